Source: an optimization exercise on an open RTL-to-GDS flow (aim: small area). Production flows keep margins and buffers that such runs may drop. Where RTL was checked, it was by simulation tests only, not by an equivalence proof against the original. Runs are listed by start time; runs that overlapped did not see each other's results, and the first one shown may already differ from the original design. Not every run is shown, and edits may drop behaviour that the tests do not exercise. Function not checked in runs 2 to 4: the RTL went through the layout flow alone.

--- design/flow/config.mk ---
export PLATFORM = sky130hd
export DESIGN_NAME = fp_mul_pipeline
export DESIGN_NICKNAME = fp_mul_pipeline
export VERILOG_FILES = /design/flow/design.v
export SDC_FILE = /design/flow/constraint.sdc
export NUM_CORES = 4
export LEC_CHECK = 0
export CAP_MARGIN = 20
export CORE_MARGIN = 2
export CORE_UTILIZATION = 40
export PLACE_DENSITY = 0.6
export SLEW_MARGIN = 20
--- design/flow/constraint.sdc ---
create_clock -name core_clock -period 8.0 [get_ports {clk}]
set_input_delay 1.6000 -clock core_clock [delete_from_list [all_inputs] [get_ports {clk}]]
set_output_delay 1.6000 -clock core_clock [all_outputs]
set_load 0.01 [all_outputs]
--- design/flow/design.v ---
`timescale 1ns/1ps
module fp_mul_pipeline (
  input  logic        clk,
  input  logic        rst_n,
  input  logic        valid_data_in,
  input  logic [31:0] in1,
  input  logic [31:0] in2,
  input  logic [2:0]  rounding_mode,
  output logic [31:0] out,
  output logic        overflow,
  output logic        underflow,
  output logic        inexact,
  output logic        invalid_operation,
  output logic        valid_data_out
);
  localparam logic [2:0] RM_RNE = 3'd0;
  localparam logic [2:0] RM_RTZ = 3'd1;
  localparam logic [2:0] RM_RDN = 3'd2;
  localparam logic [2:0] RM_RUP = 3'd3;
  localparam logic [2:0] RM_RMM = 3'd4;
  localparam logic [31:0] QNAN_DEFAULT = 32'h7FC0_0000;
  localparam logic [31:0] QUIET_BIT    = 32'h0040_0000;
  logic [7:0]  e1, e2;
  logic [22:0] m1, m2;
  logic        zero1, zero2, inf1, inf2, qnan1, qnan2, snan1, snan2;
  logic        s1_sign_next;
  logic [9:0]  s1_exp_next;
  logic [2:0]  s1_mode_next;
  logic        s1_special_next;
  logic [31:0] s1_spec_res_next;
  logic        s1_spec_inv_next;
  always_comb begin
    e1 = in1[30:23];
    e2 = in2[30:23];
    m1 = in1[22:0];
    m2 = in2[22:0];
    zero1 = (e1 == 8'd0);
    zero2 = (e2 == 8'd0);
    inf1  = (e1 == 8'hFF) && (m1 == 23'd0);
    inf2  = (e2 == 8'hFF) && (m2 == 23'd0);
    qnan1 = (e1 == 8'hFF) && m1[22];
    qnan2 = (e2 == 8'hFF) && m2[22];
    snan1 = (e1 == 8'hFF) && !m1[22] && (m1 != 23'd0);
    snan2 = (e2 == 8'hFF) && !m2[22] && (m2 != 23'd0);
    s1_sign_next = in1[31] ^ in2[31];
    s1_exp_next  = {2'b00, e1} + {2'b00, e2} - 10'd127;
    s1_mode_next = (rounding_mode > RM_RMM) ? RM_RNE : rounding_mode;
    s1_special_next  = 1'b1;
    s1_spec_res_next = 32'd0;
    s1_spec_inv_next = snan1 | snan2;
    if (qnan1) begin
      s1_spec_res_next = in1;
    end else if (qnan2) begin
      s1_spec_res_next = in2;
    end else if (snan1) begin
      s1_spec_res_next = in1 | QUIET_BIT;
    end else if (snan2) begin
      s1_spec_res_next = in2 | QUIET_BIT;
    end else if ((inf1 && zero2) || (zero1 && inf2)) begin
      s1_spec_res_next = QNAN_DEFAULT;
      s1_spec_inv_next = 1'b1;
    end else if (inf1 || inf2) begin
      s1_spec_res_next = {s1_sign_next, 8'hFF, 23'd0};
    end else if (zero1 || zero2) begin
      s1_spec_res_next = {s1_sign_next, 31'd0};
    end else begin
      s1_special_next = 1'b0;
    end
  end
  logic        s1_valid_reg, s1_sign_reg, s1_special_reg, s1_spec_inv_reg;
  logic [9:0]  s1_exp_reg;
  logic [22:0] s1_m1_reg, s1_m2_reg;
  logic [2:0]  s1_mode_reg;
  logic [31:0] s1_spec_res_reg;
  always_ff @(posedge clk or negedge rst_n) begin
    if (!rst_n) begin
      s1_valid_reg    <= 1'b0;
      s1_sign_reg     <= 1'b0;
      s1_special_reg  <= 1'b0;
      s1_spec_inv_reg <= 1'b0;
      s1_exp_reg      <= 10'd0;
      s1_m1_reg       <= 23'd0;
      s1_m2_reg       <= 23'd0;
      s1_mode_reg     <= 3'd0;
      s1_spec_res_reg <= 32'd0;
    end else begin
      s1_valid_reg    <= valid_data_in;
      s1_sign_reg     <= s1_sign_next;
      s1_special_reg  <= s1_special_next;
      s1_spec_inv_reg <= s1_spec_inv_next;
      s1_exp_reg      <= s1_exp_next;
      s1_m1_reg       <= m1;
      s1_m2_reg       <= m2;
      s1_mode_reg     <= s1_mode_next;
      s1_spec_res_reg <= s1_spec_res_next;
    end
  end
  logic        s2_valid_reg, s2_sign_reg, s2_special_reg, s2_spec_inv_reg;
  logic [9:0]  s2_exp_reg;
  logic [47:0] s2_prod_reg;
  logic [2:0]  s2_mode_reg;
  logic [31:0] s2_spec_res_reg;
  logic [47:0] s2_prod_next;
  assign s2_prod_next = {24'd0, 1'b1, s1_m1_reg} * {24'd0, 1'b1, s1_m2_reg};
  always_ff @(posedge clk or negedge rst_n) begin
    if (!rst_n) begin
      s2_valid_reg    <= 1'b0;
      s2_sign_reg     <= 1'b0;
      s2_special_reg  <= 1'b0;
      s2_spec_inv_reg <= 1'b0;
      s2_exp_reg      <= 10'd0;
      s2_prod_reg     <= 48'd0;
      s2_mode_reg     <= 3'd0;
      s2_spec_res_reg <= 32'd0;
    end else begin
      s2_valid_reg    <= s1_valid_reg;
      s2_sign_reg     <= s1_sign_reg;
      s2_special_reg  <= s1_special_reg;
      s2_spec_inv_reg <= s1_spec_inv_reg;
      s2_exp_reg      <= s1_exp_reg;
      s2_prod_reg     <= s2_prod_next;
      s2_mode_reg     <= s1_mode_reg;
      s2_spec_res_reg <= s1_spec_res_reg;
    end
  end
  logic               p47, guard, sticky, lsb, inc;
  logic [22:0]        mant, mant_f;
  logic [23:0]        mant_r;
  logic signed [10:0] exp_n, exp_r;
  logic [31:0]        s3_res_next;
  logic               s3_of_next, s3_uf_next, s3_ix_next, s3_inv_next;
  always_comb begin
    p47    = s2_prod_reg[47];
    mant   = p47 ? s2_prod_reg[46:24] : s2_prod_reg[45:23];
    guard  = p47 ? s2_prod_reg[23]    : s2_prod_reg[22];
    sticky = p47 ? (|s2_prod_reg[22:0]) : (|s2_prod_reg[21:0]);
    lsb    = mant[0];
    exp_n  = $signed({s2_exp_reg[9], s2_exp_reg}) + $signed({10'd0, p47});
    case (s2_mode_reg)
      RM_RNE:  inc = guard & (sticky | lsb);
      RM_RTZ:  inc = 1'b0;
      RM_RDN:  inc = (guard | sticky) & s2_sign_reg;
      RM_RUP:  inc = (guard | sticky) & ~s2_sign_reg;
      RM_RMM:  inc = guard;
      default: inc = guard & (sticky | lsb);
    endcase
    mant_r = {1'b0, mant} + {23'd0, inc};
    exp_r  = exp_n + $signed({10'd0, mant_r[23]});
    mant_f = mant_r[23] ? 23'd0 : mant_r[22:0];
    s3_res_next = {s2_sign_reg, exp_r[7:0], mant_f};
    s3_of_next  = 1'b0;
    s3_uf_next  = 1'b0;
    s3_ix_next  = guard | sticky;
    s3_inv_next = 1'b0;
    if (s2_special_reg) begin
      s3_res_next = s2_spec_res_reg;
      s3_ix_next  = 1'b0;
      s3_inv_next = s2_spec_inv_reg;
    end else if (exp_n <= 11'sd0) begin
      s3_res_next = {s2_sign_reg, 31'd0};
      s3_uf_next  = 1'b1;
      s3_ix_next  = 1'b1;
    end else if (exp_r >= 11'sd255) begin
      s3_of_next = 1'b1;
      s3_ix_next = 1'b1;
      case (s2_mode_reg)
        RM_RTZ:  s3_res_next = {s2_sign_reg, 31'h7F7F_FFFF};
        RM_RDN:  s3_res_next = s2_sign_reg ? 32'hFF80_0000 : 32'h7F7F_FFFF;
        RM_RUP:  s3_res_next = s2_sign_reg ? 32'hFF7F_FFFF : 32'h7F80_0000;
        default: s3_res_next = {s2_sign_reg, 8'hFF, 23'd0};
      endcase
    end
    if (!s2_valid_reg) begin
      s3_of_next  = 1'b0;
      s3_uf_next  = 1'b0;
      s3_ix_next  = 1'b0;
      s3_inv_next = 1'b0;
    end
  end
  logic [31:0] s3_res_reg;
  logic        s3_of_reg, s3_uf_reg, s3_ix_reg, s3_inv_reg, s3_valid_reg;
  always_ff @(posedge clk or negedge rst_n) begin
    if (!rst_n) begin
      s3_res_reg   <= 32'd0;
      s3_of_reg    <= 1'b0;
      s3_uf_reg    <= 1'b0;
      s3_ix_reg    <= 1'b0;
      s3_inv_reg   <= 1'b0;
      s3_valid_reg <= 1'b0;
    end else begin
      s3_res_reg   <= s3_res_next;
      s3_of_reg    <= s3_of_next;
      s3_uf_reg    <= s3_uf_next;
      s3_ix_reg    <= s3_ix_next;
      s3_inv_reg   <= s3_inv_next;
      s3_valid_reg <= s2_valid_reg;
    end
  end
  assign out               = s3_res_reg;
  assign overflow          = s3_of_reg;
  assign underflow         = s3_uf_reg;
  assign inexact           = s3_ix_reg;
  assign invalid_operation = s3_inv_reg;
  assign valid_data_out    = s3_valid_reg;
endmodule
--- design/flow/run.sh ---
#!/bin/bash
# synth_recipe.tcl (not shown) runs the flow's synth.tcl, then flattens the netlist and writes it again
# the make line also repeats each setting of config.mk as NAME=value (left out here)
make -C /OpenROAD-flow-scripts/flow DESIGN_CONFIG=/design/flow/config.mk WORK_HOME=/design/flow/orfs CLKGATE_MAP_FILE= SYNTH_SCRIPT=/design/flow/synth_recipe.tcl finish
==> run notes, run 1 <==
GRT Resource Usage Total: 23.3%
post_cts resized: 0
largest net degree at the start of global routing: 143
Via-to-Cell Ratio: 5.18
most frequent cells in the layout: 604 x inv_1, 483 x fa_1, 322 x nand2_1, 254 x and2_1, 228 x dfrtp_1
TritonCTS Sinks: 229
max-cap violations: 0
Worst EP arrival: 8.10 ns
unrepaired setup endpoints after global routing: false
Max Fanout on Critical Path: 14
# hold bufs at CTS: 0
vias in the first global route: 21700
cell count after synthesis: 2883
H-tree levels: 1
first-pass detailed-route iteration total: 7
Final min period: 7.66 ns
Worst Setup Path Type: flop to flop
clk slew on worst S/H paths: 0.06 ns
layout cell share with drive strength beyond 1: 4.54%
CP most frequent cell: fa_1
clock latency (worst-skew pair): 0.53 ns
Worst setup EP type: flop
Routed wire per std cell: 20.8 µm
row cnt: 96
CTS buffer count: 25
Setup WS pre-CTS: 0.465 ns
WL final: 81200 µm
Slowest Stage Delay on Critical Path: 0.70 ns
die height: 268 µm
period utilization: 95.8%
CP max-delay cell: dfrtp_1
Max transition margin: 34.3%
Final Hold Viols: 0
CTS tree: built
initial antenna violation count: 2
Detail Route Antenna Nets: 0
post-synthesis cell area: 27900 µm²
die area: 71800 µm²
post-synth top area share: 34.7%
CP Data Required Time: 8.44 ns
gpl congestion: 0.967
fin. max-slew vios: 0
area leader, netlist: fa_1
number of flip-flops under the largest register name: 48
Post-synth EDFFs: 0
Initial Util: 40.5%
worst hold stages: 0
fmax: 131 MHz
Clock Tree Root: clkbuf_16
sequential area share after synthesis: 20.6%
via count: 20200
final worst slack: 0.338 ns
critical-path cell list: buf_4, nand2_1, fa_1, fa_1, inv_1, fa_1, fa_1, fa_1, fa_1, inv_1, fa_1, inv_1, ha_1, a21o_1, o21bai_1, a221oi_1, o21ai_0, a21oi_1, o311ai_0, buf_4, a31o_2, a21oi_1, xnor2_1
Unique masters post-synth: 75
status: no timing/DRC/antenna violations
ys async rst share: 100%
Post-CTS Setup Bufs: 0
nets: 3705
DPL Wire Length: 66700 µm
final std cells w/o fill: 3903
I/O Buffers: 106
commonest non-fill, non-tap cell in the layout: inv_1
CTS max path bufs: 3
Worst Clk Skew: 0.0137 ns
Syn. warnings: 1
Ports: 107
# setup viols final: 0
Ant. Diodes: 0
FF-to-FF path depth: 23
die extent in x: 268 µm
1st-iter DRT viols: 1484
first-pass GRT wire length: 126000 µm
flops & latches, synth: 229
DRC: 0
Worst setup SP type: flop
Hold Crit Class: flop to flop
Tightest Pin Transition: 0.976 ns
top_reg_cell synth: dfrtp_1
Area contributors post-synth: fa_1 35%, dfrtp_1 21%, ha_1 8.8%
core box area: 68800 µm²
Final TNS setup: 0 ns
DP Cell Count: 3861
GRT Residual Overflow: 0
share of the core filled with cells: 45.0%
Avg Cell Area, Syn: 9.66 µm²
P&R area growth vs syn: 11.2%
metal layers:
| layer | routed length, µm | global-route usage [%] | vias up | part of all wire, % |
|---|---|---|---|---|
| li1 | - | - | 8931 | - |
| met2 | 38500 | 38.3 | 683 | 47 |
| met4 | 3740 | 8.95 | 2 | 4.6 |
| met5 | 10 | 0 | - | 0.012 |
| met3 | 4830 | 2.95 | 154 | 6.0 |
| met1 | 34100 | 31.5 | 10400 | 42 |
synth_stat cells, types with 7 or more instances:
library cell    n
xnor2_1        60
nand4_1        20
a22o_1          8
a221o_1        25
a31oi_1        10
o21a_1          7
a21oi_1        72
a21o_1         29
clkbuf_1      115
nand3_1        24
nor2_1        113
and3_1         11
nand2_1       322
fa_1          483
nor3_1         29
nor4_1         24
o21bai_1       10
dfrtp_1       229
nand2b_1       21
nor2b_1        16
inv_1         604
mux2i_1        39
and2_1        254
ha_1          195
o21ai_0        34
xor2_1         28
kinds of logic (layout without fill, tap and decap cells):
family	count (synthesis)	count (layout)	synth area share, %
xor+xnor	88	88	2.77
mux	41	41	1.48
compound gates	247	247	6.13
buf+inv	738	827	10.1
flops	229	229	20.6
simple gates	862	862	15.5
fa+ha+maj	678	678	43.5
worst max-delay path: cells and delay by family, from the launching register on:
family | cells | cell delay, ns
xor+xnor | 1 | 0.15
buf+inv | 5 | 0.67
fa+ha+maj | 8 | 3.99
compound gates | 8 | 1.95
flops | 1 | 0.70
simple gates | 1 | 0.10
through the flow:
stage	hold slack, ns	cell area [µm²]
after floorplan	0.331	27900
after global placement	0.332	30100
after detailed placement	0.335	30100
after CTS	0.344	31000
after global routing	0.355	31000
final	0.348	31000
final timing paths:
path	start	to	slack, ns
setup reg to reg	s1_m2_reg[10]$_DFF_PN0_	s2_prod_reg[45]$_DFF_PN0_	0.34
hold reg to reg	s1_spec_res_reg[1]$_DFF_PN0_	s2_spec_res_reg[1]$_DFF_PN0_	0.35
hold / removal	s1_spec_res_reg[1]$_DFF_PN0_	s2_spec_res_reg[1]$_DFF_PN0_	0.35
min in group asynchronous	rst_n	s1_valid_reg$_DFF_PN0_	1.04
max in group asynchronous	rst_n	s2_prod_reg[47]$_DFF_PN0_	5.67
setup / recovery	s1_m2_reg[10]$_DFF_PN0_	s2_prod_reg[45]$_DFF_PN0_	0.34
cell type report:
type	count	area [µm²]
Clock buffer	31	678
Sequential cell	229	5730
Tap cell	931	1160
Timing Repair Buffer	178	1620
Multi-Input combinational cell	1916	19300
Fill cell	6586	37900
Inverter	607	2280
Clock inverter	11	166
Power of run 1 is left out: the tool's default activity adds up to more than one toggle a clock period on the data nets, which glitch-free logic cannot reach.
--- run 2: outline of the changes from run 1 ---
design/flow/design.v: 205 -> 1544 lines; modules unchanged: 0
  fp_mul_pipeline: edited, 204 -> 1531 lines, shown in part
  fa_cell: new, 4 lines
  ha_cell: new, 4 lines
  hai_cell: new, 4 lines
==> module fp_mul_pipeline, changes in run 2, first 49 of 1696 lines <==
@@ -12,193 +12,1520 @@
   output logic        invalid_operation,
   output logic        valid_data_out
 );
-  localparam logic [2:0] RM_RNE = 3'd0;
-  localparam logic [2:0] RM_RTZ = 3'd1;
-  localparam logic [2:0] RM_RDN = 3'd2;
-  localparam logic [2:0] RM_RUP = 3'd3;
-  localparam logic [2:0] RM_RMM = 3'd4;
-  localparam logic [31:0] QNAN_DEFAULT = 32'h7FC0_0000;
-  localparam logic [31:0] QUIET_BIT    = 32'h0040_0000;
-  logic [7:0]  e1, e2;
-  logic [22:0] m1, m2;
-  logic        zero1, zero2, inf1, inf2, qnan1, qnan2, snan1, snan2;
-  logic        s1_sign_next;
-  logic [9:0]  s1_exp_next;
-  logic [2:0]  s1_mode_next;
-  logic        s1_special_next;
-  logic [31:0] s1_spec_res_next;
-  logic        s1_spec_inv_next;
+  wire [7:0]  e1 = in1[30:23];
+  wire [7:0]  e2 = in2[30:23];
+  wire [22:0] f1 = in1[22:0];
+  wire [22:0] f2 = in2[22:0];
+  wire z1 = ~|e1, z2 = ~|e2;
+  wire x1 = &e1,  x2 = &e2;
+  wire fz1 = ~|f1, fz2 = ~|f2;
+  wire inf1 = x1 & fz1, inf2 = x2 & fz2;
+  wire nan1 = x1 & ~fz1, nan2 = x2 & ~fz2;
+  wire qn1 = x1 & f1[22], qn2 = x2 & f2[22];
+  wire sn1 = nan1 & ~f1[22], sn2 = nan2 & ~f2[22];
+  wire sel1 = qn1 | (~qn2 & sn1);           
+  wire sel2 = nan2 & ~sel1;                 
+  wire c5   = ~(nan1 | nan2) & ((inf1 & z2) | (z1 & inf2));
+  wire isnan = nan1 | nan2 | c5;
+  wire isinf = ~isnan & (inf1 | inf2);
+  wire spec  = z1 | z2 | x1 | x2;
+  wire inv   = sn1 | sn2 | c5;
+  wire psign = in1[31] ^ in2[31];
+  wire sign_a = sel1 ? in1[31] : sel2 ? in2[31] : (psign & ~c5);
+  logic [1:0] rt_a;
   always_comb begin
-    e1 = in1[30:23];
-    e2 = in2[30:23];
-    m1 = in1[22:0];
-    m2 = in2[22:0];
-    zero1 = (e1 == 8'd0);
-    zero2 = (e2 == 8'd0);
-    inf1  = (e1 == 8'hFF) && (m1 == 23'd0);
==> module fa_cell as of run 2 <==
module fa_cell (input logic a, input logic b, input logic c, output logic s, output logic co);
  assign s  = a ^ b ^ c;
  assign co = (a & b) | (a & c) | (b & c);
endmodule
==> module ha_cell as of run 2 <==
module ha_cell (input logic a, input logic b, output logic s, output logic co);
  assign s  = a ^ b;
  assign co = a & b;
endmodule
==> module hai_cell as of run 2 <==
module hai_cell (input logic a, input logic b, output logic s, output logic co);
  assign s  = ~(a ^ b);
  assign co = a | b;
endmodule
--- a/design/flow/config.mk
+++ b/design/flow/config.mk
@@ -10,3 +10,5 @@
 export CORE_UTILIZATION = 40
 export PLACE_DENSITY = 0.6
 export SLEW_MARGIN = 20
+export SYNTH_HIERARCHICAL = 1
+export SYNTH_MINIMUM_KEEP_SIZE = 0
==> run 2 against run 1 <==
Against the previous run:
- still clean on timing, DRC and antenna
- worst hold slack got worse by 0.024 ns
- non-clock buffer count fell by 3
- critical path depth decreased by 4
- highest routed layer is now met4
==> run notes, run 2 <==
status: no timing/DRC/antenna violations
row cnt: 83 (-14%)
share of the core filled with cells: 45.5% (+0.50 points)
Ant. Diodes: 0 (unchanged)
Worst Setup Path Type: flop to flop
critical-path cell list: nand2_1, fa_1, fa_1, fa_1, fa_1, fa_1, fa_1, ha_1, o21ai_0, a21oi_1, nor3_1, nand2_1, and2_1, a21o_1, a21o_1, fa_1, nand3_1, a2111oi_0, nand3_1
Clock Tree Root: clkbuf_16
GRT Residual Overflow: 0 (unchanged)
Largest regs: out: 32 flops, pr2: 26 flops
hold_ws: 0.324 ns (-0.0240 ns)
die area: 53700 µm² (-25%)
cell count after synthesis: 2074 (-28%)
core box area: 51300 µm² (-25%)
fin. max-slew vios: 0 (unchanged)
first-pass detailed-route iteration total: 6 (-1)
most common cell in the netlist: nand2_1
Avg Cell Area, Syn: 10.0 µm² (+3.6%)
compound-gate portion of the synthesized area: 5.44% (-0.69 points)
Final TNS setup: 0 ns (unchanged)
simple-gate area share of the yosys netlist: 16.7% (+1.2 points)
Via-to-Cell Ratio: 5.37 (+3.7%)
clk slew on worst S/H paths: 0.07 ns (about the same)
Worst Clk Skew: 0.0194 ns (+0.00573 ns)
largest family of logic cells by synthesized area: adder cells
Syn. warnings: 7 (+6)
Post-CTS Setup Bufs: 0 (unchanged)
Initial Util: 40.5% (about the same)
most frequent cells in the layout: 572 x nand2_1, 506 x fa_1, 179 x inv_1, 105 x clkdlybuf4s50_1, 97 x dfxtp_1
max-cap violations: 0 (unchanged)
Routed wire per std cell: 21.7 µm (+4.2%)
sequential area share after synthesis: 14.2% (-6.3 points)
initial antenna violation count: 0 (-2)
Tightest Pin Transition: 0.968 ns (-0.00760 ns)
commonest non-fill, non-tap cell in the layout: nand2_1
TritonCTS Sinks: 138 (-40%)
H-tree levels: 4 (+3)
Final Hold Viols: 0 (unchanged)
Hold Crit Class: flop to flop
vias in the first global route: 17200 (-21%)
Worst setup SP type: flop
Final min period: 7.37 ns (-0.290 ns)
Max Fanout on Critical Path: 15 (+1)
first-pass GRT wire length: 98000 µm (-22%)
fmax: 136 MHz (+3.9%)
CP most frequent cell: fa_1
unrepaired setup endpoints after global routing: false
1st-iter DRT viols: 1210 (-18%)
Detail Route Antenna Nets: 0 (unchanged)
Adder-Cell Fraction of Synth Area: 53.9% (+10 points)
clock latency (worst-skew pair): 0.45 ns (-0.08 ns)
Slowest Stage Delay on Critical Path: 0.83 ns (+0.13 ns)
largest net degree at the start of global routing: 40 (-72%)
nets: 2816 (-24%)
flops & latches, synth: 138 (-40%)
Worst setup EP type: flop
number of flip-flops under the largest register name: 32 (-33%)
I/O Buffers: 106 (unchanged)
DPL Wire Length: 48600 µm (-27%)
DRC: 0 (unchanged)
Post-synth EDFFs: 0 (unchanged)
top_reg_cell synth: dfxtp_1
mux cell area share after synthesis: 1.31% (-0.17 points)
post-synth top area share: 48.8% (+14 points)
period utilization: 92.2% (-3.6 points)
Worst EP arrival: 7.65 ns (-0.45 ns)
final std cells w/o fill: 2848 (-27%)
Unique masters post-synth: 70 (-6.7%)
Ports: 107 (unchanged)
DP Cell Count: 2816 (-27%)
P&R area growth vs syn: 12.4%
post-synthesis cell area: 20800 µm² (-25%)
gpl congestion: 0.997 (+3.0%)
# setup viols final: 0 (unchanged)
Max transition margin: 35.4% (+1.0 points)
GRT Resource Usage Total: 24.1% (+0.78 points)
post_cts resized: 0 (unchanged)
layout cell share with drive strength beyond 1: 6.41% (+1.9 points)
via count: 15300 (-24%)
area leader, netlist: fa_1
CP max-delay cell: dfxtp_1
most instantiated cells after synthesis: 572 x nand2_1, 506 x fa_1, 179 x inv_1
Area contributors post-synth: fa_1 49%, nand2_1 10%, dfxtp_1 9.5%
xor/xnor share of the synthesized area: 2.91% (+0.14 points)
CTS buffer count: 17 (-32%)
CTS max path bufs: 2 (-1)
die extent in x: 232 µm (-13%)
WL final: 61700 µm (-24%)
die height: 232 µm (-13%)
CTS tree: built
CP Data Required Time: 8.28 ns (-0.16 ns)
# hold bufs at CTS: 0 (unchanged)
ys async rst share: 28.3% (-72 points)
-- run 2: cell types whose count changed after synthesis, sizes merged, moves of 16 or more --
cell | before | now
nor3 | 29 | 13
ha | 195 | 85
dfrtp | 229 | 39
nand2 | 323 | 572
fa | 483 | 506
nor2 | 113 | 40
a21oi | 72 | 38
dfxtp | 0 | 99
inv | 604 | 179
a221o | 25 | 2
and2 | 257 | 54
-- run 2: layer usage --
layer	share of wire [%]	GRT usage [%]
met5	0	0
met4	3.3	8.65
met3	7.3	4.35
met2	47	38.8
met1	42	32.5
-- run 2: critical path, delay by kind of cell (launching register included) --
| kind | cells | cell delay [ns] |
|---|---|---|
| AO/OA/AOI/OAI | 5 | 0.88 |
| adder cells (fa/ha/maj) | 8 | 3.83 |
| flip-flops | 1 | 0.83 |
| AND/OR/NAND/NOR | 6 | 1.67 |
-- run 2: worst paths after layout --
check                               startpoint                     endpoint  slack, ns  depth (start not counted)
worst min register to register     sp1$_DFF_P_                  sp2$_DFF_P_       0.32                          0
worst max-delay path            m1r[0]$_DFF_P_                  sl2$_DFF_P_       0.63                         19
min in group asynchronous                rst_n  invalid_operation$_DFF_PN0_       1.25                          1
worst min-delay path               sp1$_DFF_P_                  sp2$_DFF_P_       0.32                          0
worst max register to register  m1r[0]$_DFF_P_                  sl2$_DFF_P_       0.63                         19
max in group asynchronous                rst_n             out[8]$_DFF_PN0_       6.19                          1
-- run 2: area by class of cell --
| cell class | instances | area (µm²) |
|---|---|---|
| clock buffers | 17 | 425 |
| clock inverters | 15 | 173 |
| fillers | 4882 | 28000 |
| inverters | 179 | 672 |
| multi-input cells | 1644 | 16700 |
| flip-flops and latches | 138 | 2960 |
| well taps | 680 | 851 |
| repair buffers | 175 | 1590 |
-- run 2: kinds of logic (layout without fill, tap and decap cells) --
family | Yosys count | count (layout)
xor+xnor | 69 | 69
mux | 27 | 27
compound gates | 164 | 164
fa+ha+maj | 591 | 591
flops | 138 | 138
simple gates | 793 | 793
buf+inv | 292 | 386
-- run 2: per-module statistics from Yosys, one instance, submodules excluded --
module	copies in the design	flip-flops and latches	area, µm²
fp_mul_pipeline	1	138	10500
hai_cell	23	0	27.5
fa_cell	483	0	20.0
-- run 2: per-stage QoR --
stage / setup WS, ns / area, µm²
2_1_floorplan: 1.37 / 20800
6_report: 0.627 / 23300
5_1_grt: 0.252 / 23300
3_5_place_dp: 0.681 / 22700
3_3_place_gp: 0.817 / 22700
4_1_cts: 0.655 / 23300
Power of run 2 is left out for the same reason.
==> inputs of run 3 (changes only) <==
--- a/design/flow/config.mk
+++ b/design/flow/config.mk
@@ -7,8 +7,8 @@
 export LEC_CHECK = 0
 export CAP_MARGIN = 20
 export CORE_MARGIN = 2
-export CORE_UTILIZATION = 40
-export PLACE_DENSITY = 0.6
+export CORE_UTILIZATION = 65
+export PLACE_DENSITY = 0.75
 export SLEW_MARGIN = 20
 export SYNTH_HIERARCHICAL = 1
 export SYNTH_MINIMUM_KEEP_SIZE = 0
==> run 3 against run 2 <==
Against the previous run:
- routed wire length decreased by 5.2%
- clock skew decreased by 0.0086 ns
- sequential share of layout area increased by 0.18 points
- die area decreased by 38%
- flip-flop and latch count unchanged
- global-route usage increased by 13 points
- critical path depth unchanged
- largest cell class unchanged
- highest routed layer is now met5
==> run notes, run 3 <==
status: no timing/DRC/antenna violations
max-cap violations: 0 (unchanged)
Slowest Stage Delay on Critical Path: 0.74 ns (-0.09 ns)
number of flip-flops under the largest register name: 32 (unchanged)
# setup viols final: 0 (unchanged)
most common cell in the netlist: nand2_1
Area contributors post-synth: fa_1 49%, nand2_1 10%, dfxtp_1 9.5%
worst hold stages: 0 (unchanged)
commonest non-fill, non-tap cell in the layout: nand2_1
top_reg_cell synth: dfxtp_1
Largest regs: out: 32 flops, pr2: 26 flops
first-pass GRT wire length: 93000 µm (-5.1%)
final std cells w/o fill: 2574 (-9.6%)
CP most frequent cell: fa_1
Max Fanout on Critical Path: 10 (-5)
DPL Wire Length: 46400 µm (-4.5%)
Avg Cell Area, Syn: 10.0 µm² (unchanged)
clk slew on worst S/H paths: 0.06 ns (about the same)
critical-path cell list: buf_4, nand2_1, fa_1, fa_1, fa_1, fa_1, fa_1, fa_1, fa_1, ha_1, a21oi_1, nand2_1, a221oi_1, o31ai_1, o31ai_1, nor2_1, or3_1, fa_1, xnor2_1
post-synth top area share: 48.8% (unchanged)
DP Cell Count: 2542 (-9.7%)
Ant. Diodes: 0 (unchanged)
DRC: 0 (unchanged)
Worst setup SP type: flop
Detail Route Antenna Nets: 0 (unchanged)
# hold bufs at CTS: 0 (unchanged)
CTS max path bufs: 2 (unchanged)
H-tree levels: 4 (unchanged)
die height: 183 µm (-21%)
clock latency (worst-skew pair): 0.43 ns (-0.02 ns)
gpl congestion: 1.02 (+2.4%)
Final Hold Viols: 0 (unchanged)
Worst Setup Path Type: flop to flop
via count: 15800 (+3.6%)
cell count after synthesis: 2074 (unchanged)
WL final: 58500 µm (-5.2%)
I/O Buffers: 106 (unchanged)
Hold Path Sink: es2[0]$_DFF_P_
Tightest Pin Transition: 1.13 ns (+0.159 ns)
CP max-delay cell: dfxtp_1
die extent in x: 183 µm (-21%)
Crit path max-delay family: adder cells
Crit Reg-Reg Endpoint: pr2[23]$_DFF_P_
hold_sp: es1[0]$_DFF_P_
Worst setup EP type: flop
sequential area share after synthesis: 14.2% (unchanged)
layout cell share with drive strength beyond 1: 6.45% (+0.034 points)
nets: 2820 (+0.14%)
Hold Crit Class: flop to flop
row cnt: 65 (-22%)
CTS tree: built
TritonCTS Sinks: 138 (unchanged)
largest net degree at the start of global routing: 44 (+10%)
fmax: 139 MHz (+2.4%)
Worst EP arrival: 7.51 ns (-0.14 ns)
ys async rst share: 28.3% (unchanged)
initial antenna violation count: 1 (+1)
Post-CTS Setup Bufs: 0 (unchanged)
flops & latches, synth: 138 (unchanged)
die area: 33400 µm² (-38%)
post_cts resized: 0 (unchanged)
GRT Residual Overflow: 0 (unchanged)
R2R Setup Slk: 0.80 ns (+0.17 ns)
Post-synth EDFFs: 0 (unchanged)
Syn. warnings: 7 (unchanged)
Unique masters post-synth: 70 (unchanged)
CP Data Required Time: 8.31 ns (+0.03 ns)
core box area: 31500 µm² (-39%)
Worst Clk Skew: 0.0108 ns (-0.00859 ns)
Final TNS setup: 0 ns (unchanged)
Via-to-Cell Ratio: 6.16 (+15%)
FF-to-FF path depth: 19 (unchanged)
first-pass detailed-route iteration total: 8 (+2)
GRT Resource Usage Total: 37.2% (+13 points)
Routed wire per std cell: 22.7 µm (+4.9%)
WP buf/inv: 1 (+1)
R2R Path Start: m2r[18]$_DFF_P_
post-synthesis cell area: 20800 µm² (unchanged)
Initial Util: 66.0% (+25 points)
unrepaired setup endpoints after global routing: false
area leader, netlist: fa_1
1st-iter DRT viols: 1601 (+32%)
Final min period: 7.20 ns (-0.172 ns)
Clock Tree Root: clkbuf_16
CTS buffer count: 17 (unchanged)
most instantiated cells after synthesis: 572 x nand2_1, 506 x fa_1, 179 x inv_1
Filler cells: 2248 (-54%)
Ports: 107 (unchanged)
vias in the first global route: 17200 (+0.44%)
period utilization: 90.0% (-2.2 points)
Max transition margin: 24.7% (-11 points)
fin. max-slew vios: 0 (unchanged)
P&R area growth vs syn: 10.8%
most frequent cells in the layout: 572 x nand2_1, 506 x fa_1, 179 x inv_1, 105 x clkdlybuf4s50_1, 98 x dfxtp_1
-- run 3: per-module statistics from Yosys (local to each module, per instance) --
module	times used	cells inside	flops+latches	area, µm²
fa_cell	483	1	0	20.0
fp_mul_pipeline	1	1476	138	10500
hai_cell	23	5	0	27.5
-- run 3: layout make-up --
type / instances / area, µm² / area share (%)
Multi-Input combinational cell: 1644 / 16700 / 72.4
Clock inverter: 10 / 105 / 0.457
Timing Repair Buffer: 179 / 1600 / 6.97
Clock buffer: 22 / 495 / 2.15
Tap cell: 402 / 503 / 2.19
Sequential cell: 138 / 2960 / 12.9
Inverter: 179 / 672 / 2.92
-- run 3: cells by family after synthesis --
group           count (synthesis)  synth area share (%)
compound gates                164                  5.44
buf+inv                       292                  5.45
fa+ha+maj                     591                  53.9
mux                            27                  1.31
simple gates                  793                  16.7
flops                         138                  14.2
xor+xnor                       69                  2.91
-- run 3: how the worst max path moves through the flow --
| stage | startpoint | to | slack, ns | depth (start not counted) |
|---|---|---|---|---|
| floorplan | m2r[19]$_DFF_P_ | pr2[23]$_DFF_P_ | 1.37 | 20 |
| global placement | m2r[18]$_DFF_P_ | pr2[22]$_DFF_P_ | 1.04 | 19 |
| detailed placement | m2r[22]$_DFF_P_ | pr2[23]$_DFF_P_ | 0.90 | 19 |
| CTS | m2r[22]$_DFF_P_ | pr2[23]$_DFF_P_ | 0.86 | 19 |
| global route | m1r[0]$_DFF_P_ | pr2[23]$_DFF_P_ | 0.46 | 19 |
| finish | m2r[18]$_DFF_P_ | pr2[23]$_DFF_P_ | 0.80 | 19 |
-- run 3: stage by stage --
| step | instance area (µm²) | utilization, % | hold WS (ns) | setup WS (ns) |
|---|---|---|---|---|
| finish | 23000 | 73.1 | 0.326 | 0.800 |
| global placement | 22400 | 71.2 | 0.311 | 1.04 |
| global route | 23000 | 73.1 | 0.330 | 0.461 |
| detailed placement | 22400 | 71.2 | 0.312 | 0.902 |
| floorplan | 20800 | - | 0.310 | 1.37 |
| CTS | 23000 | 73.1 | 0.325 | 0.862 |
-- run 3: layer usage --
metal  global-route usage [%]  vias up  wire [µm]
met3                     10.3      217       7140
met4                     15.5        2       2930
li1                         -     6633          -
met5                        0        -          9
met2                     58.5     1057      26600
met1                     49.4     7938      21800
Power of run 3 is not shown: the default activity estimate is doubtful for this run.
--- run 4: outline of the changes from run 3 ---
design/flow/design.v: 1544 -> 1438 lines; modules unchanged: 2
  fp_mul_pipeline: edited, 1531 -> 1419 lines, shown in part
  bsel_cell: new, 4 lines
  xnor_cell: new, 3 lines
  or_cell: new, 3 lines
  removed: hai_cell
==> module fp_mul_pipeline as of run 4, first 55 of 1419 lines <==
module fp_mul_pipeline (
  input  logic        clk,
  input  logic        rst_n,
  input  logic        valid_data_in,
  input  logic [31:0] in1,
  input  logic [31:0] in2,
  input  logic [2:0]  rounding_mode,
  output logic [31:0] out,
  output logic        overflow,
  output logic        underflow,
  output logic        inexact,
  output logic        invalid_operation,
  output logic        valid_data_out
);
  wire [7:0]  e1 = in1[30:23];
  wire [7:0]  e2 = in2[30:23];
  wire [22:0] f1 = in1[22:0];
  wire [22:0] f2 = in2[22:0];
  wire z1 = ~|e1, z2 = ~|e2;
  wire x1 = &e1,  x2 = &e2;
  wire fz1 = ~|f1, fz2 = ~|f2;
  wire inf1 = x1 & fz1, inf2 = x2 & fz2;
  wire nan1 = x1 & ~fz1, nan2 = x2 & ~fz2;
  wire qn1 = x1 & f1[22], qn2 = x2 & f2[22];
  wire sn1 = nan1 & ~f1[22], sn2 = nan2 & ~f2[22];
  wire sel1 = qn1 | (~qn2 & sn1);           
  wire sel2 = nan2 & ~sel1;                 
  wire c5   = ~(nan1 | nan2) & ((inf1 & z2) | (z1 & inf2));
  wire isnan = nan1 | nan2 | c5;
  wire isinf = ~isnan & (inf1 | inf2);
  wire spec  = z1 | z2 | x1 | x2;
  wire inv   = sn1 | sn2 | c5;
  wire psign = in1[31] ^ in2[31];
  wire sign_a = sel1 ? in1[31] : sel2 ? in2[31] : (psign & ~c5);
  logic [1:0] rt_a;
  always_comb begin
    case (rounding_mode)
      3'd1:    rt_a = 2'd1;
      3'd2:    rt_a = psign ? 2'd2 : 2'd1;
      3'd3:    rt_a = psign ? 2'd1 : 2'd2;
      3'd4:    rt_a = 2'd3;
      default: rt_a = 2'd0;
    endcase
  end
  wire [8:0] esum = {1'b0, e1} + {1'b0, e2};
  wire [8:0] es_a = spec ? {6'd0, inv, isinf, isnan} : esum;
  logic        v1;
  logic [22:0] m1r, m2r;
  logic [8:0]  es1;
  logic        sg1, sp1;
  logic [1:0]  rt1;
  always_ff @(posedge clk or negedge rst_n) begin
    if (!rst_n) v1 <= 1'b0;
    else        v1 <= valid_data_in;
  end
==> module bsel_cell as of run 4 <==
module bsel_cell (input logic none, input logic ntwo, input logic na, input logic nb,
                  output logic y);
  assign y = ~((none | na) & (ntwo | nb));
endmodule
==> module xnor_cell as of run 4 <==
module xnor_cell (input logic a, input logic b, output logic y);
  assign y = ~(a ^ b);
endmodule
==> module or_cell as of run 4 <==
module or_cell (input logic a, input logic b, output logic y);
  assign y = a | b;
endmodule
removed: design/flow/run.sh
==> design/flow/flow/run.sh (new file) <==
#!/bin/bash
# Standard layout, with plain buf_1 cells as the port buffers.
export BUFFER_PORTS_ARGS="-buffer_cell sky130_fd_sc_hd__buf_1"
bash standard.sh > standard.log 2>&1
==> design/flow/standard.sh (new file) <==
#!/bin/bash
# synth_recipe.tcl (not shown) runs the flow's synth.tcl, then flattens the netlist and writes it again
# the make line also repeats each setting of config.mk as NAME=value (left out here)
make -C /OpenROAD-flow-scripts/flow DESIGN_CONFIG=/design/flow/config.mk WORK_HOME=/design/flow/orfs CLKGATE_MAP_FILE= SYNTH_SCRIPT=/design/flow/synth_recipe.tcl "${@:-finish}"
--- a/design/flow/config.mk
+++ b/design/flow/config.mk
@@ -7,8 +7,9 @@
 export LEC_CHECK = 0
 export CAP_MARGIN = 20
 export CORE_MARGIN = 2
-export CORE_UTILIZATION = 65
-export PLACE_DENSITY = 0.75
+export CORE_UTILIZATION = 60
+export CTS_BUF_LIST = sky130_fd_sc_hd__clkbuf_8
+export PLACE_DENSITY = 0.72
 export SLEW_MARGIN = 20
 export SYNTH_HIERARCHICAL = 1
 export SYNTH_MINIMUM_KEEP_SIZE = 0
==> run 4 against run 3 <==
Against the previous run:
- global-route usage fell by 0.98 points
- routed wire length down 3.6%
- worst hold slack improved by 0.0072 ns
- fmax down 7.5%
- flip-flop and latch count unchanged
- first-iteration DRC count rose by 21%
- core utilization fell by 6.8 points
- final cell count is 6.4% lower
- synthesized area is 11% lower
- via count is essentially flat
- sequential share of layout area up 1.9 points
- largest cell class unchanged
==> run notes, run 4 <==
Final TNS setup: 0 ns (unchanged)
nets: 2422 (-14%)
post-synthesis cell area: 18400 µm² (-11%)
area leader, netlist: fa_1
CP most frequent cell: fa_1
Crit path max-delay family: adder cells
Initial Util: 60.6% (-5.4 points)
Worst setup EP type: flop
gpl congestion: 0.990 (-3.0%)
fin. max-slew vios: 0 (unchanged)
GRT Residual Overflow: 0 (unchanged)
Worst Setup Path Type: flop to flop
via count: 15800 (-0.050%)
clock latency (worst-skew pair): 0.48 ns (+0.05 ns)
CTS max path bufs: 2 (unchanged)
Ant. Diodes: 0 (unchanged)
TritonCTS Sinks: 138 (unchanged)
flops & latches, synth: 138 (unchanged)
Routed wire per std cell: 23.4 µm (+3.0%)
Post-synth EDFFs: 0 (unchanged)
hold_sp: rt1[1]$_DFF_P_
DPL Wire Length: 43400 µm (-6.5%)
fmax: 128 MHz (-7.5%)
clk slew on worst S/H paths: 0.10 ns (+0.04 ns)
most frequent cells in the layout: 350 x xnor2_1, 277 x fa_1, 246 x o22ai_1, 105 x buf_1, 90 x dfxtp_1
commonest non-fill, non-tap cell in the layout: xnor2_1
Unique masters post-synth: 60 (-14%)
sequential area share after synthesis: 16.0% (+1.8 points)
Tightest Pin Transition: 1.15 ns (+0.0178 ns)
row cnt: 64 (-1.5%)
FF-to-FF path depth: 20 (+1)
Filler cells: 2502 (+11%)
Detail Route Antenna Nets: 0 (unchanged)
Final Hold Viols: 0 (unchanged)
most instantiated cells after synthesis: 354 x xnor2_1, 277 x fa_1, 246 x o22ai_1
first-pass GRT wire length: 88000 µm (-5.3%)
vias in the first global route: 16000 (-7.2%)
CP max-delay cell: xnor2_2
DRC: 0 (unchanged)
cell count after synthesis: 1841 (-11%)
number of flip-flops under the largest register name: 32 (unchanged)
first-pass detailed-route iteration total: 8 (unchanged)
Ports: 107 (unchanged)
# setup viols final: 0 (unchanged)
I/O Buffers: 106 (unchanged)
most common cell in the netlist: xnor2_1
CP Data Required Time: 8.38 ns (+0.07 ns)
R2R Path Start: m2r[13]$_DFF_P_
status: no timing/DRC/antenna violations
Max transition margin: 23.3% (-1.5 points)
1st-iter DRT viols: 1936 (+21%)
Clock Tree Root: clkbuf_8
post-synth top area share: 30.1% (-19 points)
largest net degree at the start of global routing: 47 (+6.8%)
R2R Setup Slk: 0.21 ns (-0.58 ns)
worst hold stages: 0 (unchanged)
CTS buffer count: 17 (unchanged)
Hold Path Sink: rt2[1]$_DFF_P_
Worst Clk Skew: 0.0382 ns (+0.0274 ns)
Largest regs: out: 32 flops, pr2: 26 flops
GRT Resource Usage Total: 36.2% (-0.98 points)
WP buf/inv: 1 (unchanged)
hold_ws: 0.333 ns (+0.00720 ns)
Worst setup SP type: flop
Worst EP arrival: 8.16 ns (+0.65 ns)
initial antenna violation count: 0 (-1)
die area: 32100 µm² (-3.7%)
Crit Reg-Reg Endpoint: pr2[25]$_DFF_P_
CTS tree: built
die height: 179 µm (-1.9%)
Final min period: 7.79 ns (+0.585 ns)
Post-CTS Setup Bufs: 0 (unchanged)
ys async rst share: 28.3% (unchanged)
H-tree levels: 4 (unchanged)
Max Fanout on Critical Path: 13 (+3)
Syn. warnings: 7 (unchanged)
top_reg_cell synth: dfxtp_1
max-cap violations: 0 (unchanged)
Area contributors post-synth: fa_1 30%, xnor2_1 17%, dfxtp_1 11%
die extent in x: 179 µm (-1.9%)
Avg Cell Area, Syn: 10.0 µm² (about the same)
# hold bufs at CTS: 0 (unchanged)
WL final: 56400 µm (-3.6%)
Slowest Stage Delay on Critical Path: 0.93 ns (+0.19 ns)
unrepaired setup endpoints after global routing: false
period utilization: 97.3% (+7.3 points)
Hold Crit Class: flop to flop
core box area: 30400 µm² (-3.3%)
P&R area growth vs syn: 9.43%
Via-to-Cell Ratio: 6.57 (+6.8%)
layout cell share with drive strength beyond 1: 6.70% (+0.26 points)
critical-path cell list: xnor2_2, buf_4, o22ai_1, xnor2_1, fa_1, fa_1, fa_1, fa_1, fa_1, ha_1, nand4_1, or2_2, a211oi_1, o21ai_0, a21oi_1, a22o_1, o41ai_1, fa_1, xnor2_1, xnor2_1
run 4: changes by cell type in the layout (fill, tap and decap cells not counted), sizes merged, moves of 23 or more:
cell and delta:
xnor2 +310, a21oi +23, nand2 -509, inv -90, nor2 +37, fa -229, or2 +37, o22ai +242
and2 -23, clkdlybuf4s50 -105, buf +105
run 4: what timing repair did:
item | 4_1_cts | 5_1_grt
setup endpoints to repair | 0 | 2
endpoints found under the hold margin | 0 | 0
gates resized for setup | 0 | 1
run 4: logic make-up after synthesis:
family                   synth area share [%]
other                                  0.0408
AO/OA/AOI/OAI                            16.6
XOR/XNOR                                 18.0
multiplexers                             1.21
adder cells (fa/ha/maj)                  35.1
flip-flops                               16.0
buffers and inverters                    2.74
AND/OR/NAND/NOR                          10.3
run 4: metrics by stage:
step                      cells  utilization, %  cell area, µm²  setup WS, ns
after detailed placement   2378            64.9           19700         0.433
after floorplan            1845               -           18400         0.438
after CTS                  2410            66.2           20200         0.348
after global routing       2410            66.3           20200        0.0587
after global placement     2378            64.9           19700         0.543
final                      2410            66.3           20200         0.215
run 4: worst register-to-register path: cells and delay by family (launching register included):
family          cells  cell delay [ns]
fa+ha+maj           7             3.27
flops               1             0.43
compound gates      6             1.76
xor+xnor            4             1.44
buf+inv             1             0.31
simple gates        2             0.49
run 4: worst max path at each step:
stage | from | cells past startpoint | end
after detailed placement | m2r[1]$_DFF_P_ | 18 | pr2[9]$_DFF_P_
after floorplan | m2r[3]$_DFF_P_ | 21 | pr2[23]$_DFF_P_
after global routing | m2r[13]$_DFF_P_ | 22 | pr2[25]$_DFF_P_
after global placement | m2r[1]$_DFF_P_ | 20 | pr2[25]$_DFF_P_
final | m2r[13]$_DFF_P_ | 20 | pr2[25]$_DFF_P_
after CTS | m2r[1]$_DFF_P_ | 18 | pr2[9]$_DFF_P_
run 4: modules after synthesis, one instance, submodules excluded:
module | cells inside | cell area, µm² | copies in the design | flops+latches
ha_cell | 1 | 12.5 | 11 | 0
or_cell | 1 | 6.26 | 34 | 0
fp_mul_pipeline | 1025 | 9080 | 1 | 138
fa_cell | 1 | 20.0 | 253 | 0
bsel_cell | 1 | 6.26 | 242 | 0
xnor_cell | 1 | 8.76 | 276 | 0
run 4: cell type report:
class                           count  area [µm²]  area share, %
Clock inverter                     15         170          0.844
Timing Repair Buffer              179         960           4.76
Multi-Input combinational cell   1582       15000           74.5
Tap cell                          396         495           2.46
Inverter                           83         312           1.54
Sequential cell                   138        2970           14.7
Clock buffer                       17         234           1.16
run 4: routing by layer:
metal / part of all wire, % / track usage, % / vias to the layer above
met3: 12 / 10.6 / 202
li1: - / - / 6847
met1: 39 / 48.1 / 7743
met4: 4.9 / 16.4 / 0
met5: 0 / 0 / -
met2: 44 / 54.9 / 1047
Power of run 4 is left out: the tool's default activity adds up to more than one toggle a clock period on the data nets, which glitch-free logic cannot reach.
## Run 5: large edit since run 4, in outline
design/flow/design.v: 1438 -> 1439 lines; modules unchanged: 5
  fp_mul_pipeline: edited, 1419 -> 1420 lines, shown in part
==> module fp_mul_pipeline as of run 5, first 55 of 1420 lines <==
module fp_mul_pipeline (
  input  logic        clk,
  input  logic        rst_n,
  input  logic        valid_data_in,
  input  logic [31:0] in1,
  input  logic [31:0] in2,
  input  logic [2:0]  rounding_mode,
  output logic [31:0] out,
  output logic        overflow,
  output logic        underflow,
  output logic        inexact,
  output logic        invalid_operation,
  output logic        valid_data_out
);
  wire [7:0]  e1 = in1[30:23];
  wire [7:0]  e2 = in2[30:23];
  wire [22:0] f1 = in1[22:0];
  wire [22:0] f2 = in2[22:0];
  wire z1 = ~|e1, z2 = ~|e2;
  wire x1 = &e1,  x2 = &e2;
  wire fz1 = ~|f1, fz2 = ~|f2;
  wire inf1 = x1 & fz1, inf2 = x2 & fz2;
  wire nan1 = x1 & ~fz1, nan2 = x2 & ~fz2;
  wire qn1 = x1 & f1[22], qn2 = x2 & f2[22];
  wire sn1 = nan1 & ~f1[22], sn2 = nan2 & ~f2[22];
  wire sel1 = qn1 | (~qn2 & sn1);           
  wire sel2 = nan2 & ~sel1;                 
  wire c5   = ~(nan1 | nan2) & ((inf1 & z2) | (z1 & inf2));
  wire isnan = nan1 | nan2 | c5;
  wire isinf = ~isnan & (inf1 | inf2);
  wire spec  = z1 | z2 | x1 | x2;
  wire inv   = sn1 | sn2 | c5;
  wire psign = in1[31] ^ in2[31];
  wire sign_a = sel1 ? in1[31] : sel2 ? in2[31] : (psign & ~c5);
  logic [1:0] rt_a;
  always_comb begin
    case (rounding_mode)
      3'd1:    rt_a = 2'd1;
      3'd2:    rt_a = psign ? 2'd2 : 2'd1;
      3'd3:    rt_a = psign ? 2'd1 : 2'd2;
      3'd4:    rt_a = 2'd3;
      default: rt_a = 2'd0;
    endcase
  end
  wire [8:0] esum = {1'b0, e1} + {1'b0, e2};
  wire [8:0] es_a = spec ? {6'd0, inv, isinf, isnan} : esum;
  logic        v1;
  logic [22:0] m1r, m2r;
  logic [8:0]  es1;
  logic        sg1, sp1, nk1;
  logic [1:0]  rt1;
  always_ff @(posedge clk or negedge rst_n) begin
    if (!rst_n) v1 <= 1'b0;
    else        v1 <= valid_data_in;
  end
==> run 5 against run 4 <==
Against the previous run:
- worst hold slack worse by 0.011 ns
- still clean
- first-iteration DRC count decreased by 16%
- highest routed layer is now met5
- critical endpoint unchanged
- routed wire length fell by 0.91%
==> run notes, run 5 <==
status: no timing/DRC/antenna violations
Worst setup EP type: flop
post-synthesis cell area: 18100 µm² (-2.0%)
post-synth top area share: 30.6% (+0.51 points)
Post-CTS Setup Bufs: 0 (unchanged)
TritonCTS Sinks: 139 (+0.72%)
die height: 177 µm (-1.0%)
period utilization: 94.4% (-3.0 points)
Max Fanout on Critical Path: 24 (+11)
Ant. Diodes: 0 (unchanged)
Worst EP arrival: 7.89 ns (-0.27 ns)
core box area: 29600 µm² (-2.6%)
GRT Residual Overflow: 0 (unchanged)
Clock Tree Root: clkbuf_8
CP most frequent cell: fa_1
area of the multi-input gates: 14800 µm² (-1.6%)
CTS max path bufs: 2 (unchanged)
Initial Util: 60.9% (+0.35 points)
# setup viols final: 0 (unchanged)
DRC: 0 (unchanged)
WL final: 55900 µm (-0.91%)
P&R area growth vs syn: 9.73%
clock latency (worst-skew pair): 0.47 ns (about the same)
most instantiated cells after synthesis: 352 x xnor2_1, 276 x fa_1, 268 x o22ai_1
Hold Crit Class: flop to flop
critical-path cell list: nand2_1, buf_4, o22ai_1, xnor2_1, fa_1, fa_1, fa_1, fa_1, fa_1, ha_1, nand4_1, or2_2, a211oi_1, o21ai_0, a21oi_1, a22o_1, o41ai_1, fa_1, xnor2_1, xnor2_1
Crit path max-delay family: adder cells
Worst setup SP type: flop
area leader, netlist: fa_1
hold_ws: 0.322 ns (-0.0107 ns)
unrepaired setup endpoints after global routing: false
Avg Cell Area, Syn: 10.2 µm² (+2.0%)
WP buf/inv: 1 (unchanged)
CP max-delay cell: dfxtp_1
Final TNS setup: 0 ns (unchanged)
Filler cells: 2376 (-5.0%)
via count: 15300 (-3.3%)
most common cell in the netlist: xnor2_1
post_cts resized: 0 (unchanged)
CTS tree: built
largest net degree at the start of global routing: 45 (-4.3%)
Detail Route Antenna Nets: 0 (unchanged)
CP Data Required Time: 8.34 ns (-0.04 ns)
most frequent cells in the layout: 342 x xnor2_1, 276 x fa_1, 268 x o22ai_1, 105 x buf_1, 89 x dfxtp_1
cell count after synthesis: 1769 (-3.9%)
commonest non-fill, non-tap cell in the layout: xnor2_1
sequential area share after synthesis: 16.5% (+0.44 points)
row cnt: 63 (-1.6%)
max-cap violations: 0 (unchanged)
Tightest Pin Transition: 1.09 ns (-0.0567 ns)
fmax: 132 MHz (+3.1%)
Syn. warnings: 7 (unchanged)
Area contributors post-synth: fa_1 31%, xnor2_1 17%, dfxtp_1 11%
number of flip-flops under the largest register name: 32 (unchanged)
Largest regs: out: 32 flops, pr2: 26 flops
Ports: 107 (unchanged)
I/O Buffers: 106 (unchanged)
FF/Latch Area: 2990 µm² (+0.76%)
fin. max-slew vios: 0 (unchanged)
1st-iter DRT viols: 1622 (-16%)
vias in the first global route: 15600 (-2.7%)
Final Hold Viols: 0 (unchanged)
gpl congestion: 0.980 (-1.0%)
Via-to-Cell Ratio: 6.55 (-0.41%)
Unique masters post-synth: 74 (+23%)
GRT Resource Usage Total: 36.5% (+0.25 points)
H-tree levels: 4 (unchanged)
ys async rst share: 28.1% (-0.20 points)
die area: 31500 µm² (-2.0%)
Final min period: 7.55 ns (-0.236 ns)
nets: 2356 (-2.7%)
Max transition margin: 27.4% (+4.2 points)
Routed wire per std cell: 23.9 µm (+2.1%)
top_reg_cell synth: dfxtp_1
first-pass detailed-route iteration total: 5 (-3)
initial antenna violation count: 1 (+1)
clk slew on worst S/H paths: 0.08 ns (-0.02 ns)
first-pass GRT wire length: 87700 µm (-0.36%)
CTS buffer count: 17 (unchanged)
Worst Clk Skew: 0.0182 ns (-0.0200 ns)
Worst Setup Path Type: flop to flop
Post-synth EDFFs: 0 (unchanged)
# hold bufs at CTS: 0 (unchanged)
die extent in x: 177 µm (-1.0%)
DPL Wire Length: 42800 µm (-1.3%)
flops & latches, synth: 139 (+0.72%)
layout cell share with drive strength beyond 1: 8.26% (+1.6 points)
Slowest Stage Delay on Critical Path: 0.94 ns (about the same)
## run 5: cells by family after synthesis
kind of cell,after synthesis,synth area share (%)
xor gates and xnor gates,379,18.4
and+or+nand+nor,326,9.68
DFF,139,16.5
muxes,24,1.35
AOI/OAI and AO/OA,457,16.0
adders and majority gates,350,35.7
other,1,0.0208
buffers and inverters,93,2.25
## run 5: worst paths after layout
check                                   from           endpoint  slack [ns]  depth (start not counted)
min in group asynchronous              rst_n  out[29]$_DFF_PN0_        1.25                          1
setup reg to reg                 nk1$_DFF_P_    pr2[25]$_DFF_P_        0.45                         20
setup / recovery                 nk1$_DFF_P_    pr2[25]$_DFF_P_        0.45                         20
hold reg to reg            es1[3]$_SDFF_PN0_     es2[3]$_DFF_P_        0.32                          0
hold / removal             es1[3]$_SDFF_PN0_     es2[3]$_DFF_P_        0.32                          0
max in group asynchronous              rst_n   out[2]$_DFF_PN0_        6.17                          1
## run 5: area by class of cell
cell class              count  share of cell area, %
repair buffers            176                   4.67
clock buffers              17                   1.18
inverters                  61                   1.16
multi-input cells        1541                   74.6
well taps                 390                   2.46
clock inverters            15                  0.815
flip-flops and latches    139                   15.1
## run 5: metrics by stage
step           area, µm²  setup slack (ns)  utilization, %  instances
6_report           19800             0.451            66.8       2339
5_1_grt            19800            0.0800            66.8       2339
4_1_cts            19800             0.601            66.8       2339
3_5_place_dp       19400             0.625            65.5       2307
3_3_place_gp       19400             0.689            65.4       2307
2_1_floorplan      18100            0.0244               -       1773
## run 5: routing by layer
metal | GRT usage [%] | wire, µm
met2 | 56.5 | 25200
met5 | 0 | 13
met4 | 15.5 | 2430
met3 | 9.02 | 6230
met1 | 49.0 | 22000
## run 5: Yosys stat by module, one instance, submodules excluded
| module | times used | flops+latches |
|---|---|---|
| xnor_cell | 277 | 0 |
| fp_mul_pipeline | 1 | 139 |
| or_cell | 34 | 0 |
| ha_cell | 11 | 0 |
| bsel_cell | 264 | 0 |
| fa_cell | 252 | 0 |
Power of run 5 is left out for the same reason.
==> inputs of run 6 (changes only) <==
==> design/flow/flow/run.sh (replaced) <==
#!/bin/bash
# Standard layout, with plain buf_1 cells as the port buffers and no dummy clock loads.
export BUFFER_PORTS_ARGS="-buffer_cell sky130_fd_sc_hd__buf_1"
export CTS_ARGS="-sink_clustering_enable -repair_clock_nets -buf_list sky130_fd_sc_hd__clkbuf_8 -dont_use_dummy_load"
bash standard.sh > standard.log 2>&1
--- a/design/flow/config.mk
+++ b/design/flow/config.mk
@@ -5,11 +5,11 @@
 export SDC_FILE = /design/flow/constraint.sdc
 export NUM_CORES = 4
 export LEC_CHECK = 0
-export CAP_MARGIN = 20
+export CAP_MARGIN = 5
 export CORE_MARGIN = 2
 export CORE_UTILIZATION = 60
 export CTS_BUF_LIST = sky130_fd_sc_hd__clkbuf_8
 export PLACE_DENSITY = 0.72
-export SLEW_MARGIN = 20
+export SLEW_MARGIN = 5
 export SYNTH_HIERARCHICAL = 1
 export SYNTH_MINIMUM_KEEP_SIZE = 0
==> run 6 against run 5 <==
Against the previous run:
- highest routed layer is now met4
- synthesized area unchanged
- non-clock buffer count up 1
- worst setup slack better by 0.028 ns
- worst hold slack better by 0.0032 ns
- first-iteration DRC count up 11%
- cell area down 0.85%
- count of clock-buffer cells in the layout unchanged
- flip-flop and latch count unchanged
- critical path depth up 2
- fmax up 0.37%
- global-route usage down 0.26 points
- still clean on timing, DRC and antenna
==> run notes, run 6 <==
most common cell in the netlist: xnor2_1
commonest non-fill, non-tap cell in the layout: xnor2_1
vias in the first global route: 15300 (-1.5%)
# hold bufs at CTS: 0 (unchanged)
most instantiated cells after synthesis: 352 x xnor2_1, 276 x fa_1, 268 x o22ai_1
Via-to-Cell Ratio: 6.54 (-0.15%)
ys async rst share: 28.1% (unchanged)
Final TNS setup: 0 ns (unchanged)
1st-iter DRT viols: 1801 (+11%)
clk slew on worst S/H paths: 0.07 ns (about the same)
most frequent cells in the layout: 342 x xnor2_1, 276 x fa_1, 268 x o22ai_1, 105 x buf_1, 89 x dfxtp_1
share of the core filled with cells: 66.3% (-0.57 points)
DPL Wire Length: 42800 µm (-0.16%)
Worst EP arrival: 7.87 ns (-0.02 ns)
unrepaired setup endpoints after global routing: false
GRT Resource Usage Total: 36.2% (-0.26 points)
via count: 15200 (-0.75%)
WL final: 55400 µm (-0.74%)
core box area: 29600 µm² (unchanged)
Worst Clk Skew: 0.0305 ns (+0.0123 ns)
P&R area growth vs syn: 8.79%
post_cts resized: 0 (unchanged)
# setup viols final: 0 (unchanged)
first-pass GRT wire length: 87200 µm (-0.61%)
CP max-delay cell: a21oi_1
post-synthesis cell area: 18100 µm² (unchanged)
post-synth top area share: 30.6% (unchanged)
CTS buffer count: 17 (unchanged)
Area contributors post-synth: fa_1 31%, xnor2_1 17%, dfxtp_1 11%
max-cap violations: 0 (unchanged)
top_reg_cell synth: dfxtp_1
Detail Route Antenna Nets: 0 (unchanged)
Post-CTS Setup Bufs: 0 (unchanged)
Slowest Stage Delay on Critical Path: 0.57 ns (-0.37 ns)
first-pass detailed-route iteration total: 6 (+1)
critical-path cell list: buf_4, nor2b_1, a21oi_1, buf_4, o22ai_1, xnor2_1, fa_1, fa_1, fa_1, fa_1, ha_1, nand4_1, a2111oi_0, o21ai_0, a211oi_1, o21ai_0, a21oi_1, a22o_1, o41ai_1, fa_1, xnor2_1, xnor2_1
Hold Crit Class: flop to flop
Ports: 107 (unchanged)
Tightest Pin Transition: 1.24 ns (+0.154 ns)
Worst Setup Path Type: flop to flop
Syn. warnings: 7 (unchanged)
Avg Cell Area, Syn: 10.2 µm² (unchanged)
Ant. Diodes: 0 (unchanged)
sequential area share after synthesis: 16.5% (unchanged)
layout cell share with drive strength beyond 1: 7.60% (-0.66 points)
fin. max-slew vios: 0 (unchanged)
flops & latches, synth: 139 (unchanged)
CP Data Required Time: 8.35 ns (about the same)
Clock Tree Root: clkbuf_8
clock latency (worst-skew pair): 0.45 ns (-0.02 ns)
CTS max path bufs: 2 (unchanged)
TritonCTS Sinks: 139 (unchanged)
Largest regs: out: 32 flops, pr2: 26 flops
CTS tree: built
gpl congestion: 0.980 (unchanged)
Worst setup EP type: flop
die extent in x: 177 µm (unchanged)
Max Fanout on Critical Path: 15 (-38%)
R2R Setup Slk: 0.48 ns (+0.03 ns)
cell count after synthesis: 1769 (unchanged)
Final Hold Viols: 0 (unchanged)
status: no timing/DRC/antenna violations
period utilization: 94.0% (-0.35 points)
die area: 31500 µm² (unchanged)
I/O Buffers: 106 (unchanged)
Initial Util: 60.9% (unchanged)
Final min period: 7.52 ns (-0.0278 ns)
Max transition margin: 16.7% (-11 points)
CP most frequent cell: fa_1
initial antenna violation count: 0 (-1)
GRT Residual Overflow: 0 (unchanged)
Routed wire per std cell: 23.8 µm (-0.15%)
DRC: 0 (unchanged)
number of flip-flops under the largest register name: 32 (unchanged)
Worst setup SP type: flop
Unique masters post-synth: 74 (unchanged)
largest net degree at the start of global routing: 45 (unchanged)
row cnt: 63 (unchanged)
Post-synth EDFFs: 0 (unchanged)
H-tree levels: 4 (unchanged)
fmax: 133 MHz (+0.37%)
die height: 177 µm (unchanged)
nets: 2357 (+0.042%)
area leader, netlist: fa_1
-- run 6: worst paths after layout --
| path | startpoint | to | depth (start not counted) |
|---|---|---|---|
| min reg2reg | es1[2]$_DFF_P_ | es2[2]$_DFF_P_ | 0 |
| max in group asynchronous | rst_n | out[7]$_DFF_PN0_ | 1 |
| max reg2reg | m2r[9]$_DFF_P_ | pr2[25]$_DFF_P_ | 22 |
| max | m2r[9]$_DFF_P_ | pr2[25]$_DFF_P_ | 22 |
| min in group asynchronous | rst_n | out[29]$_DFF_PN0_ | 1 |
| min | es1[2]$_DFF_P_ | es2[2]$_DFF_P_ | 0 |
-- run 6: critical path: cells and delay by family (launching register included) --
kind	cells	cell delay, ns
DFF	1	0.53
buffers and inverters	2	0.62
AOI/OAI and AO/OA	9	2.69
xor gates and xnor gates	3	0.60
adders and majority gates	6	2.72
and+or+nand+nor	2	0.25
-- run 6: stage by stage --
stage	cell area, µm²	worst slack (ns)	hold slack, ns	instances
3_3_place_gp	19400	0.689	0.310	2307
4_1_cts	19600	0.575	0.326	2324
3_5_place_dp	19400	0.596	0.312	2307
6_report	19600	0.479	0.325	2325
5_1_grt	19600	0.00330	0.334	2325
2_1_floorplan	18100	0.0244	0.310	1773
-- run 6: logic make-up after synthesis --
logic type | Yosys count | share of synthesized area, %
DFF | 139 | 16.5
buffers and inverters | 93 | 2.25
xor gates and xnor gates | 379 | 18.4
other | 1 | 0.0208
adders and majority gates | 350 | 35.7
and+or+nand+nor | 326 | 9.68
muxes | 24 | 1.35
AOI/OAI and AO/OA | 457 | 16.0
-- run 6: layout make-up --
class	count	area (µm²)
multi-input cells	1541	14800
fillers	2423	10000
flip-flops and latches	139	2990
repair buffers	177	940
well taps	390	488
clock buffers	17	234
inverters	61	229
-- run 6: metal layers --
| metal | wire length [µm] | global-route usage [%] | vias up |
|---|---|---|---|
| li1 | - | - | 6610 |
| met1 | 21900 | 48.9 | 7475 |
| met2 | 25200 | 56.7 | 969 |
| met3 | 6210 | 8.98 | 141 |
| met4 | 2140 | 13.3 | 0 |
| met5 | 0 | 0 | - |
-- run 6: Yosys stat by module (local to each module, per instance) --
module	cell area, µm²	flip-flops and latches	copies in the design	cells inside
xnor_cell	8.76	0	277	1
bsel_cell	6.26	0	264	1
ha_cell	12.5	0	11	1
or_cell	6.26	0	34	1
fp_mul_pipeline	8580	139	1	931
fa_cell	20.0	0	252	1
Power of run 6 is left out for the same reason.
==> inputs of run 7 (changes only) <==
--- a/design/flow/design.v
+++ b/design/flow/design.v
@@ -29,7 +29,6 @@
   wire c5   = ~(nan1 | nan2) & ((inf1 & z2) | (z1 & inf2));
   wire isnan = nan1 | nan2 | c5;
   wire isinf = ~isnan & (inf1 | inf2);
-  wire spec  = z1 | z2 | x1 | x2;
   wire inv   = sn1 | sn2 | c5;
   wire psign = in1[31] ^ in2[31];
   wire sign_a = sel1 ? in1[31] : sel2 ? in2[31] : (psign & ~c5);
@@ -43,11 +42,15 @@
       default: rt_a = 2'd0;
     endcase
   end
-  wire [8:0] esum = {1'b0, e1} + {1'b0, e2};
-  wire [8:0] es_a = spec ? {6'd0, inv, isinf, isnan} : esum;
+  wire [9:0] ex   = {2'b0, e1} + {2'b0, e2} - 10'd127;
+  wire       opsp = z1 | z2 | x1 | x2;
+  wire       ufs  = ~opsp & ex[9];
+  wire       ofs  = ~opsp & ~ex[9] & (ex[8] | &ex[7:0]);
+  wire       spec = opsp | ufs | ofs;
+  wire [7:0] es_a = spec ? {3'd0, ofs, ufs, inv & opsp, isinf & opsp, isnan & opsp} : ex[7:0];
   logic        v1;
   logic [22:0] m1r, m2r;
-  logic [8:0]  es1;
+  logic [7:0]  es1;
   logic        sg1, sp1, nk1;
   logic [1:0]  rt1;
   always_ff @(posedge clk or negedge rst_n) begin
@@ -1358,7 +1361,7 @@
   logic        v2;
   logic [25:0] pr2;       
   logic        sl2;       
-  logic [8:0]  es2;
+  logic [7:0]  es2;
   logic        sg2, sp2;
   logic [1:0]  rt2;
   always_ff @(posedge clk or negedge rst_n) begin
@@ -1387,19 +1390,18 @@
     endcase
   end
   wire [23:0] mr = {1'b0, mant} + {23'd0, inc};
-  wire [9:0]  en = {1'b0, es2} + {9'd0, p47};
-  wire        uf = (en[9:7] == 3'd0);                  
-  wire [9:0]  er = en + {9'd0, mr[23]};
-  wire        of = (er >= 10'd382);                   
-  wire [7:0]  eo = er[7:0] + 8'd129;                  
-  wire nsp   = ~sp2;
-  wire nrm   = nsp & ~uf & ~of;
-  wire snan  = sp2 & es2[0];
-  wire sinf  = sp2 & es2[1];
-  wire ovf   = nsp & ~uf & of;
-  wire ovmax = ovf & (rt2 == 2'd1);
-  wire ovinf = ovf & (rt2 != 2'd1);
-  wire [7:0]  exp_o  = nrm ? eo : ((snan | sinf | ovinf) ? 8'hFF : (ovmax ? 8'hFE : 8'h00));
+  wire [8:0]  eo = {1'b0, es2} + {7'd0, p47 & mr[23], p47 ^ mr[23]};    
+  wire        nsp  = ~sp2;
+  wire        tiny = nsp & (es2 == 8'd0) & ~p47;
+  wire        huge = nsp & (eo[8] | (&eo[7:0]));
+  wire        ufa  = tiny | (sp2 & es2[3]);
+  wire        ofa  = huge | (sp2 & es2[4]);
+  wire        nrm  = nsp & ~tiny & ~huge;
+  wire        snan = sp2 & es2[0];
+  wire        sinf = sp2 & es2[1];
+  wire        ovmax = ofa & (rt2 == 2'd1);
+  wire        ovinf = ofa & (rt2 != 2'd1);
+  wire [7:0]  exp_o  = nrm ? eo[7:0] : ((snan | sinf | ovinf) ? 8'hFF : (ovmax ? 8'hFE : 8'h00));
   wire [22:0] mant_o = ((nrm | snan) ? mr[22:0] : {23{ovmax}}) | {snan, 22'd0};
   always_ff @(posedge clk or negedge rst_n) begin
     if (!rst_n) begin
@@ -1411,9 +1413,9 @@
       valid_data_out    <= 1'b0;
     end else begin
       out               <= {sg2, exp_o, mant_o};
-      overflow          <= v2 & ovf;
-      underflow         <= v2 & nsp & uf;
-      inexact           <= v2 & nsp & (uf | of | g | s);
+      overflow          <= v2 & ofa;
+      underflow         <= v2 & ufa;
+      inexact           <= v2 & (ufa | ofa | (nsp & (g | s)));
       invalid_operation <= v2 & sp2 & es2[2];
       valid_data_out    <= v2;
     end
==> run 7 against run 6 <==
Against the previous run:
- first-iteration DRC count up 14%
- worst setup slack better by 0.16 ns
- routed wire length about the same
- clock skew up 0.0038 ns
- critical path depth unchanged
- highest routed layer unchanged
- fmax up 2.1%
- cell area down 1.0%
- still clean on timing, DRC and antenna
- critical endpoint unchanged
- critical path type unchanged
- synthesized area down 1.2%
- via count about the same
==> run notes, run 7 <==
P&R area growth vs syn: 9.02%
hold_ws: 0.314 ns (-0.0112 ns)
nets: 2356 (-0.042%)
DPL Wire Length: 40900 µm (-4.4%)
Post-CTS Setup Bufs: 0 (unchanged)
I/O Buffers: 106 (unchanged)
R2R Path Start: m2r[3]$_DFF_P_
die area: 31100 µm² (-1.2%)
Via-to-Cell Ratio: 6.55 (+0.16%)
Post-synth EDFFs: 0 (unchanged)
Routed wire per std cell: 23.9 µm (+0.22%)
Clock Tree Root: clkbuf_8
row cnt: 63 (unchanged)
post-synth top area share: 31.1% (+0.50 points)
DRC: 0 (unchanged)
Worst setup endpoint: pr2[25]$_DFF_P_
Final Hold Viols: 0 (unchanged)
Worst Clk Skew: 0.0343 ns (+0.00378 ns)
post_cts resized: 0 (unchanged)
core box area: 29500 µm² (-0.53%)
Worst Setup Path Type: flop to flop
Avg Cell Area, Syn: 10.1 µm² (-0.97%)
post-synthesis cell area: 17800 µm² (-1.2%)
simple-gate area share of the yosys netlist: 10.1% (+0.42 points)
Setup WS pre-CTS: 0.788 ns (+0.192 ns)
placed inst area: 19200 µm² (-0.97%)
CP Data Required Time: 8.34 ns (about the same)
1st-iter DRT viols: 2045 (+14%)
sequential area share after synthesis: 16.5% (about the same)
Crit Reg-Reg Endpoint: pr2[25]$_DFF_P_
period utilization: 92.1% (-2.0 points)
Initial Util: 60.5% (-0.44 points)
Max Fanout on Critical Path: 31 (+16)
WL final: 55400 µm (about the same)
fmax: 136 MHz (+2.1%)
ys async rst share: 28.5% (+0.41 points)
most instantiated cells after synthesis: 347 x xnor2_1, 277 x fa_1, 267 x o22ai_1
Final TNS setup: 0 ns (unchanged)
via count: 15200 (-0.099%)
largest family of logic cells by synthesized area: adder cells
area leader, netlist: fa_1
mux cell area share after synthesis: 0.870% (-0.48 points)
GRT Residual Overflow: 0 (unchanged)
final worst slack: 0.635 ns (+0.156 ns)
Worst setup EP type: flop
GRT Resource Usage Total: 36.5% (+0.32 points)
status: no timing/DRC/antenna violations
max-cap violations: 0 (unchanged)
Tightest Pin Transition: 1.12 ns (-0.126 ns)
largest net degree at the start of global routing: 40 (-11%)
CTS max path bufs: 2 (unchanged)
Largest regs: out: 32 flops, pr2: 26 flops
Final min period: 7.36 ns (-0.156 ns)
Detail Route Antenna Nets: 0 (unchanged)
Unique masters post-synth: 68 (-8.1%)
H-tree levels: 4 (unchanged)
cell count after synthesis: 1764 (-0.28%)
CTS buffer count: 17 (unchanged)
first-pass detailed-route iteration total: 6 (unchanged)
Syn. warnings: 7 (unchanged)
xor/xnor share of the synthesized area: 18.4% (about the same)
FF-to-FF path depth: 22 (unchanged)
# setup viols final: 0 (unchanged)
CTS tree: built
initial antenna violation count: 0 (unchanged)
layout cell share with drive strength beyond 1: 6.22% (-1.4 points)
beginning of the critical path: m2r[3]$_DFF_P_
fin. max-slew vios: 0 (unchanged)
number of flip-flops under the largest register name: 32 (unchanged)
most frequent cells in the layout: 339 x xnor2_1, 277 x fa_1, 267 x o22ai_1, 105 x nand2_1, 105 x buf_1
Worst setup SP type: flop
most common cell in the netlist: xnor2_1
Max transition margin: 24.8% (+8.0 points)
R2R Setup Slk: 0.64 ns (+0.16 ns)
Hold Crit Class: flop to flop
final standard cell area without fillers: 19400 µm² (-1.0%)
Area contributors post-synth: fa_1 31%, xnor2_1 17%, dfxtp_1 11%
TritonCTS Sinks: 137 (-1.4%)
clock latency (worst-skew pair): 0.44 ns (about the same)
# hold bufs at CTS: 0 (unchanged)
vias in the first global route: 15500 (+1.2%)
die extent in x: 176 µm (-0.61%)
Ant. Diodes: 0 (unchanged)
commonest non-fill, non-tap cell in the layout: xnor2_1
die height: 176 µm (-0.61%)
Worst EP arrival: 7.71 ns (-0.16 ns)
top_reg_cell synth: dfxtp_1
Filler cells: 2426 (+0.12%)
compound-gate portion of the synthesized area: 15.4% (-0.60 points)
gpl congestion: 1.00 (+2.3%)
unrepaired setup endpoints after global routing: false
flops & latches, synth: 137 (-1.4%)
Adder-Cell Fraction of Synth Area: 36.6% (+0.84 points)
Ports: 107 (unchanged)
first-pass GRT wire length: 86700 µm (-0.54%)
clk slew on worst S/H paths: 0.08 ns (about the same)
run 7: critical path: stages, from the launching register on:
cell       delay [ns]
dfxtp_2          0.33
buf_4            0.44
nor2_1           0.13
a21oi_1          0.21
buf_4            0.33
o22ai_1          0.14
xnor2_1          0.21
fa_1             0.48
fa_1             0.49
fa_1             0.57
fa_1             0.46
fa_1             0.49
ha_1             0.36
nand4_1          0.21
nor4_1           0.31
o2111ai_1        0.25
a31oi_1          0.44
a221o_1          0.27
a41oi_1          0.16
a211o_1          0.29
fa_1             0.38
xnor2_1          0.19
xnor2_1          0.13
run 7: metal layers:
metal | up-vias | share of wire (%) | track usage, %
li1 | 6573 | - | -
met1 | 7395 | 41 | 51.8
met2 | 1031 | 42 | 53.1
met3 | 181 | 14 | 11.8
met4 | 0 | 3.7 | 12.1
met5 | - | 0 | 0
run 7: worst min-delay path by stage:
| stage | start | endpoint | slack (ns) | cells after the start |
|---|---|---|---|---|
| floorplan | es1[0]$_DFF_P_ | es2[0]$_DFF_P_ | 0.31 | 0 |
| global placement | es1[5]$_SDFF_PN0_ | es2[5]$_DFF_P_ | 0.31 | 0 |
| detailed placement | es1[4]$_DFF_P_ | es2[4]$_DFF_P_ | 0.31 | 0 |
| global route | es1[3]$_DFF_P_ | es2[3]$_DFF_P_ | 0.32 | 0 |
| finish | es1[3]$_DFF_P_ | es2[3]$_DFF_P_ | 0.31 | 0 |
| CTS | es1[3]$_DFF_P_ | es2[3]$_DFF_P_ | 0.32 | 0 |
run 7: logic make-up after synthesis:
kind of cell / after synthesis
and+or+nand+nor: 340
AOI/OAI and AO/OA: 445
buffers and inverters: 96
xor gates and xnor gates: 375
adders and majority gates: 355
muxes: 15
other: 1
DFF: 137
run 7: layout make-up:
cell class | instances | area (µm²) | share of cell area, %
clock buffer | 17 | 234 | 1.20
inverter | 63 | 236 | 1.22
multi-input combinational | 1535 | 14600 | 75.1
sequential | 137 | 2950 | 15.2
tap | 390 | 488 | 2.51
timing repair buffer | 177 | 932 | 4.80
run 7: Yosys stat by module, one instance, submodules excluded:
module	cells inside	flops+latches	times used	area, µm²
xnor_cell	1	0	277	8.76
fa_cell	1	0	252	20.0
ha_cell	1	0	11	12.5
fp_mul_pipeline	926	137	1	8360
bsel_cell	1	0	264	6.26
or_cell	1	0	34	6.26
run 7: through the flow:
stage               std cells  utilization, %
finish                   2319            65.9
global route             2319            65.9
CTS                      2319            65.9
detailed placement       2302            65.1
global placement         2302            65.1
floorplan                1768               -
Power of run 7 is left out for the same reason.
==> inputs of run 8 (changes only) <==
==> design/flow/flow/run.sh (replaced) <==
#!/bin/bash
# Standard layout, with plain buf_1 cells as the port buffers, no dummy clock loads, and
# power recovery (downsizing gates off the critical paths) after global routing.
export BUFFER_PORTS_ARGS="-buffer_cell sky130_fd_sc_hd__buf_1"
export CTS_ARGS="-sink_clustering_enable -repair_clock_nets -buf_list sky130_fd_sc_hd__clkbuf_8 -dont_use_dummy_load"
export RECOVER_POWER=100
bash standard.sh > standard.log 2>&1
--- a/design/flow/config.mk
+++ b/design/flow/config.mk
@@ -9,6 +9,7 @@
 export CORE_MARGIN = 2
 export CORE_UTILIZATION = 60
 export CTS_BUF_LIST = sky130_fd_sc_hd__clkbuf_8
+export GPL_TIMING_DRIVEN = 0
 export PLACE_DENSITY = 0.72
 export SLEW_MARGIN = 5
 export SYNTH_HIERARCHICAL = 1
==> run 8 against run 7 <==
Against the previous run:
- now fails the layout checks on max-capacitance violations, max-slew violations
- fmax shrank 5.3%
- clock skew grew 0.013 ns
- worst hold slack is essentially flat
- die area is the same
- via count grew 0.82%
- non-clock buffer count shrank 10
- cell area grew 1.5%
- sequential share of layout area shrank 0.084 points
- register-to-register slack lost 0.41 ns
- count of clock-buffer cells in the layout is the same
==> run notes, run 8 <==
status: complete, but fails checks
layout violations: max-capacitance violations, max-slew violations
Worst setup SP type: flop
CTS max path bufs: 2 (unchanged)
post-synth top area share: 31.1% (unchanged)
clk slew on worst S/H paths: 0.08 ns (about the same)
die area: 31100 µm² (unchanged)
layout cell share with drive strength beyond 1: 6.92% (+0.70 points)
sequential area share after synthesis: 16.5% (unchanged)
xor/xnor share of the synthesized area: 18.4% (unchanged)
die height: 176 µm (unchanged)
Largest regs: out: 32 flops, pr2: 26 flops
post-synthesis cell area: 17800 µm² (unchanged)
simple-gate area share of the yosys netlist: 10.1% (unchanged)
core box area: 29500 µm² (unchanged)
CTS tree: built
flops & latches, synth: 137 (unchanged)
CP Data Required Time: 8.32 ns (-0.02 ns)
initial antenna violation count: 0 (unchanged)
mux cell area share after synthesis: 0.870% (unchanged)
FF-to-FF path depth: 22 (unchanged)
final std cells w/o fill: 2311 (-0.34%)
area leader, netlist: fa_1
Post-synth EDFFs: 0 (unchanged)
fmax: 129 MHz (-5.3%)
clock latency (worst-skew pair): 0.45 ns (about the same)
DPL Wire Length: 38500 µm (-5.9%)
R2R Path Start: m2r[3]$_DFF_P_
beginning of the critical path: m2r[3]$_DFF_P_
GRT Resource Usage Total: 34.7% (-1.9 points)
cell count after synthesis: 1764 (unchanged)
Initial Util: 60.5% (unchanged)
1st-iter DRT viols: 1984 (-3.0%)
TritonCTS Sinks: 137 (unchanged)
Ant. Diodes: 0 (unchanged)
Worst Setup Path Type: flop to flop
Detail Route Antenna Nets: 0 (unchanged)
Routed wire per std cell: 23.1 µm (-3.4%)
Hold Crit Class: flop to flop
period utilization: 97.2% (+5.1 points)
Unique masters post-synth: 68 (unchanged)
commonest non-fill, non-tap cell in the layout: xnor2_1
Syn. warnings: 7 (unchanged)
Adder-Cell Fraction of Synth Area: 36.6% (unchanged)
Clock Tree Root: clkbuf_8
most common cell in the netlist: xnor2_1
most frequent cells in the layout: 337 x xnor2_1, 277 x fa_1, 267 x o22ai_1, 106 x buf_1, 87 x dfxtp_1
Via-to-Cell Ratio: 6.62 (+1.2%)
final standard cell area without fillers: 19700 µm² (+1.5%)
largest net degree at the start of global routing: 40 (unchanged)
Max transition margin: -35.1% (-60 points)
Worst EP arrival: 8.10 ns (+0.39 ns)
Avg Cell Area, Syn: 10.1 µm² (unchanged)
worst hold stages: 0 (unchanged)
first-pass GRT wire length: 83700 µm (-3.4%)
via count: 15300 (+0.82%)
top_reg_cell synth: dfxtp_1
max-cap violations: 1 (+1)
DRC: 0 (unchanged)
vias in the first global route: 15800 (+1.9%)
most instantiated cells after synthesis: 347 x xnor2_1, 277 x fa_1, 267 x o22ai_1
Tightest Pin Transition: 2.03 ns (+0.909 ns)
Max Fanout on Critical Path: 13 (-58%)
die extent in x: 176 µm (unchanged)
number of flip-flops under the largest register name: 32 (unchanged)
Area contributors post-synth: fa_1 31%, xnor2_1 17%, dfxtp_1 11%
# setup viols final: 0 (unchanged)
Worst setup EP type: flop
Final Hold Viols: 0 (unchanged)
H-tree levels: 4 (unchanged)
DP Cell Count: 2283 (-0.83%)
P&R area growth vs syn: 10.7%
row cnt: 63 (unchanged)
unrepaired setup endpoints after global routing: false
placed inst area: 19100 µm² (-0.40%)
first-pass detailed-route iteration total: 6 (unchanged)
final worst slack: 0.224 ns (-0.412 ns)
I/O Buffers: 106 (unchanged)
nets: 2348 (-0.34%)
GRT Residual Overflow: 0 (unchanged)
largest family of logic cells by synthesized area: adder cells
hold_sp: es1[3]$_DFF_P_
Setup WS pre-CTS: -1.56 ns (-2.35 ns)
Final TNS setup: 0 ns (unchanged)
CTS buffer count: 17 (unchanged)
Ports: 107 (unchanged)
Final min period: 7.78 ns (+0.412 ns)
Worst Clk Skew: 0.0476 ns (+0.0133 ns)
compound-gate portion of the synthesized area: 15.4% (unchanged)
gpl congestion: 0.975 (-2.7%)
ys async rst share: 28.5% (unchanged)
fin. max-slew vios: 40 (+40)
WL final: 53300 µm (-3.8%)
-- run 8: cell counts after synthesis --
Identical to the previous run, type by type.
-- run 8: layout make-up --
type                            count  area [µm²]
Multi-Input combinational cell   1536       14800
Fill cell                        2319        9740
Sequential cell                   137        2980
Timing Repair Buffer              134         813
Tap cell                          390         488
Inverter                           63         248
Clock buffer                       17         234
Buffer                             33         160
Timing Repair inverter              1        5.00
-- run 8: stage by stage --
stage               utilization, %  hold slack [ns]
floorplan                        -            0.310
global route                  67.0            0.319
CTS                           66.3            0.318
global placement              63.5            0.311
detailed placement            64.9            0.312
finish                        67.0            0.315
-- run 8: worst max-delay path, stage by stage, from the launching register on --
cell,delay (ns)
dfxtp_4,0.54
clkbuf_4,0.34
inv_1,0.13
and3_1,0.28
a21oi_2,0.60
o22ai_1,0.17
xnor2_1,0.19
xnor2_1,0.33
fa_1,0.48
fa_1,0.46
fa_1,0.54
fa_1,0.42
ha_1,0.36
a21oi_1,0.27
o21ai_1,0.11
a221o_1,0.45
a21oi_1,0.38
a31oi_2,0.19
a221o_1,0.42
a41oi_1,0.32
nand2b_1,0.12
fa_1,0.49
inv_1,0.04
-- run 8: timing repair --
action / 4_1_cts / 5_1_grt
pin swaps: 1 / 0
endpoints found under the setup margin: 25 / 4
setup buffers: 5 / 4
gates resized for setup: 45 / 36
hold buffers: 0 / 0
cloned: 1 / 1
-- run 8: logic make-up (layout without fill, tap and decap cells) --
| kind of cell | after synthesis | after routing |
|---|---|---|
| compound gates | 445 | 446 |
| xor+xnor | 375 | 375 |
| fa+ha+maj | 355 | 355 |
| simple gates | 340 | 340 |
| flops | 137 | 137 |
| buf+inv | 96 | 248 |
| mux | 15 | 15 |
| other cells | 1 | 5 |
-- run 8: worst paths after layout --
| path | end | slack [ns] |
|---|---|---|
| max reg2reg | pr2[22]$_DFF_P_ | 0.22 |
| min in group asynchronous | out[3]$_DFF_PN0_ | 1.74 |
| min | es2[3]$_DFF_P_ | 0.31 |
| min reg2reg | es2[3]$_DFF_P_ | 0.31 |
| max in group asynchronous | out[18]$_DFF_PN0_ | 5.08 |
| max | pr2[22]$_DFF_P_ | 0.22 |
-- run 8: modules after synthesis, one instance, submodules excluded --
module           cells  times used  flops+latches  cell area, µm²
fp_mul_pipeline    926           1            137            8360
fa_cell              1         252              0            20.0
ha_cell              1          11              0            12.5
xnor_cell            1         277              0            8.76
bsel_cell            1         264              0            6.26
or_cell              1          34              0            6.26
-- run 8: layer usage --
layer  global-route usage (%)  vias up  part of all wire, %
li1                         -     6569                    -
met1                     44.7     7514                   37
met2                     54.5     1041                   46
met3                     9.19      180                   13
met4                     16.5        0                  4.4
met5                        0        -                    0
Power of run 8 is left out for the same reason.
==> inputs of run 9 (changes only) <==
--- a/design/flow/design.v
+++ b/design/flow/design.v
@@ -1359,7 +1359,7 @@
   xnor_cell u_c2070 (.a(hc1928), .b(1'b0), .y(hs2068));
   or_cell u_c2071 (.a(hc1928), .b(1'b0), .y(hc2069));
   logic        v2;
-  logic [25:0] pr2;       
+  logic [25:0] prn2;      
   logic        sl2;       
   logic [7:0]  es2;
   logic        sg2, sp2;
@@ -1369,17 +1369,22 @@
     else        v2 <= v1;
   end
   always_ff @(posedge clk) begin
-    pr2 <= prod[47:22];
+    prn2 <= ~prod[47:22];
     sl2 <= |prod[21:0];
     es2 <= es1;
     sg2 <= sg1;
     sp2 <= sp1;
     rt2 <= rt1;
   end
-  wire        p47  = pr2[25];
-  wire [22:0] mant = p47 ? pr2[24:2] : pr2[23:1];
-  wire        g    = p47 ? pr2[1] : pr2[0];
-  wire        s    = sl2 | (p47 & pr2[0]);
+  wire        p47 = ~prn2[25];
+  wire [22:0] mant;
+  wire        g;
+  genvar gi;
+  for (gi = 0; gi < 23; gi = gi + 1) begin : g_norm
+    mux2i_cell u_mx (.a(prn2[gi + 1]), .b(prn2[gi + 2]), .s(p47), .y(mant[gi]));
+  end
+  mux2i_cell u_mxg (.a(prn2[0]), .b(prn2[1]), .s(p47), .y(g));
+  wire        s = sl2 | (p47 & ~prn2[0]);
   logic       inc;
   always_comb begin
     case (rt2)
@@ -1389,8 +1394,14 @@
       default: inc = g;
     endcase
   end
-  wire [23:0] mr = {1'b0, mant} + {23'd0, inc};
-  wire [8:0]  eo = {1'b0, es2} + {7'd0, p47 & mr[23], p47 ^ mr[23]};    
+  wire [22:0] mr;
+  wire [23:0] rc;
+  assign rc[0] = inc;
+  for (gi = 0; gi < 23; gi = gi + 1) begin : g_inc
+    ha_cell u_ha (.a(mant[gi]), .b(rc[gi]), .s(mr[gi]), .co(rc[gi + 1]));
+  end
+  wire        cx = inc & (&mant);             
+  wire [8:0]  eo = {1'b0, es2} + {7'd0, p47 & cx, p47 ^ cx};    
   wire        nsp  = ~sp2;
   wire        tiny = nsp & (es2 == 8'd0) & ~p47;
   wire        huge = nsp & (eo[8] | (&eo[7:0]));
@@ -1401,8 +1412,13 @@
   wire        sinf = sp2 & es2[1];
   wire        ovmax = ofa & (rt2 == 2'd1);
   wire        ovinf = ofa & (rt2 != 2'd1);
+  wire        keep  = nrm | snan;
   wire [7:0]  exp_o  = nrm ? eo[7:0] : ((snan | sinf | ovinf) ? 8'hFF : (ovmax ? 8'hFE : 8'h00));
-  wire [22:0] mant_o = ((nrm | snan) ? mr[22:0] : {23{ovmax}}) | {snan, 22'd0};
+  wire [22:0] mant_o;
+  for (gi = 0; gi < 22; gi = gi + 1) begin : g_out
+    a21o_cell u_ao (.a(keep), .b(mr[gi]), .c(ovmax), .y(mant_o[gi]));
+  end
+  a21o_cell u_ao22 (.a(keep), .b(mr[22]), .c(ovmax | snan), .y(mant_o[22]));
   always_ff @(posedge clk or negedge rst_n) begin
     if (!rst_n) begin
       out               <= 32'd0;
@@ -1436,6 +1452,12 @@
 module xnor_cell (input logic a, input logic b, output logic y);
   assign y = ~(a ^ b);
 endmodule
+module mux2i_cell (input logic a, input logic b, input logic s, output logic y);
+  assign y = ~(s ? b : a);
+endmodule
+module a21o_cell (input logic a, input logic b, input logic c, output logic y);
+  assign y = (a & b) | c;
+endmodule
 module or_cell (input logic a, input logic b, output logic y);
   assign y = a | b;
 endmodule
==> design/flow/flow/run.sh (replaced) <==
#!/bin/bash
# Standard layout, with plain buf_1 cells as the port buffers and no dummy clock loads.
export BUFFER_PORTS_ARGS="-buffer_cell sky130_fd_sc_hd__buf_1"
export CTS_ARGS="-sink_clustering_enable -repair_clock_nets -buf_list sky130_fd_sc_hd__clkbuf_8 -dont_use_dummy_load"
bash standard.sh > standard.log 2>&1
--- a/design/flow/config.mk
+++ b/design/flow/config.mk
@@ -9,7 +9,6 @@
 export CORE_MARGIN = 2
 export CORE_UTILIZATION = 60
 export CTS_BUF_LIST = sky130_fd_sc_hd__clkbuf_8
-export GPL_TIMING_DRIVEN = 0
 export PLACE_DENSITY = 0.72
 export SLEW_MARGIN = 5
 export SYNTH_HIERARCHICAL = 1
==> run 9 against run 8 <==
Against the previous run:
- the run now finishes clean
- clock skew up 0.0023 ns
- synthesized area shrank 2.2%
- core utilization about the same
- cell area decreased by 3.0%
- final cell count is 3.5% lower
- critical endpoint is now prn2[24]$_DFF_P_
==> run notes, run 9 <==
status: no timing/DRC/antenna violations
M2 GR Usage: 52.2% (-2.3 points)
Ports: 107 (unchanged)
GRT Residual Overflow: 0 (unchanged)
Detail Route Antenna Nets: 0 (unchanged)
Post-CTS Setup Bufs: 0 (-5)
number of flip-flops under the largest register name: 32 (unchanged)
Worst setup EP type: flop
ys async rst share: 28.5% (unchanged)
WP buf/inv: 2 (-1)
post-synthesis cell area: 17400 µm² (-2.2%)
P&R area growth vs syn: 9.84%
Largest regs: out: 32 flops, prn2: 26 flops
Via-to-Cell Ratio: 6.55 (-1.1%)
FF/Latch Area: 2950 µm² (-1.0%)
Worst Clk Skew: 0.0499 ns (+0.00230 ns)
largest net degree at the start of global routing: 40 (unchanged)
first-pass GRT wire length: 81800 µm (-2.2%)
period utilization: 94.2% (-3.0 points)
Syn. warnings: 7 (unchanged)
Clock Tree Root: clkbuf_8
most instantiated cells after synthesis: 326 x xnor2_1, 277 x fa_1, 268 x o22ai_1
Hold Crit Class: flop to flop
GRT Resource Usage Total: 34.7% (about the same)
core box area: 28600 µm² (-2.9%)
DPL Wire Length: 39700 µm (+3.1%)
WL final: 51600 µm (-3.2%)
Area contributors post-synth: fa_1 32%, xnor2_1 16%, dfxtp_1 11%
fin. max-slew vios: 0 (-100%)
I/O Buffers: 106 (unchanged)
Final Hold Viols: 0 (unchanged)
post_cts resized: 0 (-100%)
final worst slack: 0.466 ns (+0.243 ns)
R2R Setup Slk: 0.47 ns (+0.24 ns)
area of the multi-input gates: 14300 µm² (-3.5%)
row cnt: 62 (-1.6%)
Max transition margin: 16.0% (+51 points)
Avg Cell Area, Syn: 10.5 µm² (+3.9%)
Initial Util: 60.9% (+0.44 points)
die area: 30400 µm² (-2.1%)
sequential area share after synthesis: 16.8% (+0.37 points)
vias in the first global route: 15000 (-5.4%)
GR Util met1: 49.0% (+4.2 points)
H-tree levels: 4 (unchanged)
1st-iter DRT viols: 1962 (-1.1%)
die height: 174 µm (-1.1%)
CP most frequent cell: fa_1
gpl congestion: 0.976 (+0.14%)
TritonCTS Sinks: 137 (unchanged)
CTS max path bufs: 2 (unchanged)
Worst Setup Path Type: flop to flop
post-synth top area share: 31.8% (+0.70 points)
unrepaired setup endpoints after global routing: false
Final min period: 7.53 ns (-0.243 ns)
critical-path cell list: nor3_1, a21oi_1, buf_4, o22ai_1, xnor2_1, fa_1, fa_1, fa_1, fa_1, fa_1, ha_1, nand4_1, inv_1, nand2_1, or4_4, o21ai_2, nand4_1, a21oi_1, a31o_2, fa_1
max-cap violations: 0 (-1)
met3 GRT Util: 8.77% (-0.42 points)
Final TNS setup: 0 ns (unchanged)
initial antenna violation count: 0 (unchanged)
via count: 14600 (-4.5%)
flops & latches, synth: 137 (unchanged)
Ant. Diodes: 0 (unchanged)
nets: 2295 (-2.3%)
Unique masters post-synth: 60 (-12%)
commonest non-fill, non-tap cell in the layout: xnor2_1
fmax: 133 MHz (+3.2%)
clock latency (worst-skew pair): 0.46 ns (about the same)
Crit path max-delay family: adder cells
Setup WS pre-CTS: 0.670 ns (+2.24 ns)
most frequent cells in the layout: 318 x xnor2_1, 277 x fa_1, 268 x o22ai_1, 105 x buf_1, 99 x ha_1
Slowest Stage Delay on Critical Path: 0.97 ns (+0.37 ns)
area leader, netlist: fa_1
CP Data Required Time: 8.30 ns (-0.02 ns)
layout cell share with drive strength beyond 1: 7.26% (+0.33 points)
clk slew on worst S/H paths: 0.09 ns (about the same)
# hold bufs at CTS: 0 (unchanged)
DRC: 0 (unchanged)
Worst EP arrival: 7.83 ns (-0.27 ns)
CP max-delay cell: a21oi_1
CTS tree: built
Tightest Pin Transition: 1.26 ns (-0.767 ns)
cell count after synthesis: 1660 (-5.9%)
top_reg_cell synth: dfxtp_1
Routed wire per std cell: 23.1 µm (+0.30%)
die extent in x: 174 µm (-1.1%)
Max Fanout on Critical Path: 15 (+2)
Filler cells: 2310 (-0.39%)
most common cell in the netlist: xnor2_1
Worst setup SP type: flop
CTS buffer count: 17 (unchanged)
Post-synth EDFFs: 0 (unchanged)
# setup viols final: 0 (unchanged)
first-pass detailed-route iteration total: 6 (unchanged)
GRT Max-Usage Layer: met2
-- run 9: cell types whose count changed after synthesis, moves of 6 or more --
cell,previous run,this run
nand3_1,21,14
a21o_1,18,38
nor2b_1,18,11
xnor2_1,347,326
o21ai_0,72,49
mux2i_1,11,24
a21oi_1,45,33
ha_1,78,99
clkbuf_1,26,18
xor2_1,28,18
inv_1,63,57
nand2_1,105,68
-- run 9: path summary, 6_finish.rpt --
check	startpoint	end	cells after the start
worst max-delay path	m2r[13]$_DFF_P_	prn2[24]$_DFF_P_	20
worst min-delay path	es1[1]$_DFF_P_	es2[1]$_DFF_P_	0
worst max register to register	m2r[13]$_DFF_P_	prn2[24]$_DFF_P_	20
worst min register to register	es1[1]$_DFF_P_	es2[1]$_DFF_P_	0
max in group asynchronous	rst_n	out[1]$_DFF_PN0_	1
min in group asynchronous	rst_n	out[9]$_DFF_PN0_	1
-- run 9: final cells by class --
cell class	count	area share [%]
Clock buffer	17	1.22
Tap cell	384	2.51
Timing Repair Buffer	185	5.18
Multi-Input combinational cell	1451	74.6
Inverter	57	1.12
Sequential cell	137	15.4
-- run 9: layer usage --
layer,wire [µm],up-vias,part of all wire [%]
met3,6270,146,12
met1,21100,7109,41
li1,-,6278,-
met2,22400,1077,43
met4,1800,0,3.5
met5,0,-,0
-- run 9: per-module statistics from Yosys, one instance, submodules excluded --
module | cells | flops+latches | times used
mux2i_cell | 1 | 0 | 24
xnor_cell | 1 | 0 | 277
fp_mul_pipeline | 752 | 137 | 1
or_cell | 1 | 0 | 34
fa_cell | 1 | 0 | 252
ha_cell | 1 | 0 | 34
bsel_cell | 1 | 0 | 264
a21o_cell | 1 | 0 | 23
-- run 9: kinds of logic after synthesis --
kind of cell / Yosys count / synth area share, %
flops: 137 / 16.8
simple gates: 277 / 8.32
buf+inv: 76 / 1.66
other cells: 1 / 0.0215
xor+xnor: 344 / 17.3
mux: 25 / 1.44
compound gates: 424 / 15.5
fa+ha+maj: 376 / 38.9
-- run 9: stage by stage --
stage               utilization, %  instances  instance area, µm²  hold slack (ns)
floorplan                        -       1664               17500            0.310
global placement              66.1       2214               18900            0.312
detailed placement            66.1       2214               18900            0.312
CTS                           66.9       2231               19200            0.307
global route                  66.9       2231               19200            0.303
finish                        66.9       2231               19200            0.310
Power of run 9 is left out for the same reason.
==> inputs of run 10 (changes only) <==
--- a/design/flow/design.v
+++ b/design/flow/design.v
@@ -42,14 +42,23 @@
       default: rt_a = 2'd0;
     endcase
   end
-  wire [9:0] ex   = {2'b0, e1} + {2'b0, e2} - 10'd127;
+  wire [8:0] sx;
+  wire [8:0] sc;
+  xnor_cell u_ex0x (.a(e1[0]), .b(e2[0]), .y(sx[0]));
+  or_cell   u_ex0o (.a(e1[0]), .b(e2[0]), .y(sc[1]));
+  genvar ei;
+  for (ei = 1; ei < 8; ei = ei + 1) begin : g_ex
+    fa_cell u_fa (.a(e1[ei]), .b(e2[ei]), .c(sc[ei]), .s(sx[ei]), .co(sc[ei + 1]));
+  end
+  assign sx[8] = sc[8];
   wire       opsp = z1 | z2 | x1 | x2;
-  wire       ufs  = ~opsp & ex[9];
-  wire       ofs  = ~opsp & ~ex[9] & (ex[8] | &ex[7:0]);
+  wire       ufs  = ~opsp & ~sx[8] & ~sx[7];
+  wire       ofs  = ~opsp & sx[8] & (sx[7] | (&sx[6:0]));
   wire       spec = opsp | ufs | ofs;
-  wire [7:0] es_a = spec ? {3'd0, ofs, ufs, inv & opsp, isinf & opsp, isnan & opsp} : ex[7:0];
+  wire [7:0] ex   = {~sx[7], sx[6:0]};
+  wire [7:0] es_a = spec ? {3'd0, ofs, ufs, inv & opsp, isinf & opsp, isnan & opsp} : ex;
   logic        v1;
-  logic [22:0] m1r, m2r;
+  logic [22:0] m1r, m2n;
   logic [7:0]  es1;
   logic        sg1, sp1, nk1;
   logic [1:0]  rt1;
@@ -60,7 +69,7 @@
   always_ff @(posedge clk) begin
     m1r <= f1;
     nk1 <= ~(sel2 | c5);
-    m2r <= f2 & {23{~(sel1 | c5)}};
+    m2n <= ~(f2 & {23{~(sel1 | c5)}});
     es1 <= es_a;
     sg1 <= sign_a;
     sp1 <= spec;
@@ -91,99 +100,99 @@
   assign na21 = ~(m1r[20] & nk1);
   assign na22 = ~(m1r[21] & nk1);
   assign na23 = ~(m1r[22] & nk1);
-  assign bn26 = m2r[1];
-  assign bo24 = m2r[0] ^ 1'b0;
-  assign bt25 = (m2r[1] & ~m2r[0] & ~1'b0) | (~m2r[1] & m2r[0] & 1'b0);
+  assign bn26 = (~m2n[1]);
+  assign bo24 = (~m2n[0]) ^ 1'b0;
+  assign bt25 = ((~m2n[1]) & ~(~m2n[0]) & ~1'b0) | (~(~m2n[1]) & (~m2n[0]) & 1'b0);
   assign bon27 = ~bo24;
   assign btn28 = ~bt25;
   assign pp29 = ~(((bo24 & ~na1) | (bt25 & 1'b0)) ^ bn26);
   assign pp118 = ~(((bo24 & 1'b1) | (bt25 & ~na23)) ^ bn26);
   assign pp119 = ~(((bo24 & 1'b0) | (bt25 & 1'b1)) ^ bn26);
   assign nb120 = ~bn26;
-  assign bn123 = m2r[3];
-  assign bo121 = m2r[2] ^ m2r[1];
-  assign bt122 = (m2r[3] & ~m2r[2] & ~m2r[1]) | (~m2r[3] & m2r[2] & m2r[1]);
+  assign bn123 = (~m2n[3]);
+  assign bo121 = (~m2n[2]) ^ (~m2n[1]);
+  assign bt122 = ((~m2n[3]) & ~(~m2n[2]) & ~(~m2n[1])) | (~(~m2n[3]) & (~m2n[2]) & (~m2n[1]));
   assign bon124 = ~bo121;
   assign btn125 = ~bt122;
   assign pp126 = ~(((bo121 & ~na1) | (bt122 & 1'b0)) ^ bn123);
   assign pp215 = ~(((bo121 & 1'b1) | (bt122 & ~na23)) ^ bn123);
   assign pp216 = ~(((bo121 & 1'b0) | (bt122 & 1'b1)) ^ bn123);
   assign nb217 = ~bn123;
-  assign bn220 = m2r[5];
-  assign bo218 = m2r[4] ^ m2r[3];
-  assign bt219 = (m2r[5] & ~m2r[4] & ~m2r[3]) | (~m2r[5] & m2r[4] & m2r[3]);
+  assign bn220 = (~m2n[5]);
+  assign bo218 = (~m2n[4]) ^ (~m2n[3]);
+  assign bt219 = ((~m2n[5]) & ~(~m2n[4]) & ~(~m2n[3])) | (~(~m2n[5]) & (~m2n[4]) & (~m2n[3]));
   assign bon221 = ~bo218;
   assign btn222 = ~bt219;
   assign pp223 = ~(((bo218 & ~na1) | (bt219 & 1'b0)) ^ bn220);
   assign pp312 = ~(((bo218 & 1'b1) | (bt219 & ~na23)) ^ bn220);
   assign pp313 = ~(((bo218 & 1'b0) | (bt219 & 1'b1)) ^ bn220);
   assign nb314 = ~bn220;
-  assign bn317 = m2r[7];
-  assign bo315 = m2r[6] ^ m2r[5];
-  assign bt316 = (m2r[7] & ~m2r[6] & ~m2r[5]) | (~m2r[7] & m2r[6] & m2r[5]);
+  assign bn317 = (~m2n[7]);
+  assign bo315 = (~m2n[6]) ^ (~m2n[5]);
+  assign bt316 = ((~m2n[7]) & ~(~m2n[6]) & ~(~m2n[5])) | (~(~m2n[7]) & (~m2n[6]) & (~m2n[5]));
   assign bon318 = ~bo315;
   assign btn319 = ~bt316;
   assign pp320 = ~(((bo315 & ~na1) | (bt316 & 1'b0)) ^ bn317);
   assign pp409 = ~(((bo315 & 1'b1) | (bt316 & ~na23)) ^ bn317);
   assign pp410 = ~(((bo315 & 1'b0) | (bt316 & 1'b1)) ^ bn317);
   assign nb411 = ~bn317;
-  assign bn414 = m2r[9];
-  assign bo412 = m2r[8] ^ m2r[7];
-  assign bt413 = (m2r[9] & ~m2r[8] & ~m2r[7]) | (~m2r[9] & m2r[8] & m2r[7]);
+  assign bn414 = (~m2n[9]);
+  assign bo412 = (~m2n[8]) ^ (~m2n[7]);
+  assign bt413 = ((~m2n[9]) & ~(~m2n[8]) & ~(~m2n[7])) | (~(~m2n[9]) & (~m2n[8]) & (~m2n[7]));
   assign bon415 = ~bo412;
   assign btn416 = ~bt413;
   assign pp417 = ~(((bo412 & ~na1) | (bt413 & 1'b0)) ^ bn414);
   assign pp506 = ~(((bo412 & 1'b1) | (bt413 & ~na23)) ^ bn414);
   assign pp507 = ~(((bo412 & 1'b0) | (bt413 & 1'b1)) ^ bn414);
   assign nb508 = ~bn414;
-  assign bn511 = m2r[11];
-  assign bo509 = m2r[10] ^ m2r[9];
-  assign bt510 = (m2r[11] & ~m2r[10] & ~m2r[9]) | (~m2r[11] & m2r[10] & m2r[9]);
+  assign bn511 = (~m2n[11]);
+  assign bo509 = (~m2n[10]) ^ (~m2n[9]);
+  assign bt510 = ((~m2n[11]) & ~(~m2n[10]) & ~(~m2n[9])) | (~(~m2n[11]) & (~m2n[10]) & (~m2n[9]));
   assign bon512 = ~bo509;
   assign btn513 = ~bt510;
   assign pp514 = ~(((bo509 & ~na1) | (bt510 & 1'b0)) ^ bn511);
   assign pp603 = ~(((bo509 & 1'b1) | (bt510 & ~na23)) ^ bn511);
   assign pp604 = ~(((bo509 & 1'b0) | (bt510 & 1'b1)) ^ bn511);
   assign nb605 = ~bn511;
-  assign bn608 = m2r[13];
-  assign bo606 = m2r[12] ^ m2r[11];
-  assign bt607 = (m2r[13] & ~m2r[12] & ~m2r[11]) | (~m2r[13] & m2r[12] & m2r[11]);
+  assign bn608 = (~m2n[13]);
+  assign bo606 = (~m2n[12]) ^ (~m2n[11]);
+  assign bt607 = ((~m2n[13]) & ~(~m2n[12]) & ~(~m2n[11])) | (~(~m2n[13]) & (~m2n[12]) & (~m2n[11]));
   assign bon609 = ~bo606;
   assign btn610 = ~bt607;
   assign pp611 = ~(((bo606 & ~na1) | (bt607 & 1'b0)) ^ bn608);
   assign pp700 = ~(((bo606 & 1'b1) | (bt607 & ~na23)) ^ bn608);
   assign pp701 = ~(((bo606 & 1'b0) | (bt607 & 1'b1)) ^ bn608);
   assign nb702 = ~bn608;
-  assign bn705 = m2r[15];
-  assign bo703 = m2r[14] ^ m2r[13];
-  assign bt704 = (m2r[15] & ~m2r[14] & ~m2r[13]) | (~m2r[15] & m2r[14] & m2r[13]);
+  assign bn705 = (~m2n[15]);
+  assign bo703 = (~m2n[14]) ^ (~m2n[13]);
+  assign bt704 = ((~m2n[15]) & ~(~m2n[14]) & ~(~m2n[13])) | (~(~m2n[15]) & (~m2n[14]) & (~m2n[13]));
   assign bon706 = ~bo703;
   assign btn707 = ~bt704;
   assign pp708 = ~(((bo703 & ~na1) | (bt704 & 1'b0)) ^ bn705);
   assign pp797 = ~(((bo703 & 1'b1) | (bt704 & ~na23)) ^ bn705);
   assign pp798 = ~(((bo703 & 1'b0) | (bt704 & 1'b1)) ^ bn705);
   assign nb799 = ~bn705;
-  assign bn802 = m2r[17];
-  assign bo800 = m2r[16] ^ m2r[15];
-  assign bt801 = (m2r[17] & ~m2r[16] & ~m2r[15]) | (~m2r[17] & m2r[16] & m2r[15]);
+  assign bn802 = (~m2n[17]);
+  assign bo800 = (~m2n[16]) ^ (~m2n[15]);
+  assign bt801 = ((~m2n[17]) & ~(~m2n[16]) & ~(~m2n[15])) | (~(~m2n[17]) & (~m2n[16]) & (~m2n[15]));
   assign bon803 = ~bo800;
   assign btn804 = ~bt801;
   assign pp805 = ~(((bo800 & ~na1) | (bt801 & 1'b0)) ^ bn802);
   assign pp894 = ~(((bo800 & 1'b1) | (bt801 & ~na23)) ^ bn802);
   assign pp895 = ~(((bo800 & 1'b0) | (bt801 & 1'b1)) ^ bn802);
   assign nb896 = ~bn802;
-  assign bn899 = m2r[19];
-  assign bo897 = m2r[18] ^ m2r[17];
-  assign bt898 = (m2r[19] & ~m2r[18] & ~m2r[17]) | (~m2r[19] & m2r[18] & m2r[17]);
+  assign bn899 = (~m2n[19]);
+  assign bo897 = (~m2n[18]) ^ (~m2n[17]);
+  assign bt898 = ((~m2n[19]) & ~(~m2n[18]) & ~(~m2n[17])) | (~(~m2n[19]) & (~m2n[18]) & (~m2n[17]));
   assign bon900 = ~bo897;
   assign btn901 = ~bt898;
   assign pp902 = ~(((bo897 & ~na1) | (bt898 & 1'b0)) ^ bn899);
   assign pp991 = ~(((bo897 & 1'b1) | (bt898 & ~na23)) ^ bn899);
   assign pp992 = ~(((bo897 & 1'b0) | (bt898 & 1'b1)) ^ bn899);
   assign nb993 = ~bn899;
-  assign bn996 = m2r[21];
-  assign bo994 = m2r[20] ^ m2r[19];
-  assign bt995 = (m2r[21] & ~m2r[20] & ~m2r[19]) | (~m2r[21] & m2r[20] & m2r[19]);
+  assign bn996 = (~m2n[21]);
+  assign bo994 = (~m2n[20]) ^ (~m2n[19]);
+  assign bt995 = ((~m2n[21]) & ~(~m2n[20]) & ~(~m2n[19])) | (~(~m2n[21]) & (~m2n[20]) & (~m2n[19]));
   assign bon997 = ~bo994;
   assign btn998 = ~bt995;
   assign pp999 = ~(((bo994 & ~na1) | (bt995 & 1'b0)) ^ bn996);
@@ -191,8 +200,8 @@
   assign pp1089 = ~(((bo994 & 1'b0) | (bt995 & 1'b1)) ^ bn996);
   assign nb1090 = ~bn996;
   assign bn1093 = 1'b1;
-  assign bo1091 = m2r[22] ^ m2r[21];
-  assign bt1092 = (1'b1 & ~m2r[22] & ~m2r[21]) | (~1'b1 & m2r[22] & m2r[21]);
+  assign bo1091 = (~m2n[22]) ^ (~m2n[21]);
+  assign bt1092 = (1'b1 & ~(~m2n[22]) & ~(~m2n[21])) | (~1'b1 & (~m2n[22]) & (~m2n[21]));
   assign bon1094 = ~bo1091;
   assign btn1095 = ~bt1092;
   assign pp1096 = ~(((bo1091 & ~na1) | (bt1092 & 1'b0)) ^ bn1093);
==> design/flow/flow/run.sh (replaced) <==
#!/bin/bash
# Standard layout, with plain buf_1 cells as the port buffers and a clock tree of fewer,
# larger sink clusters without dummy loads.
export BUFFER_PORTS_ARGS="-buffer_cell sky130_fd_sc_hd__buf_1"
export CTS_ARGS="-sink_clustering_enable -repair_clock_nets -buf_list sky130_fd_sc_hd__clkbuf_8 -dont_use_dummy_load -sink_clustering_size 24 -sink_clustering_max_diameter 120"
bash standard.sh > standard.log 2>&1
--- a/design/flow/config.mk
+++ b/design/flow/config.mk
@@ -9,6 +9,7 @@
 export CORE_MARGIN = 2
 export CORE_UTILIZATION = 60
 export CTS_BUF_LIST = sky130_fd_sc_hd__clkbuf_8
+export GPL_TIMING_DRIVEN = 0
 export PLACE_DENSITY = 0.72
 export SLEW_MARGIN = 5
 export SYNTH_HIERARCHICAL = 1
==> run 10 against run 9 <==
Against the previous run:
- worst hold slack better by 0.017 ns
- first-iteration DRC count is 16% lower
- flip-flop and latch count stayed put
- final cell count is 4.4% lower
- worst setup slack worse by 0.17 ns
- sequential share of layout area is 0.27 points higher
- critical path type unchanged
- cell area is 2.1% lower
- non-clock buffer count is 37 lower
==> run notes, run 10 <==
vias in the first global route: 15000 (+0.047%)
GRT Residual Overflow: 0 (unchanged)
Via-to-Cell Ratio: 6.58 (+0.49%)
area leader, netlist: fa_1
Hold Path Sink: es2[1]$_DFF_P_
xor/xnor share of the synthesized area: 17.4% (+0.12 points)
TritonCTS Sinks: 137 (unchanged)
H-tree levels: 4 (unchanged)
most instantiated cells after synthesis: 321 x xnor2_1, 283 x fa_1, 266 x o22ai_1
fin. max-slew vios: 0 (unchanged)
unrepaired setup endpoints after global routing: false
core box area: 27900 µm² (-2.4%)
worst hold stages: 0 (unchanged)
first-pass GRT wire length: 79700 µm (-2.6%)
CTS tree: built
R2R Path Start: m2n[17]$_DFF_P_
FF-to-FF path depth: 22 (+10%)
layout cell share with drive strength beyond 1: 5.64% (-1.6 points)
max-cap violations: 0 (unchanged)
commonest non-fill, non-tap cell in the layout: xnor2_1
final worst slack: 0.294 ns (-0.172 ns)
simple-gate area share of the yosys netlist: 7.46% (-0.87 points)
post-synth top area share: 33.1% (+1.3 points)
Worst Setup Path Type: flop to flop
Worst setup EP type: flop
Hold Crit Class: flop to flop
Max Fanout on Critical Path: 26 (+11)
flops & latches, synth: 137 (unchanged)
Clock Tree Root: clkbuf_8
most common cell in the netlist: xnor2_1
CTS buffer count: 17 (unchanged)
Final Hold Viols: 0 (unchanged)
compound-gate portion of the synthesized area: 15.2% (-0.28 points)
Ant. Diodes: 0 (unchanged)
die height: 173 µm (-0.90%)
DRC: 0 (unchanged)
CP Data Required Time: 8.31 ns (about the same)
fmax: 130 MHz (-2.2%)
Detail Route Antenna Nets: 0 (unchanged)
post-synthesis cell area: 17100 µm² (-1.8%)
status: no timing/DRC/antenna violations
sequential area share after synthesis: 17.2% (+0.32 points)
GRT Resource Usage Total: 33.6% (-1.1 points)
row cnt: 61 (-1.6%)
P&R area growth vs syn: 9.57%
Syn. warnings: 7 (unchanged)
Area contributors post-synth: fa_1 33%, xnor2_1 16%, dfxtp_1 11%
largest net degree at the start of global routing: 40 (unchanged)
Avg Cell Area, Syn: 10.7 µm² (+1.7%)
die extent in x: 173 µm (-0.90%)
hold_ws: 0.327 ns (+0.0174 ns)
mux cell area share after synthesis: 1.47% (+0.027 points)
DPL Wire Length: 36600 µm (-7.7%)
Routed wire per std cell: 23.0 µm (-0.71%)
most frequent cells in the layout: 311 x xnor2_1, 283 x fa_1, 266 x o22ai_1, 105 x buf_1, 98 x dfxtp_1
hold_sp: es1[1]$_DFF_P_
period utilization: 96.3% (+2.2 points)
Unique masters post-synth: 55 (-8.3%)
initial antenna violation count: 0 (unchanged)
R2R Setup Slk: 0.29 ns (-0.17 ns)
# setup viols final: 0 (unchanged)
number of flip-flops under the largest register name: 32 (unchanged)
Ports: 107 (unchanged)
Worst setup SP type: flop
clk slew on worst S/H paths: 0.07 ns (-0.02 ns)
largest family of logic cells by synthesized area: adder cells
Final min period: 7.71 ns (+0.172 ns)
CTS max path bufs: 2 (unchanged)
top_reg_cell synth: dfxtp_1
Post-synth EDFFs: 0 (unchanged)
die area: 29900 µm² (-1.8%)
Tightest Pin Transition: 1.39 ns (+0.134 ns)
Largest regs: out: 32 flops, prn2: 26 flops
Adder-Cell Fraction of Synth Area: 39.8% (+0.86 points)
first-pass detailed-route iteration total: 10 (+4)
gpl congestion: 0.968 (-0.87%)
ys async rst share: 28.5% (unchanged)
WL final: 49000 µm (-5.1%)
Crit Reg-Reg Endpoint: prn2[23]$_DFF_P_
Max transition margin: 6.90% (-9.1 points)
nets: 2193 (-4.4%)
1st-iter DRT viols: 1655 (-16%)
clock latency (worst-skew pair): 0.44 ns (-0.02 ns)
cell count after synthesis: 1603 (-3.4%)
Worst EP arrival: 8.01 ns (+0.18 ns)
Initial Util: 61.3% (+0.36 points)
I/O Buffers: 106 (unchanged)
Worst Clk Skew: 0.0431 ns (-0.00675 ns)
via count: 14000 (-4.0%)
Setup WS pre-CTS: 0.0419 ns (-0.629 ns)
==> run 10: logic make-up after synthesis <==
| kind of cell | after synthesis |
|---|---|
| AO/OA/AOI/OAI | 410 |
| adder cells (fa/ha/maj) | 376 |
| flip-flops | 137 |
| other | 1 |
| buffers and inverters | 65 |
| XOR/XNOR | 340 |
| multiplexers | 25 |
| AND/OR/NAND/NOR | 249 |
==> run 10: Yosys stat by module (local to each module, per instance), a selection <==
module           flip-flops and latches  cell area, µm²
fa_cell                               0            20.0
a21o_cell                             0            7.51
fp_mul_pipeline                     137            6790
mux2i_cell                            0            10.0
or_cell                               0            6.26
ha_cell                               0            12.5
xnor_cell                             0            8.76
==> run 10: repair_timing <==
action                     CTS  global route
setup buffers                0             2
setup endpoints to repair    2            15
gates resized for setup      1            24
hold buffers                 0             0
==> run 10: area by class of cell <==
type / count / area [µm²]
multi-input cells: 1405 / 14100
fillers: 2242 / 9180
flip-flops and latches: 137 / 2940
repair buffers: 130 / 743
well taps: 378 / 473
clock buffers: 17 / 234
inverters: 47 / 193
plain buffers: 18 / 78.8
==> run 10: how the worst max path moves through the flow <==
stage / from / end / slack, ns / cells past startpoint
after floorplan: m2n[5]$_DFF_P_ / prn2[21]$_DFF_P_ / 0.66 / 22
after global placement: m2n[7]$_DFF_P_ / prn2[21]$_DFF_P_ / -1.27 / 21
after detailed placement: m2n[7]$_DFF_P_ / prn2[23]$_DFF_P_ / 0.04 / 22
after CTS: m2n[3]$_DFF_P_ / prn2[23]$_DFF_P_ / 0.11 / 19
after global routing: m2n[17]$_DFF_P_ / prn2[23]$_DFF_P_ / 0.02 / 22
final: m2n[17]$_DFF_P_ / prn2[23]$_DFF_P_ / 0.29 / 22
==> run 10: layer usage <==
metal,wire length (µm),vias to the layer above,GRT usage [%]
met5,0,-,0
met4,2310,0,16.1
met3,5480,195,7.78
met2,22700,965,53.5
met1,18500,6820,43.5
li1,-,6050,-
==> run 10: metrics by stage <==
step | TNS [ns] | instances | utilization (%) | area, µm²
final | 0 | 2132 | 67.1 | 18800
after global routing | 0 | 2132 | 67.1 | 18800
after CTS | 0 | 2129 | 66.8 | 18700
after detailed placement | 0 | 2112 | 65.9 | 18400
after global placement | -27.26 | 2091 | 64.4 | 18000
after floorplan | 0 | 1607 | - | 17100
==> run 10: critical path, stage by stage, from the launching register on <==
cell      delay, ns
dfxtp_1        0.33
clkbuf_1       0.22
inv_2          0.66
nor3_1         0.14
a21oi_2        0.49
buf_8          0.25
o22ai_1        0.11
xnor2_1        0.22
fa_1           0.54
fa_1           0.44
fa_1           0.43
fa_1           0.49
fa_1           0.54
ha_1           0.37
nand4_1        0.22
inv_1          0.08
a221oi_2       0.57
o21a_1         0.30
a21oi_1        0.10
o211ai_1       0.31
nand2b_1       0.12
fa_1           0.40
xor2_1         0.25
Power of run 10 is left out for the same reason.
==> run 11: too many edits to list; what changed since run 10 <==
design/flow/design.v: 1472 -> 1310 lines; modules unchanged: 7
  fp_mul_pipeline: edited, 1447 -> 1281 lines, shown in part
  a222oi_cell: new, 4 lines
==> module fp_mul_pipeline as of run 11, first 53 of 1281 lines <==
module fp_mul_pipeline (
  input  logic        clk,
  input  logic        rst_n,
  input  logic        valid_data_in,
  input  logic [31:0] in1,
  input  logic [31:0] in2,
  input  logic [2:0]  rounding_mode,
  output logic [31:0] out,
  output logic        overflow,
  output logic        underflow,
  output logic        inexact,
  output logic        invalid_operation,
  output logic        valid_data_out
);
  wire [7:0]  e1 = in1[30:23];
  wire [7:0]  e2 = in2[30:23];
  wire [22:0] f1 = in1[22:0];
  wire [22:0] f2 = in2[22:0];
  wire z1 = ~|e1, z2 = ~|e2;
  wire x1 = &e1,  x2 = &e2;
  wire fz1 = ~|f1, fz2 = ~|f2;
  wire inf1 = x1 & fz1, inf2 = x2 & fz2;
  wire nan1 = x1 & ~fz1, nan2 = x2 & ~fz2;
  wire qn1 = x1 & f1[22], qn2 = x2 & f2[22];
  wire sn1 = nan1 & ~f1[22], sn2 = nan2 & ~f2[22];
  wire sel1 = qn1 | (~qn2 & sn1);           
  wire sel2 = nan2 & ~sel1;                 
  wire c5   = ~(nan1 | nan2) & ((inf1 & z2) | (z1 & inf2));
  wire isnan = nan1 | nan2 | c5;
  wire isinf = ~isnan & (inf1 | inf2);
  wire inv   = sn1 | sn2 | c5;
  wire psign = in1[31] ^ in2[31];
  wire sign_a = sel1 ? in1[31] : sel2 ? in2[31] : (psign & ~c5);
  logic [1:0] rt_a;
  always_comb begin
    case (rounding_mode)
      3'd1:    rt_a = 2'd1;
      3'd2:    rt_a = psign ? 2'd2 : 2'd1;
      3'd3:    rt_a = psign ? 2'd1 : 2'd2;
      3'd4:    rt_a = 2'd3;
      default: rt_a = 2'd0;
    endcase
  end
  wire [8:0] sx;
  wire [8:0] sc;
  xnor_cell u_ex0x (.a(e1[0]), .b(e2[0]), .y(sx[0]));
  or_cell   u_ex0o (.a(e1[0]), .b(e2[0]), .y(sc[1]));
  genvar ei;
  for (ei = 1; ei < 8; ei = ei + 1) begin : g_ex
    fa_cell u_fa (.a(e1[ei]), .b(e2[ei]), .c(sc[ei]), .s(sx[ei]), .co(sc[ei + 1]));
  end
  assign sx[8] = sc[8];
  wire       opsp = z1 | z2 | x1 | x2;
==> module a222oi_cell as of run 11 <==
module a222oi_cell (input logic a1, input logic a2, input logic b1, input logic b2,
                    input logic c1, input logic c2, output logic y);
  assign y = ~((a1 & a2) | (b1 & b2) | (c1 & c2));
endmodule
==> design/flow/flow/run.sh (replaced) <==
#!/bin/bash
# Standard layout, with plain buf_1 cells as the port buffers and no dummy clock loads.
export BUFFER_PORTS_ARGS="-buffer_cell sky130_fd_sc_hd__buf_1"
export CTS_ARGS="-sink_clustering_enable -repair_clock_nets -buf_list sky130_fd_sc_hd__clkbuf_8 -dont_use_dummy_load"
bash standard.sh > standard.log 2>&1
--- a/design/flow/config.mk
+++ b/design/flow/config.mk
@@ -7,10 +7,9 @@
 export LEC_CHECK = 0
 export CAP_MARGIN = 5
 export CORE_MARGIN = 2
-export CORE_UTILIZATION = 60
+export CORE_UTILIZATION = 50
 export CTS_BUF_LIST = sky130_fd_sc_hd__clkbuf_8
-export GPL_TIMING_DRIVEN = 0
-export PLACE_DENSITY = 0.72
+export PLACE_DENSITY = 0.65
 export SLEW_MARGIN = 5
 export SYNTH_HIERARCHICAL = 1
 export SYNTH_MINIMUM_KEEP_SIZE = 0
==> run 11 against run 10 <==
Against the previous run:
- critical path depth increased by 7
- register-to-register slack about the same
- flip-flop and latch count unchanged
- critical endpoint is now prn2[25]$_DFF_P_
==> run notes, run 11 <==
gpl congestion: 1.03 (+6.0%)
fmax: 130 MHz (about the same)
Initial Util: 51.1% (-10 points)
sequential area share after synthesis: 18.7% (+1.5 points)
CTS buffer count: 17 (unchanged)
Worst Clk Skew: 0.0222 ns (-0.0209 ns)
Slowest Stage Delay on Critical Path: 0.51 ns (-0.15 ns)
DRC: 0 (unchanged)
most frequent cells in the layout: 264 x a222oi_1, 250 x fa_1, 105 x buf_1, 98 x buf_4, 97 x dfxtp_1
status: no timing/DRC/antenna violations
CTS max path bufs: 2 (unchanged)
Routed wire per std cell: 27.5 µm (+20%)
FF-to-FF path depth: 29 (+32%)
Worst setup SP type: flop
Area contributors post-synth: fa_1 32%, a222oi_1 17%, dfxtp_1 12%
Worst Setup Path Type: flop to flop
most common cell in the netlist: a222oi_1
hold_sp: es1[3]$_DFF_P_
largest family of logic cells by synthesized area: adder cells
top_reg_cell synth: dfxtp_1
Hold Crit Class: flop to flop
Unique masters post-synth: 57 (+3.6%)
most instantiated cells after synthesis: 264 x a222oi_1, 253 x fa_1, 98 x dfxtp_1
H-tree levels: 4 (unchanged)
GRT Resource Usage Total: 33.8% (+0.23 points)
Post-synth EDFFs: 0 (unchanged)
initial antenna violation count: 1 (+1)
simple-gate area share of the yosys netlist: 9.87% (+2.4 points)
Clock Tree Root: clkbuf_8
via count: 14600 (+3.9%)
post-synth top area share: 32.2% (-0.87 points)
GRT Residual Overflow: 0 (unchanged)
Hold Path Sink: es2[3]$_DFF_P_
nets: 2039 (-7.0%)
CP Data Required Time: 8.36 ns (+0.05 ns)
post-synthesis cell area: 15700 µm² (-8.2%)
Ports: 107 (unchanged)
Ant. Diodes: 0 (unchanged)
clk slew on worst S/H paths: 0.08 ns (about the same)
I/O Buffers: 106 (unchanged)
# setup viols final: 0 (unchanged)
Tightest Pin Transition: 1.32 ns (-0.0690 ns)
max-cap violations: 0 (unchanged)
cell count after synthesis: 1389 (-13%)
core box area: 30700 µm² (+10%)
die area: 32900 µm² (+9.9%)
Adder-Cell Fraction of Synth Area: 39.7% (-0.053 points)
Final Hold Viols: 0 (unchanged)
TritonCTS Sinks: 137 (unchanged)
fin. max-slew vios: 0 (unchanged)
number of flip-flops under the largest register name: 32 (unchanged)
final std cells w/o fill: 2016 (-5.4%)
mux cell area share after synthesis: 1.53% (+0.059 points)
die height: 181 µm (+4.8%)
worst hold stages: 0 (unchanged)
share of the core filled with cells: 58.1% (-9.0 points)
R2R Setup Slk: 0.29 ns (about the same)
ys async rst share: 28.5% (unchanged)
row cnt: 64 (+4.9%)
compound-gate portion of the synthesized area: 24.8% (+9.5 points)
Max Fanout on Critical Path: 11 (-58%)
Final TNS setup: 0 ns (unchanged)
area leader, netlist: fa_1
first-pass GRT wire length: 85600 µm (+7.3%)
commonest non-fill, non-tap cell in the layout: a222oi_1
Syn. warnings: 7 (unchanged)
Avg Cell Area, Syn: 11.3 µm² (+6.0%)
Final min period: 7.71 ns (+0.00354 ns)
first-pass detailed-route iteration total: 22 (+12)
Via-to-Cell Ratio: 7.23 (+9.9%)
DPL Wire Length: 39500 µm (+7.9%)
vias in the first global route: 14700 (-2.0%)
Max transition margin: 11.1% (+4.2 points)
Crit Reg-Reg Endpoint: prn2[25]$_DFF_P_
1st-iter DRT viols: 3797 (+130%)
R2R Path Start: nk1$_DFF_P_
final worst slack: 0.290 ns (-0.00354 ns)
Worst setup EP type: flop
Detail Route Antenna Nets: 0 (unchanged)
die extent in x: 181 µm (+4.8%)
CP most frequent cell: fa_1
period utilization: 96.4% (about the same)
DP Cell Count: 1992 (-5.7%)
P&R area growth vs syn: 13.7%
largest net degree at the start of global routing: 40 (unchanged)
WL final: 55400 µm (+13%)
Largest regs: out: 32 flops, prn2: 26 flops
Worst EP arrival: 8.07 ns (+0.06 ns)
CTS tree: built
layout cell share with drive strength beyond 1: 10.6% (+4.9 points)
clock latency (worst-skew pair): 0.48 ns (+0.04 ns)
Setup WS pre-CTS: -0.438 ns (-0.480 ns)
flops & latches, synth: 137 (unchanged)
xor/xnor share of the synthesized area: 3.96% (-13 points)
CP max-delay cell: fa_1
==> run 11: critical path: cells and delay by family (launching register included) <==
family / cells / cell delay (ns)
compound gates: 13 / 2.39
buf+inv: 3 / 0.54
xor+xnor: 2 / 0.29
flops: 1 / 0.38
simple gates: 3 / 0.47
fa+ha+maj: 8 / 3.53
==> run 11: metrics by stage <==
stage / hold slack [ns] / instance area [µm²]
after global routing: 0.325 / 17900
after detailed placement: 0.312 / 17300
final: 0.320 / 17900
after global placement: 0.311 / 17300
after CTS: 0.317 / 17600
after floorplan: 0.310 / 15800
==> run 11: area by class of cell <==
cell class	count	area, µm²
clock buffers	17	234
fillers	2646	12900
inverters	48	180
multi-input cells	1213	12900
flip-flops and latches	137	2940
well taps	396	495
repair buffers	205	1140
==> run 11: worst max path at each step <==
stage                 from               end  slack [ns]  cells after the start
2_1_floorplan  nk1$_DFF_P_  prn2[17]$_DFF_P_        0.13                     28
3_3_place_gp   nk1$_DFF_P_  prn2[19]$_DFF_P_       -0.32                     26
3_5_place_dp   nk1$_DFF_P_  prn2[17]$_DFF_P_       -0.44                     28
4_1_cts        nk1$_DFF_P_  prn2[17]$_DFF_P_        0.04                     27
5_1_grt        nk1$_DFF_P_  prn2[25]$_DFF_P_       -0.04                     29
6_report       nk1$_DFF_P_  prn2[25]$_DFF_P_        0.29                     29
==> run 11: kinds of logic after synthesis <==
group | after synthesis
compound gates | 449
buf+inv | 60
simple gates | 300
mux | 24
xor+xnor | 71
fa+ha+maj | 347
flops | 137
other cells | 1
==> run 11: per-layer routing <==
metal / up-vias / global-route usage (%) / wire length (µm) / part of all wire, %
met2: 1211 / 50.5 / 23800 / 43
met4: 0 / 16.9 / 2950 / 5.3
li1: 6114 / - / - / -
met1: 7023 / 43.8 / 20700 / 37
met5: - / 0 / 0 / 0
met3: 235 / 11.4 / 8020 / 14
==> run 11: modules after synthesis, one instance, submodules excluded <==
module / times used / flip-flops and latches
or_cell: 22 / 0
ha_cell: 23 / 0
a222oi_cell: 264 / 0
fp_mul_pipeline: 1 / 137
xnor_cell: 22 / 0
fa_cell: 226 / 0
mux2i_cell: 24 / 0
a21o_cell: 23 / 0
==> run 11: timing repair <==
action | 4_1_cts | 5_1_grt
hold buffers | 0 | 0
endpoints found under the setup margin | 25 | 23
resized for setup | 8 | 41
setup buffers | 2 | 5
pin swaps | 2 | 29
Power of run 11 is not shown: the default activity estimate is doubtful for this run.
--- run 12: outline of the changes from run 11 ---
design/flow/design.v: 1310 -> 1285 lines; modules unchanged: 8
  fp_mul_pipeline: edited, 1281 -> 1256 lines, shown in part
==> module fp_mul_pipeline as of run 12, first 53 of 1256 lines <==
module fp_mul_pipeline (
  input  logic        clk,
  input  logic        rst_n,
  input  logic        valid_data_in,
  input  logic [31:0] in1,
  input  logic [31:0] in2,
  input  logic [2:0]  rounding_mode,
  output logic [31:0] out,
  output logic        overflow,
  output logic        underflow,
  output logic        inexact,
  output logic        invalid_operation,
  output logic        valid_data_out
);
  wire [7:0]  e1 = in1[30:23];
  wire [7:0]  e2 = in2[30:23];
  wire [22:0] f1 = in1[22:0];
  wire [22:0] f2 = in2[22:0];
  wire z1 = ~|e1, z2 = ~|e2;
  wire x1 = &e1,  x2 = &e2;
  wire fz1 = ~|f1, fz2 = ~|f2;
  wire inf1 = x1 & fz1, inf2 = x2 & fz2;
  wire nan1 = x1 & ~fz1, nan2 = x2 & ~fz2;
  wire qn1 = x1 & f1[22], qn2 = x2 & f2[22];
  wire sn1 = nan1 & ~f1[22], sn2 = nan2 & ~f2[22];
  wire sel1 = qn1 | (~qn2 & sn1);           
  wire sel2 = nan2 & ~sel1;                 
  wire c5   = ~(nan1 | nan2) & ((inf1 & z2) | (z1 & inf2));
  wire isnan = nan1 | nan2 | c5;
  wire isinf = ~isnan & (inf1 | inf2);
  wire inv   = sn1 | sn2 | c5;
  wire psign = in1[31] ^ in2[31];
  wire sign_a = sel1 ? in1[31] : sel2 ? in2[31] : (psign & ~c5);
  logic [1:0] rt_a;
  always_comb begin
    case (rounding_mode)
      3'd1:    rt_a = 2'd1;
      3'd2:    rt_a = psign ? 2'd2 : 2'd1;
      3'd3:    rt_a = psign ? 2'd1 : 2'd2;
      3'd4:    rt_a = 2'd3;
      default: rt_a = 2'd0;
    endcase
  end
  wire [8:0] sx;
  wire [8:0] sc;
  xnor_cell u_ex0x (.a(e1[0]), .b(e2[0]), .y(sx[0]));
  or_cell   u_ex0o (.a(e1[0]), .b(e2[0]), .y(sc[1]));
  genvar ei;
  for (ei = 1; ei < 8; ei = ei + 1) begin : g_ex
    fa_cell u_fa (.a(e1[ei]), .b(e2[ei]), .c(sc[ei]), .s(sx[ei]), .co(sc[ei + 1]));
  end
  assign sx[8] = sc[8];
  wire       opsp = z1 | z2 | x1 | x2;
--- a/design/flow/config.mk
+++ b/design/flow/config.mk
@@ -6,10 +6,12 @@
 export NUM_CORES = 4
 export LEC_CHECK = 0
 export CAP_MARGIN = 5
+export CELL_PAD_IN_SITES_DETAIL_PLACEMENT = 1
+export CELL_PAD_IN_SITES_GLOBAL_PLACEMENT = 2
 export CORE_MARGIN = 2
-export CORE_UTILIZATION = 50
+export CORE_UTILIZATION = 45
 export CTS_BUF_LIST = sky130_fd_sc_hd__clkbuf_8
-export PLACE_DENSITY = 0.65
+export PLACE_DENSITY = 0.6
 export SLEW_MARGIN = 5
 export SYNTH_HIERARCHICAL = 1
 export SYNTH_MINIMUM_KEEP_SIZE = 0
==> run 12 against run 11 <==
Against the previous run:
- critical path depth down 12
- first-iteration DRC count down 12%
- synthesized cell count up 0.94%
- clock skew up 0.0086 ns
- cell area up 0.43%
- count of clock-buffer cells in the layout unchanged
- sequential share of layout area up 2.6 points
- worst setup slack better by 1.0 ns
- non-clock buffer count down 37
- critical path type unchanged
- largest cell class unchanged
- highest routed layer is now met5
==> run notes, run 12 <==
commonest non-fill, non-tap cell in the layout: a222oi_1
first-pass GRT wire length: 98000 µm (+15%)
Worst setup SP type: flop
TritonCTS Sinks: 161 (+18%)
max-cap violations: 0 (unchanged)
area leader, netlist: fa_1
GRT Resource Usage Total: 34.5% (+0.73 points)
most frequent cells in the layout: 264 x a222oi_1, 260 x fa_1, 122 x dfxtp_1, 105 x buf_1, 93 x ha_1
DRC: 0 (unchanged)
met3 GRT Util: 13.7% (+2.3 points)
# hold bufs at CTS: 0 (unchanged)
CTS buffer count: 17 (unchanged)
core box area: 35600 µm² (+16%)
CP Data Required Time: 8.36 ns (about the same)
Worst EP arrival: 7.07 ns (-1.00 ns)
nets: 2024 (-0.74%)
Slowest Stage Delay on Critical Path: 0.90 ns (+0.39 ns)
CTS tree: built
M2 GR Usage: 51.3% (+0.73 points)
Final min period: 6.71 ns (-0.998 ns)
fmax: 149 MHz (+15%)
Ant. Diodes: 0 (unchanged)
Crit path max-delay family: adder cells
Worst Clk Skew: 0.0308 ns (+0.00857 ns)
top_reg_cell synth: dfxtp_1
via count: 14800 (+1.6%)
status: no timing/DRC/antenna violations
post-synth top area share: 32.1% (-0.16 points)
post-synthesis cell area: 16200 µm² (+3.3%)
most common cell in the netlist: a222oi_1
Clock Tree Root: clkbuf_8
GRT Max-Usage Layer: met2
Detail Route Antenna Nets: 0 (unchanged)
Setup WS pre-CTS: 1.44 ns (+1.87 ns)
ys async rst share: 24.2% (-4.2 points)
sequential area share after synthesis: 21.1% (+2.4 points)
Unique masters post-synth: 68 (+19%)
Via-to-Cell Ratio: 7.19 (-0.59%)
first-pass detailed-route iteration total: 16 (-27%)
unrepaired setup endpoints after global routing: false
GRT Residual Overflow: 0 (unchanged)
number of flip-flops under the largest register name: 32 (unchanged)
vias in the first global route: 15700 (+6.8%)
CTS max path bufs: 2 (unchanged)
Routed wire per std cell: 31.4 µm (+14%)
Avg Cell Area, Syn: 11.6 µm² (+2.3%)
Area contributors post-synth: fa_1 32%, a222oi_1 16%, dfxtp_1 15%
Filler cells: 3906 (+48%)
Post-CTS Setup Bufs: 0 (-2)
Initial Util: 45.6% (-5.5 points)
clock latency (worst-skew pair): 0.48 ns (about the same)
# setup viols final: 0 (unchanged)
clk slew on worst S/H paths: 0.09 ns (about the same)
critical-path cell list: nor2b_1, a21oi_1, fa_1, fa_1, fa_1, fa_1, fa_1, ha_1, nand4_1, nor3_2, a211oi_1, a21oi_1, a41oi_2, nor3_2, nor4b_2, o31ai_1, fa_1
Max transition margin: 18.0% (+6.9 points)
flops & latches, synth: 161 (+18%)
most instantiated cells after synthesis: 264 x a222oi_1, 260 x fa_1, 122 x dfxtp_1
Largest regs: out: 32 flops, prn2: 26 flops, t3r: 25 flops
I/O Buffers: 106 (unchanged)
cell count after synthesis: 1402 (+0.94%)
largest net degree at the start of global routing: 40 (unchanged)
post_cts resized: 0 (-8)
GR Util met1: 44.3% (+0.48 points)
period utilization: 83.9% (-12 points)
gpl congestion: 0.957 (-6.7%)
H-tree levels: 4 (unchanged)
die height: 194 µm (+7.0%)
DPL Wire Length: 47600 µm (+20%)
Tightest Pin Transition: 1.23 ns (-0.0963 ns)
Final Hold Viols: 0 (unchanged)
Worst Setup Path Type: flop to flop
Ports: 107 (unchanged)
fin. max-slew vios: 0 (unchanged)
Final TNS setup: 0 ns (unchanged)
Syn. warnings: 7 (unchanged)
WL final: 64700 µm (+17%)
final worst slack: 1.29 ns (+0.998 ns)
die extent in x: 194 µm (+7.0%)
Max Fanout on Critical Path: 13 (+2)
Post-synth EDFFs: 0 (unchanged)
Worst setup EP type: flop
P&R area growth vs syn: 10.6%
1st-iter DRT viols: 3339 (-12%)
row cnt: 69 (+7.8%)
WP buf/inv: 0 (-3)
Hold Crit Class: flop to flop
CP max-delay cell: nor2b_1
CP most frequent cell: fa_1
layout cell share with drive strength beyond 1: 7.13% (-3.4 points)
initial antenna violation count: 1 (unchanged)
die area: 37600 µm² (+14%)
## run 12: cell count changes after synthesis, moves of 8 or more
| cell | change |
|---|---|
| dfxtp_1 | +24 |
| o21ai_0 | -22 |
| inv_2 | +13 |
| a21oi_1 | +9 |
| or2_2 | -8 |
| and2_1 | -12 |
| o21ai_1 | +10 |
| o32a_1 | -9 |
| inv_1 | -11 |
## run 12: cell type report
type	instances	area (µm²)	share of cell area, %
clock buffer	17	234	1.30
inverter	49	184	1.02
multi-input combinational	1204	12700	70.6
sequential	161	3420	19.0
tap	461	577	3.21
timing repair buffer	168	865	4.82
## run 12: cell families after synthesis
group	synth area share, %
AO/OA/AOI/OAI	23.8
XOR/XNOR	3.45
adder cells (fa/ha/maj)	39.2
buffers and inverters	1.37
flip-flops	21.1
multiplexers	1.54
other	0.0231
AND/OR/NAND/NOR	9.51
## run 12: path summary, 6_finish.rpt
check                               start                end  slack [ns]  cells past startpoint
max                        m2n[4]$_DFF_P_   prn2[24]$_DFF_P_        1.29                     17
min in group asynchronous           rst_n  out[27]$_DFF_PN0_        1.21                      1
min                        es1[3]$_DFF_P_     es2[3]$_DFF_P_        0.29                      0
max reg2reg                m2n[4]$_DFF_P_   prn2[24]$_DFF_P_        1.29                     17
min reg2reg                es1[3]$_DFF_P_     es2[3]$_DFF_P_        0.29                      0
max in group asynchronous           rst_n  out[15]$_DFF_PN0_        6.20                      1
## run 12: metrics by stage
step | instance area, µm² | cells | hold WS (ns) | utilization (%)
after floorplan | 16300 | 1423 | 0.310 | -
after global placement | 17700 | 2043 | 0.312 | 49.8
after detailed placement | 17700 | 2043 | 0.314 | 49.8
after CTS | 18000 | 2060 | 0.298 | 50.5
after global routing | 18000 | 2060 | 0.294 | 50.5
final | 18000 | 2060 | 0.294 | 50.5
## run 12: Yosys stat by module (local to each module, per instance)
module	flops+latches	area, µm²
mux2i_cell	0	10.0
a222oi_cell	0	10.0
fa_cell	0	20.0
a21o_cell	0	7.51
xnor_cell	0	8.76
ha_cell	0	12.5
fp_mul_pipeline	161	8040
or_cell	0	6.26
## run 12: per-layer routing
layer / part of all wire, % / wire [µm]
met5: 0.15 / 96
met4: 5.1 / 3280
met3: 15 / 9730
met2: 42 / 27100
met1: 38 / 24500
Power of run 12 is not shown: the default activity estimate is doubtful for this run.
==> inputs of run 13 (changes only) <==
--- a/design/flow/config.mk
+++ b/design/flow/config.mk
@@ -11,6 +11,7 @@
 export CORE_MARGIN = 2
 export CORE_UTILIZATION = 45
 export CTS_BUF_LIST = sky130_fd_sc_hd__clkbuf_8
+export GPL_TIMING_DRIVEN = 0
 export PLACE_DENSITY = 0.6
 export SLEW_MARGIN = 5
 export SYNTH_HIERARCHICAL = 1
==> run 13 against run 12 <==
Against the previous run:
- worst hold slack improved by 0.018 ns
- synthesized area unchanged
- fmax decreased by 11%
- worst setup slack got worse by 0.79 ns
- synthesized cell count unchanged
- count of clock-buffer cells in the layout unchanged
- global-route usage decreased by 2.9 points
- sequential share of layout area decreased by 0.20 points
==> run notes, run 13 <==
status: no timing/DRC/antenna violations
most frequent cells in the layout: 264 x a222oi_1, 260 x fa_1, 121 x dfxtp_1, 105 x buf_1, 93 x ha_1
die area: 37600 µm² (unchanged)
Crit Reg-Reg Endpoint: prn2[25]$_DFF_P_
row cnt: 69 (unchanged)
first-pass detailed-route iteration total: 14 (-2)
post_cts resized: 0 (unchanged)
ys async rst share: 24.2% (unchanged)
WL final: 59300 µm (-8.4%)
Unique masters post-synth: 68 (unchanged)
xor/xnor share of the synthesized area: 3.45% (unchanged)
area leader, netlist: fa_1
vias in the first global route: 15500 (-0.86%)
DPL Wire Length: 45700 µm (-3.9%)
Avg Cell Area, Syn: 11.6 µm² (unchanged)
mux cell area share after synthesis: 1.54% (unchanged)
largest net degree at the start of global routing: 40 (unchanged)
DP Cell Count: 2023 (-0.98%)
# setup viols final: 0 (unchanged)
Max Fanout on Critical Path: 13 (unchanged)
largest family of logic cells by synthesized area: adder cells
Final min period: 7.51 ns (+0.793 ns)
cell count after synthesis: 1402 (unchanged)
Worst setup SP type: flop
Detail Route Antenna Nets: 0 (unchanged)
Syn. warnings: 7 (unchanged)
Worst Clk Skew: 0.0256 ns (-0.00511 ns)
Final Hold Viols: 0 (unchanged)
Setup WS pre-CTS: 0.371 ns (-1.06 ns)
first-pass GRT wire length: 92300 µm (-5.8%)
R2R Setup Slk: 0.49 ns (-0.79 ns)
core box area: 35600 µm² (unchanged)
P&R area growth vs syn: 11.8%
Adder-Cell Fraction of Synth Area: 39.2% (unchanged)
Ports: 107 (unchanged)
commonest non-fill, non-tap cell in the layout: a222oi_1
Clock Tree Root: clkbuf_8
placed inst area: 17900 µm² (+1.1%)
Worst setup EP type: flop
Worst setup endpoint: prn2[25]$_DFF_P_
R2R Path Start: m2n[8]$_DFF_P_
Via-to-Cell Ratio: 7.11 (-1.2%)
TritonCTS Sinks: 161 (unchanged)
Area contributors post-synth: fa_1 32%, a222oi_1 16%, dfxtp_1 15%
final std cells w/o fill: 2043 (-0.83%)
fin. max-slew vios: 0 (unchanged)
CTS max path bufs: 2 (unchanged)
# hold bufs at CTS: 0 (unchanged)
DRC: 0 (unchanged)
sequential area share after synthesis: 21.1% (unchanged)
CP Data Required Time: 8.29 ns (-0.07 ns)
final standard cell area without fillers: 18200 µm² (+1.1%)
Worst Setup Path Type: flop to flop
period utilization: 93.8% (+9.9 points)
GRT Resource Usage Total: 31.7% (-2.9 points)
I/O Buffers: 106 (unchanged)
critical-path cell list: nor2b_2, buf_8, a222oi_1, fa_1, fa_1, fa_1, fa_1, fa_1, ha_1, a21oi_1, o21ai_0, a22oi_1, a21oi_1, a41oi_2, nor3_2, nor4b_2, o31ai_1, fa_1, xnor2_1
post-synthesis cell area: 16200 µm² (unchanged)
via count: 14500 (-2.0%)
Largest regs: out: 32 flops, prn2: 26 flops, t3r: 25 flops
top_reg_cell synth: dfxtp_1
layout cell share with drive strength beyond 1: 7.66% (+0.53 points)
initial antenna violation count: 1 (unchanged)
most common cell in the netlist: a222oi_1
GRT Residual Overflow: 0 (unchanged)
die extent in x: 194 µm (unchanged)
Hold Crit Class: flop to flop
post-synth top area share: 32.1% (unchanged)
Post-synth EDFFs: 0 (unchanged)
fmax: 133 MHz (-11%)
Final TNS setup: 0 ns (unchanged)
simple-gate area share of the yosys netlist: 9.51% (unchanged)
gpl congestion: 0.928 (-3.1%)
Tightest Pin Transition: 1.29 ns (+0.0638 ns)
number of flip-flops under the largest register name: 32 (unchanged)
beginning of the critical path: m2n[8]$_DFF_P_
Routed wire per std cell: 29.0 µm (-7.6%)
CP max-delay cell: nor2b_2
1st-iter DRT viols: 3175 (-4.9%)
unrepaired setup endpoints after global routing: false
compound-gate portion of the synthesized area: 23.8% (unchanged)
Slowest Stage Delay on Critical Path: 0.67 ns (-0.23 ns)
flops & latches, synth: 161 (unchanged)
Post-CTS Setup Bufs: 0 (unchanged)
clk slew on worst S/H paths: 0.08 ns (about the same)
Max transition margin: 13.8% (-4.3 points)
CP most frequent cell: fa_1
die height: 194 µm (unchanged)
FF-to-FF path depth: 19 (+2)
clock latency (worst-skew pair): 0.48 ns (about the same)
Initial Util: 45.6% (unchanged)
Worst EP arrival: 7.79 ns (+0.72 ns)
CTS buffer count: 17 (unchanged)
nets: 2004 (-0.99%)
final worst slack: 0.495 ns (-0.793 ns)
CTS tree: built
max-cap violations: 0 (unchanged)
most instantiated cells after synthesis: 264 x a222oi_1, 260 x fa_1, 122 x dfxtp_1
H-tree levels: 4 (unchanged)
run 13: how the worst min path moves through the flow:
stage	from	to	slack, ns	cells past startpoint
after global placement	sg1$_DFF_P_	sg2$_DFF_P_	0.31	0
final	sg2$_DFF_P_	out[31]$_DFF_PN0_	0.31	0
after global routing	sg2$_DFF_P_	out[31]$_DFF_PN0_	0.32	0
after detailed placement	es1[2]$_DFF_P_	es2[2]$_DFF_P_	0.31	0
after floorplan	es1[0]$_DFF_P_	es2[0]$_DFF_P_	0.31	0
after CTS	sg2$_DFF_P_	out[31]$_DFF_PN0_	0.32	0
run 13: Yosys stat by module, one instance, submodules excluded:
module,cell area [µm²],copies in the design
xnor_cell,8.76,22
mux2i_cell,10.0,24
fp_mul_pipeline,8040,1
ha_cell,12.5,23
a21o_cell,7.51,23
fa_cell,20.0,226
or_cell,6.26,22
a222oi_cell,10.0,264
run 13: metal layers:
| metal | routed length (µm) | global-route usage (%) | up-vias |
|---|---|---|---|
| met5 | 0 | 0 | - |
| met4 | 1560 | 10.8 | 0 |
| met3 | 7810 | 9.51 | 127 |
| met2 | 26600 | 49.8 | 1013 |
| met1 | 23300 | 41.8 | 7356 |
| li1 | - | - | 6022 |
run 13: stage by stage:
step	util (%)	hold WS, ns
floorplan	-	0.310
global placement	48.6	0.311
detailed placement	50.4	0.313
CTS	51.0	0.316
global route	51.0	0.316
finish	51.0	0.312
run 13: worst max-delay path, delay by kind of cell, from the launching register on:
kind	cells	cell delay, ns
AOI/OAI and AO/OA	7	1.51
xor gates and xnor gates	1	0.57
buffers and inverters	1	0.24
and+or+nand+nor	3	1.10
DFF	1	0.61
adders and majority gates	7	3.31
run 13: logic make-up (layout without fill, tap and decap cells):
| logic type | after synthesis | after routing |
|---|---|---|
| AO/OA/AOI/OAI | 439 | 439 |
| adder cells (fa/ha/maj) | 353 | 353 |
| XOR/XNOR | 64 | 64 |
| multiplexers | 25 | 25 |
| other | 1 | 25 |
| AND/OR/NAND/NOR | 301 | 301 |
| buffers and inverters | 58 | 214 |
| flip-flops | 161 | 161 |
run 13: final cells by class:
class	count	area, µm²
Antenna cell	3	7.51
Fill cell	3890	17400
Clock buffer	17	234
Timing Repair Buffer	139	941
Tap cell	461	577
Buffer	9	38.8
Multi-Input combinational cell	1204	12800
Sequential cell	161	3420
Inverter	49	184
Power of run 13 is not shown: the default activity estimate is doubtful for this run.

-- what the ideal ports hide --
The results above use ideal ports. As a check the final layouts listed here were re-extracted and re-timed, cells and wires unchanged.
Step 1: set_driving_cell puts a clkbuf_16 on clk and a buf_2 on each other input, an assumption about the parent block.
Step 2 times the ports against the registers' clock, not the clock port: input delays grow and output delays shrink by t, the midpoint of the rising clock arrivals with the driver on.
Three values: ideal, step 1, step 2; two values: the first two.
| run | t, ns | slack for setup (ns) | worst setup path at the end | clock arrival spread, ns |
|---|---|---|---|---|
| run 1 | 0.569 | 0.338 / 0.338 / 0.338 | register to register | 0.014 / 0.013 |
| run 2 | 0.493 | 0.627 / 0.627 / 0.627 | register to register | 0.020 / 0.019 |
| run 3 | 0.475 | 0.800 / 0.800 / 0.800 | register to register | 0.011 / 0.011 |
| run 4 | 0.501 | 0.215 / 0.215 / 0.215 | register to register | 0.039 / 0.038 |
| run 5 | 0.498 | 0.451 / 0.451 / 0.451 | register to register | 0.019 / 0.019 |
| run 6 | 0.475 | 0.479 / 0.479 / 0.479 | register to register | 0.030 / 0.031 |
| run 7 | 0.472 | 0.635 / 0.635 / 0.635 | register to register | 0.034 / 0.034 |
| run 8 | 0.463 | 0.224 / 0.224 / 0.224 | register to register | 0.048 / 0.048 |
| run 9 | 0.476 | 0.466 / 0.466 / 0.466 | register to register | 0.050 / 0.050 |
| run 10 | 0.457 | 0.294 / 0.294 / 0.294 | register to register | 0.050 / 0.050 |
| run 11 | 0.522 | 0.290 / 0.290 / 0.290 | register to register | 0.022 / 0.022 |
| run 12 | 0.528 | 1.288 / 1.288 / 1.288 | register to register | 0.040 / 0.039 |
| run 13 | 0.517 | 0.495 / 0.495 / 0.495 | register to register | 0.026 / 0.026 |
